What follows belongs to an exercise in optimizing a design on an open flow for small area, a short achievable clock period and few clock cycles per item; a production flow would make more cautious choices. RTL that was checked went through simulation tests only; none was proved equivalent to the original. The runs stand in the order in which they began. Some may have run side by side, so a run need not build on the results above it, and the first need not be the original design. Not every run is shown, and edits may drop behaviour that the tests do not exercise. No functional check of the RTL was part of run 1.

`design/flow/config.mk`:
```
export PLATFORM = sky130hd
export DESIGN_NAME = cosine_vector_similarity
export DESIGN_NICKNAME = cosine_vector_similarity
export VERILOG_FILES = /design/flow/design.v
export SDC_FILE = /design/flow/constraint.sdc
export NUM_CORES = 4
export LEC_CHECK = 0
export CAP_MARGIN = 20
export CORE_MARGIN = 2
export CORE_UTILIZATION = 40
export SLEW_MARGIN = 20
```
`design/flow/run.sh`:
```
#!/bin/bash
# synth_recipe.tcl (not shown) runs the flow's synth.tcl, then flattens the netlist and writes it again
# the make line also repeats each setting of config.mk as NAME=value (left out here)
make -C /OpenROAD-flow-scripts/flow DESIGN_CONFIG=/design/flow/config.mk WORK_HOME=/design/flow/orfs CLKGATE_MAP_FILE= SYNTH_SCRIPT=/design/flow/synth_recipe.tcl finish
```
`design/flow/design.v`:
```
package cvs_pkg;
  localparam int unsigned QW = 60;
  localparam int unsigned RW = 30;
  localparam int unsigned SRW = RW + 2;
  localparam logic [30:0] ONE_Q30 = 31'h4000_0000;
  typedef struct packed {
    logic acc;          
    logic cap;          
    logic mul_step;     
    logic ld_d;         
    logic div_init;     
    logic div_step;     
    logic cnt_clr;      
    logic sqrt_step;    
    logic out_load;     
  } cvs_cmd_t;
  typedef struct packed {
    logic mul_last;
    logic div_last;
    logic sqrt_last;
    logic div_sat;
    logic out_free;
  } cvs_sts_t;
endpackage
module cvs_ctrl (
  input  logic              clk_i,
  input  logic              rst_ni,
  input  logic              in_valid_i,
  input  logic              last_pair_i,
  input  cvs_pkg::cvs_sts_t sts_i,
  output logic              in_ready_o,
  output cvs_pkg::cvs_cmd_t cmd_o
);
  typedef enum logic [7:0] {
    S_ACC  = 8'b0000_0001,
    S_MULP = 8'b0000_0010,
    S_LDD  = 8'b0000_0100,
    S_MULD = 8'b0000_1000,
    S_DIVC = 8'b0001_0000,
    S_DIV  = 8'b0010_0000,
    S_SQRT = 8'b0100_0000,
    S_OUT  = 8'b1000_0000
  } cvs_state_e;
  cvs_state_e state_q, state_d;
  always_comb begin
    state_d    = state_q;
    cmd_o      = '0;
    in_ready_o = 1'b0;
    unique case (state_q)
      S_ACC: begin
        in_ready_o = 1'b1;
        if (in_valid_i) begin
          if (last_pair_i) begin
            cmd_o.cap = 1'b1;
            state_d   = S_MULP;
          end else begin
            cmd_o.acc = 1'b1;
          end
        end
      end
      S_MULP: begin
        cmd_o.mul_step = 1'b1;
        if (sts_i.mul_last) state_d = S_LDD;
      end
      S_LDD: begin
        cmd_o.ld_d = 1'b1;
        state_d    = S_MULD;
      end
      S_MULD: begin
        cmd_o.mul_step = 1'b1;
        if (sts_i.mul_last) state_d = S_DIVC;
      end
      S_DIVC: begin
        cmd_o.div_init = 1'b1;
        state_d        = sts_i.div_sat ? S_OUT : S_DIV;
      end
      S_DIV: begin
        cmd_o.div_step = 1'b1;
        if (sts_i.div_last) begin
          cmd_o.cnt_clr = 1'b1;
          state_d       = S_SQRT;
        end
      end
      S_SQRT: begin
        cmd_o.sqrt_step = 1'b1;
        if (sts_i.sqrt_last) state_d = S_OUT;
      end
      S_OUT: begin
        if (sts_i.out_free) begin
          cmd_o.out_load = 1'b1;
          state_d        = S_ACC;
        end
      end
      default: begin
        state_d = S_ACC;
      end
    endcase
  end
  always_ff @(posedge clk_i or negedge rst_ni) begin
    if (!rst_ni) begin
      state_q <= S_ACC;
    end else begin
      state_q <= state_d;
    end
  end
endmodule
module cvs_datapath #(
  parameter int unsigned MAX_DIM = 4096
) (
  input  logic                clk_i,
  input  logic                rst_ni,
  input  logic signed [15:0]  a_elem_i,
  input  logic signed [15:0]  b_elem_i,
  input  cvs_pkg::cvs_cmd_t   cmd_i,
  input  logic                out_ready_i,
  output cvs_pkg::cvs_sts_t   sts_o,
  output logic                out_valid_o,
  output logic signed [31:0]  similarity_o,
  output logic                zero_norm_o
);
  localparam int unsigned NW      = $clog2(MAX_DIM) + 31;
  localparam int unsigned DW      = NW + 1;
  localparam int unsigned PW      = 2 * NW;
  localparam int unsigned CntMax  = (NW > cvs_pkg::QW) ? NW : cvs_pkg::QW;
  localparam int unsigned CntW    = $clog2(CntMax);
  localparam longint unsigned SumLimL = longint'(MAX_DIM) << 30;
  localparam logic [NW-1:0]       SumLim = SumLimL[NW-1:0];
  localparam logic signed [DW:0]  DotHi  = $signed({2'b00, SumLim});
  localparam logic signed [DW:0]  DotLo  = -DotHi;
  localparam logic [NW:0]         NormHi = {1'b0, SumLim};
  logic signed [DW-1:0] dot_q;
  logic [NW-1:0]        na_q, nb_q;
  logic [NW-1:0]        mag_q;
  logic                 sign_q, zero_q, sat_q;
  logic [PW-1:0]        mcand_q, prod_q, p_q;
  logic [NW-1:0]        mplr_q;
  logic [PW-1:0]        rem_q;
  logic [cvs_pkg::QW-1:0]        quo_q;
  logic [cvs_pkg::SRW-1:0]       srem_q;
  logic [cvs_pkg::RW-1:0]        root_q;
  logic [CntW-1:0]      cnt_q;
  logic                 out_valid_q;
  logic signed [31:0]   sim_q;
  logic                 zn_q;
  logic signed [31:0] ab, aa, bb;
  assign ab = a_elem_i * b_elem_i;
  assign aa = a_elem_i * a_elem_i;
  assign bb = b_elem_i * b_elem_i;
  logic signed [DW:0]   dot_w;
  logic signed [DW-1:0] dot_n, dot_abs;
  logic [NW:0]          na_w, nb_w;
  logic [NW-1:0]        na_n, nb_n, mag_n;
  always_comb begin
    dot_w = $signed({{(DW + 1 - 32){ab[31]}}, ab}) + $signed({dot_q[DW-1], dot_q});
    if (dot_w > DotHi) begin
      dot_n = DotHi[DW-1:0];
    end else if (dot_w < DotLo) begin
      dot_n = DotLo[DW-1:0];
    end else begin
      dot_n = dot_w[DW-1:0];
    end
    na_w    = {1'b0, na_q} + {{(NW - 30){1'b0}}, aa[30:0]};
    nb_w    = {1'b0, nb_q} + {{(NW - 30){1'b0}}, bb[30:0]};
    na_n    = (na_w > NormHi) ? SumLim : na_w[NW-1:0];
    nb_n    = (nb_w > NormHi) ? SumLim : nb_w[NW-1:0];
    dot_abs = dot_n[DW-1] ? -dot_n : dot_n;
    mag_n   = dot_abs[NW-1:0];
  end
  logic [PW:0] div_t, div_s;
  logic        div_ge;
  assign div_t  = {rem_q, 1'b0};
  assign div_ge = div_t >= {1'b0, p_q};
  assign div_s  = div_t - {1'b0, p_q};
  logic [cvs_pkg::SRW+1:0] sq_t, sq_trial, sq_s;
  logic           sq_ge;
  assign sq_t     = {srem_q, quo_q[cvs_pkg::QW-1:cvs_pkg::QW-2]};
  assign sq_trial = {2'b00, root_q, 2'b01};
  assign sq_ge    = sq_t >= sq_trial;
  assign sq_s     = sq_t - sq_trial;
  logic [30:0] res_mag;
  logic [31:0] res_pos;
  logic [31:0] sim_n;
  always_comb begin
    res_mag = sat_q ? cvs_pkg::ONE_Q30 : {1'b0, root_q};
    res_pos = {1'b0, res_mag};
    if (zero_q) begin
      sim_n = '0;
    end else if (sign_q) begin
      sim_n = -res_pos;
    end else begin
      sim_n = res_pos;
    end
  end
  always_comb begin
    sts_o           = '0;
    sts_o.mul_last  = (cnt_q == CntW'(NW - 1));
    sts_o.div_last  = (cnt_q == CntW'(cvs_pkg::QW - 1));
    sts_o.sqrt_last = (cnt_q == CntW'(cvs_pkg::RW - 1));
    sts_o.div_sat   = (prod_q >= p_q);
    sts_o.out_free  = !out_valid_q || out_ready_i;
  end
  always_ff @(posedge clk_i or negedge rst_ni) begin
    if (!rst_ni) begin
      dot_q       <= '0;
      na_q        <= '0;
      nb_q        <= '0;
      cnt_q       <= '0;
      out_valid_q <= 1'b0;
    end else begin
      if (cmd_i.cap) begin
        dot_q <= '0;
        na_q  <= '0;
        nb_q  <= '0;
      end else if (cmd_i.acc) begin
        dot_q <= dot_n;
        na_q  <= na_n;
        nb_q  <= nb_n;
      end
      if (cmd_i.cap || cmd_i.ld_d || cmd_i.div_init || cmd_i.cnt_clr) begin
        cnt_q <= '0;
      end else if (cmd_i.mul_step || cmd_i.div_step || cmd_i.sqrt_step) begin
        cnt_q <= cnt_q + 1'b1;
      end
      if (cmd_i.out_load) begin
        out_valid_q <= 1'b1;
      end else if (out_ready_i) begin
        out_valid_q <= 1'b0;
      end
    end
  end
  always_ff @(posedge clk_i) begin
    if (cmd_i.cap) begin
      mag_q   <= mag_n;
      sign_q  <= dot_n[DW-1];
      zero_q  <= (na_n == '0) || (nb_n == '0);
      mcand_q <= {{NW{1'b0}}, na_n};
      mplr_q  <= nb_n;
      prod_q  <= '0;
    end
    if (cmd_i.mul_step) begin
      if (mplr_q[0]) prod_q <= prod_q + mcand_q;
      mcand_q <= {mcand_q[PW-2:0], 1'b0};
      mplr_q  <= {1'b0, mplr_q[NW-1:1]};
    end
    if (cmd_i.ld_d) begin
      p_q     <= prod_q;
      mcand_q <= {{NW{1'b0}}, mag_q};
      mplr_q  <= mag_q;
      prod_q  <= '0;
    end
    if (cmd_i.div_init) begin
      sat_q  <= sts_o.div_sat;
      rem_q  <= prod_q;
      quo_q  <= '0;
      srem_q <= '0;
      root_q <= '0;
    end
    if (cmd_i.div_step) begin
      rem_q <= div_ge ? div_s[PW-1:0] : div_t[PW-1:0];
      quo_q <= {quo_q[cvs_pkg::QW-2:0], div_ge};
    end
    if (cmd_i.sqrt_step) begin
      srem_q <= sq_ge ? sq_s[cvs_pkg::SRW-1:0] : sq_t[cvs_pkg::SRW-1:0];
      root_q <= {root_q[cvs_pkg::RW-2:0], sq_ge};
      quo_q  <= {quo_q[cvs_pkg::QW-3:0], 2'b00};
    end
    if (cmd_i.out_load) begin
      sim_q <= sim_n;
      zn_q  <= zero_q;
    end
  end
  assign out_valid_o  = out_valid_q;
  assign similarity_o = sim_q;
  assign zero_norm_o  = zn_q;
endmodule
module cosine_vector_similarity #(
  parameter int unsigned MAX_DIM = 4096
) (
  input  logic               clk_i,
  input  logic               rst_ni,
  input  logic               in_valid_i,
  output logic               in_ready_o,
  input  logic signed [15:0] a_elem_i,
  input  logic signed [15:0] b_elem_i,
  input  logic               last_pair_i,
  output logic               out_valid_o,
  input  logic               out_ready_i,
  output logic signed [31:0] similarity_o,
  output logic               zero_norm_o
);
  cvs_pkg::cvs_cmd_t cmd;
  cvs_pkg::cvs_sts_t sts;
  cvs_ctrl u_ctrl (
    .clk_i       (clk_i),
    .rst_ni      (rst_ni),
    .in_valid_i  (in_valid_i),
    .last_pair_i (last_pair_i),
    .sts_i       (sts),
    .in_ready_o  (in_ready_o),
    .cmd_o       (cmd)
  );
  cvs_datapath #(
    .MAX_DIM (MAX_DIM)
  ) u_datapath (
    .clk_i        (clk_i),
    .rst_ni       (rst_ni),
    .a_elem_i     (a_elem_i),
    .b_elem_i     (b_elem_i),
    .cmd_i        (cmd),
    .out_ready_i  (out_ready_i),
    .sts_o        (sts),
    .out_valid_o  (out_valid_o),
    .similarity_o (similarity_o),
    .zero_norm_o  (zero_norm_o)
  );
endmodule
```
`design/flow/constraint.sdc`:
```
create_clock -name core_clock -period 14.0 [get_ports {clk_i}]
set_input_delay 2.8000 -clock core_clock [delete_from_list [all_inputs] [get_ports {clk_i}]]
set_output_delay 2.8000 -clock core_clock [all_outputs]
set_load 0.01 [all_outputs]
```
==> results of run 1 <==
[through the flow]
step / hold slack (ns) / std cells
5_1_grt: 0.461 / 11372
4_1_cts: 0.428 / 11370
3_3_place_gp: 0.459 / 11215
6_report: 0.440 / 11373
2_1_floorplan: 0.449 / 8720
3_5_place_dp: 0.465 / 11216
[layout make-up]
cell class,count,area [um^2],area share [%]
inverter,1216,4570,5.31
clock buffer,113,2330,2.70
tap,2640,3300,3.83
antenna,2,5.00,0.00581
clock inverter,41,634,0.736
timing repair buffer,248,2170,2.52
multi-input combinational,6380,53200,61.7
sequential,733,20000,23.2
[critical path, delay by kind of cell]
kind            cells  cell delay, ns
fa+ha+maj           8            3.90
compound gates     12            2.91
simple gates        7            1.96
buf+inv             9            1.67
xor+xnor            2            0.46
[cell families (layout without fill, tap and decap cells)]
kind of cell,count (synthesis),after routing
AO/OA/AOI/OAI,1948,1948
flip-flops,733,733
buffers and inverters,1607,1618
XOR/XNOR,427,427
other,0,2
AND/OR/NAND/NOR,2437,2437
multiplexers,98,98
adder cells (fa/ha/maj),1470,1470
[repair_timing]
item,CTS,global route
endpoints found under the setup margin,0,15
resized for setup,0,2
setup buffers,0,0
[final timing paths]
path	slack (ns)	cells past startpoint	startpoint	end
worst max-delay path	0.71	38	b_elem_i[2]	u_datapath.mplr_q[10]
worst min-delay path	0.44	2	u_datapath.mcand_q[47]	u_datapath.mcand_q[48]
worst max register to register	4.94	30	u_datapath.dot_q[12]	u_datapath.mag_q[36]
worst min register to register	0.44	2	u_datapath.mcand_q[47]	u_datapath.mcand_q[48]
max in group asynchronous	10.27	2	rst_ni	u_datapath.na_q[34]
min in group asynchronous	2.20	1	rst_ni	u_datapath.out_valid_q
[flip-flops by register name (all words and copies together) (netlist names), 44 cells and up]
| register | cells |
|---|---|
| u_datapath.dot_q | 44 |
| u_datapath.p_q | 86 |
| u_datapath.rem_q | 86 |
| u_datapath.quo_q | 60 |
| u_datapath.mcand_q | 86 |
| u_datapath.prod_q | 86 |
[synth_stat cells (all sizes together), types with 30 or more instances]
cell type	instances	area, um^2
inv	1213	4550
nand2	944	3550
fa	804	16100
ha	665	8320
nor2	581	2190
o21ai	508	2550
a21oi	504	2530
edfxtp	457	13700
clkbuf	355	1330
xnor2	279	2450
a21o	229	1720
nand3	178	891
xor2	148	1300
dfrtp	144	3600
and2	142	888
dfxtp	131	2620
nand4	106	663
nor3	101	510
mux2i	90	901
nand2b	85	532
a22o	83	727
nor2b	70	438
a31oi	65	413
and3	65	407
o21bai	61	458
o21a	53	398
a211oi	45	343
o31ai	44	335
buf	36	163
o311ai	35	307
a22oi	33	248
or3	31	194
a32oi	30	263
[routing by layer]
layer	global-route usage (%)	vias to the layer above
met5	0	-
met4	6.97	2
met3	2.07	320
met2	36.4	1556
met1	29.1	30507
li1	-	29538
==> run notes, run 1 <==
* Status: timing/DRC/antenna clean
* Residual DRC at 0
* Most frequent cells in the layout: inv_1, nand2_1, fa_1, ha_1, nor2_1
* GRT Total Usage at 21.5%
* Ys Warns at 2
* Compound-gate portion of the synthesized area at 15.9%
* Cells after Synth at 8720
* Fin Clk Skew at 0.0700 ns
* Number of fill cells at 19199
* Clock root cell: clkbuf_16
* Placed inst area at 0.0832 mm^2
* Dpl ws at -0.0821 ns
* DRT iter0 DRCs at 4425
* Largest family of logic cells by synthesized area: adder cells
* Worst-path clk slew at 0.06 ns
* WL final at 219000 um
* EDFF count, synth at 457
* CP Launch Type: primary input
* Area Overhead vs Synth at 8.95%
* Final setup fails at 0
* Simple-Gate Fraction of Synth Area at around 14%
* Unrepaired setup endpoints after global routing: no
* Met2 Routed Length at 104000 um
* Post-DR wirelength/cell at 19.3 um
* Met1 wire length at approximately 100000 um
* Commonest non-fill, non-tap cell in the layout: inv_1
* Slew Viols, Final at 0
* First-pass GRT wire length at ~350000 um
* Main synth FF type: edfxtp_1
* CTS max path bufs at 3
* RePlAce Congestion at 0.926
* Core Util, Final at a little over two fifths
* Vias in the first global route at 63329
* Synthesized-area fraction occupied by adder cells at 30.9%
* Worst slew pin tran at 1.08 ns
* Post-synth cell types at 106
* Fmax at 75.2 MHz
* Avg Synthesized Cell Area at 9.07 um^2
* Share of cells above drive strength 1 at between 4 and 5%
* Post-synth ARST share at approximately a fifth
* CP endpoint kind: register
* WS Path Type: in -> reg
* Final worst slack at just over 0.7 ns
* Die height at 449 um
* Maxcap violations at 0
* Seq/Total Area, Yosys at between 20% and 30%
* CTS H-Tree Depth at 3
* Initial core utilization at between 40% and 50%
* Standard-cell row count at around 160
* Mapped Area at 0.0791 mm^2
* HPWL after DPL at approximately 170000 um
* Buffers on Ports at 71
* Vias per cell at 5.44
* Final Cycle Share at 94.9%
* Slew headroom at between 20 and 30%
* Grt total ovfl at 0
* Horiz. Die Dim at between 400 and 500 um
* DR vias at 61923
* CTS tree: built
* Hold Buf Count CTS at 0
* Final Hold Vio Count at 0
* Top Ports at 72
* Critical Path Fanout Max at 37
* Nets at 10168
* Setup TNS at 0 ns
* Detailed Routing Iterations Pass 1 at 6
* Largest net degree at the start of global routing at 166
* Critical path's largest stage delay at 0.60 ns
* Die ar. at 0.201 mm^2
* Flop and latch count out of synthesis at 733
* CORE AREA at about 0.20 mm^2
* Hold Path Class: reg -> reg
* Worst path slowest cell: fa_1
* ANT nets after route at 0
* CTS buffer count at slightly above 80
* Multiplexer share of the synthesized area at 1.25%
* Max Used Layer: met5
* WL met3 at 9460 um
* Tmin final at 13.29 ns
* Worst-skew pair later-pin latency at 0.72 ns
* Worst Path Required at ~14 ns
* Critical path's most frequent cell: fa_1
* Xor/xnor share of the synthesized area at 4.74%
* Syn Nets at 10226
* WP data arrival at 13.73 ns
* Final Instance Area at ~0.086 mm^2
* Antenna violations before repair at 3
* CTS sink cnt at about 730
Power of run 1 is not shown: default switching activity piles up to over one toggle a cycle in this logic, so the estimate is an artifact.
==> inputs of run 2 (changes only) <==
==> design/flow/design.v (replaced) <==
package cvs_pkg;
  localparam logic [42:0] SUM_CAP = 43'h400_0000_0000;
  localparam int MUL_STEPS = 22;
  localparam int DIV_STEPS = 30;
  localparam logic [30:0] ONE_Q30 = 31'h4000_0000;
endpackage
module cvs_ctrl (
  input  logic clk_i,
  input  logic rst_ni,
  input  logic in_valid_i,
  input  logic last_pair_i,
  input  logic v0_i,         
  input  logic l0_i,         
  input  logic v1_i,         
  input  logic l1_i,         
  input  logic ps_idle_i,    
  input  logic ps_free_i,    
  output logic in_ready_o,
  output logic take_o,       
  output logic handoff_o,    
  output logic fresh_o       
);
  logic rdy_q, blk_q, pend_q, fresh_q;
  logic final_avail, last_in_flight, set_blk, clr_blk, blk_n;
  assign in_ready_o     = rdy_q;
  assign take_o         = in_valid_i & rdy_q;
  assign final_avail    = (v1_i & l1_i) | pend_q;
  assign handoff_o      = final_avail & ps_free_i;
  assign last_in_flight = (v0_i & l0_i) | (v1_i & l1_i) | pend_q;
  assign set_blk        = take_o & last_pair_i & !(ps_idle_i & !last_in_flight);
  assign clr_blk        = handoff_o & !(v0_i & l0_i);
  assign blk_n          = set_blk | (blk_q & !clr_blk);
  assign fresh_o        = fresh_q;
  always_ff @(posedge clk_i or negedge rst_ni) begin
    if (!rst_ni) begin
      rdy_q   <= 1'b1;
      blk_q   <= 1'b0;
      pend_q  <= 1'b0;
      fresh_q <= 1'b1;
    end else begin
      blk_q <= blk_n;
      rdy_q <= !blk_n;
      if (handoff_o) begin
        pend_q <= 1'b0;
      end else if (v1_i & l1_i) begin
        pend_q <= 1'b1;
      end
      if (handoff_o) begin
        fresh_q <= 1'b1;
      end else if (v1_i) begin
        fresh_q <= 1'b0;
      end
    end
  end
endmodule
module cvs_sq16 (
  input  logic [15:0] x,
  output logic [30:0] y
);
  logic t1, t2, t3, t4, t5, t6, t7, t8, t9, t10, t11, t12, t13, t14, t15, t16, t17, t18, t19, t20, t21, t22, t23, t24, t25, t26, t27, t28, t29, t30, t31, t32, t33, t34, t35, t36, t37, t38, t39, t40, t41, t42, t43, t44, t45, t46, t47, t48, t49, t50, t51, t52, t53, t54, t55, t56, t57, t58, t59, t60, t61, t62, t63, t64, t65, t66, t67, t68, t69, t70, t71, t72, t73, t74, t75, t76, t77, t78, t79, t80, t81, t82, t83, t84, t85, t86, t87, t88, t89, t90, t91, t92, t93, t94, t95, t96, t97, t98, t99, t100, t101, t102, t103, t104, t105, t106, t107, t108, t109, t110, t111, t112, t113, t114, t115, t116, t117, t118, t119, t120, t121, t122, t123, t124, t125, t126, t127, t128, t129, t130, t131, t132, t133, t134, t135, t136, t137, t138, t139, t140, t141, t142, t143, t144, t145, t146, t147, t148, t149, t150, t151, t152, t153, t154, t155, t156, t157, t158, t159, t160, t161, t162, t163, t164, t165, t166, t167, t168, t169, t170, t171, t172, t173, t174, t175, t176, t177, t178, t179, t180, t181, t182, t183, t184, t185, t186, t187, t188, t189, t190, t191, t192, t193, t194, t195, t196, t197, t198, t199, t200, t201, t202, t203, t204, t205, t206, t207, t208, t209, t210;
  assign t1 = (x[0] & x[3]) ^ (x[1] & x[2]) ^ x[2];
  assign t2 = ((x[0] & x[3]) & (x[1] & x[2])) | ((x[0] & x[3]) & x[2]) | ((x[1] & x[2]) & x[2]);
  assign t3 = (x[0] & x[5]) ^ (x[1] & x[4]) ^ (x[2] & x[3]);
  assign t4 = ((x[0] & x[5]) & (x[1] & x[4])) | ((x[0] & x[5]) & (x[2] & x[3])) | ((x[1] & x[4]) & (x[2] & x[3]));
  assign t5 = (x[0] & x[6]) ^ (x[1] & x[5]) ^ (x[2] & x[4]);
  assign t6 = ((x[0] & x[6]) & (x[1] & x[5])) | ((x[0] & x[6]) & (x[2] & x[4])) | ((x[1] & x[5]) & (x[2] & x[4]));
  assign t7 = (x[0] & x[7]) ^ (x[1] & x[6]) ^ (x[2] & x[5]);
  assign t8 = ((x[0] & x[7]) & (x[1] & x[6])) | ((x[0] & x[7]) & (x[2] & x[5])) | ((x[1] & x[6]) & (x[2] & x[5]));
  assign t9 = (x[3] & x[4]) ^ x[4];
  assign t10 = (x[3] & x[4]) & x[4];
  assign t11 = (x[0] & x[8]) ^ (x[1] & x[7]) ^ (x[2] & x[6]);
  assign t12 = ((x[0] & x[8]) & (x[1] & x[7])) | ((x[0] & x[8]) & (x[2] & x[6])) | ((x[1] & x[7]) & (x[2] & x[6]));
  assign t13 = (x[0] & x[9]) ^ (x[1] & x[8]) ^ (x[2] & x[7]);
  assign t14 = ((x[0] & x[9]) & (x[1] & x[8])) | ((x[0] & x[9]) & (x[2] & x[7])) | ((x[1] & x[8]) & (x[2] & x[7]));
  assign t15 = (x[3] & x[6]) ^ (x[4] & x[5]) ^ x[5];
  assign t16 = ((x[3] & x[6]) & (x[4] & x[5])) | ((x[3] & x[6]) & x[5]) | ((x[4] & x[5]) & x[5]);
  assign t17 = (x[0] & x[10]) ^ (x[1] & x[9]) ^ (x[2] & x[8]);
  assign t18 = ((x[0] & x[10]) & (x[1] & x[9])) | ((x[0] & x[10]) & (x[2] & x[8])) | ((x[1] & x[9]) & (x[2] & x[8]));
  assign t19 = (x[3] & x[7]) ^ (x[4] & x[6]);
  assign t20 = (x[3] & x[7]) & (x[4] & x[6]);
  assign t21 = (x[0] & x[11]) ^ (x[1] & x[10]) ^ (x[2] & x[9]);
  assign t22 = ((x[0] & x[11]) & (x[1] & x[10])) | ((x[0] & x[11]) & (x[2] & x[9])) | ((x[1] & x[10]) & (x[2] & x[9]));
  assign t23 = (x[3] & x[8]) ^ (x[4] & x[7]) ^ (x[5] & x[6]);
  assign t24 = ((x[3] & x[8]) & (x[4] & x[7])) | ((x[3] & x[8]) & (x[5] & x[6])) | ((x[4] & x[7]) & (x[5] & x[6]));
  assign t25 = (x[0] & x[12]) ^ (x[1] & x[11]) ^ (x[2] & x[10]);
  assign t26 = ((x[0] & x[12]) & (x[1] & x[11])) | ((x[0] & x[12]) & (x[2] & x[10])) | ((x[1] & x[11]) & (x[2] & x[10]));
  assign t27 = (x[3] & x[9]) ^ (x[4] & x[8]) ^ (x[5] & x[7]);
  assign t28 = ((x[3] & x[9]) & (x[4] & x[8])) | ((x[3] & x[9]) & (x[5] & x[7])) | ((x[4] & x[8]) & (x[5] & x[7]));
  assign t29 = (x[0] & x[13]) ^ (x[1] & x[12]) ^ (x[2] & x[11]);
  assign t30 = ((x[0] & x[13]) & (x[1] & x[12])) | ((x[0] & x[13]) & (x[2] & x[11])) | ((x[1] & x[12]) & (x[2] & x[11]));
  assign t31 = (x[3] & x[10]) ^ (x[4] & x[9]) ^ (x[5] & x[8]);
  assign t32 = ((x[3] & x[10]) & (x[4] & x[9])) | ((x[3] & x[10]) & (x[5] & x[8])) | ((x[4] & x[9]) & (x[5] & x[8]));
  assign t33 = (x[6] & x[7]) ^ x[7];
  assign t34 = (x[6] & x[7]) & x[7];
  assign t35 = (x[0] & x[14]) ^ (x[1] & x[13]) ^ (x[2] & x[12]);
  assign t36 = ((x[0] & x[14]) & (x[1] & x[13])) | ((x[0] & x[14]) & (x[2] & x[12])) | ((x[1] & x[13]) & (x[2] & x[12]));
  assign t37 = (x[3] & x[11]) ^ (x[4] & x[10]) ^ (x[5] & x[9]);
  assign t38 = ((x[3] & x[11]) & (x[4] & x[10])) | ((x[3] & x[11]) & (x[5] & x[9])) | ((x[4] & x[10]) & (x[5] & x[9]));
  assign t39 = (x[1] & x[14]) ^ (x[2] & x[13]) ^ (x[3] & x[12]);
  assign t40 = ((x[1] & x[14]) & (x[2] & x[13])) | ((x[1] & x[14]) & (x[3] & x[12])) | ((x[2] & x[13]) & (x[3] & x[12]));
  assign t41 = (x[4] & x[11]) ^ (x[5] & x[10]) ^ (x[6] & x[9]);
  assign t42 = ((x[4] & x[11]) & (x[5] & x[10])) | ((x[4] & x[11]) & (x[6] & x[9])) | ((x[5] & x[10]) & (x[6] & x[9]));
  assign t43 = (x[7] & x[8]) ^ x[8] ^ (x[15] & ~x[0]);
  assign t44 = ((x[7] & x[8]) & x[8]) | ((x[7] & x[8]) & (x[15] & ~x[0])) | (x[8] & (x[15] & ~x[0]));
  assign t45 = (x[2] & x[14]) ^ (x[3] & x[13]) ^ (x[4] & x[12]);
  assign t46 = ((x[2] & x[14]) & (x[3] & x[13])) | ((x[2] & x[14]) & (x[4] & x[12])) | ((x[3] & x[13]) & (x[4] & x[12]));
  assign t47 = (x[5] & x[11]) ^ (x[6] & x[10]) ^ (x[7] & x[9]);
  assign t48 = ((x[5] & x[11]) & (x[6] & x[10])) | ((x[5] & x[11]) & (x[7] & x[9])) | ((x[6] & x[10]) & (x[7] & x[9]));
  assign t49 = (x[3] & x[14]) ^ (x[4] & x[13]) ^ (x[5] & x[12]);
  assign t50 = ((x[3] & x[14]) & (x[4] & x[13])) | ((x[3] & x[14]) & (x[5] & x[12])) | ((x[4] & x[13]) & (x[5] & x[12]));
  assign t51 = (x[6] & x[11]) ^ (x[7] & x[10]) ^ (x[8] & x[9]);
  assign t52 = ((x[6] & x[11]) & (x[7] & x[10])) | ((x[6] & x[11]) & (x[8] & x[9])) | ((x[7] & x[10]) & (x[8] & x[9]));
  assign t53 = x[9] ^ (x[15] & ~x[2]);
  assign t54 = x[9] & (x[15] & ~x[2]);
  assign t55 = (x[4] & x[14]) ^ (x[5] & x[13]) ^ (x[6] & x[12]);
  assign t56 = ((x[4] & x[14]) & (x[5] & x[13])) | ((x[4] & x[14]) & (x[6] & x[12])) | ((x[5] & x[13]) & (x[6] & x[12]));
  assign t57 = (x[7] & x[11]) ^ (x[8] & x[10]) ^ (x[15] & ~x[3]);
  assign t58 = ((x[7] & x[11]) & (x[8] & x[10])) | ((x[7] & x[11]) & (x[15] & ~x[3])) | ((x[8] & x[10]) & (x[15] & ~x[3]));
  assign t59 = (x[5] & x[14]) ^ (x[6] & x[13]) ^ (x[7] & x[12]);
  assign t60 = ((x[5] & x[14]) & (x[6] & x[13])) | ((x[5] & x[14]) & (x[7] & x[12])) | ((x[6] & x[13]) & (x[7] & x[12]));
  assign t61 = (x[8] & x[11]) ^ (x[9] & x[10]) ^ x[10];
  assign t62 = ((x[8] & x[11]) & (x[9] & x[10])) | ((x[8] & x[11]) & x[10]) | ((x[9] & x[10]) & x[10]);
  assign t63 = (x[6] & x[14]) ^ (x[7] & x[13]) ^ (x[8] & x[12]);
  assign t64 = ((x[6] & x[14]) & (x[7] & x[13])) | ((x[6] & x[14]) & (x[8] & x[12])) | ((x[7] & x[13]) & (x[8] & x[12]));
  assign t65 = (x[9] & x[11]) ^ (x[15] & ~x[5]);
  assign t66 = (x[9] & x[11]) & (x[15] & ~x[5]);
  assign t67 = (x[7] & x[14]) ^ (x[8] & x[13]) ^ (x[9] & x[12]);
  assign t68 = ((x[7] & x[14]) & (x[8] & x[13])) | ((x[7] & x[14]) & (x[9] & x[12])) | ((x[8] & x[13]) & (x[9] & x[12]));
  assign t69 = (x[10] & x[11]) ^ x[11] ^ (x[15] & ~x[6]);
  assign t70 = ((x[10] & x[11]) & x[11]) | ((x[10] & x[11]) & (x[15] & ~x[6])) | (x[11] & (x[15] & ~x[6]));
  assign t71 = (x[8] & x[14]) ^ (x[9] & x[13]) ^ (x[10] & x[12]);
  assign t72 = ((x[8] & x[14]) & (x[9] & x[13])) | ((x[8] & x[14]) & (x[10] & x[12])) | ((x[9] & x[13]) & (x[10] & x[12]));
  assign t73 = (x[9] & x[14]) ^ (x[10] & x[13]) ^ (x[11] & x[12]);
  assign t74 = ((x[9] & x[14]) & (x[10] & x[13])) | ((x[9] & x[14]) & (x[11] & x[12])) | ((x[10] & x[13]) & (x[11] & x[12]));
  assign t75 = x[12] ^ (x[15] & ~x[8]);
  assign t76 = x[12] & (x[15] & ~x[8]);
  assign t77 = (x[10] & x[14]) ^ (x[11] & x[13]) ^ (x[15] & ~x[9]);
  assign t78 = ((x[10] & x[14]) & (x[11] & x[13])) | ((x[10] & x[14]) & (x[15] & ~x[9])) | ((x[11] & x[13]) & (x[15] & ~x[9]));
  assign t79 = (x[11] & x[14]) ^ (x[12] & x[13]) ^ x[13];
  assign t80 = ((x[11] & x[14]) & (x[12] & x[13])) | ((x[11] & x[14]) & x[13]) | ((x[12] & x[13]) & x[13]);
  assign t81 = (x[13] & x[14]) ^ x[14] ^ (x[15] & ~x[12]);
  assign t82 = ((x[13] & x[14]) & x[14]) | ((x[13] & x[14]) & (x[15] & ~x[12])) | (x[14] & (x[15] & ~x[12]));
  assign t83 = t2 ^ (x[0] & x[4]) ^ (x[1] & x[3]);
  assign t84 = (t2 & (x[0] & x[4])) | (t2 & (x[1] & x[3])) | ((x[0] & x[4]) & (x[1] & x[3]));
  assign t85 = t6 ^ t7 ^ t9;
  assign t86 = (t6 & t7) | (t6 & t9) | (t7 & t9);
  assign t87 = t8 ^ t10 ^ t11;
  assign t88 = (t8 & t10) | (t8 & t11) | (t10 & t11);
  assign t89 = t12 ^ t13 ^ t15;
  assign t90 = (t12 & t13) | (t12 & t15) | (t13 & t15);
  assign t91 = t14 ^ t16 ^ t17;
  assign t92 = (t14 & t16) | (t14 & t17) | (t16 & t17);
  assign t93 = t18 ^ t20 ^ t21;
  assign t94 = (t18 & t20) | (t18 & t21) | (t20 & t21);
  assign t95 = t23 ^ x[6];
  assign t96 = t23 & x[6];
  assign t97 = t22 ^ t24 ^ t25;
  assign t98 = (t22 & t24) | (t22 & t25) | (t24 & t25);
  assign t99 = t26 ^ t28 ^ t29;
  assign t100 = (t26 & t28) | (t26 & t29) | (t28 & t29);
  assign t101 = t31 ^ t33;
  assign t102 = t31 & t33;
  assign t103 = t30 ^ t32 ^ t34;
  assign t104 = (t30 & t32) | (t30 & t34) | (t32 & t34);
  assign t105 = t35 ^ t37 ^ (x[6] & x[8]);
  assign t106 = (t35 & t37) | (t35 & (x[6] & x[8])) | (t37 & (x[6] & x[8]));
  assign t107 = t36 ^ t38 ^ t39;
  assign t108 = (t36 & t38) | (t36 & t39) | (t38 & t39);
  assign t109 = t41 ^ t43 ^ x[15];
  assign t110 = (t41 & t43) | (t41 & x[15]) | (t43 & x[15]);
  assign t111 = t40 ^ t42 ^ t44;
  assign t112 = (t40 & t42) | (t40 & t44) | (t42 & t44);
  assign t113 = t45 ^ t47 ^ (x[15] & ~x[1]);
  assign t114 = (t45 & t47) | (t45 & (x[15] & ~x[1])) | (t47 & (x[15] & ~x[1]));
  assign t115 = t46 ^ t48 ^ t49;
  assign t116 = (t46 & t48) | (t46 & t49) | (t48 & t49);
  assign t117 = t51 ^ t53;
  assign t118 = t51 & t53;
  assign t119 = t50 ^ t52 ^ t54;
  assign t120 = (t50 & t52) | (t50 & t54) | (t52 & t54);
  assign t121 = t55 ^ t57;
  assign t122 = t55 & t57;
  assign t123 = t56 ^ t58 ^ t59;
  assign t124 = (t56 & t58) | (t56 & t59) | (t58 & t59);
  assign t125 = t61 ^ (x[15] & ~x[4]);
  assign t126 = t61 & (x[15] & ~x[4]);
  assign t127 = t60 ^ t62 ^ t63;
  assign t128 = (t60 & t62) | (t60 & t63) | (t62 & t63);
  assign t129 = t64 ^ t66 ^ t67;
  assign t130 = (t64 & t66) | (t64 & t67) | (t66 & t67);
  assign t131 = t68 ^ t70 ^ t71;
  assign t132 = (t68 & t70) | (t68 & t71) | (t70 & t71);
  assign t133 = t72 ^ t73 ^ t75;
  assign t134 = (t72 & t73) | (t72 & t75) | (t73 & t75);
  assign t135 = t74 ^ t76 ^ t77;
  assign t136 = (t74 & t76) | (t74 & t77) | (t76 & t77);
  assign t137 = t78 ^ t79 ^ (x[15] & ~x[10]);
  assign t138 = (t78 & t79) | (t78 & (x[15] & ~x[10])) | (t79 & (x[15] & ~x[10]));
  assign t139 = t80 ^ (x[12] & x[14]) ^ (x[15] & ~x[11]);
  assign t140 = (t80 & (x[12] & x[14])) | (t80 & (x[15] & ~x[11])) | ((x[12] & x[14]) & (x[15] & ~x[11]));
  assign t141 = t84 ^ t3 ^ x[3];
  assign t142 = (t84 & t3) | (t84 & x[3]) | (t3 & x[3]);
  assign t143 = t86 ^ t87 ^ (x[3] & x[5]);
  assign t144 = (t86 & t87) | (t86 & (x[3] & x[5])) | (t87 & (x[3] & x[5]));
  assign t145 = t90 ^ t91 ^ t19;
  assign t146 = (t90 & t91) | (t90 & t19) | (t91 & t19);
  assign t147 = t92 ^ t93 ^ t95;
  assign t148 = (t92 & t93) | (t92 & t95) | (t93 & t95);
  assign t149 = t94 ^ t96 ^ t97;
  assign t150 = (t94 & t96) | (t94 & t97) | (t96 & t97);
  assign t151 = t98 ^ t99 ^ t101;
  assign t152 = (t98 & t99) | (t98 & t101) | (t99 & t101);
  assign t153 = t100 ^ t102 ^ t103;
  assign t154 = (t100 & t102) | (t100 & t103) | (t102 & t103);
  assign t155 = t104 ^ t106 ^ t107;
  assign t156 = (t104 & t106) | (t104 & t107) | (t106 & t107);
  assign t157 = t108 ^ t110 ^ t111;
  assign t158 = (t108 & t110) | (t108 & t111) | (t110 & t111);
  assign t159 = t112 ^ t114 ^ t115;
  assign t160 = (t112 & t114) | (t112 & t115) | (t114 & t115);
  assign t161 = t116 ^ t118 ^ t119;
  assign t162 = (t116 & t118) | (t116 & t119) | (t118 & t119);
  assign t163 = t120 ^ t122 ^ t123;
  assign t164 = (t120 & t122) | (t120 & t123) | (t122 & t123);
  assign t165 = t124 ^ t126 ^ t127;
  assign t166 = (t124 & t126) | (t124 & t127) | (t126 & t127);
  assign t167 = t128 ^ t129 ^ t69;
  assign t168 = (t128 & t129) | (t128 & t69) | (t129 & t69);
  assign t169 = t130 ^ t131 ^ (x[15] & ~x[7]);
  assign t170 = (t130 & t131) | (t130 & (x[15] & ~x[7])) | (t131 & (x[15] & ~x[7]));
  assign t171 = t142 ^ t4 ^ t5;
  assign t172 = (t142 & t4) | (t142 & t5) | (t4 & t5);
  assign t173 = t144 ^ t88 ^ t89;
  assign t174 = (t144 & t88) | (t144 & t89) | (t88 & t89);
  assign t175 = t148 ^ t149 ^ t27;
  assign t176 = (t148 & t149) | (t148 & t27) | (t149 & t27);
  assign t177 = t152 ^ t153 ^ t105;
  assign t178 = (t152 & t153) | (t152 & t105) | (t153 & t105);
  assign t179 = t154 ^ t155 ^ t109;
  assign t180 = (t154 & t155) | (t154 & t109) | (t155 & t109);
  assign t181 = t156 ^ t157 ^ t113;
  assign t182 = (t156 & t157) | (t156 & t113) | (t157 & t113);
  assign t183 = t158 ^ t159 ^ t117;
  assign t184 = (t158 & t159) | (t158 & t117) | (t159 & t117);
  assign t185 = t160 ^ t161 ^ t121;
  assign t186 = (t160 & t161) | (t160 & t121) | (t161 & t121);
  assign t187 = t162 ^ t163 ^ t125;
  assign t188 = (t162 & t163) | (t162 & t125) | (t163 & t125);
  assign t189 = t164 ^ t165 ^ t65;
  assign t190 = (t164 & t165) | (t164 & t65) | (t165 & t65);
  assign t191 = t170 ^ t132 ^ t133;
  assign t192 = (t170 & t132) | (t170 & t133) | (t132 & t133);
  assign t193 = t176 ^ t150 ^ t151;
  assign t194 = (t176 & t150) | (t176 & t151) | (t150 & t151);
  assign t195 = t190 ^ t166 ^ t167;
  assign t196 = (t190 & t166) | (t190 & t167) | (t166 & t167);
  assign t197 = t192 ^ t134 ^ t135;
  assign t198 = (t192 & t134) | (t192 & t135) | (t134 & t135);
  assign t199 = t196 ^ t168 ^ t169;
  assign t200 = (t196 & t168) | (t196 & t169) | (t168 & t169);
  assign t201 = t198 ^ t136 ^ t137;
  assign t202 = (t198 & t136) | (t198 & t137) | (t136 & t137);
  assign t203 = t202 ^ t138 ^ t139;
  assign t204 = (t202 & t138) | (t202 & t139) | (t138 & t139);
  assign t205 = t204 ^ t140 ^ t81;
  assign t206 = (t204 & t140) | (t204 & t81) | (t140 & t81);
  assign t207 = t206 ^ t82 ^ (x[15] & ~x[13]);
  assign t208 = (t206 & t82) | (t206 & (x[15] & ~x[13])) | (t82 & (x[15] & ~x[13]));
  assign t209 = t208 ^ (x[15] & ~x[14]) ^ x[15];
  assign t210 = (t208 & (x[15] & ~x[14])) | (t208 & x[15]) | ((x[15] & ~x[14]) & x[15]);
  logic [30:0] r0, r1;
  assign r0 = {t209, t207, t205, t203, t201, t197, t200, t199, t195, t188, t186, t184, t182, t180, t178, t194, t193, t175, t146, t174, t173, t143, t172, t171, t141, t83, t1, (x[0] & x[2]), (x[0] & x[1]), 1'b0, x[0]};
  assign r1 = {1'b0, 1'b0, 1'b0, 1'b0, 1'b0, 1'b0, t191, 1'b0, 1'b0, t189, t187, t185, t183, t181, t179, t177, 1'b0, 1'b0, t147, t145, 1'b0, 1'b0, t85, 1'b0, 1'b0, 1'b0, 1'b0, 1'b0, x[1], 1'b0, 1'b0};
  assign y = r0 + r1;
endmodule
module cvs_sq17 (
  input  logic [16:0] x,
  output logic [32:0] y
);
  logic t1, t2, t3, t4, t5, t6, t7, t8, t9, t10, t11, t12, t13, t14, t15, t16, t17, t18, t19, t20, t21, t22, t23, t24, t25, t26, t27, t28, t29, t30, t31, t32, t33, t34, t35, t36, t37, t38, t39, t40, t41, t42, t43, t44, t45, t46, t47, t48, t49, t50, t51, t52, t53, t54, t55, t56, t57, t58, t59, t60, t61, t62, t63, t64, t65, t66, t67, t68, t69, t70, t71, t72, t73, t74, t75, t76, t77, t78, t79, t80, t81, t82, t83, t84, t85, t86, t87, t88, t89, t90, t91, t92, t93, t94, t95, t96, t97, t98, t99, t100, t101, t102, t103, t104, t105, t106, t107, t108, t109, t110, t111, t112, t113, t114, t115, t116, t117, t118, t119, t120, t121, t122, t123, t124, t125, t126, t127, t128, t129, t130, t131, t132, t133, t134, t135, t136, t137, t138, t139, t140, t141, t142, t143, t144, t145, t146, t147, t148, t149, t150, t151, t152, t153, t154, t155, t156, t157, t158, t159, t160, t161, t162, t163, t164, t165, t166, t167, t168, t169, t170, t171, t172, t173, t174, t175, t176, t177, t178, t179, t180, t181, t182, t183, t184, t185, t186, t187, t188, t189, t190, t191, t192, t193, t194, t195, t196, t197, t198, t199, t200, t201, t202, t203, t204, t205, t206, t207, t208, t209, t210, t211, t212, t213, t214, t215, t216, t217, t218, t219, t220, t221, t222, t223, t224, t225, t226, t227, t228, t229, t230, t231, t232, t233, t234, t235, t236, t237, t238;
  assign t1 = (x[0] & x[3]) ^ (x[1] & x[2]) ^ x[2];
  assign t2 = ((x[0] & x[3]) & (x[1] & x[2])) | ((x[0] & x[3]) & x[2]) | ((x[1] & x[2]) & x[2]);
  assign t3 = (x[0] & x[5]) ^ (x[1] & x[4]) ^ (x[2] & x[3]);
  assign t4 = ((x[0] & x[5]) & (x[1] & x[4])) | ((x[0] & x[5]) & (x[2] & x[3])) | ((x[1] & x[4]) & (x[2] & x[3]));
  assign t5 = (x[0] & x[6]) ^ (x[1] & x[5]) ^ (x[2] & x[4]);
  assign t6 = ((x[0] & x[6]) & (x[1] & x[5])) | ((x[0] & x[6]) & (x[2] & x[4])) | ((x[1] & x[5]) & (x[2] & x[4]));
  assign t7 = (x[0] & x[7]) ^ (x[1] & x[6]) ^ (x[2] & x[5]);
  assign t8 = ((x[0] & x[7]) & (x[1] & x[6])) | ((x[0] & x[7]) & (x[2] & x[5])) | ((x[1] & x[6]) & (x[2] & x[5]));
  assign t9 = (x[3] & x[4]) ^ x[4];
  assign t10 = (x[3] & x[4]) & x[4];
  assign t11 = (x[0] & x[8]) ^ (x[1] & x[7]) ^ (x[2] & x[6]);
  assign t12 = ((x[0] & x[8]) & (x[1] & x[7])) | ((x[0] & x[8]) & (x[2] & x[6])) | ((x[1] & x[7]) & (x[2] & x[6]));
  assign t13 = (x[0] & x[9]) ^ (x[1] & x[8]) ^ (x[2] & x[7]);
  assign t14 = ((x[0] & x[9]) & (x[1] & x[8])) | ((x[0] & x[9]) & (x[2] & x[7])) | ((x[1] & x[8]) & (x[2] & x[7]));
  assign t15 = (x[3] & x[6]) ^ (x[4] & x[5]) ^ x[5];
  assign t16 = ((x[3] & x[6]) & (x[4] & x[5])) | ((x[3] & x[6]) & x[5]) | ((x[4] & x[5]) & x[5]);
  assign t17 = (x[0] & x[10]) ^ (x[1] & x[9]) ^ (x[2] & x[8]);
  assign t18 = ((x[0] & x[10]) & (x[1] & x[9])) | ((x[0] & x[10]) & (x[2] & x[8])) | ((x[1] & x[9]) & (x[2] & x[8]));
  assign t19 = (x[3] & x[7]) ^ (x[4] & x[6]);
  assign t20 = (x[3] & x[7]) & (x[4] & x[6]);
  assign t21 = (x[0] & x[11]) ^ (x[1] & x[10]) ^ (x[2] & x[9]);
  assign t22 = ((x[0] & x[11]) & (x[1] & x[10])) | ((x[0] & x[11]) & (x[2] & x[9])) | ((x[1] & x[10]) & (x[2] & x[9]));
  assign t23 = (x[3] & x[8]) ^ (x[4] & x[7]) ^ (x[5] & x[6]);
  assign t24 = ((x[3] & x[8]) & (x[4] & x[7])) | ((x[3] & x[8]) & (x[5] & x[6])) | ((x[4] & x[7]) & (x[5] & x[6]));
  assign t25 = (x[0] & x[12]) ^ (x[1] & x[11]) ^ (x[2] & x[10]);
  assign t26 = ((x[0] & x[12]) & (x[1] & x[11])) | ((x[0] & x[12]) & (x[2] & x[10])) | ((x[1] & x[11]) & (x[2] & x[10]));
  assign t27 = (x[3] & x[9]) ^ (x[4] & x[8]) ^ (x[5] & x[7]);
  assign t28 = ((x[3] & x[9]) & (x[4] & x[8])) | ((x[3] & x[9]) & (x[5] & x[7])) | ((x[4] & x[8]) & (x[5] & x[7]));
  assign t29 = (x[0] & x[13]) ^ (x[1] & x[12]) ^ (x[2] & x[11]);
  assign t30 = ((x[0] & x[13]) & (x[1] & x[12])) | ((x[0] & x[13]) & (x[2] & x[11])) | ((x[1] & x[12]) & (x[2] & x[11]));
  assign t31 = (x[3] & x[10]) ^ (x[4] & x[9]) ^ (x[5] & x[8]);
  assign t32 = ((x[3] & x[10]) & (x[4] & x[9])) | ((x[3] & x[10]) & (x[5] & x[8])) | ((x[4] & x[9]) & (x[5] & x[8]));
  assign t33 = (x[6] & x[7]) ^ x[7];
  assign t34 = (x[6] & x[7]) & x[7];
  assign t35 = (x[0] & x[14]) ^ (x[1] & x[13]) ^ (x[2] & x[12]);
  assign t36 = ((x[0] & x[14]) & (x[1] & x[13])) | ((x[0] & x[14]) & (x[2] & x[12])) | ((x[1] & x[13]) & (x[2] & x[12]));
  assign t37 = (x[3] & x[11]) ^ (x[4] & x[10]) ^ (x[5] & x[9]);
  assign t38 = ((x[3] & x[11]) & (x[4] & x[10])) | ((x[3] & x[11]) & (x[5] & x[9])) | ((x[4] & x[10]) & (x[5] & x[9]));
  assign t39 = (x[0] & x[15]) ^ (x[1] & x[14]) ^ (x[2] & x[13]);
  assign t40 = ((x[0] & x[15]) & (x[1] & x[14])) | ((x[0] & x[15]) & (x[2] & x[13])) | ((x[1] & x[14]) & (x[2] & x[13]));
  assign t41 = (x[3] & x[12]) ^ (x[4] & x[11]) ^ (x[5] & x[10]);
  assign t42 = ((x[3] & x[12]) & (x[4] & x[11])) | ((x[3] & x[12]) & (x[5] & x[10])) | ((x[4] & x[11]) & (x[5] & x[10]));
  assign t43 = (x[6] & x[9]) ^ (x[7] & x[8]) ^ x[8];
  assign t44 = ((x[6] & x[9]) & (x[7] & x[8])) | ((x[6] & x[9]) & x[8]) | ((x[7] & x[8]) & x[8]);
  assign t45 = (x[1] & x[15]) ^ (x[2] & x[14]) ^ (x[3] & x[13]);
  assign t46 = ((x[1] & x[15]) & (x[2] & x[14])) | ((x[1] & x[15]) & (x[3] & x[13])) | ((x[2] & x[14]) & (x[3] & x[13]));
  assign t47 = (x[4] & x[12]) ^ (x[5] & x[11]) ^ (x[6] & x[10]);
  assign t48 = ((x[4] & x[12]) & (x[5] & x[11])) | ((x[4] & x[12]) & (x[6] & x[10])) | ((x[5] & x[11]) & (x[6] & x[10]));
  assign t49 = (x[7] & x[9]) ^ (x[16] & ~x[0]) ^ x[16];
  assign t50 = ((x[7] & x[9]) & (x[16] & ~x[0])) | ((x[7] & x[9]) & x[16]) | ((x[16] & ~x[0]) & x[16]);
  assign t51 = (x[2] & x[15]) ^ (x[3] & x[14]) ^ (x[4] & x[13]);
  assign t52 = ((x[2] & x[15]) & (x[3] & x[14])) | ((x[2] & x[15]) & (x[4] & x[13])) | ((x[3] & x[14]) & (x[4] & x[13]));
  assign t53 = (x[5] & x[12]) ^ (x[6] & x[11]) ^ (x[7] & x[10]);
  assign t54 = ((x[5] & x[12]) & (x[6] & x[11])) | ((x[5] & x[12]) & (x[7] & x[10])) | ((x[6] & x[11]) & (x[7] & x[10]));
  assign t55 = (x[8] & x[9]) ^ x[9] ^ (x[16] & ~x[1]);
  assign t56 = ((x[8] & x[9]) & x[9]) | ((x[8] & x[9]) & (x[16] & ~x[1])) | (x[9] & (x[16] & ~x[1]));
  assign t57 = (x[3] & x[15]) ^ (x[4] & x[14]) ^ (x[5] & x[13]);
  assign t58 = ((x[3] & x[15]) & (x[4] & x[14])) | ((x[3] & x[15]) & (x[5] & x[13])) | ((x[4] & x[14]) & (x[5] & x[13]));
  assign t59 = (x[6] & x[12]) ^ (x[7] & x[11]) ^ (x[8] & x[10]);
  assign t60 = ((x[6] & x[12]) & (x[7] & x[11])) | ((x[6] & x[12]) & (x[8] & x[10])) | ((x[7] & x[11]) & (x[8] & x[10]));
  assign t61 = (x[4] & x[15]) ^ (x[5] & x[14]) ^ (x[6] & x[13]);
  assign t62 = ((x[4] & x[15]) & (x[5] & x[14])) | ((x[4] & x[15]) & (x[6] & x[13])) | ((x[5] & x[14]) & (x[6] & x[13]));
  assign t63 = (x[7] & x[12]) ^ (x[8] & x[11]) ^ (x[9] & x[10]);
  assign t64 = ((x[7] & x[12]) & (x[8] & x[11])) | ((x[7] & x[12]) & (x[9] & x[10])) | ((x[8] & x[11]) & (x[9] & x[10]));
  assign t65 = x[10] ^ (x[16] & ~x[3]);
  assign t66 = x[10] & (x[16] & ~x[3]);
  assign t67 = (x[5] & x[15]) ^ (x[6] & x[14]) ^ (x[7] & x[13]);
  assign t68 = ((x[5] & x[15]) & (x[6] & x[14])) | ((x[5] & x[15]) & (x[7] & x[13])) | ((x[6] & x[14]) & (x[7] & x[13]));
  assign t69 = (x[8] & x[12]) ^ (x[9] & x[11]) ^ (x[16] & ~x[4]);
  assign t70 = ((x[8] & x[12]) & (x[9] & x[11])) | ((x[8] & x[12]) & (x[16] & ~x[4])) | ((x[9] & x[11]) & (x[16] & ~x[4]));
  assign t71 = (x[6] & x[15]) ^ (x[7] & x[14]) ^ (x[8] & x[13]);
  assign t72 = ((x[6] & x[15]) & (x[7] & x[14])) | ((x[6] & x[15]) & (x[8] & x[13])) | ((x[7] & x[14]) & (x[8] & x[13]));
  assign t73 = (x[9] & x[12]) ^ (x[10] & x[11]) ^ x[11];
  assign t74 = ((x[9] & x[12]) & (x[10] & x[11])) | ((x[9] & x[12]) & x[11]) | ((x[10] & x[11]) & x[11]);
  assign t75 = (x[7] & x[15]) ^ (x[8] & x[14]) ^ (x[9] & x[13]);
  assign t76 = ((x[7] & x[15]) & (x[8] & x[14])) | ((x[7] & x[15]) & (x[9] & x[13])) | ((x[8] & x[14]) & (x[9] & x[13]));
  assign t77 = (x[10] & x[12]) ^ (x[16] & ~x[6]);
  assign t78 = (x[10] & x[12]) & (x[16] & ~x[6]);
  assign t79 = (x[8] & x[15]) ^ (x[9] & x[14]) ^ (x[10] & x[13]);
  assign t80 = ((x[8] & x[15]) & (x[9] & x[14])) | ((x[8] & x[15]) & (x[10] & x[13])) | ((x[9] & x[14]) & (x[10] & x[13]));
  assign t81 = (x[11] & x[12]) ^ x[12] ^ (x[16] & ~x[7]);
  assign t82 = ((x[11] & x[12]) & x[12]) | ((x[11] & x[12]) & (x[16] & ~x[7])) | (x[12] & (x[16] & ~x[7]));
  assign t83 = (x[9] & x[15]) ^ (x[10] & x[14]) ^ (x[11] & x[13]);
  assign t84 = ((x[9] & x[15]) & (x[10] & x[14])) | ((x[9] & x[15]) & (x[11] & x[13])) | ((x[10] & x[14]) & (x[11] & x[13]));
  assign t85 = (x[10] & x[15]) ^ (x[11] & x[14]) ^ (x[12] & x[13]);
  assign t86 = ((x[10] & x[15]) & (x[11] & x[14])) | ((x[10] & x[15]) & (x[12] & x[13])) | ((x[11] & x[14]) & (x[12] & x[13]));
  assign t87 = x[13] ^ (x[16] & ~x[9]);
  assign t88 = x[13] & (x[16] & ~x[9]);
  assign t89 = (x[11] & x[15]) ^ (x[12] & x[14]) ^ (x[16] & ~x[10]);
  assign t90 = ((x[11] & x[15]) & (x[12] & x[14])) | ((x[11] & x[15]) & (x[16] & ~x[10])) | ((x[12] & x[14]) & (x[16] & ~x[10]));
  assign t91 = (x[12] & x[15]) ^ (x[13] & x[14]) ^ x[14];
  assign t92 = ((x[12] & x[15]) & (x[13] & x[14])) | ((x[12] & x[15]) & x[14]) | ((x[13] & x[14]) & x[14]);
  assign t93 = (x[14] & x[15]) ^ x[15] ^ (x[16] & ~x[13]);
  assign t94 = ((x[14] & x[15]) & x[15]) | ((x[14] & x[15]) & (x[16] & ~x[13])) | (x[15] & (x[16] & ~x[13]));
  assign t95 = t2 ^ (x[0] & x[4]) ^ (x[1] & x[3]);
  assign t96 = (t2 & (x[0] & x[4])) | (t2 & (x[1] & x[3])) | ((x[0] & x[4]) & (x[1] & x[3]));
  assign t97 = t6 ^ t7 ^ t9;
  assign t98 = (t6 & t7) | (t6 & t9) | (t7 & t9);
  assign t99 = t8 ^ t10 ^ t11;
  assign t100 = (t8 & t10) | (t8 & t11) | (t10 & t11);
  assign t101 = t12 ^ t13 ^ t15;
  assign t102 = (t12 & t13) | (t12 & t15) | (t13 & t15);
  assign t103 = t14 ^ t16 ^ t17;
  assign t104 = (t14 & t16) | (t14 & t17) | (t16 & t17);
  assign t105 = t18 ^ t20 ^ t21;
  assign t106 = (t18 & t20) | (t18 & t21) | (t20 & t21);
  assign t107 = t23 ^ x[6];
  assign t108 = t23 & x[6];
  assign t109 = t22 ^ t24 ^ t25;
  assign t110 = (t22 & t24) | (t22 & t25) | (t24 & t25);
  assign t111 = t26 ^ t28 ^ t29;
  assign t112 = (t26 & t28) | (t26 & t29) | (t28 & t29);
  assign t113 = t31 ^ t33;
  assign t114 = t31 & t33;
  assign t115 = t30 ^ t32 ^ t34;
  assign t116 = (t30 & t32) | (t30 & t34) | (t32 & t34);
  assign t117 = t35 ^ t37 ^ (x[6] & x[8]);
  assign t118 = (t35 & t37) | (t35 & (x[6] & x[8])) | (t37 & (x[6] & x[8]));
  assign t119 = t36 ^ t38 ^ t39;
  assign t120 = (t36 & t38) | (t36 & t39) | (t38 & t39);
  assign t121 = t41 ^ t43;
  assign t122 = t41 & t43;
  assign t123 = t40 ^ t42 ^ t44;
  assign t124 = (t40 & t42) | (t40 & t44) | (t42 & t44);
  assign t125 = t45 ^ t47 ^ t49;
  assign t126 = (t45 & t47) | (t45 & t49) | (t47 & t49);
  assign t127 = t46 ^ t48 ^ t50;
  assign t128 = (t46 & t48) | (t46 & t50) | (t48 & t50);
  assign t129 = t51 ^ t53 ^ t55;
  assign t130 = (t51 & t53) | (t51 & t55) | (t53 & t55);
  assign t131 = t52 ^ t54 ^ t56;
  assign t132 = (t52 & t54) | (t52 & t56) | (t54 & t56);
  assign t133 = t57 ^ t59 ^ (x[16] & ~x[2]);
  assign t134 = (t57 & t59) | (t57 & (x[16] & ~x[2])) | (t59 & (x[16] & ~x[2]));
  assign t135 = t58 ^ t60 ^ t61;
  assign t136 = (t58 & t60) | (t58 & t61) | (t60 & t61);
  assign t137 = t63 ^ t65;
  assign t138 = t63 & t65;
  assign t139 = t62 ^ t64 ^ t66;
  assign t140 = (t62 & t64) | (t62 & t66) | (t64 & t66);
  assign t141 = t67 ^ t69;
  assign t142 = t67 & t69;
  assign t143 = t68 ^ t70 ^ t71;
  assign t144 = (t68 & t70) | (t68 & t71) | (t70 & t71);
  assign t145 = t73 ^ (x[16] & ~x[5]);
  assign t146 = t73 & (x[16] & ~x[5]);
  assign t147 = t72 ^ t74 ^ t75;
  assign t148 = (t72 & t74) | (t72 & t75) | (t74 & t75);
  assign t149 = t76 ^ t78 ^ t79;
  assign t150 = (t76 & t78) | (t76 & t79) | (t78 & t79);
  assign t151 = t80 ^ t82 ^ t83;
  assign t152 = (t80 & t82) | (t80 & t83) | (t82 & t83);
  assign t153 = t84 ^ t85 ^ t87;
  assign t154 = (t84 & t85) | (t84 & t87) | (t85 & t87);
  assign t155 = t86 ^ t88 ^ t89;
  assign t156 = (t86 & t88) | (t86 & t89) | (t88 & t89);
  assign t157 = t90 ^ t91 ^ (x[16] & ~x[11]);
  assign t158 = (t90 & t91) | (t90 & (x[16] & ~x[11])) | (t91 & (x[16] & ~x[11]));
  assign t159 = t92 ^ (x[13] & x[15]) ^ (x[16] & ~x[12]);
  assign t160 = (t92 & (x[13] & x[15])) | (t92 & (x[16] & ~x[12])) | ((x[13] & x[15]) & (x[16] & ~x[12]));
  assign t161 = t96 ^ t3 ^ x[3];
  assign t162 = (t96 & t3) | (t96 & x[3]) | (t3 & x[3]);
  assign t163 = t98 ^ t99 ^ (x[3] & x[5]);
  assign t164 = (t98 & t99) | (t98 & (x[3] & x[5])) | (t99 & (x[3] & x[5]));
  assign t165 = t102 ^ t103 ^ t19;
  assign t166 = (t102 & t103) | (t102 & t19) | (t103 & t19);
  assign t167 = t104 ^ t105 ^ t107;
  assign t168 = (t104 & t105) | (t104 & t107) | (t105 & t107);
  assign t169 = t106 ^ t108 ^ t109;
  assign t170 = (t106 & t108) | (t106 & t109) | (t108 & t109);
  assign t171 = t110 ^ t111 ^ t113;
  assign t172 = (t110 & t111) | (t110 & t113) | (t111 & t113);
  assign t173 = t112 ^ t114 ^ t115;
  assign t174 = (t112 & t114) | (t112 & t115) | (t114 & t115);
  assign t175 = t116 ^ t118 ^ t119;
  assign t176 = (t116 & t118) | (t116 & t119) | (t118 & t119);
  assign t177 = t120 ^ t122 ^ t123;
  assign t178 = (t120 & t122) | (t120 & t123) | (t122 & t123);
  assign t179 = t124 ^ t126 ^ t127;
  assign t180 = (t124 & t126) | (t124 & t127) | (t126 & t127);
  assign t181 = t128 ^ t130 ^ t131;
  assign t182 = (t128 & t130) | (t128 & t131) | (t130 & t131);
  assign t183 = t132 ^ t134 ^ t135;
  assign t184 = (t132 & t134) | (t132 & t135) | (t134 & t135);
  assign t185 = t136 ^ t138 ^ t139;
  assign t186 = (t136 & t138) | (t136 & t139) | (t138 & t139);
  assign t187 = t140 ^ t142 ^ t143;
  assign t188 = (t140 & t142) | (t140 & t143) | (t142 & t143);
  assign t189 = t144 ^ t146 ^ t147;
  assign t190 = (t144 & t146) | (t144 & t147) | (t146 & t147);
  assign t191 = t148 ^ t149 ^ t81;
  assign t192 = (t148 & t149) | (t148 & t81) | (t149 & t81);
  assign t193 = t150 ^ t151 ^ (x[16] & ~x[8]);
  assign t194 = (t150 & t151) | (t150 & (x[16] & ~x[8])) | (t151 & (x[16] & ~x[8]));
  assign t195 = t162 ^ t4 ^ t5;
  assign t196 = (t162 & t4) | (t162 & t5) | (t4 & t5);
  assign t197 = t164 ^ t100 ^ t101;
  assign t198 = (t164 & t100) | (t164 & t101) | (t100 & t101);
  assign t199 = t168 ^ t169 ^ t27;
  assign t200 = (t168 & t169) | (t168 & t27) | (t169 & t27);
  assign t201 = t172 ^ t173 ^ t117;
  assign t202 = (t172 & t173) | (t172 & t117) | (t173 & t117);
  assign t203 = t174 ^ t175 ^ t121;
  assign t204 = (t174 & t175) | (t174 & t121) | (t175 & t121);
  assign t205 = t176 ^ t177 ^ t125;
  assign t206 = (t176 & t177) | (t176 & t125) | (t177 & t125);
  assign t207 = t178 ^ t179 ^ t129;
  assign t208 = (t178 & t179) | (t178 & t129) | (t179 & t129);
  assign t209 = t180 ^ t181 ^ t133;
  assign t210 = (t180 & t181) | (t180 & t133) | (t181 & t133);
  assign t211 = t182 ^ t183 ^ t137;
  assign t212 = (t182 & t183) | (t182 & t137) | (t183 & t137);
  assign t213 = t184 ^ t185 ^ t141;
  assign t214 = (t184 & t185) | (t184 & t141) | (t185 & t141);
  assign t215 = t186 ^ t187 ^ t145;
  assign t216 = (t186 & t187) | (t186 & t145) | (t187 & t145);
  assign t217 = t188 ^ t189 ^ t77;
  assign t218 = (t188 & t189) | (t188 & t77) | (t189 & t77);
  assign t219 = t194 ^ t152 ^ t153;
  assign t220 = (t194 & t152) | (t194 & t153) | (t152 & t153);
  assign t221 = t200 ^ t170 ^ t171;
  assign t222 = (t200 & t170) | (t200 & t171) | (t170 & t171);
  assign t223 = t218 ^ t190 ^ t191;
  assign t224 = (t218 & t190) | (t218 & t191) | (t190 & t191);
  assign t225 = t220 ^ t154 ^ t155;
  assign t226 = (t220 & t154) | (t220 & t155) | (t154 & t155);
  assign t227 = t224 ^ t192 ^ t193;
  assign t228 = (t224 & t192) | (t224 & t193) | (t192 & t193);
  assign t229 = t226 ^ t156 ^ t157;
  assign t230 = (t226 & t156) | (t226 & t157) | (t156 & t157);
  assign t231 = t230 ^ t158 ^ t159;
  assign t232 = (t230 & t158) | (t230 & t159) | (t158 & t159);
  assign t233 = t232 ^ t160 ^ t93;
  assign t234 = (t232 & t160) | (t232 & t93) | (t160 & t93);
  assign t235 = t234 ^ t94 ^ (x[16] & ~x[14]);
  assign t236 = (t234 & t94) | (t234 & (x[16] & ~x[14])) | (t94 & (x[16] & ~x[14]));
  assign t237 = t236 ^ (x[16] & ~x[15]) ^ x[16];
  assign t238 = (t236 & (x[16] & ~x[15])) | (t236 & x[16]) | ((x[16] & ~x[15]) & x[16]);
  logic [32:0] r0, r1;
  assign r0 = {t237, t235, t233, t231, t229, t225, t228, t227, t223, t216, t214, t212, t210, t208, t206, t204, t202, t222, t221, t199, t166, t198, t197, t163, t196, t195, t161, t95, t1, (x[0] & x[2]), (x[0] & x[1]), 1'b0, x[0]};
  assign r1 = {1'b0, 1'b0, 1'b0, 1'b0, 1'b0, 1'b0, t219, 1'b0, 1'b0, t217, t215, t213, t211, t209, t207, t205, t203, t201, 1'b0, 1'b0, t167, t165, 1'b0, 1'b0, t97, 1'b0, 1'b0, 1'b0, 1'b0, 1'b0, x[1], 1'b0, 1'b0};
  assign y = r0 + r1;
endmodule
module cosine_vector_similarity #(
  parameter int unsigned MAX_DIM = 4096
) (
  input  logic               clk_i,
  input  logic               rst_ni,
  input  logic               in_valid_i,
  output logic               in_ready_o,
  input  logic signed [15:0] a_elem_i,
  input  logic signed [15:0] b_elem_i,
  input  logic               last_pair_i,
  output logic               out_valid_o,
  input  logic               out_ready_i,
  output logic signed [31:0] similarity_o,
  output logic               zero_norm_o
);
  logic take, handoff, fresh;
  logic v0_q, l0_q, v1_q, l1_q;
  logic ps_idle, ps_free;
  cvs_ctrl u_ctrl (
    .clk_i       (clk_i),
    .rst_ni      (rst_ni),
    .in_valid_i  (in_valid_i),
    .last_pair_i (last_pair_i),
    .v0_i        (v0_q),
    .l0_i        (l0_q),
    .v1_i        (v1_q),
    .l1_i        (l1_q),
    .ps_idle_i   (ps_idle),
    .ps_free_i   (ps_free),
    .in_ready_o  (in_ready_o),
    .take_o      (take),
    .handoff_o   (handoff),
    .fresh_o     (fresh)
  );
  always_ff @(posedge clk_i or negedge rst_ni) begin
    if (!rst_ni) begin
      v0_q <= 1'b0;
      l0_q <= 1'b0;
      v1_q <= 1'b0;
      l1_q <= 1'b0;
    end else begin
      v0_q <= take;
      l0_q <= take & last_pair_i;
      v1_q <= v0_q;
      l1_q <= l0_q;
    end
  end
  logic [15:0] a0_q, b0_q;
  logic [16:0] s0_q;
  always_ff @(posedge clk_i) begin
    a0_q <= take ? a_elem_i : '0;
    b0_q <= take ? b_elem_i : '0;
    s0_q <= take ? ({a_elem_i[15], a_elem_i} + {b_elem_i[15], b_elem_i}) : '0;
  end
  logic [30:0] aa_w, bb_w, aa_q, bb_q;
  logic [32:0] ss_w, ss_q;
  logic        nza_q, nzb_q;
  cvs_sq16 u_sqa (.x(a0_q), .y(aa_w));
  cvs_sq16 u_sqb (.x(b0_q), .y(bb_w));
  cvs_sq17 u_sqs (.x(s0_q), .y(ss_w));
  always_ff @(posedge clk_i) begin
    aa_q  <= aa_w;
    bb_q  <= bb_w;
    ss_q  <= ss_w;
    nza_q <= |a0_q;
    nzb_q <= |b0_q;
  end
  logic [43:0] dot_q;                  
  logic [42:0] na_q, nb_q;             
  logic        nza_acc_q, nzb_acc_q;   
  logic [43:0] dot_in;
  logic [42:0] na_in, nb_in;
  logic [42:0] na_w, nb_w, na_n, nb_n;
  logic [44:0] x1, x2, x3, x4, s1, c1, s2, c2, t2;
  logic [43:0] dot_w, dot_n;
  logic        nza_n, nzb_n;
  assign dot_in = fresh ? '0 : dot_q;
  assign na_in  = fresh ? '0 : na_q;
  assign nb_in  = fresh ? '0 : nb_q;
  assign na_w = na_in + {12'd0, aa_q};
  assign nb_w = nb_in + {12'd0, bb_q};
  assign na_n = (na_w[42] & (|na_w[30:0])) ? cvs_pkg::SUM_CAP : na_w;
  assign nb_n = (nb_w[42] & (|nb_w[30:0])) ? cvs_pkg::SUM_CAP : nb_w;
  assign x1 = {dot_in, 1'b0};
  assign x2 = {12'd0, ss_q};
  assign x3 = ~{14'd0, aa_q};
  assign x4 = ~{14'd0, bb_q};
  assign s1 = x1 ^ x2 ^ x3;
  assign c1 = {((x1[43:0] & x2[43:0]) | (x1[43:0] & x3[43:0]) | (x2[43:0] & x3[43:0])), 1'b1};
  assign s2 = s1 ^ c1 ^ x4;
  assign c2 = {((s1[43:0] & c1[43:0]) | (s1[43:0] & x4[43:0]) | (c1[43:0] & x4[43:0])), 1'b1};
  assign t2 = s2 + c2;
  assign dot_w = t2[44:1];
  always_comb begin
    if (!dot_w[43] && dot_w[42] && (|dot_w[30:0])) begin
      dot_n = {1'b0, cvs_pkg::SUM_CAP};
    end else if (dot_w[43] && !dot_w[42]) begin
      dot_n = 44'hC00_0000_0000;
    end else begin
      dot_n = dot_w;
    end
  end
  assign nza_n = (nza_acc_q & !fresh) | nza_q;
  assign nzb_n = (nzb_acc_q & !fresh) | nzb_q;
  always_ff @(posedge clk_i) begin
    dot_q     <= dot_n;
    na_q      <= na_n;
    nb_q      <= nb_n;
    nza_acc_q <= nza_n;
    nzb_acc_q <= nzb_n;
  end
  localparam logic [1:0] PS_IDLE = 2'd0, PS_BUSY = 2'd1, PS_DONE = 2'd2;
  logic [1:0]  ps_st_q;
  logic [4:0]  pcnt_q;
  logic [42:0] ma_q, hp_q, hn_q;
  logic [43:0] lb_q;               
  logic [43:0] mu_q;               
  logic [43:0] lu_q;               
  logic        pneg_q, pzn_q;
  logic        ds_take;
  logic [43:0] u_abs;
  logic [44:0] sp_w, sn_w;
  assign u_abs = mu_q[43] ? (~mu_q + 44'd1) : mu_q;
  assign sp_w  = {2'b00, hp_q} + (lb_q[0] ? {2'b00, ma_q} : 45'd0)
               + (lb_q[1] ? {1'b0, ma_q, 1'b0} : 45'd0);
  assign sn_w  = {2'b00, hn_q} + (lu_q[0] ? {2'b00, mu_q[42:0]} : 45'd0)
               + (lu_q[1] ? {1'b0, mu_q[42:0], 1'b0} : 45'd0);
  assign ps_idle = (ps_st_q == PS_IDLE);
  assign ps_free = ps_idle | ds_take;
  always_ff @(posedge clk_i or negedge rst_ni) begin
    if (!rst_ni) begin
      ps_st_q <= PS_IDLE;
    end else if (handoff) begin
      ps_st_q <= PS_BUSY;
    end else if (ds_take) begin
      ps_st_q <= PS_IDLE;
    end else if (ps_st_q == PS_BUSY && pcnt_q == 5'(cvs_pkg::MUL_STEPS)) begin
      ps_st_q <= PS_DONE;
    end
  end
  always_ff @(posedge clk_i) begin
    if (handoff) begin
      pcnt_q <= '0;
      ma_q   <= na_n;
      lb_q   <= {1'b0, nb_n};
      mu_q   <= dot_n;
      hp_q   <= '0;
      hn_q   <= '0;
      pneg_q <= dot_n[43];
      pzn_q  <= !(nza_n & nzb_n);
    end else if (ps_st_q == PS_BUSY) begin
      pcnt_q <= pcnt_q + 5'd1;
      if (pcnt_q == 5'd0) begin
        mu_q <= u_abs;
        lu_q <= u_abs;
      end else begin
        hp_q <= sp_w[44:2];
        lb_q <= {sp_w[1:0], lb_q[43:2]};
        hn_q <= sn_w[44:2];
        lu_q <= {sn_w[1:0], lu_q[43:2]};
      end
    end
  end
  localparam logic [1:0] DS_IDLE = 2'd0, DS_BUSY = 2'd1, DS_FINAL = 2'd2;
  logic [1:0]  ds_st_q;
  logic [4:0]  dcnt_q;
  logic [84:0] rem_q, div_q;
  logic [1:0]  qd_q;
  logic [31:0] srem_q;
  logic [29:0] root_q;
  logic        dsat_q, dzn_q, dneg_q;
  logic        ov_q, zn_q;
  logic [31:0] sim_q;
  logic        out_load, ds_free;
  logic [84:0] n_full, p_full;
  assign n_full = {hn_q[40:0], lu_q};
  assign p_full = {hp_q[40:0], lb_q};
  assign ds_free = (ds_st_q == DS_IDLE) | ((ds_st_q == DS_FINAL) & !ov_q);
  assign ds_take = (ps_st_q == PS_DONE) & ds_free;
  assign out_load = (ds_st_q == DS_FINAL) & (!ov_q | out_ready_i);
  logic [87:0] r4, r4o, pd1, pd2, d1, d2, d3, e3s, e3c;
  logic [1:0]  q_w;
  logic [84:0] rem_n;
  assign r4  = {1'b0, rem_q, 2'b00};
  assign pd1 = {3'b000, div_q};
  assign pd2 = {2'b00, div_q, 1'b0};
  assign d1  = r4 - pd1;
  assign d2  = r4 - pd2;
  assign r4o = {r4[87:1], 1'b1};
  assign e3s = r4o ^ ~pd1 ^ ~pd2;
  assign e3c = {((r4o[86:0] & ~pd1[86:0]) | (r4o[86:0] & ~pd2[86:0]) | (~pd1[86:0] & ~pd2[86:0])), 1'b1};
  assign d3  = e3s + e3c;
  always_comb begin
    if (!d3[87]) begin
      q_w   = 2'd3;
      rem_n = d3[84:0];
    end else if (!d2[87]) begin
      q_w   = 2'd2;
      rem_n = d2[84:0];
    end else if (!d1[87]) begin
      q_w   = 2'd1;
      rem_n = d1[84:0];
    end else begin
      q_w   = 2'd0;
      rem_n = r4[84:0];
    end
  end
  logic [33:0] sq_t, sq_trial, sq_s;
  logic        sq_ge;
  assign sq_t     = {srem_q, qd_q};
  assign sq_trial = {2'b00, root_q, 2'b01};
  assign sq_s     = sq_t - sq_trial;
  assign sq_ge    = !sq_s[33];
  logic [30:0] res_mag;
  logic [31:0] res_pos, sim_n;
  always_comb begin
    res_mag = dsat_q ? cvs_pkg::ONE_Q30 : {1'b0, root_q[28:0], sq_ge};
    res_pos = {1'b0, res_mag};
    if (dzn_q) begin
      sim_n = '0;
    end else if (dneg_q) begin
      sim_n = -res_pos;
    end else begin
      sim_n = res_pos;
    end
  end
  always_ff @(posedge clk_i or negedge rst_ni) begin
    if (!rst_ni) begin
      ds_st_q <= DS_IDLE;
      ov_q    <= 1'b0;
    end else begin
      if (ds_take) begin
        ds_st_q <= (pzn_q || (n_full >= p_full)) ? DS_FINAL : DS_BUSY;
      end else if (out_load) begin
        ds_st_q <= DS_IDLE;
      end else if (ds_st_q == DS_BUSY && dcnt_q == 5'(cvs_pkg::DIV_STEPS - 1)) begin
        ds_st_q <= DS_FINAL;
      end
      if (out_load) begin
        ov_q <= 1'b1;
      end else if (out_ready_i) begin
        ov_q <= 1'b0;
      end
    end
  end
  always_ff @(posedge clk_i) begin
    if (ds_take) begin
      dcnt_q <= '0;
      rem_q  <= n_full;
      div_q  <= p_full;
      srem_q <= '0;
      root_q <= '0;
      qd_q   <= '0;
      dsat_q <= (n_full >= p_full);
      dzn_q  <= pzn_q;
      dneg_q <= pneg_q;
    end else if (ds_st_q == DS_BUSY) begin
      dcnt_q <= dcnt_q + 5'd1;
      rem_q  <= rem_n;
      qd_q   <= q_w;
      if (dcnt_q != 5'd0) begin
        srem_q <= sq_ge ? sq_s[31:0] : sq_t[31:0];
        root_q <= {root_q[28:0], sq_ge};
      end
    end
    if (out_load) begin
      sim_q <= sim_n;
      zn_q  <= dzn_q;
    end
  end
  assign out_valid_o  = ov_q;
  assign similarity_o = sim_q;
  assign zero_norm_o  = zn_q;
endmodule
==> run 2 against run 1 <==
Against the previous run: die area rose by 0.25%; synthesized cell count is 7.4% higher; wire length grew 13%; cell count rose by 4.7%; hold slack got worse by 0.053 ns; critical endpoint is now mu_q[18]; largest cell class unchanged; first-iteration DRC count increased by 16%.
==> run notes, run 2 <==
* Status: timing/DRC/antenna clean
* Slew headroom at 20.8%
* Busiest grt layer: met2
* HPWL after DPL at 199000 um
* Setup TNS at 0 ns
* ANT nets after route at 0
* Most frequent cells in the layout: nand2_1, inv_1, a21oi_1, ha_1, nor2_1
* Worst Path Required at between 10 and 15 ns
* Worst slew pin tran at 1.16 ns
* Clock root cell: clkbuf_16
* Area Overhead vs Synth at 7.84%
* Post-CTS Setup Repair Bufs at 0
* Hold Path Class: reg -> reg
* Die height at 449 um
* CORE AREA at 0.197 mm^2
* Hold Buf Count CTS at 0
* Fmax at 132 MHz
* Die ar. at just over 0.2 mm^2
* Cells after Synth at 9368
* Detailed Routing Iterations Pass 1 at 8
* Syn Nets at 10591
* Vias per cell at 5.60
* Largest net degree at the start of global routing at 88
* Top Registers: div_q (85), rem_q (85)
* Share of cells above drive strength 1 at 3.20%
* Largest area contributor in the netlist: edfxtp_1
* CTS H-Tree Depth at 3
* Main synth FF type: dfxtp_1
* DR vias at 66672
* Final Hold Vio Count at 0
* Top cells by area, synth: edfxtp_1, fa_1, dfxtp_1
* Initial core utilization at roughly two fifths
* Antenna violations before repair at 4
* WP data arrival at 8.11 ns
* Top post-synthesis cells by count: nand2_1, inv_1, a21oi_1
* Buffers on Ports at 71
* Final Cycle Share at ~54%
* GRT Total Usage at 24.2%
* Met1 Resource Use GR at a little over a third
* Ys Warns at 2
* RePlAce Congestion at 0.938
* WL final at 248000 um
* Standard-cell row count at 163
* Met3 Resource Use GR at 2.64%
* CTS tree: built
* Post-synth cell types at 87
* Horiz. Die Dim at 449 um
* Count leader, synth: nand2_1
* Commonest non-fill, non-tap cell in the layout: nand2_1
* Met2 Usage GRT at 38.0%
* Residual DRC at 0
* Post-DR wirelength/cell at approximately 21 um
* CTS buffer count at between 90 and 100
* Tmin final at 7.56 ns
* Nets at 10411
* DRT iter0 DRCs at 5120
* CTS max path bufs at 3
* Seq/Total Area, Yosys at 25.9%
* Final setup fails at 0
* Fin Clk Skew at 0.0459 ns
* Maxcap violations at 0
* CTS sink cnt at 831
* Worst-path clk slew at 0.06 ns
* Slew Viols, Final at 0
* CP endpoint kind: register
* Grt total ovfl at 0
* First-pass GRT wire length at 387000 um
* CTS resizes at 0
* Post-synth ARST share at 1.56%
* Vias in the first global route at 65833
* Unrepaired setup endpoints after global routing: no
* Avg Synthesized Cell Area at 8.46 um^2
* EDFF count, synth at 382
* Critical Path Fanout Max at 46
* Hold Path Depth at 0
* Worst-skew pair later-pin latency at 0.75 ns
* FF-to-FF path depth at 21
* WS Path Type: reg -> reg
* CP Launch Type: register
* Flop and latch count out of synthesis at just over 800
* Synth top area share at between 10 and 15%
* Top Ports at 72
* Mapped Area at 0.0793 mm^2
-- run 2: critical path, stage by stage, from the launching register on --
cell and delay, ns:
dfstp_2 1.09, inv_1 0.20, buf_4 0.35, nand2_1 0.17, fa_1 0.43, inv_1 0.09, fa_1 0.42, ha_1 0.38
o21a_1 0.15, o31a_1 0.14, o31a_1 0.31, o2111ai_1 0.26, a2111oi_1 0.93, nor4b_1 0.20, o41ai_1 0.45, xnor2_1 0.20
or3b_2 0.47, o211ai_1 0.24, o21ai_2 0.10, and2_1 0.19, buf_4 0.26, a211oi_1 0.26
-- run 2: layer usage --
metal,routed length (um),vias up
met3,14200,314
met4,8110,2
met2,110000,1945
li1,-,32111
met1,116000,32300
met5,8,-
-- run 2: metrics by stage --
step | cells | util (%) | hold WS, ns | instance area, um^2 | setup WS (ns)
floorplan | 9368 | - | 0.329 | 79300 | 7.68
global placement | 11733 | 41.8 | 0.357 | 82300 | 6.58
detailed placement | 11733 | 41.8 | 0.370 | 82300 | 6.50
CTS | 11907 | 43.4 | 0.385 | 85500 | 6.47
global route | 11908 | 43.4 | 0.405 | 85500 | 5.77
finish | 11911 | 43.4 | 0.387 | 85500 | 6.44
-- run 2: layout make-up --
cell class | count | area, um^2
Fill cell | 19543 | 112000
Clock inverter | 50 | 504
Clock buffer | 124 | 2650
Antenna cell | 4 | 10.0
Timing Repair Buffer | 129 | 1150
Inverter | 947 | 3560
Sequential cell | 831 | 20500
Multi-Input combinational cell | 7186 | 53800
Tap cell | 2640 | 3300
-- run 2: cells by family after synthesis --
| logic type | count (synthesis) | share of synthesized area [%] |
|---|---|---|
| simple gates | 2900 | 17.4 |
| mux | 44 | 0.570 |
| buf+inv | 1351 | 6.40 |
| flops | 831 | 25.9 |
| fa+ha+maj | 1186 | 23.4 |
| compound gates | 2431 | 19.4 |
| xor+xnor | 625 | 6.90 |
-- run 2: path summary, 6_finish.rpt --
check                                from           end  slack [ns]
max                        u_ctrl.fresh_q      mu_q[18]        6.44
max in group asynchronous          rst_ni  u_ctrl.blk_q       10.86
min reg2reg                          l0_q          l1_q        0.39
max reg2reg                u_ctrl.fresh_q      mu_q[18]        6.44
min in group asynchronous          rst_ni    ds_st_q[1]        2.58
min                                  l0_q          l1_q        0.39
Testbench counts for the RTL of run 2, summed over its fixed seeds: cycles 25,134, items 640.
Power of run 2 is not shown: the default activity estimate is doubtful for this run.
==> inputs of run 3 (changes only) <==
==> design/flow/design.v (replaced) <==
package cvs_pkg;
  localparam logic [42:0] SUM_CAP = 43'h400_0000_0000;
  localparam int MUL_STEPS = 22;
  localparam int DIV_STEPS = 30;
  localparam logic [30:0] ONE_Q30 = 31'h4000_0000;
endpackage
module cvs_ctrl (
  input  logic clk_i,
  input  logic rst_ni,
  input  logic in_valid_i,
  input  logic last_pair_i,
  input  logic v0_i,         
  input  logic l0_i,         
  input  logic v1_i,         
  input  logic l1_i,         
  input  logic ps_idle_i,    
  input  logic ps_free_i,    
  output logic in_ready_o,
  output logic take_o,       
  output logic handoff_o,    
  output logic clr_o         
);
  logic rdy_q, blk_q, pend_q, rclr_q;
  logic final_avail, last_in_flight, set_blk, clr_blk, blk_n;
  assign in_ready_o     = rdy_q;
  assign take_o         = in_valid_i & rdy_q;
  assign final_avail    = (v1_i & l1_i) | pend_q;
  assign handoff_o      = final_avail & ps_free_i;
  assign last_in_flight = (v0_i & l0_i) | (v1_i & l1_i) | pend_q;
  assign set_blk        = take_o & last_pair_i & !(ps_idle_i & !last_in_flight);
  assign clr_blk        = handoff_o & !(v0_i & l0_i);
  assign blk_n          = set_blk | (blk_q & !clr_blk);
  assign clr_o          = handoff_o | rclr_q;
  always_ff @(posedge clk_i or negedge rst_ni) begin
    if (!rst_ni) begin
      rdy_q   <= 1'b1;
      blk_q   <= 1'b0;
      pend_q  <= 1'b0;
      rclr_q  <= 1'b1;
    end else begin
      rclr_q <= 1'b0;
      blk_q <= blk_n;
      rdy_q <= !blk_n;
      if (handoff_o) begin
        pend_q <= 1'b0;
      end else if (v1_i & l1_i) begin
        pend_q <= 1'b1;
      end
    end
  end
endmodule
module cvs_sq16 (
  input  logic [15:0] x,
  output logic [30:0] y
);
  logic t1, t2, t3, t4, t5, t6, t7, t8, t9, t10, t11, t12, t13, t14, t15, t16, t17, t18, t19, t20, t21, t22, t23, t24, t25, t26, t27, t28, t29, t30, t31, t32, t33, t34, t35, t36, t37, t38, t39, t40, t41, t42, t43, t44, t45, t46, t47, t48, t49, t50, t51, t52, t53, t54, t55, t56, t57, t58, t59, t60, t61, t62, t63, t64, t65, t66, t67, t68, t69, t70, t71, t72, t73, t74, t75, t76, t77, t78, t79, t80, t81, t82, t83, t84, t85, t86, t87, t88, t89, t90, t91, t92, t93, t94, t95, t96, t97, t98, t99, t100, t101, t102, t103, t104, t105, t106, t107, t108, t109, t110, t111, t112, t113, t114, t115, t116, t117, t118, t119, t120, t121, t122, t123, t124, t125, t126, t127, t128, t129, t130, t131, t132, t133, t134, t135, t136, t137, t138, t139, t140, t141, t142, t143, t144, t145, t146, t147, t148, t149, t150, t151, t152, t153, t154, t155, t156, t157, t158, t159, t160, t161, t162, t163, t164, t165, t166, t167, t168, t169, t170, t171, t172, t173, t174, t175, t176, t177, t178, t179, t180, t181, t182, t183, t184, t185, t186, t187, t188, t189, t190, t191, t192, t193, t194, t195, t196, t197, t198, t199, t200, t201, t202, t203, t204, t205, t206, t207, t208, t209, t210, t211, t212;
  assign t1 = (x[1] & x[14]) ^ (x[2] & x[13]);
  assign t2 = (x[1] & x[14]) & (x[2] & x[13]);
  assign t3 = (x[0] & x[11]) ^ (x[1] & x[10]);
  assign t4 = (x[0] & x[11]) & (x[1] & x[10]);
  assign t5 = (x[0] & x[12]) ^ (x[1] & x[11]);
  assign t6 = (x[0] & x[12]) & (x[1] & x[11]);
  assign t7 = (x[0] & x[13]) ^ (x[1] & x[12]) ^ (x[2] & x[11]);
  assign t8 = ((x[0] & x[13]) & (x[1] & x[12])) | ((x[0] & x[13]) & (x[2] & x[11])) | ((x[1] & x[12]) & (x[2] & x[11]));
  assign t9 = (x[3] & x[10]) ^ (x[4] & x[9]);
  assign t10 = (x[3] & x[10]) & (x[4] & x[9]);
  assign t11 = (x[0] & x[14]) ^ (x[1] & x[13]) ^ (x[2] & x[12]);
  assign t12 = ((x[0] & x[14]) & (x[1] & x[13])) | ((x[0] & x[14]) & (x[2] & x[12])) | ((x[1] & x[13]) & (x[2] & x[12]));
  assign t13 = (x[3] & x[11]) ^ (x[4] & x[10]);
  assign t14 = (x[3] & x[11]) & (x[4] & x[10]);
  assign t15 = (x[3] & x[12]) ^ (x[4] & x[11]) ^ (x[5] & x[10]);
  assign t16 = ((x[3] & x[12]) & (x[4] & x[11])) | ((x[3] & x[12]) & (x[5] & x[10])) | ((x[4] & x[11]) & (x[5] & x[10]));
  assign t17 = (x[6] & x[9]) ^ (x[7] & x[8]) ^ x[8];
  assign t18 = ((x[6] & x[9]) & (x[7] & x[8])) | ((x[6] & x[9]) & x[8]) | ((x[7] & x[8]) & x[8]);
  assign t19 = (x[15] & ~x[0]) ^ x[15];
  assign t20 = (x[15] & ~x[0]) & x[15];
  assign t21 = (x[2] & x[14]) ^ (x[3] & x[13]) ^ (x[4] & x[12]);
  assign t22 = ((x[2] & x[14]) & (x[3] & x[13])) | ((x[2] & x[14]) & (x[4] & x[12])) | ((x[3] & x[13]) & (x[4] & x[12]));
  assign t23 = (x[5] & x[11]) ^ (x[6] & x[10]) ^ (x[7] & x[9]);
  assign t24 = ((x[5] & x[11]) & (x[6] & x[10])) | ((x[5] & x[11]) & (x[7] & x[9])) | ((x[6] & x[10]) & (x[7] & x[9]));
  assign t25 = (x[15] & ~x[1]) ^ t2;
  assign t26 = (x[15] & ~x[1]) & t2;
  assign t27 = (x[3] & x[14]) ^ (x[4] & x[13]) ^ (x[5] & x[12]);
  assign t28 = ((x[3] & x[14]) & (x[4] & x[13])) | ((x[3] & x[14]) & (x[5] & x[12])) | ((x[4] & x[13]) & (x[5] & x[12]));
  assign t29 = (x[6] & x[11]) ^ (x[7] & x[10]) ^ (x[8] & x[9]);
  assign t30 = ((x[6] & x[11]) & (x[7] & x[10])) | ((x[6] & x[11]) & (x[8] & x[9])) | ((x[7] & x[10]) & (x[8] & x[9]));
  assign t31 = x[9] ^ (x[15] & ~x[2]);
  assign t32 = x[9] & (x[15] & ~x[2]);
  assign t33 = (x[4] & x[14]) ^ (x[5] & x[13]) ^ (x[6] & x[12]);
  assign t34 = ((x[4] & x[14]) & (x[5] & x[13])) | ((x[4] & x[14]) & (x[6] & x[12])) | ((x[5] & x[13]) & (x[6] & x[12]));
  assign t35 = (x[7] & x[11]) ^ (x[8] & x[10]);
  assign t36 = (x[7] & x[11]) & (x[8] & x[10]);
  assign t37 = (x[5] & x[14]) ^ (x[6] & x[13]) ^ (x[7] & x[12]);
  assign t38 = ((x[5] & x[14]) & (x[6] & x[13])) | ((x[5] & x[14]) & (x[7] & x[12])) | ((x[6] & x[13]) & (x[7] & x[12]));
  assign t39 = (x[8] & x[11]) ^ (x[9] & x[10]);
  assign t40 = (x[8] & x[11]) & (x[9] & x[10]);
  assign t41 = (x[6] & x[14]) ^ (x[7] & x[13]);
  assign t42 = (x[6] & x[14]) & (x[7] & x[13]);
  assign t43 = (x[7] & x[14]) ^ (x[8] & x[13]);
  assign t44 = (x[7] & x[14]) & (x[8] & x[13]);
  assign t45 = (x[0] & x[7]) ^ (x[1] & x[6]);
  assign t46 = (x[0] & x[7]) & (x[1] & x[6]);
  assign t47 = (x[0] & x[8]) ^ (x[1] & x[7]);
  assign t48 = (x[0] & x[8]) & (x[1] & x[7]);
  assign t49 = (x[0] & x[9]) ^ (x[1] & x[8]) ^ (x[2] & x[7]);
  assign t50 = ((x[0] & x[9]) & (x[1] & x[8])) | ((x[0] & x[9]) & (x[2] & x[7])) | ((x[1] & x[8]) & (x[2] & x[7]));
  assign t51 = (x[3] & x[6]) ^ (x[4] & x[5]);
  assign t52 = (x[3] & x[6]) & (x[4] & x[5]);
  assign t53 = (x[0] & x[10]) ^ (x[1] & x[9]) ^ (x[2] & x[8]);
  assign t54 = ((x[0] & x[10]) & (x[1] & x[9])) | ((x[0] & x[10]) & (x[2] & x[8])) | ((x[1] & x[9]) & (x[2] & x[8]));
  assign t55 = (x[3] & x[7]) ^ (x[4] & x[6]);
  assign t56 = (x[3] & x[7]) & (x[4] & x[6]);
  assign t57 = (x[2] & x[9]) ^ (x[3] & x[8]) ^ (x[4] & x[7]);
  assign t58 = ((x[2] & x[9]) & (x[3] & x[8])) | ((x[2] & x[9]) & (x[4] & x[7])) | ((x[3] & x[8]) & (x[4] & x[7]));
  assign t59 = (x[5] & x[6]) ^ x[6] ^ t3;
  assign t60 = ((x[5] & x[6]) & x[6]) | ((x[5] & x[6]) & t3) | (x[6] & t3);
  assign t61 = (x[2] & x[10]) ^ (x[3] & x[9]) ^ (x[4] & x[8]);
  assign t62 = ((x[2] & x[10]) & (x[3] & x[9])) | ((x[2] & x[10]) & (x[4] & x[8])) | ((x[3] & x[9]) & (x[4] & x[8]));
  assign t63 = (x[5] & x[7]) ^ t4 ^ t5;
  assign t64 = ((x[5] & x[7]) & t4) | ((x[5] & x[7]) & t5) | (t4 & t5);
  assign t65 = (x[5] & x[8]) ^ (x[6] & x[7]) ^ x[7];
  assign t66 = ((x[5] & x[8]) & (x[6] & x[7])) | ((x[5] & x[8]) & x[7]) | ((x[6] & x[7]) & x[7]);
  assign t67 = t6 ^ t7 ^ t9;
  assign t68 = (t6 & t7) | (t6 & t9) | (t7 & t9);
  assign t69 = (x[5] & x[9]) ^ (x[6] & x[8]) ^ t8;
  assign t70 = ((x[5] & x[9]) & (x[6] & x[8])) | ((x[5] & x[9]) & t8) | ((x[6] & x[8]) & t8);
  assign t71 = t10 ^ t11 ^ t13;
  assign t72 = (t10 & t11) | (t10 & t13) | (t11 & t13);
  assign t73 = t1 ^ t12 ^ t14;
  assign t74 = (t1 & t12) | (t1 & t14) | (t12 & t14);
  assign t75 = t15 ^ t17 ^ t19;
  assign t76 = (t15 & t17) | (t15 & t19) | (t17 & t19);
  assign t77 = t16 ^ t18 ^ t20;
  assign t78 = (t16 & t18) | (t16 & t20) | (t18 & t20);
  assign t79 = t21 ^ t23 ^ t25;
  assign t80 = (t21 & t23) | (t21 & t25) | (t23 & t25);
  assign t81 = t22 ^ t24 ^ t26;
  assign t82 = (t22 & t24) | (t22 & t26) | (t24 & t26);
  assign t83 = t27 ^ t29 ^ t31;
  assign t84 = (t27 & t29) | (t27 & t31) | (t29 & t31);
  assign t85 = (x[15] & ~x[3]) ^ t28 ^ t30;
  assign t86 = ((x[15] & ~x[3]) & t28) | ((x[15] & ~x[3]) & t30) | (t28 & t30);
  assign t87 = t32 ^ t33 ^ t35;
  assign t88 = (t32 & t33) | (t32 & t35) | (t33 & t35);
  assign t89 = x[10] ^ (x[15] & ~x[4]) ^ t34;
  assign t90 = (x[10] & (x[15] & ~x[4])) | (x[10] & t34) | ((x[15] & ~x[4]) & t34);
  assign t91 = t36 ^ t37 ^ t39;
  assign t92 = (t36 & t37) | (t36 & t39) | (t37 & t39);
  assign t93 = (x[8] & x[12]) ^ (x[9] & x[11]) ^ (x[15] & ~x[5]);
  assign t94 = ((x[8] & x[12]) & (x[9] & x[11])) | ((x[8] & x[12]) & (x[15] & ~x[5])) | ((x[9] & x[11]) & (x[15] & ~x[5]));
  assign t95 = t38 ^ t40 ^ t41;
  assign t96 = (t38 & t40) | (t38 & t41) | (t40 & t41);
  assign t97 = (x[9] & x[12]) ^ (x[10] & x[11]) ^ x[11];
  assign t98 = ((x[9] & x[12]) & (x[10] & x[11])) | ((x[9] & x[12]) & x[11]) | ((x[10] & x[11]) & x[11]);
  assign t99 = (x[15] & ~x[6]) ^ t42 ^ t43;
  assign t100 = ((x[15] & ~x[6]) & t42) | ((x[15] & ~x[6]) & t43) | (t42 & t43);
  assign t101 = (x[8] & x[14]) ^ (x[9] & x[13]) ^ (x[10] & x[12]);
  assign t102 = ((x[8] & x[14]) & (x[9] & x[13])) | ((x[8] & x[14]) & (x[10] & x[12])) | ((x[9] & x[13]) & (x[10] & x[12]));
  assign t103 = (x[15] & ~x[7]) ^ t44;
  assign t104 = (x[15] & ~x[7]) & t44;
  assign t105 = (x[9] & x[14]) ^ (x[10] & x[13]) ^ (x[11] & x[12]);
  assign t106 = ((x[9] & x[14]) & (x[10] & x[13])) | ((x[9] & x[14]) & (x[11] & x[12])) | ((x[10] & x[13]) & (x[11] & x[12]));
  assign t107 = x[12] ^ (x[15] & ~x[8]);
  assign t108 = x[12] & (x[15] & ~x[8]);
  assign t109 = (x[10] & x[14]) ^ (x[11] & x[13]);
  assign t110 = (x[10] & x[14]) & (x[11] & x[13]);
  assign t111 = (x[11] & x[14]) ^ (x[12] & x[13]);
  assign t112 = (x[11] & x[14]) & (x[12] & x[13]);
  assign t113 = (x[0] & x[5]) ^ (x[1] & x[4]);
  assign t114 = (x[0] & x[5]) & (x[1] & x[4]);
  assign t115 = (x[0] & x[6]) ^ (x[1] & x[5]);
  assign t116 = (x[0] & x[6]) & (x[1] & x[5]);
  assign t117 = (x[2] & x[5]) ^ (x[3] & x[4]) ^ x[4];
  assign t118 = ((x[2] & x[5]) & (x[3] & x[4])) | ((x[2] & x[5]) & x[4]) | ((x[3] & x[4]) & x[4]);
  assign t119 = (x[2] & x[6]) ^ (x[3] & x[5]) ^ t46;
  assign t120 = ((x[2] & x[6]) & (x[3] & x[5])) | ((x[2] & x[6]) & t46) | ((x[3] & x[5]) & t46);
  assign t121 = x[5] ^ t48 ^ t49;
  assign t122 = (x[5] & t48) | (x[5] & t49) | (t48 & t49);
  assign t123 = t50 ^ t52 ^ t53;
  assign t124 = (t50 & t52) | (t50 & t53) | (t52 & t53);
  assign t125 = t54 ^ t56 ^ t57;
  assign t126 = (t54 & t56) | (t54 & t57) | (t56 & t57);
  assign t127 = t58 ^ t60 ^ t61;
  assign t128 = (t58 & t60) | (t58 & t61) | (t60 & t61);
  assign t129 = t62 ^ t64 ^ t65;
  assign t130 = (t62 & t64) | (t62 & t65) | (t64 & t65);
  assign t131 = t66 ^ t68 ^ t69;
  assign t132 = (t66 & t68) | (t66 & t69) | (t68 & t69);
  assign t133 = t70 ^ t72 ^ t73;
  assign t134 = (t70 & t72) | (t70 & t73) | (t72 & t73);
  assign t135 = t74 ^ t76 ^ t77;
  assign t136 = (t74 & t76) | (t74 & t77) | (t76 & t77);
  assign t137 = t78 ^ t80 ^ t81;
  assign t138 = (t78 & t80) | (t78 & t81) | (t80 & t81);
  assign t139 = t82 ^ t84 ^ t85;
  assign t140 = (t82 & t84) | (t82 & t85) | (t84 & t85);
  assign t141 = t86 ^ t88 ^ t89;
  assign t142 = (t86 & t88) | (t86 & t89) | (t88 & t89);
  assign t143 = t90 ^ t92 ^ t93;
  assign t144 = (t90 & t92) | (t90 & t93) | (t92 & t93);
  assign t145 = t94 ^ t96 ^ t97;
  assign t146 = (t94 & t96) | (t94 & t97) | (t96 & t97);
  assign t147 = t98 ^ t100 ^ t101;
  assign t148 = (t98 & t100) | (t98 & t101) | (t100 & t101);
  assign t149 = t102 ^ t104 ^ t105;
  assign t150 = (t102 & t104) | (t102 & t105) | (t104 & t105);
  assign t151 = (x[15] & ~x[9]) ^ t106 ^ t108;
  assign t152 = ((x[15] & ~x[9]) & t106) | ((x[15] & ~x[9]) & t108) | (t106 & t108);
  assign t153 = x[13] ^ (x[15] & ~x[10]) ^ t110;
  assign t154 = (x[13] & (x[15] & ~x[10])) | (x[13] & t110) | ((x[15] & ~x[10]) & t110);
  assign t155 = (x[12] & x[14]) ^ (x[15] & ~x[11]);
  assign t156 = (x[12] & x[14]) & (x[15] & ~x[11]);
  assign t157 = (x[13] & x[14]) ^ x[14];
  assign t158 = (x[13] & x[14]) & x[14];
  assign t159 = (x[0] & x[3]) ^ (x[1] & x[2]);
  assign t160 = (x[0] & x[3]) & (x[1] & x[2]);
  assign t161 = (x[0] & x[4]) ^ (x[1] & x[3]);
  assign t162 = (x[0] & x[4]) & (x[1] & x[3]);
  assign t163 = (x[2] & x[3]) ^ x[3] ^ t113;
  assign t164 = ((x[2] & x[3]) & x[3]) | ((x[2] & x[3]) & t113) | (x[3] & t113);
  assign t165 = (x[2] & x[4]) ^ t114 ^ t115;
  assign t166 = ((x[2] & x[4]) & t114) | ((x[2] & x[4]) & t115) | (t114 & t115);
  assign t167 = t45 ^ t116 ^ t117;
  assign t168 = (t45 & t116) | (t45 & t117) | (t116 & t117);
  assign t169 = t47 ^ t118 ^ t119;
  assign t170 = (t47 & t118) | (t47 & t119) | (t118 & t119);
  assign t171 = t51 ^ t120 ^ t121;
  assign t172 = (t51 & t120) | (t51 & t121) | (t120 & t121);
  assign t173 = t55 ^ t122 ^ t123;
  assign t174 = (t55 & t122) | (t55 & t123) | (t122 & t123);
  assign t175 = t59 ^ t124 ^ t125;
  assign t176 = (t59 & t124) | (t59 & t125) | (t124 & t125);
  assign t177 = t63 ^ t126 ^ t127;
  assign t178 = (t63 & t126) | (t63 & t127) | (t126 & t127);
  assign t179 = t67 ^ t128 ^ t129;
  assign t180 = (t67 & t128) | (t67 & t129) | (t128 & t129);
  assign t181 = t71 ^ t130 ^ t131;
  assign t182 = (t71 & t130) | (t71 & t131) | (t130 & t131);
  assign t183 = t75 ^ t132 ^ t133;
  assign t184 = (t75 & t132) | (t75 & t133) | (t132 & t133);
  assign t185 = t79 ^ t134 ^ t135;
  assign t186 = (t79 & t134) | (t79 & t135) | (t134 & t135);
  assign t187 = t83 ^ t136 ^ t137;
  assign t188 = (t83 & t136) | (t83 & t137) | (t136 & t137);
  assign t189 = t87 ^ t138 ^ t139;
  assign t190 = (t87 & t138) | (t87 & t139) | (t138 & t139);
  assign t191 = t91 ^ t140 ^ t141;
  assign t192 = (t91 & t140) | (t91 & t141) | (t140 & t141);
  assign t193 = t95 ^ t142 ^ t143;
  assign t194 = (t95 & t142) | (t95 & t143) | (t142 & t143);
  assign t195 = t99 ^ t144 ^ t145;
  assign t196 = (t99 & t144) | (t99 & t145) | (t144 & t145);
  assign t197 = t103 ^ t146 ^ t147;
  assign t198 = (t103 & t146) | (t103 & t147) | (t146 & t147);
  assign t199 = t107 ^ t148 ^ t149;
  assign t200 = (t107 & t148) | (t107 & t149) | (t148 & t149);
  assign t201 = t109 ^ t150 ^ t151;
  assign t202 = (t109 & t150) | (t109 & t151) | (t150 & t151);
  assign t203 = t111 ^ t152 ^ t153;
  assign t204 = (t111 & t152) | (t111 & t153) | (t152 & t153);
  assign t205 = t112 ^ t154 ^ t155;
  assign t206 = (t112 & t154) | (t112 & t155) | (t154 & t155);
  assign t207 = (x[15] & ~x[12]) ^ t156 ^ t157;
  assign t208 = ((x[15] & ~x[12]) & t156) | ((x[15] & ~x[12]) & t157) | (t156 & t157);
  assign t209 = (x[15] & ~x[13]) ^ t158;
  assign t210 = (x[15] & ~x[13]) & t158;
  assign t211 = (x[15] & ~x[14]) ^ x[15];
  assign t212 = (x[15] & ~x[14]) & x[15];
  logic [30:0] r0, r1;
  assign r0 = {t210, t208, t206, t204, t202, t200, t198, t196, t194, t192, t190, t188, t186, t184, t182, t180, t178, t176, t174, t172, t170, t168, t166, t164, t162, t160, x[2], (x[0] & x[2]), (x[0] & x[1]), 1'b0, x[0]};
  assign r1 = {t211, t209, t207, t205, t203, t201, t199, t197, t195, t193, t191, t189, t187, t185, t183, t181, t179, t177, t175, t173, t171, t169, t167, t165, t163, t161, t159, 1'b0, x[1], 1'b0, 1'b0};
  assign y = r0 + r1;
endmodule
module cvs_sq17 (
  input  logic [16:0] x,
  output logic [32:0] y
);
  logic t1, t2, t3, t4, t5, t6, t7, t8, t9, t10, t11, t12, t13, t14, t15, t16, t17, t18, t19, t20, t21, t22, t23, t24, t25, t26, t27, t28, t29, t30, t31, t32, t33, t34, t35, t36, t37, t38, t39, t40, t41, t42, t43, t44, t45, t46, t47, t48, t49, t50, t51, t52, t53, t54, t55, t56, t57, t58, t59, t60, t61, t62, t63, t64, t65, t66, t67, t68, t69, t70, t71, t72, t73, t74, t75, t76, t77, t78, t79, t80, t81, t82, t83, t84, t85, t86, t87, t88, t89, t90, t91, t92, t93, t94, t95, t96, t97, t98, t99, t100, t101, t102, t103, t104, t105, t106, t107, t108, t109, t110, t111, t112, t113, t114, t115, t116, t117, t118, t119, t120, t121, t122, t123, t124, t125, t126, t127, t128, t129, t130, t131, t132, t133, t134, t135, t136, t137, t138, t139, t140, t141, t142, t143, t144, t145, t146, t147, t148, t149, t150, t151, t152, t153, t154, t155, t156, t157, t158, t159, t160, t161, t162, t163, t164, t165, t166, t167, t168, t169, t170, t171, t172, t173, t174, t175, t176, t177, t178, t179, t180, t181, t182, t183, t184, t185, t186, t187, t188, t189, t190, t191, t192, t193, t194, t195, t196, t197, t198, t199, t200, t201, t202, t203, t204, t205, t206, t207, t208, t209, t210;
  assign t1 = (x[0] & x[11]) ^ (x[1] & x[10]);
  assign t2 = (x[0] & x[11]) & (x[1] & x[10]);
  assign t3 = (x[0] & x[12]) ^ (x[1] & x[11]);
  assign t4 = (x[0] & x[12]) & (x[1] & x[11]);
  assign t5 = (x[0] & x[13]) ^ (x[1] & x[12]) ^ (x[2] & x[11]);
  assign t6 = ((x[0] & x[13]) & (x[1] & x[12])) | ((x[0] & x[13]) & (x[2] & x[11])) | ((x[1] & x[12]) & (x[2] & x[11]));
  assign t7 = (x[3] & x[10]) ^ (x[4] & x[9]);
  assign t8 = (x[3] & x[10]) & (x[4] & x[9]);
  assign t9 = (x[0] & x[14]) ^ (x[1] & x[13]) ^ (x[2] & x[12]);
  assign t10 = ((x[0] & x[14]) & (x[1] & x[13])) | ((x[0] & x[14]) & (x[2] & x[12])) | ((x[1] & x[13]) & (x[2] & x[12]));
  assign t11 = (x[3] & x[11]) ^ (x[4] & x[10]);
  assign t12 = (x[3] & x[11]) & (x[4] & x[10]);
  assign t13 = (x[0] & x[15]) ^ (x[1] & x[14]) ^ (x[2] & x[13]);
  assign t14 = ((x[0] & x[15]) & (x[1] & x[14])) | ((x[0] & x[15]) & (x[2] & x[13])) | ((x[1] & x[14]) & (x[2] & x[13]));
  assign t15 = (x[3] & x[12]) ^ (x[4] & x[11]) ^ (x[5] & x[10]);
  assign t16 = ((x[3] & x[12]) & (x[4] & x[11])) | ((x[3] & x[12]) & (x[5] & x[10])) | ((x[4] & x[11]) & (x[5] & x[10]));
  assign t17 = (x[6] & x[9]) ^ (x[7] & x[8]);
  assign t18 = (x[6] & x[9]) & (x[7] & x[8]);
  assign t19 = (x[1] & x[15]) ^ (x[2] & x[14]) ^ (x[3] & x[13]);
  assign t20 = ((x[1] & x[15]) & (x[2] & x[14])) | ((x[1] & x[15]) & (x[3] & x[13])) | ((x[2] & x[14]) & (x[3] & x[13]));
  assign t21 = (x[4] & x[12]) ^ (x[5] & x[11]) ^ (x[6] & x[10]);
  assign t22 = ((x[4] & x[12]) & (x[5] & x[11])) | ((x[4] & x[12]) & (x[6] & x[10])) | ((x[5] & x[11]) & (x[6] & x[10]));
  assign t23 = (x[7] & x[9]) ^ (x[16] & ~x[0]) ^ x[16];
  assign t24 = ((x[7] & x[9]) & (x[16] & ~x[0])) | ((x[7] & x[9]) & x[16]) | ((x[16] & ~x[0]) & x[16]);
  assign t25 = (x[2] & x[15]) ^ (x[3] & x[14]) ^ (x[4] & x[13]);
  assign t26 = ((x[2] & x[15]) & (x[3] & x[14])) | ((x[2] & x[15]) & (x[4] & x[13])) | ((x[3] & x[14]) & (x[4] & x[13]));
  assign t27 = (x[5] & x[12]) ^ (x[6] & x[11]) ^ (x[7] & x[10]);
  assign t28 = ((x[5] & x[12]) & (x[6] & x[11])) | ((x[5] & x[12]) & (x[7] & x[10])) | ((x[6] & x[11]) & (x[7] & x[10]));
  assign t29 = (x[8] & x[9]) ^ x[9] ^ (x[16] & ~x[1]);
  assign t30 = ((x[8] & x[9]) & x[9]) | ((x[8] & x[9]) & (x[16] & ~x[1])) | (x[9] & (x[16] & ~x[1]));
  assign t31 = (x[3] & x[15]) ^ (x[4] & x[14]) ^ (x[5] & x[13]);
  assign t32 = ((x[3] & x[15]) & (x[4] & x[14])) | ((x[3] & x[15]) & (x[5] & x[13])) | ((x[4] & x[14]) & (x[5] & x[13]));
  assign t33 = (x[6] & x[12]) ^ (x[7] & x[11]) ^ (x[8] & x[10]);
  assign t34 = ((x[6] & x[12]) & (x[7] & x[11])) | ((x[6] & x[12]) & (x[8] & x[10])) | ((x[7] & x[11]) & (x[8] & x[10]));
  assign t35 = (x[4] & x[15]) ^ (x[5] & x[14]) ^ (x[6] & x[13]);
  assign t36 = ((x[4] & x[15]) & (x[5] & x[14])) | ((x[4] & x[15]) & (x[6] & x[13])) | ((x[5] & x[14]) & (x[6] & x[13]));
  assign t37 = (x[7] & x[12]) ^ (x[8] & x[11]) ^ (x[9] & x[10]);
  assign t38 = ((x[7] & x[12]) & (x[8] & x[11])) | ((x[7] & x[12]) & (x[9] & x[10])) | ((x[8] & x[11]) & (x[9] & x[10]));
  assign t39 = (x[5] & x[15]) ^ (x[6] & x[14]) ^ (x[7] & x[13]);
  assign t40 = ((x[5] & x[15]) & (x[6] & x[14])) | ((x[5] & x[15]) & (x[7] & x[13])) | ((x[6] & x[14]) & (x[7] & x[13]));
  assign t41 = (x[6] & x[15]) ^ (x[7] & x[14]) ^ (x[8] & x[13]);
  assign t42 = ((x[6] & x[15]) & (x[7] & x[14])) | ((x[6] & x[15]) & (x[8] & x[13])) | ((x[7] & x[14]) & (x[8] & x[13]));
  assign t43 = (x[0] & x[7]) ^ (x[1] & x[6]);
  assign t44 = (x[0] & x[7]) & (x[1] & x[6]);
  assign t45 = (x[0] & x[8]) ^ (x[1] & x[7]);
  assign t46 = (x[0] & x[8]) & (x[1] & x[7]);
  assign t47 = (x[0] & x[9]) ^ (x[1] & x[8]) ^ (x[2] & x[7]);
  assign t48 = ((x[0] & x[9]) & (x[1] & x[8])) | ((x[0] & x[9]) & (x[2] & x[7])) | ((x[1] & x[8]) & (x[2] & x[7]));
  assign t49 = (x[3] & x[6]) ^ (x[4] & x[5]);
  assign t50 = (x[3] & x[6]) & (x[4] & x[5]);
  assign t51 = (x[0] & x[10]) ^ (x[1] & x[9]) ^ (x[2] & x[8]);
  assign t52 = ((x[0] & x[10]) & (x[1] & x[9])) | ((x[0] & x[10]) & (x[2] & x[8])) | ((x[1] & x[9]) & (x[2] & x[8]));
  assign t53 = (x[3] & x[7]) ^ (x[4] & x[6]);
  assign t54 = (x[3] & x[7]) & (x[4] & x[6]);
  assign t55 = (x[2] & x[9]) ^ (x[3] & x[8]) ^ (x[4] & x[7]);
  assign t56 = ((x[2] & x[9]) & (x[3] & x[8])) | ((x[2] & x[9]) & (x[4] & x[7])) | ((x[3] & x[8]) & (x[4] & x[7]));
  assign t57 = (x[5] & x[6]) ^ x[6] ^ t1;
  assign t58 = ((x[5] & x[6]) & x[6]) | ((x[5] & x[6]) & t1) | (x[6] & t1);
  assign t59 = (x[2] & x[10]) ^ (x[3] & x[9]) ^ (x[4] & x[8]);
  assign t60 = ((x[2] & x[10]) & (x[3] & x[9])) | ((x[2] & x[10]) & (x[4] & x[8])) | ((x[3] & x[9]) & (x[4] & x[8]));
  assign t61 = (x[5] & x[7]) ^ t2 ^ t3;
  assign t62 = ((x[5] & x[7]) & t2) | ((x[5] & x[7]) & t3) | (t2 & t3);
  assign t63 = (x[5] & x[8]) ^ (x[6] & x[7]) ^ x[7];
  assign t64 = ((x[5] & x[8]) & (x[6] & x[7])) | ((x[5] & x[8]) & x[7]) | ((x[6] & x[7]) & x[7]);
  assign t65 = t4 ^ t5 ^ t7;
  assign t66 = (t4 & t5) | (t4 & t7) | (t5 & t7);
  assign t67 = (x[5] & x[9]) ^ (x[6] & x[8]) ^ t6;
  assign t68 = ((x[5] & x[9]) & (x[6] & x[8])) | ((x[5] & x[9]) & t6) | ((x[6] & x[8]) & t6);
  assign t69 = t8 ^ t9 ^ t11;
  assign t70 = (t8 & t9) | (t8 & t11) | (t9 & t11);
  assign t71 = x[8] ^ t10 ^ t12;
  assign t72 = (x[8] & t10) | (x[8] & t12) | (t10 & t12);
  assign t73 = t13 ^ t15 ^ t17;
  assign t74 = (t13 & t15) | (t13 & t17) | (t15 & t17);
  assign t75 = t14 ^ t16 ^ t18;
  assign t76 = (t14 & t16) | (t14 & t18) | (t16 & t18);
  assign t77 = t19 ^ t21 ^ t23;
  assign t78 = (t19 & t21) | (t19 & t23) | (t21 & t23);
  assign t79 = t20 ^ t22 ^ t24;
  assign t80 = (t20 & t22) | (t20 & t24) | (t22 & t24);
  assign t81 = t25 ^ t27 ^ t29;
  assign t82 = (t25 & t27) | (t25 & t29) | (t27 & t29);
  assign t83 = (x[16] & ~x[2]) ^ t26 ^ t28;
  assign t84 = ((x[16] & ~x[2]) & t26) | ((x[16] & ~x[2]) & t28) | (t26 & t28);
  assign t85 = t30 ^ t31 ^ t33;
  assign t86 = (t30 & t31) | (t30 & t33) | (t31 & t33);
  assign t87 = x[10] ^ (x[16] & ~x[3]) ^ t32;
  assign t88 = (x[10] & (x[16] & ~x[3])) | (x[10] & t32) | ((x[16] & ~x[3]) & t32);
  assign t89 = t34 ^ t35 ^ t37;
  assign t90 = (t34 & t35) | (t34 & t37) | (t35 & t37);
  assign t91 = (x[8] & x[12]) ^ (x[9] & x[11]) ^ (x[16] & ~x[4]);
  assign t92 = ((x[8] & x[12]) & (x[9] & x[11])) | ((x[8] & x[12]) & (x[16] & ~x[4])) | ((x[9] & x[11]) & (x[16] & ~x[4]));
  assign t93 = t36 ^ t38 ^ t39;
  assign t94 = (t36 & t38) | (t36 & t39) | (t38 & t39);
  assign t95 = (x[9] & x[12]) ^ (x[10] & x[11]) ^ x[11];
  assign t96 = ((x[9] & x[12]) & (x[10] & x[11])) | ((x[9] & x[12]) & x[11]) | ((x[10] & x[11]) & x[11]);
  assign t97 = (x[16] & ~x[5]) ^ t40 ^ t41;
  assign t98 = ((x[16] & ~x[5]) & t40) | ((x[16] & ~x[5]) & t41) | (t40 & t41);
  assign t99 = (x[7] & x[15]) ^ (x[8] & x[14]) ^ (x[9] & x[13]);
  assign t100 = ((x[7] & x[15]) & (x[8] & x[14])) | ((x[7] & x[15]) & (x[9] & x[13])) | ((x[8] & x[14]) & (x[9] & x[13]));
  assign t101 = (x[10] & x[12]) ^ (x[16] & ~x[6]) ^ t42;
  assign t102 = ((x[10] & x[12]) & (x[16] & ~x[6])) | ((x[10] & x[12]) & t42) | ((x[16] & ~x[6]) & t42);
  assign t103 = (x[8] & x[15]) ^ (x[9] & x[14]) ^ (x[10] & x[13]);
  assign t104 = ((x[8] & x[15]) & (x[9] & x[14])) | ((x[8] & x[15]) & (x[10] & x[13])) | ((x[9] & x[14]) & (x[10] & x[13]));
  assign t105 = (x[11] & x[12]) ^ x[12] ^ (x[16] & ~x[7]);
  assign t106 = ((x[11] & x[12]) & x[12]) | ((x[11] & x[12]) & (x[16] & ~x[7])) | (x[12] & (x[16] & ~x[7]));
  assign t107 = (x[9] & x[15]) ^ (x[10] & x[14]) ^ (x[11] & x[13]);
  assign t108 = ((x[9] & x[15]) & (x[10] & x[14])) | ((x[9] & x[15]) & (x[11] & x[13])) | ((x[10] & x[14]) & (x[11] & x[13]));
  assign t109 = (x[10] & x[15]) ^ (x[11] & x[14]) ^ (x[12] & x[13]);
  assign t110 = ((x[10] & x[15]) & (x[11] & x[14])) | ((x[10] & x[15]) & (x[12] & x[13])) | ((x[11] & x[14]) & (x[12] & x[13]));
  assign t111 = (x[0] & x[5]) ^ (x[1] & x[4]);
  assign t112 = (x[0] & x[5]) & (x[1] & x[4]);
  assign t113 = (x[0] & x[6]) ^ (x[1] & x[5]);
  assign t114 = (x[0] & x[6]) & (x[1] & x[5]);
  assign t115 = (x[2] & x[5]) ^ (x[3] & x[4]) ^ x[4];
  assign t116 = ((x[2] & x[5]) & (x[3] & x[4])) | ((x[2] & x[5]) & x[4]) | ((x[3] & x[4]) & x[4]);
  assign t117 = (x[2] & x[6]) ^ (x[3] & x[5]) ^ t44;
  assign t118 = ((x[2] & x[6]) & (x[3] & x[5])) | ((x[2] & x[6]) & t44) | ((x[3] & x[5]) & t44);
  assign t119 = x[5] ^ t46 ^ t47;
  assign t120 = (x[5] & t46) | (x[5] & t47) | (t46 & t47);
  assign t121 = t48 ^ t50 ^ t51;
  assign t122 = (t48 & t50) | (t48 & t51) | (t50 & t51);
  assign t123 = t52 ^ t54 ^ t55;
  assign t124 = (t52 & t54) | (t52 & t55) | (t54 & t55);
  assign t125 = t56 ^ t58 ^ t59;
  assign t126 = (t56 & t58) | (t56 & t59) | (t58 & t59);
  assign t127 = t60 ^ t62 ^ t63;
  assign t128 = (t60 & t62) | (t60 & t63) | (t62 & t63);
  assign t129 = t64 ^ t66 ^ t67;
  assign t130 = (t64 & t66) | (t64 & t67) | (t66 & t67);
  assign t131 = t68 ^ t70 ^ t71;
  assign t132 = (t68 & t70) | (t68 & t71) | (t70 & t71);
  assign t133 = t72 ^ t74 ^ t75;
  assign t134 = (t72 & t74) | (t72 & t75) | (t74 & t75);
  assign t135 = t76 ^ t78 ^ t79;
  assign t136 = (t76 & t78) | (t76 & t79) | (t78 & t79);
  assign t137 = t80 ^ t82 ^ t83;
  assign t138 = (t80 & t82) | (t80 & t83) | (t82 & t83);
  assign t139 = t84 ^ t86 ^ t87;
  assign t140 = (t84 & t86) | (t84 & t87) | (t86 & t87);
  assign t141 = t88 ^ t90 ^ t91;
  assign t142 = (t88 & t90) | (t88 & t91) | (t90 & t91);
  assign t143 = t92 ^ t94 ^ t95;
  assign t144 = (t92 & t94) | (t92 & t95) | (t94 & t95);
  assign t145 = t96 ^ t98 ^ t99;
  assign t146 = (t96 & t98) | (t96 & t99) | (t98 & t99);
  assign t147 = t100 ^ t102 ^ t103;
  assign t148 = (t100 & t102) | (t100 & t103) | (t102 & t103);
  assign t149 = (x[16] & ~x[8]) ^ t104 ^ t106;
  assign t150 = ((x[16] & ~x[8]) & t104) | ((x[16] & ~x[8]) & t106) | (t104 & t106);
  assign t151 = x[13] ^ (x[16] & ~x[9]) ^ t108;
  assign t152 = (x[13] & (x[16] & ~x[9])) | (x[13] & t108) | ((x[16] & ~x[9]) & t108);
  assign t153 = (x[11] & x[15]) ^ (x[12] & x[14]) ^ (x[16] & ~x[10]);
  assign t154 = ((x[11] & x[15]) & (x[12] & x[14])) | ((x[11] & x[15]) & (x[16] & ~x[10])) | ((x[12] & x[14]) & (x[16] & ~x[10]));
  assign t155 = (x[12] & x[15]) ^ (x[13] & x[14]) ^ x[14];
  assign t156 = ((x[12] & x[15]) & (x[13] & x[14])) | ((x[12] & x[15]) & x[14]) | ((x[13] & x[14]) & x[14]);
  assign t157 = (x[0] & x[3]) ^ (x[1] & x[2]);
  assign t158 = (x[0] & x[3]) & (x[1] & x[2]);
  assign t159 = (x[0] & x[4]) ^ (x[1] & x[3]);
  assign t160 = (x[0] & x[4]) & (x[1] & x[3]);
  assign t161 = (x[2] & x[3]) ^ x[3] ^ t111;
  assign t162 = ((x[2] & x[3]) & x[3]) | ((x[2] & x[3]) & t111) | (x[3] & t111);
  assign t163 = (x[2] & x[4]) ^ t112 ^ t113;
  assign t164 = ((x[2] & x[4]) & t112) | ((x[2] & x[4]) & t113) | (t112 & t113);
  assign t165 = t43 ^ t114 ^ t115;
  assign t166 = (t43 & t114) | (t43 & t115) | (t114 & t115);
  assign t167 = t45 ^ t116 ^ t117;
  assign t168 = (t45 & t116) | (t45 & t117) | (t116 & t117);
  assign t169 = t49 ^ t118 ^ t119;
  assign t170 = (t49 & t118) | (t49 & t119) | (t118 & t119);
  assign t171 = t53 ^ t120 ^ t121;
  assign t172 = (t53 & t120) | (t53 & t121) | (t120 & t121);
  assign t173 = t57 ^ t122 ^ t123;
  assign t174 = (t57 & t122) | (t57 & t123) | (t122 & t123);
  assign t175 = t61 ^ t124 ^ t125;
  assign t176 = (t61 & t124) | (t61 & t125) | (t124 & t125);
  assign t177 = t65 ^ t126 ^ t127;
  assign t178 = (t65 & t126) | (t65 & t127) | (t126 & t127);
  assign t179 = t69 ^ t128 ^ t129;
  assign t180 = (t69 & t128) | (t69 & t129) | (t128 & t129);
  assign t181 = t73 ^ t130 ^ t131;
  assign t182 = (t73 & t130) | (t73 & t131) | (t130 & t131);
  assign t183 = t77 ^ t132 ^ t133;
  assign t184 = (t77 & t132) | (t77 & t133) | (t132 & t133);
  assign t185 = t81 ^ t134 ^ t135;
  assign t186 = (t81 & t134) | (t81 & t135) | (t134 & t135);
  assign t187 = t85 ^ t136 ^ t137;
  assign t188 = (t85 & t136) | (t85 & t137) | (t136 & t137);
  assign t189 = t89 ^ t138 ^ t139;
  assign t190 = (t89 & t138) | (t89 & t139) | (t138 & t139);
  assign t191 = t93 ^ t140 ^ t141;
  assign t192 = (t93 & t140) | (t93 & t141) | (t140 & t141);
  assign t193 = t97 ^ t142 ^ t143;
  assign t194 = (t97 & t142) | (t97 & t143) | (t142 & t143);
  assign t195 = t101 ^ t144 ^ t145;
  assign t196 = (t101 & t144) | (t101 & t145) | (t144 & t145);
  assign t197 = t105 ^ t146 ^ t147;
  assign t198 = (t105 & t146) | (t105 & t147) | (t146 & t147);
  assign t199 = t107 ^ t148 ^ t149;
  assign t200 = (t107 & t148) | (t107 & t149) | (t148 & t149);
  assign t201 = t109 ^ t150 ^ t151;
  assign t202 = (t109 & t150) | (t109 & t151) | (t150 & t151);
  assign t203 = t110 ^ t152 ^ t153;
  assign t204 = (t110 & t152) | (t110 & t153) | (t152 & t153);
  assign t205 = (x[16] & ~x[11]) ^ t154 ^ t155;
  assign t206 = ((x[16] & ~x[11]) & t154) | ((x[16] & ~x[11]) & t155) | (t154 & t155);
  assign t207 = (x[13] & x[15]) ^ (x[16] & ~x[12]) ^ t156;
  assign t208 = ((x[13] & x[15]) & (x[16] & ~x[12])) | ((x[13] & x[15]) & t156) | ((x[16] & ~x[12]) & t156);
  assign t209 = (x[14] & x[15]) ^ x[15] ^ (x[16] & ~x[13]);
  assign t210 = ((x[14] & x[15]) & x[15]) | ((x[14] & x[15]) & (x[16] & ~x[13])) | (x[15] & (x[16] & ~x[13]));
  logic [32:0] r0, r1;
  assign r0 = {(x[16] & ~x[15]), (x[16] & ~x[14]), t208, t206, t204, t202, t200, t198, t196, t194, t192, t190, t188, t186, t184, t182, t180, t178, t176, t174, t172, t170, t168, t166, t164, t162, t160, t158, x[2], (x[0] & x[2]), (x[0] & x[1]), 1'b0, x[0]};
  assign r1 = {x[16], t210, t209, t207, t205, t203, t201, t199, t197, t195, t193, t191, t189, t187, t185, t183, t181, t179, t177, t175, t173, t171, t169, t167, t165, t163, t161, t159, t157, 1'b0, x[1], 1'b0, 1'b0};
  assign y = r0 + r1;
endmodule
module cosine_vector_similarity #(
  parameter int unsigned MAX_DIM = 4096
) (
  input  logic               clk_i,
  input  logic               rst_ni,
  input  logic               in_valid_i,
  output logic               in_ready_o,
  input  logic signed [15:0] a_elem_i,
  input  logic signed [15:0] b_elem_i,
  input  logic               last_pair_i,
  output logic               out_valid_o,
  input  logic               out_ready_i,
  output logic signed [31:0] similarity_o,
  output logic               zero_norm_o
);
  logic take, handoff, clr;
  logic v0_q, l0_q, v1_q, l1_q;
  logic ps_idle, ps_free;
  cvs_ctrl u_ctrl (
    .clk_i       (clk_i),
    .rst_ni      (rst_ni),
    .in_valid_i  (in_valid_i),
    .last_pair_i (last_pair_i),
    .v0_i        (v0_q),
    .l0_i        (l0_q),
    .v1_i        (v1_q),
    .l1_i        (l1_q),
    .ps_idle_i   (ps_idle),
    .ps_free_i   (ps_free),
    .in_ready_o  (in_ready_o),
    .take_o      (take),
    .handoff_o   (handoff),
    .clr_o       (clr)
  );
  always_ff @(posedge clk_i or negedge rst_ni) begin
    if (!rst_ni) begin
      v0_q <= 1'b0;
      l0_q <= 1'b0;
      v1_q <= 1'b0;
      l1_q <= 1'b0;
    end else begin
      v0_q <= take;
      l0_q <= take & last_pair_i;
      v1_q <= v0_q;
      l1_q <= l0_q;
    end
  end
  logic [15:0] a0_q, b0_q;
  logic [16:0] s0_q;
  always_ff @(posedge clk_i) begin
    a0_q <= take ? a_elem_i : '0;
    b0_q <= take ? b_elem_i : '0;
    s0_q <= take ? ({a_elem_i[15], a_elem_i} + {b_elem_i[15], b_elem_i}) : '0;
  end
  logic [30:0] aa_w, bb_w, aa_q, bb_q;
  logic [32:0] ss_w, ss_q;
  logic        nza_q, nzb_q;
  cvs_sq16 u_sqa (.x(a0_q), .y(aa_w));
  cvs_sq16 u_sqb (.x(b0_q), .y(bb_w));
  cvs_sq17 u_sqs (.x(s0_q), .y(ss_w));
  always_ff @(posedge clk_i) begin
    aa_q  <= aa_w;
    bb_q  <= bb_w;
    ss_q  <= ss_w;
    nza_q <= |a0_q;
    nzb_q <= |b0_q;
  end
  logic [43:0] dot_q;                  
  logic [42:0] na_q, nb_q;             
  logic        nza_acc_q, nzb_acc_q;   
  logic [43:0] dot_in;
  logic [42:0] na_in, nb_in;
  logic [42:0] na_w, nb_w, na_n, nb_n;
  logic [44:0] x1, x2, x3, x4, s1, c1, s2, c2, t2;
  logic [43:0] dot_w, dot_n;
  logic        nza_n, nzb_n;
  assign dot_in = dot_q;
  assign na_in  = na_q;
  assign nb_in  = nb_q;
  assign na_w = na_in + {12'd0, aa_q};
  assign nb_w = nb_in + {12'd0, bb_q};
  assign na_n = (na_w[42] & (|na_w[30:0])) ? cvs_pkg::SUM_CAP : na_w;
  assign nb_n = (nb_w[42] & (|nb_w[30:0])) ? cvs_pkg::SUM_CAP : nb_w;
  assign x1 = {dot_in, 1'b0};
  assign x2 = {12'd0, ss_q};
  assign x3 = ~{14'd0, aa_q};
  assign x4 = ~{14'd0, bb_q};
  assign s1 = x1 ^ x2 ^ x3;
  assign c1 = {((x1[43:0] & x2[43:0]) | (x1[43:0] & x3[43:0]) | (x2[43:0] & x3[43:0])), 1'b1};
  assign s2 = s1 ^ c1 ^ x4;
  assign c2 = {((s1[43:0] & c1[43:0]) | (s1[43:0] & x4[43:0]) | (c1[43:0] & x4[43:0])), 1'b1};
  assign t2 = s2 + c2;
  assign dot_w = t2[44:1];
  always_comb begin
    if (!dot_w[43] && dot_w[42] && (|dot_w[30:0])) begin
      dot_n = {1'b0, cvs_pkg::SUM_CAP};
    end else if (dot_w[43] && !dot_w[42]) begin
      dot_n = 44'hC00_0000_0000;
    end else begin
      dot_n = dot_w;
    end
  end
  assign nza_n = nza_acc_q | nza_q;
  assign nzb_n = nzb_acc_q | nzb_q;
  always_ff @(posedge clk_i) begin
    dot_q     <= clr ? '0 : dot_n;
    na_q      <= clr ? '0 : na_n;
    nb_q      <= clr ? '0 : nb_n;
    nza_acc_q <= !clr & nza_n;
    nzb_acc_q <= !clr & nzb_n;
  end
  localparam logic [1:0] PS_IDLE = 2'd0, PS_BUSY = 2'd1, PS_DONE = 2'd2;
  logic [1:0]  ps_st_q;
  logic [4:0]  pcnt_q;
  logic [42:0] ma_q, hp_q, hn_q;
  logic [43:0] lb_q;               
  logic [43:0] mu_q;               
  logic [43:0] lu_q;               
  logic        pneg_q, pzn_q;
  logic        ds_take;
  logic [43:0] u_abs;
  logic [44:0] sp_w, sn_w;
  assign u_abs = mu_q[43] ? (~mu_q + 44'd1) : mu_q;
  assign sp_w  = {2'b00, hp_q} + (lb_q[0] ? {2'b00, ma_q} : 45'd0)
               + (lb_q[1] ? {1'b0, ma_q, 1'b0} : 45'd0);
  assign sn_w  = {2'b00, hn_q} + (lu_q[0] ? {2'b00, mu_q[42:0]} : 45'd0)
               + (lu_q[1] ? {1'b0, mu_q[42:0], 1'b0} : 45'd0);
  assign ps_idle = (ps_st_q == PS_IDLE);
  assign ps_free = ps_idle | ds_take;
  always_ff @(posedge clk_i or negedge rst_ni) begin
    if (!rst_ni) begin
      ps_st_q <= PS_IDLE;
    end else if (handoff) begin
      ps_st_q <= PS_BUSY;
    end else if (ds_take) begin
      ps_st_q <= PS_IDLE;
    end else if (ps_st_q == PS_BUSY && pcnt_q == 5'(cvs_pkg::MUL_STEPS)) begin
      ps_st_q <= PS_DONE;
    end
  end
  always_ff @(posedge clk_i) begin
    if (handoff) begin
      pcnt_q <= '0;
      ma_q   <= na_n;
      lb_q   <= {1'b0, nb_n};
      mu_q   <= dot_n;
      hp_q   <= '0;
      hn_q   <= '0;
      pneg_q <= dot_n[43];
      pzn_q  <= !(nza_n & nzb_n);
    end else if (ps_st_q == PS_BUSY) begin
      pcnt_q <= pcnt_q + 5'd1;
      if (pcnt_q == 5'd0) begin
        mu_q <= u_abs;
        lu_q <= u_abs;
      end else begin
        hp_q <= sp_w[44:2];
        lb_q <= {sp_w[1:0], lb_q[43:2]};
        hn_q <= sn_w[44:2];
        lu_q <= {sn_w[1:0], lu_q[43:2]};
      end
    end
  end
  localparam logic [1:0] DS_IDLE = 2'd0, DS_BUSY = 2'd1, DS_FINAL = 2'd2;
  logic [1:0]  ds_st_q;
  logic [4:0]  dcnt_q;
  logic [84:0] rem_q, div_q;
  logic [1:0]  qd_q;
  logic [31:0] srem_q;
  logic [29:0] root_q;
  logic        dsat_q, dzn_q, dneg_q;
  logic        ov_q, zn_q;
  logic [31:0] sim_q;
  logic        out_load, ds_free;
  logic [84:0] n_full, p_full;
  assign n_full = {hn_q[40:0], lu_q};
  assign p_full = {hp_q[40:0], lb_q};
  assign ds_free = (ds_st_q == DS_IDLE) | ((ds_st_q == DS_FINAL) & !ov_q);
  assign ds_take = (ps_st_q == PS_DONE) & ds_free;
  assign out_load = (ds_st_q == DS_FINAL) & (!ov_q | out_ready_i);
  logic [87:0] r4, r4o, pd1, pd2, d1, d2, d3, e3s, e3c;
  logic [1:0]  q_w;
  logic [84:0] rem_n;
  assign r4  = {1'b0, rem_q, 2'b00};
  assign pd1 = {3'b000, div_q};
  assign pd2 = {2'b00, div_q, 1'b0};
  assign d1  = r4 - pd1;
  assign d2  = r4 - pd2;
  assign r4o = {r4[87:1], 1'b1};
  assign e3s = r4o ^ ~pd1 ^ ~pd2;
  assign e3c = {((r4o[86:0] & ~pd1[86:0]) | (r4o[86:0] & ~pd2[86:0]) | (~pd1[86:0] & ~pd2[86:0])), 1'b1};
  assign d3  = e3s + e3c;
  always_comb begin
    if (!d3[87]) begin
      q_w   = 2'd3;
      rem_n = d3[84:0];
    end else if (!d2[87]) begin
      q_w   = 2'd2;
      rem_n = d2[84:0];
    end else if (!d1[87]) begin
      q_w   = 2'd1;
      rem_n = d1[84:0];
    end else begin
      q_w   = 2'd0;
      rem_n = r4[84:0];
    end
  end
  logic [33:0] sq_t, sq_trial, sq_s;
  logic        sq_ge;
  assign sq_t     = {srem_q, qd_q};
  assign sq_trial = {2'b00, root_q, 2'b01};
  assign sq_s     = sq_t - sq_trial;
  assign sq_ge    = !sq_s[33];
  logic [30:0] r_pos, r_neg;
  logic [31:0] sim_n;
  assign r_pos = {2'b00, root_q[28:0]};
  assign r_neg = ~r_pos + 31'd1;
  always_comb begin
    if (dzn_q) begin
      sim_n = '0;
    end else if (dsat_q) begin
      sim_n = dneg_q ? -{1'b0, cvs_pkg::ONE_Q30} : {1'b0, cvs_pkg::ONE_Q30};
    end else if (dneg_q) begin
      sim_n = sq_ge ? {~r_pos, 1'b1} : {r_neg, 1'b0};
    end else begin
      sim_n = {r_pos, sq_ge};
    end
  end
  always_ff @(posedge clk_i or negedge rst_ni) begin
    if (!rst_ni) begin
      ds_st_q <= DS_IDLE;
      ov_q    <= 1'b0;
    end else begin
      if (ds_take) begin
        ds_st_q <= (pzn_q || (n_full >= p_full)) ? DS_FINAL : DS_BUSY;
      end else if (out_load) begin
        ds_st_q <= DS_IDLE;
      end else if (ds_st_q == DS_BUSY && dcnt_q == 5'(cvs_pkg::DIV_STEPS - 1)) begin
        ds_st_q <= DS_FINAL;
      end
      if (out_load) begin
        ov_q <= 1'b1;
      end else if (out_ready_i) begin
        ov_q <= 1'b0;
      end
    end
  end
  always_ff @(posedge clk_i) begin
    rem_q <= ds_take ? n_full : rem_n;
    if (ds_take) begin
      dcnt_q <= '0;
      div_q  <= p_full;
      srem_q <= '0;
      root_q <= '0;
      qd_q   <= '0;
      dsat_q <= (n_full >= p_full);
      dzn_q  <= pzn_q;
      dneg_q <= pneg_q;
    end else if (ds_st_q == DS_BUSY) begin
      dcnt_q <= dcnt_q + 5'd1;
      qd_q   <= q_w;
      if (dcnt_q != 5'd0) begin
        srem_q <= sq_ge ? sq_s[31:0] : sq_t[31:0];
        root_q <= {root_q[28:0], sq_ge};
      end
    end
    if (out_load) begin
      sim_q <= sim_n;
      zn_q  <= dzn_q;
    end
  end
  assign out_valid_o  = ov_q;
  assign similarity_o = sim_q;
  assign zero_norm_o  = zn_q;
endmodule
==> run 3 against run 2 <==
Against the previous run: clock-buffer cell count up 12; via count up 4.2%; global-route usage up 1.3 points; cell count up 3.4%; first-iteration DRC count up 22%; synthesized cell count up 3.9%; critical path depth down 4; hold slack worse by 0.0078 ns; die area up 1.1%.
==> run notes, run 3 <==
* CTS tree: built
* Synth top area share at 13.0%
* Horiz. Die Dim at 452 um
* Largest area contributor in the netlist: dfxtp_1
* CTS H-Tree Depth at 3
* Residual DRC at 0
* Met2 Routed Length at 118000 um
* Cells after Synth at 9737
* Post-CTS Setup Repair Bufs at 0
* Post-DR wirelength/cell at 21.5 um
* Nets at roughly 11000
* Share of cells above drive strength 1 at 3.55%
* Top Ports at 72
* RePlAce Congestion at about 0.95
* Count leader, synth: inv_1
* Die height at 452 um
* Initial core utilization at 40.2%
* CTS buffer count at 101
* Antenna violations before repair at 11
* Largest net degree at the start of global routing at 118
* Hold Path Class: reg -> reg
* Final Cycle Share at 43.7%
* Placed inst area at 0.0832 mm^2
* First-pass GRT wire length at between 400000 and 500000 um
* Most frequent cells in the layout: inv_1, nand2_1, a21oi_1, ha_1, nor2_1
* Multi-input gate area at approximately 0.055 mm^2
* Max Used Layer: met5
* Standard-cell row count at 164
* Top Registers: div_q (85), rem_q (85)
* Top post-synthesis cells by count: inv_1, nand2_1, a21oi_1
* Post-synth cell types at 103
* WL final at roughly 260000 um
* Commonest non-fill, non-tap cell in the layout: inv_1
* Top cells by area, synth: dfxtp_1, ha_1, fa_1
* Final setup fails at 0
* WS Path Type: reg -> reg
* Vias in the first global route at 68076
* Ys Warns at 2
* Area Overhead vs Synth at 8.12%
* EDFF count, synth at 297
* Post-synth ARST share at about 1.6%
* Met1 wire length at ~120000 um
* Tmin final at 6.12 ns
* Buffers on Ports at 71
* Seq/Total Area, Yosys at approximately 25%
* Main synth FF type: dfxtp_1
* Setup TNS at 0 ns
* Slew Viols, Final at 0
* Grt total ovfl at 0
* Syn Nets at between 10000 and 15000
* Worst-path clk slew at around 0.060 ns
* Worst slew pin tran at 1.18 ns
* CP endpoint kind: register
* CTS max path bufs at 3
* Worst-skew pair later-pin latency at 0.76 ns
* Sequential cell area at 0.0197 mm^2
* Detailed Routing Iterations Pass 1 at 8
* Fmax at around 160 MHz
* Maxcap violations at 0
* CP Launch Type: register
* WL met3 at 15700 um
* HPWL after DPL at 213000 um
* ANT nets after route at 0
* Unrepaired setup endpoints after global routing: no
* Clock root cell: clkbuf_16
* CTS resizes at 0
* Slew headroom at 20.6%
* Mapped Area at 0.0802 mm^2
* Critical Path Fanout Max at 43
* Vias per cell at 5.64
* Avg Synthesized Cell Area at around 8.2 um^2
* CTS sink cnt at 831
* Worst Path Required at 14.68 ns
* Number of fill cells at 20039
* Final Hold Vio Count at 0
* Hold Buf Count CTS at 0
* Final Instance Area at around 0.087 mm^2
* WP data arrival at a little under 7 ns
* DRT iter0 DRCs at 6244
* CORE AREA at 0.199 mm^2
* DR vias at 69483
* Flop and latch count out of synthesis at 831
* Status: timing/DRC/antenna clean
* Fin Clk Skew at 0.0440 ns
* GRT Total Usage at between 20% and 30%
* Die ar. at 0.204 mm^2
[run 3: cell types whose count changed in the layout (fill, tap and decap cells not counted), moves of 87 or more]
cell | previous run | this run
inv_1 | 944 | 1160
nand2_1 | 1091 | 922
nor2_1 | 604 | 758
a21oi_1 | 718 | 827
nor2b_1 | 196 | 109
[run 3: per-stage QoR]
stage / std cells / worst slack [ns] / hold WS, ns / util (%)
6_report: 12312 / 7.88 / 0.379 / 43.5
5_1_grt: 12311 / 7.36 / 0.389 / 43.4
4_1_cts: 12310 / 7.78 / 0.380 / 43.4
3_5_place_dp: 12120 / 7.62 / 0.368 / 41.7
3_3_place_gp: 12120 / 7.74 / 0.364 / 41.7
2_1_floorplan: 9737 / 8.63 / 0.329 / -
[run 3: metal layers]
| layer | vias to the layer above | track usage (%) |
|---|---|---|
| met2 | 2180 | 40.5 |
| met3 | 377 | 2.67 |
| met4 | 4 | 9.75 |
| li1 | 33280 | - |
| met1 | 33642 | 35.6 |
| met5 | - | 0 |
[run 3: cells by family (layout without fill, tap and decap cells)]
| group | Yosys count | in the layout | share of synthesized area (%) |
|---|---|---|---|
| and+or+nand+nor | 2889 | 2889 | 17.1 |
| other | 1 | 3 | 0.00468 |
| DFF | 831 | 831 | 24.5 |
| buffers and inverters | 1562 | 1479 | 7.36 |
| xor gates and xnor gates | 608 | 608 | 6.66 |
| adders and majority gates | 1220 | 1220 | 23.3 |
| AOI/OAI and AO/OA | 2577 | 2577 | 20.3 |
| muxes | 49 | 49 | 0.645 |
[run 3: worst paths after layout]
kind,from,end,slack [ns],cells past startpoint
max,div_q[6],rem_q[82],7.88,17
min,l0_q,l1_q,0.38,0
max reg2reg,div_q[6],rem_q[82],7.88,17
min reg2reg,l0_q,l1_q,0.38,0
max in group asynchronous,rst_ni,l0_q,11.03,1
min in group asynchronous,rst_ni,ov_q,2.51,1
[run 3: layout make-up]
| type | instances | share of cell area (%) |
|---|---|---|
| multi-input cells | 7344 | 63.1 |
| flip-flops and latches | 831 | 22.7 |
| inverters | 1163 | 5.05 |
| well taps | 2656 | 3.83 |
| clock buffers | 136 | 3.32 |
| repair buffers | 126 | 1.31 |
| clock inverters | 54 | 0.632 |
| diodes | 2 | 0.00578 |
[run 3: critical path, cell delays in order (launching register included)]
cell and delay, ns:
edfxtp_1 0.36, inv_1 0.19, fa_1 0.45, ha_1 0.37, a21oi_1 0.29, o221ai_1 0.28, nand3_1 0.23, a211oi_1 0.17
o31ai_1 0.64, a2111oi_0 0.24, buf_4 0.20, o2111ai_1 0.40, a211oi_2 0.17, o32a_2 0.40, buf_4 0.29, nor2_1 0.94
o21ai_0 0.22, o211ai_1 0.21
Testbench counts for the RTL of run 3, summed over its fixed seeds: cycles 25,134, items 640.
Power of run 3 is not shown: the default activity estimate is doubtful for this run.
==> inputs of run 4 (changes only) <==
==> design/flow/flow/run.sh (new file) <==
#!/bin/bash
set -euo pipefail
export SETUP_SLACK_MARGIN=8.5
bash standard.sh > standard.log 2>&1
==> design/flow/standard.sh (new file) <==
#!/bin/bash
# synth_recipe.tcl (not shown) runs the flow's synth.tcl, then flattens the netlist and writes it again
# the make line also repeats each setting of config.mk as NAME=value (left out here)
make -C /OpenROAD-flow-scripts/flow DESIGN_CONFIG=/design/flow/config.mk WORK_HOME=/design/flow/orfs CLKGATE_MAP_FILE= SYNTH_SCRIPT=/design/flow/synth_recipe.tcl "${@:-finish}"
removed: design/flow/run.sh
==> run 4 against run 3 <==
Against the previous run: still clean; first-iteration DRC count grew 4.3%; via count grew 0.35%; hold slack is essentially flat; cell count grew 0.42%; utilization grew 0.63 points; synthesized cell count is the same; sequential share of layout area shrank 0.17 points; maximum frequency grew 13%; clock skew grew 0.0026 ns; largest cell class unchanged.
==> run notes, run 4 <==
* Status: timing/DRC/antenna clean
* Mapped Area at 0.0802 mm^2
* Multiplexer share of the synthesized area at 0.645%
* Area Overhead vs Synth at 9.70%
* Clock root cell: clkbuf_16
* DRT iter0 DRCs at 6513
* GRT Total Usage at between 20% and 30%
* Detailed Routing Iterations Pass 1 at 6
* Synth top area share at 13.0%
* Met1 wire length at 121000 um
* Unrepaired setup endpoints after global routing: yes
* Flop and latch count out of synthesis at about 830
* CTS tree: built
* CTS max path bufs at 3
* Most frequent cells in the layout: inv_1, nand2_1, a21oi_1, ha_1, nor2_1
* Count leader, synth: inv_1
* Residual DRC at 0
* Worst-skew pair later-pin latency at ~0.75 ns
* Standard-cell row count at around 160
* Hold Path Class: reg -> reg
* First-pass GRT wire length at 408000 um
* Top cells by area, synth: dfxtp_1, ha_1, fa_1
* Worst-path clk slew at 0.06 ns
* Slew Viols, Final at 0
* WP data arrival at 5.97 ns
* Die height at around 450 um
* Vias in the first global route at about 68000
* Xor/xnor share of the synthesized area at under 10%
* Critical Path Fanout Max at 5
* Commonest non-fill, non-tap cell in the layout: inv_1
* CP endpoint kind: register
* Nets at 10876
* Worst slew pin tran at 1.05 ns
* Setup TNS at 0 ns
* Syn Nets at 10994
* DR vias at 69728
* Seq/Total Area, Yosys at roughly a quarter
* WL met3 at 15100 um
* Ys Warns at 2
* RePlAce Congestion at 0.954
* WS Path Type: reg -> reg
* Buffers on Ports at just over 70
* Synthesized-area fraction occupied by adder cells at 23.3%
* Worst Path Required at 14.56 ns
* Final setup fails at 0
* CTS buffer count at around 100
* Final Instance Area at ~0.088 mm^2
* Initial core utilization at 40.2%
* Post-DR wirelength/cell at 21.6 um
* Largest net degree at the start of global routing at between 100 and 150
* Tmin final at 5.41 ns
* Fin Clk Skew at 0.0466 ns
* Post-synth ARST share at 1.56%
* Max Used Layer: met5
* CTS H-Tree Depth at 3
* Largest family of logic cells by synthesized area: adder cells
* Final Cycle Share at about two fifths
* Cells after Synth at between 9000 and 10000
* Fmax at 185 MHz
* Grt total ovfl at 0
* Met2 Routed Length at 120000 um
* Maxcap violations at 0
* CP Launch Type: register
* Placed inst area at 0.0832 mm^2
* Top Ports at between 70 and 80
* ANT nets after route at 0
* CTS sink cnt at between 800 and 900
* Top Registers: div_q (85), rem_q (85)
* Share of cells above drive strength 1 at 5.38%
* Horiz. Die Dim at 452 um
* Final Hold Vio Count at 0
* WL final at 267000 um
* Top post-synthesis cells by count: inv_1, nand2_1, a21oi_1
* HPWL after DPL at ~210000 um
* Hold Buf Count CTS at 0
* Antenna violations before repair at 11
* Compound-gate portion of the synthesized area at 20.3%
* CORE AREA at between 0.15 and 0.2 mm^2
* EDFF count, synth at 297
* Slew headroom at 29.3%
* Simple-Gate Fraction of Synth Area at 17.1%
* Vias per cell at 5.64
* Main synth FF type: dfxtp_1
* Post-synth cell types at 103
* Die ar. at 0.204 mm^2
* Avg Synthesized Cell Area at 8.23 um^2
* Largest area contributor in the netlist: dfxtp_1
==> run 4: per-layer routing <==
layer / vias to the layer above / GRT usage [%]
met1: 33761 / 35.6
met5: - / 0
met2: 2215 / 40.5
met3: 399 / 2.49
li1: 33351 / -
met4: 2 / 10.1
==> run 4: timing repair <==
item | in CTS | in global routing
gates resized for setup | 70 | 154
cloned | 0 | 5
pin swaps | 0 | 16
setup endpoints to repair | 166 | 215
setup buffers | 0 | 47
==> run 4: final timing paths <==
path	start	endpoint	slack, ns	cells after the start
max in group asynchronous	rst_ni	l0_q	11.04	1
worst max-delay path	aa_q[13]	mu_q[37]	8.59	19
min in group asynchronous	rst_ni	ov_q	2.51	1
worst max register to register	aa_q[13]	mu_q[37]	8.59	19
worst min register to register	l0_q	l1_q	0.38	0
worst min-delay path	l0_q	l1_q	0.38	0
==> run 4: layout make-up <==
type | instances | area, um^2
Clock inverter | 54 | 548
Multi-Input combinational cell | 7344 | 55300
Clock buffer | 136 | 2880
Sequential cell | 831 | 19800
Inverter | 1163 | 4380
Timing Repair Buffer | 178 | 1670
Fill cell | 19925 | 112000
Antenna cell | 2 | 5.00
Tap cell | 2656 | 3320
==> run 4: kinds of logic after synthesis <==
family          count (synthesis)
mux                            49
flops                         831
simple gates                 2889
other cells                     1
buf+inv                      1562
xor+xnor                      608
compound gates               2577
fa+ha+maj                    1220
==> run 4: critical path, stage by stage (launching register included) <==
cell and delay, ns:
dfxtp_2 0.38, fa_1 0.54, inv_1 0.06, fa_1 0.49, ha_1 0.38, a21o_1 0.19
a21o_1 0.16, a21o_1 0.23, a221oi_2 0.32, o211ai_1 0.21, and3_1 0.25, or2_2 0.32
a311oi_4 0.34, o31a_1 0.24, nand4_1 0.12, nand4b_1 0.18, o211ai_1 0.16, buf_4 0.22
clkdlybuf4s15_2 0.26, o22ai_1 0.17
==> run 4: stage by stage <==
step | util [%] | instances | hold WS, ns | setup slack, ns
2_1_floorplan | - | 9737 | 0.329 | 8.63
3_3_place_gp | 41.7 | 12120 | 0.364 | 7.74
3_5_place_dp | 41.7 | 12120 | 0.368 | 7.62
4_1_cts | 43.6 | 12310 | 0.380 | 8.50
5_1_grt | 44.1 | 12363 | 0.389 | 8.40
6_report | 44.1 | 12364 | 0.379 | 8.59
Power of run 4 is not shown: the default activity estimate is doubtful for this run.
==> inputs of run 5 (changes only) <==
--- a/design/flow/design.v
+++ b/design/flow/design.v
@@ -1,5 +1,5 @@
 package cvs_pkg;
   localparam logic [42:0] SUM_CAP = 43'h400_0000_0000;
-  localparam int MUL_STEPS = 22;
+  localparam int MUL_STEPS = 15;
   localparam int DIV_STEPS = 30;
   localparam logic [30:0] ONE_Q30 = 31'h4000_0000;
@@ -10,4 +10,6 @@
   input  logic in_valid_i,
   input  logic last_pair_i,
+  input  logic vi_i,         
+  input  logic li_i,         
   input  logic v0_i,         
   input  logic l0_i,         
@@ -27,7 +29,7 @@
   assign final_avail    = (v1_i & l1_i) | pend_q;
   assign handoff_o      = final_avail & ps_free_i;
-  assign last_in_flight = (v0_i & l0_i) | (v1_i & l1_i) | pend_q;
+  assign last_in_flight = (vi_i & li_i) | (v0_i & l0_i) | (v1_i & l1_i) | pend_q;
   assign set_blk        = take_o & last_pair_i & !(ps_idle_i & !last_in_flight);
-  assign clr_blk        = handoff_o & !(v0_i & l0_i);
+  assign clr_blk        = handoff_o & !(vi_i & li_i) & !(v0_i & l0_i);
   assign blk_n          = set_blk | (blk_q & !clr_blk);
   assign clr_o          = handoff_o | rclr_q;
@@ -508,5 +510,5 @@
 );
   logic take, handoff, clr;
-  logic v0_q, l0_q, v1_q, l1_q;
+  logic vi_q, li_q, v0_q, l0_q, v1_q, l1_q;
   logic ps_idle, ps_free;
   cvs_ctrl u_ctrl (
@@ -515,4 +517,6 @@
     .in_valid_i  (in_valid_i),
     .last_pair_i (last_pair_i),
+    .vi_i        (vi_q),
+    .li_i        (li_q),
     .v0_i        (v0_q),
     .l0_i        (l0_q),
@@ -528,4 +532,6 @@
   always_ff @(posedge clk_i or negedge rst_ni) begin
     if (!rst_ni) begin
+      vi_q <= 1'b0;
+      li_q <= 1'b0;
       v0_q <= 1'b0;
       l0_q <= 1'b0;
@@ -533,16 +539,20 @@
       l1_q <= 1'b0;
     end else begin
-      v0_q <= take;
-      l0_q <= take & last_pair_i;
+      vi_q <= take;
+      li_q <= take & last_pair_i;
+      v0_q <= vi_q;
+      l0_q <= li_q;
       v1_q <= v0_q;
       l1_q <= l0_q;
     end
   end
-  logic [15:0] a0_q, b0_q;
+  logic [15:0] ai_q, bi_q, a0_q, b0_q;
   logic [16:0] s0_q;
   always_ff @(posedge clk_i) begin
-    a0_q <= take ? a_elem_i : '0;
-    b0_q <= take ? b_elem_i : '0;
-    s0_q <= take ? ({a_elem_i[15], a_elem_i} + {b_elem_i[15], b_elem_i}) : '0;
+    ai_q <= a_elem_i;
+    bi_q <= b_elem_i;
+    a0_q <= vi_q ? ai_q : '0;
+    b0_q <= vi_q ? bi_q : '0;
+    s0_q <= vi_q ? ({ai_q[15], ai_q} + {bi_q[15], bi_q}) : '0;
   end
   logic [30:0] aa_w, bb_w, aa_q, bb_q;
@@ -607,16 +617,18 @@
   logic [4:0]  pcnt_q;
   logic [42:0] ma_q, hp_q, hn_q;
-  logic [43:0] lb_q;               
+  logic [44:0] lb_q;               
   logic [43:0] mu_q;               
-  logic [43:0] lu_q;               
+  logic [44:0] lu_q;               
   logic        pneg_q, pzn_q;
   logic        ds_take;
   logic [43:0] u_abs;
-  logic [44:0] sp_w, sn_w;
+  logic [45:0] sp_w, sn_w;
   assign u_abs = mu_q[43] ? (~mu_q + 44'd1) : mu_q;
-  assign sp_w  = {2'b00, hp_q} + (lb_q[0] ? {2'b00, ma_q} : 45'd0)
-               + (lb_q[1] ? {1'b0, ma_q, 1'b0} : 45'd0);
-  assign sn_w  = {2'b00, hn_q} + (lu_q[0] ? {2'b00, mu_q[42:0]} : 45'd0)
-               + (lu_q[1] ? {1'b0, mu_q[42:0], 1'b0} : 45'd0);
+  assign sp_w  = {3'b000, hp_q} + (lb_q[0] ? {3'b000, ma_q} : 46'd0)
+               + (lb_q[1] ? {2'b00, ma_q, 1'b0} : 46'd0)
+               + (lb_q[2] ? {1'b0, ma_q, 2'b00} : 46'd0);
+  assign sn_w  = {3'b000, hn_q} + (lu_q[0] ? {3'b000, mu_q[42:0]} : 46'd0)
+               + (lu_q[1] ? {2'b00, mu_q[42:0], 1'b0} : 46'd0)
+               + (lu_q[2] ? {1'b0, mu_q[42:0], 2'b00} : 46'd0);
   assign ps_idle = (ps_st_q == PS_IDLE);
   assign ps_free = ps_idle | ds_take;
@@ -636,5 +648,5 @@
       pcnt_q <= '0;
       ma_q   <= na_n;
-      lb_q   <= {1'b0, nb_n};
+      lb_q   <= {2'b00, nb_n};
       mu_q   <= dot_n;
       hp_q   <= '0;
@@ -646,15 +658,14 @@
       if (pcnt_q == 5'd0) begin
         mu_q <= u_abs;
-        lu_q <= u_abs;
+        lu_q <= {1'b0, u_abs};
       end else begin
-        hp_q <= sp_w[44:2];
-        lb_q <= {sp_w[1:0], lb_q[43:2]};
-        hn_q <= sn_w[44:2];
-        lu_q <= {sn_w[1:0], lu_q[43:2]};
+        hp_q <= sp_w[45:3];
+        lb_q <= {sp_w[2:0], lb_q[44:3]};
+        hn_q <= sn_w[45:3];
+        lu_q <= {sn_w[2:0], lu_q[44:3]};
       end
     end
   end
-  localparam logic [1:0] DS_IDLE = 2'd0, DS_BUSY = 2'd1, DS_FINAL = 2'd2;
-  logic [1:0]  ds_st_q;
+  logic        dbusy_q, tail_q;
   logic [4:0]  dcnt_q;
   logic [84:0] rem_q, div_q;
@@ -662,14 +673,18 @@
   logic [31:0] srem_q;
   logic [29:0] root_q;
-  logic        dsat_q, dzn_q, dneg_q;
+  logic        bsat_q, bzn_q, bneg_q;    
+  logic        tsat_q, tzn_q, tneg_q;    
   logic        ov_q, zn_q;
   logic [31:0] sim_q;
-  logic        out_load, ds_free;
+  logic        out_load, dstep, last_step, n_ge_p;
   logic [84:0] n_full, p_full;
-  assign n_full = {hn_q[40:0], lu_q};
-  assign p_full = {hp_q[40:0], lb_q};
-  assign ds_free = (ds_st_q == DS_IDLE) | ((ds_st_q == DS_FINAL) & !ov_q);
-  assign ds_take = (ps_st_q == PS_DONE) & ds_free;
-  assign out_load = (ds_st_q == DS_FINAL) & (!ov_q | out_ready_i);
+  assign n_full = {hn_q[39:0], lu_q};
+  assign p_full = {hp_q[39:0], lb_q};
+  assign n_ge_p    = (n_full >= p_full);
+  assign dstep     = dbusy_q;
+  assign last_step = dbusy_q & (dcnt_q == 5'(cvs_pkg::DIV_STEPS - 1));
+  assign ds_take   = (ps_st_q == PS_DONE)
+                   & ((!dbusy_q & (!tail_q | !ov_q)) | (last_step & !ov_q));
+  assign out_load  = tail_q & (!ov_q | out_ready_i);
   logic [87:0] r4, r4o, pd1, pd2, d1, d2, d3, e3s, e3c;
   logic [1:0]  q_w;
@@ -700,7 +715,12 @@
   end
   logic [33:0] sq_t, sq_trial, sq_s;
-  logic        sq_ge;
-  assign sq_t     = {srem_q, qd_q};
-  assign sq_trial = {2'b00, root_q, 2'b01};
+  logic [31:0] srem_in;
+  logic [29:0] root_in;
+  logic        sq_ge, sq_first;
+  assign sq_first = (dcnt_q == 5'd1);
+  assign srem_in  = sq_first ? '0 : srem_q;
+  assign root_in  = sq_first ? '0 : root_q;
+  assign sq_t     = {srem_in, qd_q};
+  assign sq_trial = {2'b00, root_in, 2'b01};
   assign sq_s     = sq_t - sq_trial;
   assign sq_ge    = !sq_s[33];
@@ -710,9 +730,9 @@
   assign r_neg = ~r_pos + 31'd1;
   always_comb begin
-    if (dzn_q) begin
+    if (tzn_q) begin
       sim_n = '0;
-    end else if (dsat_q) begin
-      sim_n = dneg_q ? -{1'b0, cvs_pkg::ONE_Q30} : {1'b0, cvs_pkg::ONE_Q30};
-    end else if (dneg_q) begin
+    end else if (tsat_q) begin
+      sim_n = tneg_q ? -{1'b0, cvs_pkg::ONE_Q30} : {1'b0, cvs_pkg::ONE_Q30};
+    end else if (tneg_q) begin
       sim_n = sq_ge ? {~r_pos, 1'b1} : {r_neg, 1'b0};
     end else begin
@@ -722,13 +742,17 @@
   always_ff @(posedge clk_i or negedge rst_ni) begin
     if (!rst_ni) begin
-      ds_st_q <= DS_IDLE;
+      dbusy_q <= 1'b0;
+      tail_q  <= 1'b0;
       ov_q    <= 1'b0;
     end else begin
       if (ds_take) begin
-        ds_st_q <= (pzn_q || (n_full >= p_full)) ? DS_FINAL : DS_BUSY;
+        dbusy_q <= 1'b1;
+      end else if (last_step) begin
+        dbusy_q <= 1'b0;
+      end
+      if (last_step) begin
+        tail_q <= 1'b1;
       end else if (out_load) begin
-        ds_st_q <= DS_IDLE;
-      end else if (ds_st_q == DS_BUSY && dcnt_q == 5'(cvs_pkg::DIV_STEPS - 1)) begin
-        ds_st_q <= DS_FINAL;
+        tail_q <= 1'b0;
       end
       if (out_load) begin
@@ -742,23 +766,27 @@
     rem_q <= ds_take ? n_full : rem_n;
     if (ds_take) begin
-      dcnt_q <= '0;
+      dcnt_q <= (pzn_q || n_ge_p) ? 5'(cvs_pkg::DIV_STEPS - 1) : 5'd0;
       div_q  <= p_full;
-      srem_q <= '0;
-      root_q <= '0;
-      qd_q   <= '0;
-      dsat_q <= (n_full >= p_full);
-      dzn_q  <= pzn_q;
-      dneg_q <= pneg_q;
-    end else if (ds_st_q == DS_BUSY) begin
+      bsat_q <= n_ge_p;
+      bzn_q  <= pzn_q;
+      bneg_q <= pneg_q;
+    end else if (dstep) begin
       dcnt_q <= dcnt_q + 5'd1;
-      qd_q   <= q_w;
+    end
+    if (dstep) begin
+      qd_q <= q_w;
       if (dcnt_q != 5'd0) begin
         srem_q <= sq_ge ? sq_s[31:0] : sq_t[31:0];
-        root_q <= {root_q[28:0], sq_ge};
+        root_q <= {root_in[28:0], sq_ge};
       end
     end
+    if (last_step) begin
+      tsat_q <= bsat_q;
+      tzn_q  <= bzn_q;
+      tneg_q <= bneg_q;
+    end
     if (out_load) begin
       sim_q <= sim_n;
-      zn_q  <= dzn_q;
+      zn_q  <= tzn_q;
     end
   end
==> run 5 against run 4 <==
Against the previous run: die area increased by 2.0%; via count decreased by 0.25%; largest cell class unchanged; global-route usage decreased by 1.4 points; highest routed layer unchanged; area after synthesis increased by 2.0%; wire length fell by 1.9%.
==> run notes, run 5 <==
* Status: timing/DRC/antenna clean
* Initial core utilization at 40.3%
* Main synth FF type: dfxtp_1
* Avg Synthesized Cell Area at 8.49 um^2
* WHS at 0.379 ns
* EDFF count, synth at 370
* Grt total ovfl at 0
* Setup TNS at 0 ns
* CTS sink cnt at 870
* Slew headroom at 20.8%
* Hold Startpoint: l0_q
* Post-synth cell types at 85
* Syn Nets at approximately 11000
* Hold Path Class: reg -> reg
* Top cells by area, synth: edfxtp_1, fa_1, dfxtp_1
* Commonest non-fill, non-tap cell in the layout: nand2_1
* First-pass GRT wire length at 399000 um
* Top Ports at 72
* Slew Viols, Final at 0
* Final Cycle Share at 38.6%
* Fmax at about 180 MHz
* ANT nets after route at 0
* R2R Setup Slk at 8.59 ns
* Final setup fails at 0
* WP data arrival at 5.98 ns
* Buffers on Ports at 71
* Largest net degree at the start of global routing at 145
* Maxcap violations at 0
* CP endpoint kind: register
* Top Registers: div_q (85), rem_q (85)
* Worst-skew pair later-pin latency at 0.78 ns
* Critical Path Fanout Max at 7
* Area Overhead vs Synth at 12.0%
* Vias per cell at 5.63
* Vias in the first global route at 68308
* Unrepaired setup endpoints after global routing: yes
* WS Path Type: reg -> reg
* CTS H-Tree Depth at 3
* Hold Buf Count CTS at 0
* Most frequent cells in the layout: nand2_1, inv_1, ha_1, a21oi_1, nor2_1
* DRT iter0 DRCs at 6453
* Tmin final at 5.41 ns
* Mapped Area at 0.0818 mm^2
* Detailed Routing Iterations Pass 1 at 8
* Fin Clk Skew at 0.0739 ns
* Die height at 456 um
* Die ar. at approximately 0.21 mm^2
* Seq/Total Area, Yosys at 25.9%
* CP Launch Type: register
* WL final at 262000 um
* Worst slew pin tran at 1.19 ns
* Nets at between 10000 and 15000
* Clock root cell: clkbuf_16
* Number of fill cells at 19781
* Worst-path clk slew at 0.06 ns
* Flop and latch count out of synthesis at 870
* Worst Setup SP: lb_q[1]
* CTS buffer count at between 100 and 150
* Worst Path Required at 14.57 ns
* Origin of the critical flop-to-flop path: lb_q[1]
* Largest area contributor in the netlist: edfxtp_1
* Cells after Synth at about 9600
* Final Hold Vio Count at 0
* Post-synth ARST share at 1.72%
* Synth top area share at 13.6%
* RePlAce Congestion at 0.968
* Antenna violations before repair at 7
* HPWL after DPL at 200000 um
* DR vias at just under 70000
* Standard-cell row count at 165
* CORE AREA at around 0.2 mm^2
* Post-DR wirelength/cell at about 21 um
* Horiz. Die Dim at 456 um
* CTS tree: built
* Share of cells above drive strength 1 at a little over 7%
* CTS max path bufs at 3
* Residual DRC at 0
* Top post-synthesis cells by count: nand2_1, inv_1, ha_1
* Count leader, synth: nand2_1
* GRT Total Usage at between 20% and 30%
* Ys Warns at 2
## run 5: changes by cell type after synthesis, moves of 26 or more
cell	change
edfxtp_1	+73
o31ai_1	+38
a211oi_1	-52
dfxtp_1	-36
nor2_1	-135
o32ai_1	+30
mux2i_1	-26
fa_1	+82
nand2_1	+223
o22ai_1	-98
a21oi_1	-126
and2_1	+84
inv_1	-60
## run 5: path summary, 6_finish.rpt
| path | to | cells past startpoint |
|---|---|---|
| min reg2reg | l1_q | 0 |
| min in group asynchronous | ov_q | 1 |
| max in group asynchronous | ps_st_q[1] | 1 |
| max reg2reg | hp_q[41] | 23 |
| max | hp_q[41] | 23 |
| min | l1_q | 0 |
## run 5: cell type report
| class | count | area, um^2 | share of cell area, % |
|---|---|---|---|
| tap | 2672 | 3340 | 3.65 |
| clock buffer | 130 | 2830 | 3.09 |
| sequential | 870 | 21300 | 23.2 |
| antenna | 1 | 2.50 | 0.00273 |
| timing repair buffer | 265 | 2730 | 2.98 |
| multi-input combinational | 7262 | 56400 | 61.6 |
| inverter | 1103 | 4150 | 4.53 |
| clock inverter | 61 | 860 | 0.939 |
## run 5: stage by stage
step	area (um^2)	std cells	util (%)	setup slack [ns]
5_1_grt	91600	12363	45.2	8.38
3_5_place_dp	85000	12043	41.9	7.15
6_report	91600	12364	45.2	8.59
2_1_floorplan	81800	9630	-	8.53
3_3_place_gp	85000	12043	41.9	7.24
4_1_cts	89800	12276	44.3	8.48
## run 5: metal layers
layer | GRT usage [%] | wire length (um) | vias to the layer above
met3 | 3.48 | 17900 | 404
met1 | 33.2 | 116000 | 33914
li1 | - | - | 32851
met5 | 0 | 24 | -
met4 | 7.29 | 9560 | 4
met2 | 39.1 | 118000 | 2378
## run 5: timing repair
action,in CTS,in global routing
setup endpoints to repair,307,332
pin swaps,43,87
setup buffers,33,73
resized for setup,186,195
hold endpoints to repair,0,0
gates cloned,9,14
## run 5: worst max-delay path, stage by stage (launching register included)
cell,delay [ns]
edfxtp_1,0.47
buf_12,0.18
buf_12,0.14
buf_4,0.13
nand2_1,0.06
fa_1,0.51
inv_1,0.05
fa_1,0.46
ha_1,0.38
o21a_1,0.21
o21a_1,0.17
o21ai_0,0.22
a21oi_1,0.13
o21ai_0,0.24
a31oi_2,0.11
o21ai_2,0.23
o21ai_2,0.10
a31o_2,0.29
nand3_2,0.11
a31oi_4,0.10
or4_1,0.44
a31oi_1,0.23
xor2_1,0.16
o21ai_0,0.08
## run 5: logic make-up (layout without fill, tap and decap cells)
| group | after synthesis | in the layout | share of synthesized area, % |
|---|---|---|---|
| compound gates | 2291 | 2293 | 17.7 |
| xor+xnor | 617 | 617 | 6.61 |
| fa+ha+maj | 1310 | 1310 | 25.0 |
| buf+inv | 1503 | 1559 | 6.90 |
| flops | 870 | 870 | 25.9 |
| mux | 43 | 43 | 0.571 |
| other cells | 1 | 2 | 0.00459 |
| simple gates | 2995 | 2998 | 17.3 |
Testbench counts for the RTL of run 5, summed over its fixed seeds: cycles 24,280, items 640.
Power of run 5 is left out: the tool's default activity adds up to more than one toggle a clock period on the data nets, which glitch-free logic cannot reach.
==> inputs of run 6 (changes only) <==
==> design/flow/design.v: back to that of run 3 <==
--- a/design/flow/config.mk
+++ b/design/flow/config.mk
@@ -8,4 +8,4 @@
 export CAP_MARGIN = 20
 export CORE_MARGIN = 2
-export CORE_UTILIZATION = 40
+export CORE_UTILIZATION = 55
 export SLEW_MARGIN = 20
==> run 6 against run 5 <==
Against the previous run: still clean on timing, DRC and antenna; cell count decreased by 6.2%; register-to-register slack got worse by 0.03 ns; area after synthesis decreased by 2.0%; cell area decreased by 5.3%; via count increased by 0.31%; clock-buffer cell count decreased by 5; hold slack got worse by 0.0070 ns; die area decreased by 28%; largest cell class unchanged.
==> run notes, run 6 <==
* Status: timing/DRC/antenna clean
* Dpl ws at around 7.7 ns
* Synth top area share at 13.0%
* Die height at 386 um
* Hold Path Class: reg -> reg
* Setup TNS at 0 ns
* Maxcap violations at 0
* CTS sink cnt at 831
* CTS H-Tree Depth at 3
* Seq/Total Area, Yosys at 24.5%
* Top post-synthesis cells by count: inv_1, nand2_1, a21oi_1
* CTS buffer count at 97
* Detailed Routing Iterations Pass 1 at 6
* Critical path's largest stage delay at 0.59 ns
* Final Instance Area at 0.0867 mm^2
* Count leader, synth: inv_1
* Ys Warns at 2
* Area Overhead vs Synth at 8.17%
* Syn Nets at 10994
* Clock root cell: clkbuf_16
* EDFF count, synth at 297
* HPWL after DPL at 204000 um
* Post-synth ARST share at 1.56%
* Final Cycle Share at 38.9%
* WL final at 256000 um
* Post-DR wirelength/cell at roughly 22 um
* Vias per cell at between 6 and 7
* Worst path slowest cell: a211oi_1
* Vias in the first global route at 66705
* Hold Startpoint: l0_q
* First-pass GRT wire length at 389000 um
* Worst Setup SP: div_q[37]
* Die ar. at 0.149 mm^2
* Hold Buf Count CTS at 0
* RePlAce Congestion at 0.988
* Flop and latch count out of synthesis at 831
* Initial core utilization at a little under three fifths
* Final Hold Vio Count at 0
* Fin Clk Skew at 0.0279 ns
* Top cells by area, synth: dfxtp_1, ha_1, fa_1
* WHS at 0.372 ns
* GRT Total Usage at between 30 and 40%
* Share of cells above drive strength 1 at 5.02%
* Origin of the critical flop-to-flop path: div_q[37]
* Slew Viols, Final at 0
* Standard-cell row count at 140
* Grt total ovfl at 0
* Stages on the worst setup path at 15
* Nets at 10849
* CP endpoint kind: register
* Residual DRC at 0
* Final worst slack at 8.56 ns
* Worst Path Required at 14.60 ns
* Largest net degree at the start of global routing at 88
* Crit path cell chain: inv_1 > ha_1 > nand2_1 > nor3_1 > nand3_1 > nor4_1 > o21ai_0 > a311oi_2 > o211ai_1 > a211oi_1 > o22ai_1 > o31ai_1 > xnor2_1 > o211a_1 > a221o_1
* DR vias at 69769
* Slew headroom at between 20% and 30%
* Top Ports at slightly above 70
* Crit path to: rem_q[80]
* Largest area contributor in the netlist: dfxtp_1
* CP Launch Type: register
* WP data arrival at 6.04 ns
* ANT nets after route at 0
* Worst-skew pair later-pin latency at 0.73 ns
* Avg Synthesized Cell Area at 8.23 um^2
* Commonest non-fill, non-tap cell in the layout: inv_1
* Horiz. Die Dim at about 390 um
* Placed inst area at approximately 0.08 mm^2
* Reg-to-reg endpoint: rem_q[80]
* FF-to-FF path depth at 15
* Mapped Area at between 0.08 and 0.09 mm^2
* Top Registers: div_q (85), rem_q (85)
* CTS tree: built
* Cell family contributing the most delay on the critical path: compound AO/OA/AOI/OAI gates
* Post-synth cell types at 103
* Main synth FF type: dfxtp_1
* Tmin final at 5.44 ns
* Fmax at about 180 MHz
* Most frequent cells in the layout: inv_1, nand2_1, a21oi_1, ha_1, nor2_1
* Cells after Synth at 9737
* Critical Path Fanout Max at 7
* Unrepaired setup endpoints after global routing: yes
* Worst-path clk slew at around 0.060 ns
* CTS max path bufs at 3
* Buf+Inv Stages, Crit Path at 1
* WS Path Type: reg -> reg
* Buffers on Ports at 71
* R2R Setup Slk at roughly 8.6 ns
* Worst slew pin tran at 1.05 ns
* CORE AREA at 0.145 mm^2
* Final setup fails at 0
* Antenna violations before repair at 10
* DRT iter0 DRCs at 5883
[run 6: cell count changes after synthesis, sizes merged, moves of 60 or more]
| cell | delta |
|---|---|
| a21oi | +126 |
| and2 | -84 |
| edfxtp | -73 |
| fa | -82 |
| inv | +60 |
| nand2 | -222 |
| nor2 | +136 |
| o22ai | +98 |
[run 6: worst min-delay path by stage]
| stage | to | slack [ns] | depth (start not counted) |
|---|---|---|---|
| final | l1_q | 0.37 | 0 |
| after global routing | l1_q | 0.38 | 0 |
| after CTS | l1_q | 0.37 | 0 |
| after detailed placement | l1_q | 0.36 | 0 |
| after global placement | l1_q | 0.36 | 0 |
| after floorplan | aa_q[0] | 0.33 | 0 |
[run 6: cell type report]
type / instances / area [um^2]
fillers: 13155 / 58500
multi-input cells: 7345 / 55200
clock inverters: 57 / 678
diodes: 5 / 12.5
repair buffers: 154 / 1480
flip-flops and latches: 831 / 19800
clock buffers: 125 / 2740
inverters: 1163 / 4380
well taps: 1917 / 2400
[run 6: cell families (layout without fill, tap and decap cells)]
family                     Yosys count  in the layout  synth area share, %
adders and majority gates         1220           1220                 23.3
AOI/OAI and AO/OA                 2577           2578                 20.3
xor gates and xnor gates           608            608                 6.66
buffers and inverters             1562           1499                 7.36
other                                1              6              0.00468
and+or+nand+nor                   2889           2889                 17.1
muxes                               49             49                0.645
DFF                                831            831                 24.5
[run 6: through the flow]
step / util [%] / cells
after floorplan: - / 9737
after global placement: 56.7 / 11384
after detailed placement: 56.7 / 11384
after CTS: 59.2 / 11570
after global routing: 59.7 / 11593
final: 59.7 / 11597
[run 6: per-layer routing]
metal / up-vias / share of wire, % / GRT usage [%]
met5: - / 0.011 / 0
met4: 4 / 5.3 / 16.2
met3: 464 / 6.6 / 4.22
met2: 2306 / 45 / 53.4
met1: 33614 / 44 / 45.9
li1: 33381 / - / -
[run 6: timing repair]
action | in CTS | in global routing
cloned | 1 | 4
pin swaps | 2 | 16
setup buffers | 3 | 18
resized for setup | 65 | 129
endpoints found under the hold margin | 0 | 0
endpoints found under the setup margin | 178 | 192
Testbench counts for the RTL of run 6, summed over its fixed seeds: cycles 25,134, items 640.
Power of run 6 is not shown: the default activity estimate is doubtful for this run.
==> inputs of run 7 (changes only) <==
--- a/design/flow/design.v
+++ b/design/flow/design.v
@@ -14,6 +14,6 @@
   input  logic v1_i,         
   input  logic l1_i,         
-  input  logic ps_idle_i,    
-  input  logic ps_free_i,    
+  input  logic slot_ok_i,    
+  input  logic buf_free_i,   
   output logic in_ready_o,
   output logic take_o,       
@@ -26,7 +26,7 @@
   assign take_o         = in_valid_i & rdy_q;
   assign final_avail    = (v1_i & l1_i) | pend_q;
-  assign handoff_o      = final_avail & ps_free_i;
+  assign handoff_o      = final_avail & buf_free_i;
   assign last_in_flight = (v0_i & l0_i) | (v1_i & l1_i) | pend_q;
-  assign set_blk        = take_o & last_pair_i & !(ps_idle_i & !last_in_flight);
+  assign set_blk        = take_o & last_pair_i & !(slot_ok_i & !last_in_flight);
   assign clr_blk        = handoff_o & !(v0_i & l0_i);
   assign blk_n          = set_blk | (blk_q & !clr_blk);
@@ -509,5 +509,5 @@
   logic take, handoff, clr;
   logic v0_q, l0_q, v1_q, l1_q;
-  logic ps_idle, ps_free;
+  logic ps_idle, slot_ok, buf_free;
   cvs_ctrl u_ctrl (
     .clk_i       (clk_i),
@@ -519,6 +519,6 @@
     .v1_i        (v1_q),
     .l1_i        (l1_q),
-    .ps_idle_i   (ps_idle),
-    .ps_free_i   (ps_free),
+    .slot_ok_i   (slot_ok),
+    .buf_free_i  (buf_free),
     .in_ready_o  (in_ready_o),
     .take_o      (take),
@@ -603,4 +603,27 @@
     nzb_acc_q <= !clr & nzb_n;
   end
+  logic [43:0] xd_q;
+  logic [42:0] xa_q, xb_q;
+  logic        xzn_q, xfull_q;
+  logic        ps_load;
+  assign slot_ok  = !xfull_q | ps_idle;
+  assign buf_free = !xfull_q | ps_load;
+  always_ff @(posedge clk_i or negedge rst_ni) begin
+    if (!rst_ni) begin
+      xfull_q <= 1'b0;
+    end else if (handoff) begin
+      xfull_q <= 1'b1;
+    end else if (ps_load) begin
+      xfull_q <= 1'b0;
+    end
+  end
+  always_ff @(posedge clk_i) begin
+    if (handoff) begin
+      xd_q  <= dot_n;
+      xa_q  <= na_n;
+      xb_q  <= nb_n;
+      xzn_q <= !(nza_n & nzb_n);
+    end
+  end
   localparam logic [1:0] PS_IDLE = 2'd0, PS_BUSY = 2'd1, PS_DONE = 2'd2;
   logic [1:0]  ps_st_q;
@@ -608,5 +631,5 @@
   logic [42:0] ma_q, hp_q, hn_q;
   logic [43:0] lb_q;               
-  logic [43:0] mu_q;               
+  logic [42:0] mu_q;               
   logic [43:0] lu_q;               
   logic        pneg_q, pzn_q;
@@ -614,47 +637,42 @@
   logic [43:0] u_abs;
   logic [44:0] sp_w, sn_w;
-  assign u_abs = mu_q[43] ? (~mu_q + 44'd1) : mu_q;
+  assign u_abs = xd_q[43] ? (~xd_q + 44'd1) : xd_q;
   assign sp_w  = {2'b00, hp_q} + (lb_q[0] ? {2'b00, ma_q} : 45'd0)
                + (lb_q[1] ? {1'b0, ma_q, 1'b0} : 45'd0);
-  assign sn_w  = {2'b00, hn_q} + (lu_q[0] ? {2'b00, mu_q[42:0]} : 45'd0)
-               + (lu_q[1] ? {1'b0, mu_q[42:0], 1'b0} : 45'd0);
+  assign sn_w  = {2'b00, hn_q} + (lu_q[0] ? {2'b00, mu_q} : 45'd0)
+               + (lu_q[1] ? {1'b0, mu_q, 1'b0} : 45'd0);
   assign ps_idle = (ps_st_q == PS_IDLE);
-  assign ps_free = ps_idle | ds_take;
+  assign ps_load = xfull_q & (ps_idle | ds_take);
   always_ff @(posedge clk_i or negedge rst_ni) begin
     if (!rst_ni) begin
       ps_st_q <= PS_IDLE;
-    end else if (handoff) begin
+    end else if (ps_load) begin
       ps_st_q <= PS_BUSY;
     end else if (ds_take) begin
       ps_st_q <= PS_IDLE;
-    end else if (ps_st_q == PS_BUSY && pcnt_q == 5'(cvs_pkg::MUL_STEPS)) begin
+    end else if (ps_st_q == PS_BUSY && pcnt_q == 5'(cvs_pkg::MUL_STEPS - 1)) begin
       ps_st_q <= PS_DONE;
     end
   end
   always_ff @(posedge clk_i) begin
-    if (handoff) begin
+    if (ps_load) begin
       pcnt_q <= '0;
-      ma_q   <= na_n;
-      lb_q   <= {1'b0, nb_n};
-      mu_q   <= dot_n;
+      ma_q   <= xa_q;
+      lb_q   <= {1'b0, xb_q};
+      mu_q   <= u_abs[42:0];
+      lu_q   <= u_abs;
       hp_q   <= '0;
       hn_q   <= '0;
-      pneg_q <= dot_n[43];
-      pzn_q  <= !(nza_n & nzb_n);
+      pneg_q <= xd_q[43];
+      pzn_q  <= xzn_q;
     end else if (ps_st_q == PS_BUSY) begin
       pcnt_q <= pcnt_q + 5'd1;
-      if (pcnt_q == 5'd0) begin
-        mu_q <= u_abs;
-        lu_q <= u_abs;
-      end else begin
-        hp_q <= sp_w[44:2];
-        lb_q <= {sp_w[1:0], lb_q[43:2]};
-        hn_q <= sn_w[44:2];
-        lu_q <= {sn_w[1:0], lu_q[43:2]};
-      end
+      hp_q   <= sp_w[44:2];
+      lb_q   <= {sp_w[1:0], lb_q[43:2]};
+      hn_q   <= sn_w[44:2];
+      lu_q   <= {sn_w[1:0], lu_q[43:2]};
     end
   end
-  localparam logic [1:0] DS_IDLE = 2'd0, DS_BUSY = 2'd1, DS_FINAL = 2'd2;
-  logic [1:0]  ds_st_q;
+  logic        dbusy_q, tail_q;
   logic [4:0]  dcnt_q;
   logic [84:0] rem_q, div_q;
@@ -662,14 +680,18 @@
   logic [31:0] srem_q;
   logic [29:0] root_q;
-  logic        dsat_q, dzn_q, dneg_q;
+  logic        bsat_q, bzn_q, bneg_q;    
+  logic        tsat_q, tzn_q, tneg_q;    
   logic        ov_q, zn_q;
   logic [31:0] sim_q;
-  logic        out_load, ds_free;
+  logic        out_load, dstep, last_step, n_ge_p;
   logic [84:0] n_full, p_full;
   assign n_full = {hn_q[40:0], lu_q};
   assign p_full = {hp_q[40:0], lb_q};
-  assign ds_free = (ds_st_q == DS_IDLE) | ((ds_st_q == DS_FINAL) & !ov_q);
-  assign ds_take = (ps_st_q == PS_DONE) & ds_free;
-  assign out_load = (ds_st_q == DS_FINAL) & (!ov_q | out_ready_i);
+  assign n_ge_p    = (n_full >= p_full);
+  assign dstep     = dbusy_q;
+  assign last_step = dbusy_q & (dcnt_q == 5'(cvs_pkg::DIV_STEPS - 1));
+  assign ds_take   = (ps_st_q == PS_DONE)
+                   & ((!dbusy_q & (!tail_q | !ov_q)) | (last_step & !ov_q));
+  assign out_load  = tail_q & (!ov_q | out_ready_i);
   logic [87:0] r4, r4o, pd1, pd2, d1, d2, d3, e3s, e3c;
   logic [1:0]  q_w;
@@ -700,7 +722,12 @@
   end
   logic [33:0] sq_t, sq_trial, sq_s;
-  logic        sq_ge;
-  assign sq_t     = {srem_q, qd_q};
-  assign sq_trial = {2'b00, root_q, 2'b01};
+  logic [31:0] srem_in;
+  logic [29:0] root_in;
+  logic        sq_ge, sq_first;
+  assign sq_first = (dcnt_q == 5'd1);
+  assign srem_in  = sq_first ? '0 : srem_q;
+  assign root_in  = sq_first ? '0 : root_q;
+  assign sq_t     = {srem_in, qd_q};
+  assign sq_trial = {2'b00, root_in, 2'b01};
   assign sq_s     = sq_t - sq_trial;
   assign sq_ge    = !sq_s[33];
@@ -710,9 +737,9 @@
   assign r_neg = ~r_pos + 31'd1;
   always_comb begin
-    if (dzn_q) begin
+    if (tzn_q) begin
       sim_n = '0;
-    end else if (dsat_q) begin
-      sim_n = dneg_q ? -{1'b0, cvs_pkg::ONE_Q30} : {1'b0, cvs_pkg::ONE_Q30};
-    end else if (dneg_q) begin
+    end else if (tsat_q) begin
+      sim_n = tneg_q ? -{1'b0, cvs_pkg::ONE_Q30} : {1'b0, cvs_pkg::ONE_Q30};
+    end else if (tneg_q) begin
       sim_n = sq_ge ? {~r_pos, 1'b1} : {r_neg, 1'b0};
     end else begin
@@ -722,13 +749,17 @@
   always_ff @(posedge clk_i or negedge rst_ni) begin
     if (!rst_ni) begin
-      ds_st_q <= DS_IDLE;
+      dbusy_q <= 1'b0;
+      tail_q  <= 1'b0;
       ov_q    <= 1'b0;
     end else begin
       if (ds_take) begin
-        ds_st_q <= (pzn_q || (n_full >= p_full)) ? DS_FINAL : DS_BUSY;
+        dbusy_q <= 1'b1;
+      end else if (last_step) begin
+        dbusy_q <= 1'b0;
+      end
+      if (last_step) begin
+        tail_q <= 1'b1;
       end else if (out_load) begin
-        ds_st_q <= DS_IDLE;
-      end else if (ds_st_q == DS_BUSY && dcnt_q == 5'(cvs_pkg::DIV_STEPS - 1)) begin
-        ds_st_q <= DS_FINAL;
+        tail_q <= 1'b0;
       end
       if (out_load) begin
@@ -742,23 +773,27 @@
     rem_q <= ds_take ? n_full : rem_n;
     if (ds_take) begin
-      dcnt_q <= '0;
+      dcnt_q <= (pzn_q || n_ge_p) ? 5'(cvs_pkg::DIV_STEPS - 1) : 5'd0;
       div_q  <= p_full;
-      srem_q <= '0;
-      root_q <= '0;
-      qd_q   <= '0;
-      dsat_q <= (n_full >= p_full);
-      dzn_q  <= pzn_q;
-      dneg_q <= pneg_q;
-    end else if (ds_st_q == DS_BUSY) begin
+      bsat_q <= n_ge_p;
+      bzn_q  <= pzn_q;
+      bneg_q <= pneg_q;
+    end else if (dstep) begin
       dcnt_q <= dcnt_q + 5'd1;
-      qd_q   <= q_w;
+    end
+    if (dstep) begin
+      qd_q <= q_w;
       if (dcnt_q != 5'd0) begin
         srem_q <= sq_ge ? sq_s[31:0] : sq_t[31:0];
-        root_q <= {root_q[28:0], sq_ge};
+        root_q <= {root_in[28:0], sq_ge};
       end
     end
+    if (last_step) begin
+      tsat_q <= bsat_q;
+      tzn_q  <= bzn_q;
+      tneg_q <= bneg_q;
+    end
     if (out_load) begin
       sim_q <= sim_n;
-      zn_q  <= dzn_q;
+      zn_q  <= tzn_q;
     end
   end
--- a/design/flow/config.mk
+++ b/design/flow/config.mk
@@ -8,4 +8,4 @@
 export CAP_MARGIN = 20
 export CORE_MARGIN = 2
-export CORE_UTILIZATION = 55
+export CORE_UTILIZATION = 40
 export SLEW_MARGIN = 20
==> run 7 against run 6 <==
Against the previous run: still clean; flip-flop and latch count up 134; synthesized cell count down 0.51%; cell area up 6.2%; critical path depth up 4; sequential share of layout area up 3.8 points; largest cell class unchanged.
==> run notes, run 7 <==
* Multi-input gate area at roughly 0.054 mm^2
* Top Registers: div_q (85), rem_q (85)
* Most frequent cells in the layout: inv_1, nand2_1, ha_1, a21oi_1, nor2_1
* Crit path cell chain: fa_1 > inv_1 > fa_1 > ha_4 > nor2b_1 > o2111a_1 > o311a_1 > o211ai_4 > and2_1 > o211ai_1 > and4b_1 > and4_1 > nand4_1 > or4_4 > o41ai_4 > mux2i_4 > buf_12 > buf_4 > nor3_2
* WL final at 254000 um
* Antenna violations before repair at 5
* Final Cycle Share at 38.8%
* Final worst slack at 8.57 ns
* Count leader, synth: inv_1
* RePlAce Congestion at about 0.95
* Worst path slowest cell: fa_1
* CTS max path bufs at 3
* Critical path's most frequent cell: fa_1
* Fmax at approximately 180 MHz
* Dpl ws at 7.34 ns
* Final Hold Vio Count at 0
* Worst slew pin tran at 1.23 ns
* Area Overhead vs Synth at 10.3%
* HPWL after DPL at roughly 200000 um
* Top cells by area, synth: edfxtp_1, ha_1, fa_1
* Status: timing/DRC/antenna clean
* GRT Total Usage at 23.4%
* WS Path Type: reg -> reg
* Worst-skew pair later-pin latency at ~0.8 ns
* CP Launch Type: register
* Die ar. at roughly 0.21 mm^2
* Clock root cell: clkbuf_16
* Standard-cell row count at 167
* Commonest non-fill, non-tap cell in the layout: inv_1
* Initial core utilization at 40.3%
* Synth top area share at around 18%
* EDFF count, synth at 499
* Share of cells above drive strength 1 at 5.27%
* CTS tree: built
* DR vias at 68901
* Hold Path Class: reg -> reg
* Main synth FF type: edfxtp_1
* Die height at approximately 460 um
* Critical path's largest stage delay at 0.54 ns
* Setup TNS at 0 ns
* Unrepaired setup endpoints after global routing: yes
* Slew headroom at roughly 17%
* Post-synth ARST share at 1.45%
* Hold Buf Count CTS at 0
* Cells after Synth at 9687
* Core Util, Final at 44.4%
* Detailed Routing Iterations Pass 1 at 8
* DRT iter0 DRCs at 5678
* Post-synth cell types at 100
* CP endpoint kind: register
* Slew Viols, Final at 0
* Critical Path Fanout Max at 8
* Top post-synthesis cells by count: inv_1, nand2_1, ha_1
* ANT nets after route at 0
* Post-DR wirelength/cell at 20.3 um
* Horiz. Die Dim at 461 um
* Residual DRC at 0
* Largest net degree at the start of global routing at 99
* Avg Synthesized Cell Area at 8.62 um^2
* Tmin final at 5.43 ns
* CORE AREA at roughly 0.21 mm^2
* Vias per cell at 5.51
* Buffers on Ports at 71
* CTS buffer count at 113
* Flop and latch count out of synthesis at 965
* Worst-path clk slew at 0.06 ns
* CTS sink cnt at 965
* Final setup fails at 0
* Vias in the first global route at 66786
* Maxcap violations at 0
* Seq/Total Area, Yosys at 29.2%
* Worst Path Required at between 10 and 15 ns
* Sequential cell area at 0.0245 mm^2
* First-pass GRT wire length at about 390000 um
* CTS H-Tree Depth at 3
* Top Ports at 72
* Nets at ~11000
* Grt total ovfl at 0
* Mapped Area at 0.0835 mm^2
* Largest area contributor in the netlist: edfxtp_1
* Fin Clk Skew at approximately 0.064 ns
* Ys Warns at 2
* Syn Nets at 10943
* WP data arrival at 6.09 ns
* Number of fill cells at 20348
## run 7: logic make-up (layout without fill, tap and decap cells)
family | Yosys count | count (layout) | synth area share [%]
buffers and inverters | 1544 | 1567 | 6.99
DFF | 965 | 965 | 29.2
other | 1 | 4 | 0.00449
xor gates and xnor gates | 618 | 618 | 6.49
adders and majority gates | 1219 | 1219 | 22.4
AOI/OAI and AO/OA | 2361 | 2361 | 18.0
muxes | 23 | 23 | 0.288
and+or+nand+nor | 2956 | 2957 | 16.7
## run 7: area by class of cell
cell class / instances / share of cell area [%]
Sequential cell: 965 / 26.7
Antenna cell: 3 / 0.00816
Multi-Input combinational cell: 7179 / 58.5
Timing Repair Buffer: 181 / 1.89
Clock buffer: 142 / 3.31
Inverter: 1169 / 4.79
Timing Repair inverter: 1 / 0.00816
Clock inverter: 74 / 1.02
Tap cell: 2788 / 3.79
## run 7: per-layer routing
layer,GRT usage [%],vias up,wire [um],share of wire [%]
li1,-,33138,-,-
met1,33.5,33358,118000,46
met3,2.56,357,14300,5.6
met5,0,-,0,0
met2,36.6,2048,113000,44
met4,8.16,0,9810,3.9
## run 7: final timing paths
check                              start          to  slack (ns)  depth (start not counted)
worst min-delay path            xa_q[14]    ma_q[14]        0.38                          0
worst min register to register  xa_q[14]    ma_q[14]        0.38                          0
max in group asynchronous         rst_ni        v1_q       11.03                          1
worst max-delay path             aa_q[2]   dot_q[26]        8.57                         19
min in group asynchronous         rst_ni  ps_st_q[0]        2.45                          1
worst max register to register   aa_q[2]   dot_q[26]        8.57                         19
## run 7: repair_timing
action / 4_1_cts / 5_1_grt
endpoints found under the setup margin: 275 / 324
gates cloned: 3 / 3
resized for setup: 119 / 111
setup buffers: 19 / 40
pin swaps: 7 / 18
## run 7: critical path, delay by kind of cell, from the launching register on
| family | cells | cell delay (ns) |
|---|---|---|
| and+or+nand+nor | 7 | 1.67 |
| AOI/OAI and AO/OA | 5 | 1.40 |
| adders and majority gates | 3 | 1.33 |
| DFF | 1 | 0.37 |
| buffers and inverters | 3 | 0.37 |
| muxes | 1 | 0.18 |
## run 7: per-stage QoR
step / cell area (um^2) / hold WS, ns / cells
floorplan: 83500 / 0.329 / 9687
CTS: 91300 / 0.385 / 12456
finish: 92100 / 0.380 / 12502
global placement: 86700 / 0.359 / 12218
detailed placement: 86700 / 0.371 / 12218
global route: 92100 / 0.397 / 12501
Testbench counts for the RTL of run 7, summed over its fixed seeds: cycles 23,100, items 640.
Power of run 7 is not shown: the default activity estimate is doubtful for this run.
==> inputs of run 8 (changes only) <==
--- a/design/flow/design.v
+++ b/design/flow/design.v
@@ -492,4 +492,46 @@
   assign y = r0 + r1;
 endmodule
+module cvs_bk_add #(parameter int W = 88) (
+  input  logic [W-1:0] a, b,
+  input  logic         ci,
+  output logic [W-1:0] y
+);
+  localparam int L = $clog2(W);
+  logic [W-1:0] g [0:2*L];
+  logic [W-1:0] p [0:2*L];
+  logic [W-1:0] g0, p0;
+  assign g0 = a & b;
+  assign p0 = a ^ b;
+  assign g[0] = {g0[W-1:1], g0[0] | (p0[0] & ci)};
+  assign p[0] = p0;
+  genvar l, i;
+  generate
+    for (l = 0; l < L; l++) begin : up
+      for (i = 0; i < W; i++) begin : b
+        if ((i % (2 << l)) == ((2 << l) - 1)) begin : m
+          assign g[l+1][i] = g[l][i] | (p[l][i] & g[l][i - (1 << l)]);
+          assign p[l+1][i] = p[l][i] & p[l][i - (1 << l)];
+        end else begin : k
+          assign g[l+1][i] = g[l][i];
+          assign p[l+1][i] = p[l][i];
+        end
+      end
+    end
+    for (l = L - 2; l >= 0; l--) begin : dn
+      for (i = 0; i < W; i++) begin : b
+        if ((i % (2 << l)) == ((1 << l) - 1) && i >= ((3 << l) - 1)) begin : m
+          assign g[2*L-1-l][i] = g[2*L-2-l][i] | (p[2*L-2-l][i] & g[2*L-2-l][i - (1 << l)]);
+          assign p[2*L-1-l][i] = p[2*L-2-l][i] & p[2*L-2-l][i - (1 << l)];
+        end else begin : k
+          assign g[2*L-1-l][i] = g[2*L-2-l][i];
+          assign p[2*L-1-l][i] = p[2*L-2-l][i];
+        end
+      end
+    end
+  endgenerate
+  logic [W-1:0] c;
+  assign c = {g[2*L-1][W-2:0], ci};
+  assign y = p0 ^ c;
+endmodule
 module cosine_vector_similarity #(
   parameter int unsigned MAX_DIM = 4096
@@ -634,4 +676,5 @@
   logic [43:0] lu_q;               
   logic        pneg_q, pzn_q;
+  logic        plo_ge_q;           
   logic        ds_take;
   logic [43:0] u_abs;
@@ -666,6 +709,8 @@
       pneg_q <= xd_q[43];
       pzn_q  <= xzn_q;
+      plo_ge_q <= 1'b1;
     end else if (ps_st_q == PS_BUSY) begin
       pcnt_q <= pcnt_q + 5'd1;
+      plo_ge_q <= (sn_w[1:0] > sp_w[1:0]) | ((sn_w[1:0] == sp_w[1:0]) & plo_ge_q);
       hp_q   <= sp_w[44:2];
       lb_q   <= {sp_w[1:0], lb_q[43:2]};
@@ -688,5 +733,5 @@
   assign n_full = {hn_q[40:0], lu_q};
   assign p_full = {hp_q[40:0], lb_q};
-  assign n_ge_p    = (n_full >= p_full);
+  assign n_ge_p    = (hn_q[40:0] > hp_q[40:0]) | ((hn_q[40:0] == hp_q[40:0]) & plo_ge_q);
   assign dstep     = dbusy_q;
   assign last_step = dbusy_q & (dcnt_q == 5'(cvs_pkg::DIV_STEPS - 1));
@@ -700,10 +745,10 @@
   assign pd1 = {3'b000, div_q};
   assign pd2 = {2'b00, div_q, 1'b0};
-  assign d1  = r4 - pd1;
-  assign d2  = r4 - pd2;
+  cvs_bk_add #(.W(88)) u_d1 (.a(r4), .b(~pd1), .ci(1'b1), .y(d1));
+  cvs_bk_add #(.W(88)) u_d2 (.a(r4), .b(~pd2), .ci(1'b1), .y(d2));
   assign r4o = {r4[87:1], 1'b1};
   assign e3s = r4o ^ ~pd1 ^ ~pd2;
   assign e3c = {((r4o[86:0] & ~pd1[86:0]) | (r4o[86:0] & ~pd2[86:0]) | (~pd1[86:0] & ~pd2[86:0])), 1'b1};
-  assign d3  = e3s + e3c;
+  cvs_bk_add #(.W(88)) u_d3 (.a(e3s), .b(e3c), .ci(1'b0), .y(d3));
   always_comb begin
     if (!d3[87]) begin
--- a/design/flow/config.mk
+++ b/design/flow/config.mk
@@ -8,4 +8,4 @@
 export CAP_MARGIN = 20
 export CORE_MARGIN = 2
-export CORE_UTILIZATION = 40
+export CORE_UTILIZATION = 55
 export SLEW_MARGIN = 20
==> run 8 against run 7 <==
Against the previous run: flip-flop and latch count up 1; utilization is 16 points higher; maximum frequency rose by 2.1%; highest routed layer is now met5; largest cell class unchanged; die area shrank 31%; clock skew fell by 0.032 ns; critical path type unchanged; global-route usage increased by 6.4 points; via count fell by 12%; non-clock buffer count fell by 43; synthesized cell count down 11%; setup slack improved by 0.11 ns; critical path depth is 2 higher.
==> run notes, run 8 <==
* Cells after Synth at 8582
* Worst-path clk slew at 0.07 ns
* Multi-input gate area at 0.0498 mm^2
* CTS buffer count at approximately 110
* Fin Clk Skew at between 0.03 and 0.04 ns
* Top Registers: div_q (85), rem_q (85)
* Final Cycle Share at 38.0%
* Slew Viols, Final at 0
* CP endpoint kind: register
* Area Overhead vs Synth at 9.41%
* RePlAce Congestion at 0.929
* Fmax at around 190 MHz
* Buffers on Ports at 71
* Critical Path Fanout Max at 4
* GRT Total Usage at between 20% and 30%
* Worst Path Required at 14.63 ns
* Top post-synthesis cells by count: inv_1, nand2_1, ha_1
* Tmin final at 5.32 ns
* Top cells by area, synth: edfxtp_1, fa_1, dfxtp_1
* Post-synth cell types at 92
* EDFF count, synth at ~500
* Setup TNS at 0 ns
* Post-DR wirelength/cell at 21.0 um
* Initial core utilization at 55.2%
* Share of cells above drive strength 1 at 5.44%
* CTS max path bufs at 3
* CORE AREA at 0.143 mm^2
* Avg Synthesized Cell Area at 9.21 um^2
* Antenna violations before repair at 10
* Worst-skew pair later-pin latency at about 0.76 ns
* Clock root cell: clkbuf_16
* Worst slew pin tran at 1.17 ns
* Standard-cell row count at 139
* Sequential cell area at 0.0245 mm^2
* CTS tree: built
* Final setup fails at 0
* Vias per cell at 5.73
* Nets at 9882
* DRT iter0 DRCs at about 4500
* Maxcap violations at 0
* Vias in the first global route at 59271
* Hold Path Class: reg -> reg
* Post-synth ARST share at about 1.4%
* Unrepaired setup endpoints after global routing: yes
* WL final at approximately 220000 um
* CTS sink cnt at approximately 970
* Flop and latch count out of synthesis at 966
* Detailed Routing Iterations Pass 1 at 6
* Syn Nets at 9916
* Count leader, synth: inv_1
* Status: timing/DRC/antenna clean
* Top Ports at just over 70
* Final Hold Vio Count at 0
* WP data arrival at around 6 ns
* Residual DRC at 0
* Number of fill cells at 12613
* Synth top area share at 19.0%
* Slew headroom at 21.8%
* Die ar. at 0.147 mm^2
* Horiz. Die Dim at between 300 and 400 um
* First-pass GRT wire length at 340000 um
* DR vias at 60483
* Main synth FF type: edfxtp_1
* CP Launch Type: register
* CTS H-Tree Depth at 3
* WS Path Type: reg -> reg
* Hold Buf Count CTS at 0
* Largest net degree at the start of global routing at 159
* HPWL after DPL at around 170000 um
* Mapped Area at 0.0791 mm^2
* Largest area contributor in the netlist: edfxtp_1
* Ys Warns at 5
* Commonest non-fill, non-tap cell in the layout: inv_1
* Die height at 383 um
* Most frequent cells in the layout: inv_1, nand2_1, ha_1, fa_1, edfxtp_1
* Seq/Total Area, Yosys at 30.9%
* Grt total ovfl at 0
* ANT nets after route at 0
-- run 8: layout make-up --
class	count	area share (%)
Antenna cell	2	0.00579
Clock inverter	69	0.988
Sequential cell	966	28.3
Timing Repair Buffer	138	1.63
Timing Repair inverter	1	0.00868
Clock buffer	145	3.62
Multi-Input combinational cell	6155	57.6
Inverter	1173	5.11
Tap cell	1903	2.75
-- run 8: cells by family after synthesis --
| kind of cell | count (synthesis) | synth area share [%] |
|---|---|---|
| and+or+nand+nor | 2646 | 16.3 |
| AOI/OAI and AO/OA | 1643 | 13.5 |
| buffers and inverters | 1464 | 6.97 |
| adders and majority gates | 1297 | 26.0 |
| DFF | 966 | 30.9 |
| xor gates and xnor gates | 500 | 5.54 |
| muxes | 65 | 0.836 |
| other | 1 | 0.00474 |
-- run 8: final timing paths --
kind	from	end	slack, ns	depth (start not counted)
worst min-delay path	l0_q	l1_q	0.38	0
max in group asynchronous	rst_ni	u_ctrl.pend_q	11.03	1
min in group asynchronous	rst_ni	dbusy_q	2.50	1
worst min register to register	l0_q	l1_q	0.38	0
worst max register to register	div_q[7]	rem_q[55]	8.68	21
worst max-delay path	div_q[7]	rem_q[55]	8.68	21
-- run 8: through the flow --
stage	cells	cell area (um^2)	setup WS, ns	hold WS (ns)	util [%]
after floorplan	8582	79100	8.75	0.329	-
after global placement	10304	81500	6.94	0.358	57.0
after detailed placement	10304	81500	6.68	0.370	57.0
after CTS	10530	86000	8.50	0.384	60.1
after global routing	10551	86500	8.35	0.403	60.4
final	10552	86500	8.68	0.381	60.4
-- run 8: critical path: stages (launching register included) --
cell,delay [ns]
edfxtp_1,0.43
inv_1,0.20
fa_1,0.47
ha_1,0.38
nand2_1,0.07
o21ai_0,0.25
o311ai_2,0.21
o21ai_1,0.32
nand3_2,0.24
a211oi_4,0.40
nor2_1,0.14
o21bai_2,0.20
a21o_1,0.24
inv_1,0.11
o21ai_0,0.31
a21o_1,0.17
a21oi_1,0.08
fa_1,0.39
xor2_1,0.17
nand2_1,0.07
o22ai_1,0.09
a221oi_1,0.26
-- run 8: layer usage --
metal  up-vias  track usage, %  share of wire (%)
met1     29477            40.4                 44
met4         4            13.5                4.7
li1      29063               -                  -
met5         -               0              0.011
met2      1585            48.4                 46
met3       354            3.04                5.3
-- run 8: timing repair --
action                     4_1_cts  5_1_grt
setup buffers                    8       15
gates resized for setup         80      104
setup endpoints to repair      213      266
cloned                           4        5
pin swaps                        5       12
Testbench counts for the RTL of run 8, summed over its fixed seeds: cycles 23,100, items 640.
Power of run 8 is not shown: the default activity estimate is doubtful for this run.
==> inputs of run 9 (changes only) <==
--- a/design/flow/design.v
+++ b/design/flow/design.v
@@ -613,6 +613,6 @@
   assign na_in  = na_q;
   assign nb_in  = nb_q;
-  assign na_w = na_in + {12'd0, aa_q};
-  assign nb_w = nb_in + {12'd0, bb_q};
+  cvs_bk_add #(.W(43)) u_na (.a(na_in), .b({12'd0, aa_q}), .ci(1'b0), .y(na_w));
+  cvs_bk_add #(.W(43)) u_nb (.a(nb_in), .b({12'd0, bb_q}), .ci(1'b0), .y(nb_w));
   assign na_n = (na_w[42] & (|na_w[30:0])) ? cvs_pkg::SUM_CAP : na_w;
   assign nb_n = (nb_w[42] & (|nb_w[30:0])) ? cvs_pkg::SUM_CAP : nb_w;
==> run 9 against run 8 <==
Against the previous run: critical endpoint is now bb_q[27]; global-route usage shrank 0.93 points; cell area shrank 2.1%; hold slack lost 0.00065 ns; still clean; critical path type unchanged; via count shrank 4.8%; utilization grew 0.19 points.
==> run notes, run 9 <==
* ANT nets after route at 0
* Fmax at about 190 MHz
* Synth top area share at 19.3%
* WP data arrival at 5.99 ns
* Maxcap violations at 0
* Nets at 9583
* EDFF count, synth at approximately 500
* Count leader, synth: inv_1
* Post-DR wirelength/cell at 20.5 um
* CTS buffer count at 108
* Clock root cell: clkbuf_16
* CTS max path bufs at 3
* Final setup fails at 0
* CP Launch Type: register
* Post-synth ARST share at 1.45%
* RePlAce Congestion at 0.921
* Core Util, Final at 60.6%
* Setup TNS at 0 ns
* Vias in the first global route at 57435
* Detailed Routing Iterations Pass 1 at 5
* CTS H-Tree Depth at 3
* Top Registers: div_q (85), rem_q (85)
* WS Path Type: reg -> reg
* Ys Warns at 8
* Critical Path Fanout Max at 18
* Most frequent cells in the layout: inv_1, nand2_1, ha_1, fa_1, edfxtp_1
* Antenna cell count at 0
* Largest area contributor in the netlist: edfxtp_1
* Commonest non-fill, non-tap cell in the layout: inv_1
* Die height at 380 um
* Worst slew pin tran at 1.10 ns
* Flop and latch count out of synthesis at 966
* Worst Setup SP: b0_q[9]
* Hold Buf Count CTS at 0
* Horiz. Die Dim at between 300 and 400 um
* Avg Synthesized Cell Area at 9.43 um^2
* First-pass GRT wire length at 329000 um
* CTS tree: built
* Worst-path clk slew at 0.06 ns
* Area Overhead vs Synth at 9.14%
* Cells after Synth at 8227
* DR vias at around 58000
* Worst Path Required at about 15 ns
* DRT iter0 DRCs at 4450
* Vias per cell at 5.66
* Post-synth cell types at 90
* Seq/Total Area, Yosys at 31.5%
* Share of cells above drive strength 1 at a little over 6%
* Status: timing/DRC/antenna clean
* Unrepaired setup endpoints after global routing: yes
* Hold Path Class: reg -> reg
* Main synth FF type: edfxtp_1
* CORE AREA at 0.140 mm^2
* Slew headroom at 26.8%
* Buffers on Ports at 71
* Largest net degree at the start of global routing at 87
* Die ar. at 0.144 mm^2
* Tmin final at 5.33 ns
* CTS sink cnt at 966
* Final Instance Area at 0.0847 mm^2
* Initial core utilization at a little under three fifths
* Worst-skew pair later-pin latency at 0.73 ns
* Top Ports at 72
* GRT Total Usage at 28.9%
* Final Hold Vio Count at 0
* Antenna violations before repair at 5
* Standard-cell row count at 137
* Placed inst area at 0.0800 mm^2
* Final Cycle Share at 38.1%
* Mapped Area at roughly 0.078 mm^2
* Top post-synthesis cells by count: inv_1, nand2_1, ha_1
* CP endpoint kind: register
* WL final at approximately 210000 um
* Top cells by area, synth: edfxtp_1, fa_1, ha_1
* Grt total ovfl at 0
* Fin Clk Skew at 0.0376 ns
* Residual DRC at 0
* HPWL after DPL at 160000 um
* Hold Startpoint: l0_q
* Syn Nets at 9601
* Origin of the critical flop-to-flop path: b0_q[9]
* Slew Viols, Final at 0
run 9: final cells by class:
class	instances	area (um^2)
Clock inverter	56	410
Sequential cell	966	24500
Tap cell	1876	2350
Clock buffer	149	3050
Inverter	1170	4410
Fill cell	12235	55000
Timing Repair Buffer	140	1380
Multi-Input combinational cell	5823	48600
run 9: cells by family after synthesis:
logic type               Yosys count  synth area share [%]
AO/OA/AOI/OAI                   1609                  13.5
XOR/XNOR                         480                  5.42
adder cells (fa/ha/maj)         1337                  27.4
buffers and inverters           1443                  7.00
flip-flops                       966                  31.5
multiplexers                      48                 0.692
other                              1               0.00483
AND/OR/NAND/NOR                 2343                  14.5
run 9: critical path: stages, from the launching register on:
cell       delay [ns]
dfxtp_1          0.29
buf_4            0.19
and2_1           0.18
fa_1             0.53
inv_1            0.05
fa_1             0.47
fa_1             0.50
inv_1            0.05
ha_2             0.32
nand2_2          0.11
nor2_1           0.06
a211oi_2         0.25
o31ai_4          0.16
o31ai_4          0.31
o2111ai_2        0.17
o31a_1           0.32
a41o_1           0.23
or4b_4           0.50
a31o_2           0.26
a21oi_1          0.17
xnor2_1          0.13
run 9: stage by stage:
stage / hold slack [ns] / instances / setup WS [ns]
3_3_place_gp: 0.359 / 9943 / 7.07
5_1_grt: 0.390 / 10180 / 8.39
3_5_place_dp: 0.367 / 9943 / 7.33
4_1_cts: 0.381 / 10158 / 8.51
2_1_floorplan: 0.329 / 8227 / 8.61
6_report: 0.380 / 10180 / 8.67
run 9: worst paths after layout:
kind / endpoint / slack [ns] / depth (start not counted)
hold / removal: l1_q / 0.38 / 0
hold reg to reg: l1_q / 0.38 / 0
max in group asynchronous: xfull_q / 10.98 / 1
setup reg to reg: bb_q[27] / 8.67 / 20
setup / recovery: bb_q[27] / 8.67 / 20
min in group asynchronous: tail_q / 2.53 / 1
run 9: timing repair:
action / 4_1_cts / 5_1_grt
cloned: 3 / 4
endpoints found under the hold margin: 0 / 0
pin swaps: 8 / 33
resized for setup: 86 / 152
endpoints found under the setup margin: 337 / 341
setup buffers: 7 / 18
run 9: metal layers:
layer  vias to the layer above  global-route usage (%)  part of all wire [%]
li1                      27719                       -                     -
met1                     28135                    41.5                    46
met2                      1471                    45.9                    45
met3                       264                    2.91                   5.5
met4                         0                    9.53                   3.3
met5                         -                       0                     0
Testbench counts for the RTL of run 9, summed over its fixed seeds: cycles 23,100, items 640.
Power of run 9 is not shown: the default activity estimate is doubtful for this run.
==> inputs of run 10 (changes only) <==
--- a/design/flow/config.mk
+++ b/design/flow/config.mk
@@ -8,4 +8,4 @@
 export CAP_MARGIN = 20
 export CORE_MARGIN = 2
-export CORE_UTILIZATION = 55
+export CORE_UTILIZATION = 68
 export SLEW_MARGIN = 20
==> run 10 against run 9 <==
Against the previous run: hold slack got worse by 0.0078 ns; critical endpoint is now xa_q[16]; maximum frequency fell by 0.72%; largest cell class unchanged; utilization rose by 14 points; highest routed layer unchanged; clock skew rose by 0.0061 ns; area after synthesis did not move; critical path depth rose by 3; first-iteration DRC count rose by 6.5%; still clean; cell area fell by 0.23%.
==> run notes, run 10 <==
* Avg Synthesized Cell Area at about 9.4 um^2
* Synth top area share at 19.3%
* HPWL after DPL at 153000 um
* Maxcap violations at 0
* Synthesized-area fraction occupied by adder cells at 27.4%
* Xor/xnor share of the synthesized area at under 10%
* Worst-path clk slew at 0.06 ns
* Antenna violations before repair at 2
* Post-DR wirelength/cell at 20.7 um
* CTS H-Tree Depth at 3
* Main synth FF type: edfxtp_1
* Post-synth cell types at 90
* DRT iter0 DRCs at around 4700
* Top post-synthesis cells by count: inv_1, nand2_1, ha_1
* Crit path cell chain: ha_1 > ha_1 > a21o_1 > a21oi_2 > o21bai_1 > a31o_2 > nand4_1 > nand2_1 > a41o_1 > a31o_2 > a211o_4 > a21o_1 > a21o_1 > a21o_1 > fa_1 > nor2_2 > nand4_1 > nor4_2 > nand4_1 > nand2b_1 > mux2i_4 > buf_6 > nor2b_1
* Status: timing/DRC/antenna clean
* Final setup fails at 0
* CTS sink cnt at 966
* Cells after Synth at 8227
* Hold Path Class: reg -> reg
* First-pass GRT wire length at 318000 um
* CORE AREA at ~0.11 mm^2
* Sequential cell area at between 0.02 and 0.025 mm^2
* Tmin final at 5.37 ns
* Antenna cell count at 0
* Multi-input gate area at 0.0485 mm^2
* Share of cells above drive strength 1 at ~6.1%
* WP data arrival at a little under 6 ns
* CTS buffer count at 106
* Top cells by area, synth: edfxtp_1, fa_1, ha_1
* DR vias at roughly 59000
* Critical path's most frequent cell: a21o_1
* Critical path's largest stage delay at roughly 0.50 ns
* ANT nets after route at 0
* Commonest non-fill, non-tap cell in the layout: inv_1
* Syn Nets at 9601
* Vias per cell at 6.00
* Cell family contributing the most delay on the critical path: compound AO/OA/AOI/OAI gates
* Seq/Total Area, Yosys at 31.5%
* Number of fill cells at 8200
* Top Registers: div_q (85), rem_q (85)
* Largest area contributor in the netlist: edfxtp_1
* Detailed Routing Iterations Pass 1 at 5
* Final Cycle Share at 38.3%
* Initial core utilization at ~70%
* Final Hold Vio Count at 0
* Slew headroom at 22.1%
* Area Overhead vs Synth at 8.89%
* CTS max path bufs at 3
* Worst Path Required at 14.57 ns
* Horiz. Die Dim at 342 um
* Unrepaired setup endpoints after global routing: yes
* Compound-gate portion of the synthesized area at 13.5%
* Nets at around 9600
* Fin Clk Skew at 0.0437 ns
* CP endpoint kind: register
* Clock root cell: clkbuf_16
* Critical Path Fanout Max at 21
* Largest family of logic cells by synthesized area: adder cells
* Largest net degree at the start of global routing at 90
* Post-synth ARST share at about 1.4%
* Slew Viols, Final at 0
* EDFF count, synth at 499
* Top Ports at 72
* RePlAce Congestion at 0.966
* Worst-skew pair later-pin latency at 0.73 ns
* Fmax at 186 MHz
* Worst path slowest cell: fa_1
* Buffers on Ports at 71
* Die height at 342 um
* WL final at 204000 um
* Die ar. at 0.117 mm^2
* CP Launch Type: register
* Ys Warns at 8
* Buf+Inv Stages, Crit Path at 1
* WS Path Type: reg -> reg
* CTS tree: built
* Worst slew pin tran at about 1.2 ns
* Setup TNS at 0 ns
* Flop and latch count out of synthesis at 966
* Simple-Gate Fraction of Synth Area at between 10 and 15%
* Vias in the first global route at 57959
* Standard-cell row count at roughly 120
* Mapped Area at 0.0776 mm^2
* Multiplexer share of the synthesized area at 0.692%
* GRT Total Usage at 34.7%
* Most frequent cells in the layout: inv_1, nand2_1, ha_1, fa_1, edfxtp_1
* Count leader, synth: inv_1
* Residual DRC at 0
* Grt total ovfl at 0
run 10: cell count changes in the layout (fill, tap and decap cells not counted), moves of 5 or more:
cell       previous run  this run
buf_4                51        56
buf_12                4         9
dfxtp_2              10        15
bufinv_16             3        12
clkinv_2             23        15
run 10: through the flow:
stage / utilization, % / setup slack [ns] / instances / instance area (um^2) / hold slack, ns
floorplan: - / 8.61 / 8227 / 77600 / 0.329
finish: 74.9 / 8.63 / 9815 / 84500 / 0.373
CTS: 74.2 / 8.50 / 9788 / 83700 / 0.375
global placement: 70.5 / 7.77 / 9567 / 79600 / 0.357
detailed placement: 70.5 / 7.51 / 9567 / 79600 / 0.361
global route: 74.9 / 8.46 / 9815 / 84500 / 0.392
run 10: final timing paths:
check	to	slack, ns	depth (start not counted)	startpoint
hold / removal	v1_q	0.37	0	v0_q
min in group asynchronous	dbusy_q	2.54	1	rst_ni
setup / recovery	xa_q[16]	8.63	23	aa_q[0]
max in group asynchronous	u_ctrl.pend_q	10.97	1	rst_ni
setup reg to reg	xa_q[16]	8.63	23	aa_q[0]
hold reg to reg	v1_q	0.37	0	v0_q
run 10: kinds of logic after synthesis:
logic type / after synthesis
buffers and inverters: 1443
multiplexers: 48
AND/OR/NAND/NOR: 2343
other: 1
flip-flops: 966
adder cells (fa/ha/maj): 1337
XOR/XNOR: 480
AO/OA/AOI/OAI: 1609
run 10: routing by layer:
layer	share of wire [%]	track usage, %	vias up
met5	0	0	-
met4	5.0	15.9	0
met3	7.6	5.13	394
met2	45	54.8	2056
met1	42	47.4	28634
li1	-	-	27763
run 10: cell type report:
type	count	area share [%]
Timing Repair Buffer	151	1.77
Inverter	1170	5.22
Multi-Input combinational cell	5828	57.5
Sequential cell	966	29.0
Clock inverter	59	0.838
Clock buffer	141	3.47
Tap cell	1500	2.22
run 10: what timing repair did:
| action | in CTS | in global routing |
|---|---|---|
| pin swaps | 8 | 20 |
| hold buffers | 0 | 0 |
| resized for setup | 83 | 138 |
| cloned | 8 | 5 |
| setup buffers | 13 | 22 |
| setup endpoints to repair | 370 | 412 |
Power of run 10 is not shown: default switching activity piles up to over one toggle a cycle in this logic, so the estimate is an artifact.
==> inputs of run 11 (changes only) <==
==> design/flow/flow/run.sh (replaced) <==
#!/bin/bash
set -euo pipefail
export SETUP_SLACK_MARGIN=8.8
bash standard.sh > standard.log 2>&1
--- a/design/flow/config.mk
+++ b/design/flow/config.mk
@@ -8,4 +8,4 @@
 export CAP_MARGIN = 20
 export CORE_MARGIN = 2
-export CORE_UTILIZATION = 68
+export CORE_UTILIZATION = 55
 export SLEW_MARGIN = 20
==> run 11 against run 10 <==
Against the previous run: cell count is 5.4% higher; clock-buffer cell count is 15 higher; flip-flop and latch count stayed put.
==> run notes, run 11 <==
* Status: timing/DRC/antenna clean
* Largest area contributor in the netlist: edfxtp_1
* Final Cycle Share at between 30% and 40%
* CTS tree: built
* GRT Total Usage at 28.8%
* WL met3 at between 10000 and 15000 um
* CP endpoint kind: register
* DRT iter0 DRCs at 4403
* Flop and latch count out of synthesis at roughly 970
* Max Used Layer: met4
* DR vias at between 50000 and 60000
* Cells after Synth at 8227
* Top cells by area, synth: edfxtp_1, fa_1, ha_1
* CP Launch Type: primary input
* RePlAce Congestion at between 0.9 and 1
* Antenna violations before repair at 7
* Buffers on Ports at 71
* Number of fill cells at 11849
* CTS H-Tree Depth at 3
* WL final at between 200000 and 250000 um
* Horiz. Die Dim at 380 um
* Met1 wire length at ~96000 um
* Detailed Routing Iterations Pass 1 at 8
* Die ar. at 0.144 mm^2
* Worst-skew pair later-pin latency at about 0.74 ns
* Vias in the first global route at about 57000
* Critical path's most frequent cell: buf_4
* Die height at around 380 um
* Mapped Area at 0.0776 mm^2
* Top Registers: div_q (85), rem_q (85)
* Ys Warns at 8
* Vias per cell at about 5.6
* Final Hold Vio Count at 0
* Setup TNS at 0 ns
* Commonest non-fill, non-tap cell in the layout: inv_1
* CORE AREA at between 0.1 and 0.15 mm^2
* Post-synth ARST share at 1.45%
* Maxcap violations at 0
* Fmax at 194 MHz
* Worst-path clk slew at 0.06 ns
* Slew headroom at 26.3%
* Unrepaired setup endpoints after global routing: yes
* Top Ports at 72
* Grt total ovfl at 0
* Share of cells above drive strength 1 at 9.79%
* Residual DRC at 0
* Main synth FF type: edfxtp_1
* Tmin final at 5.17 ns
* Met2 Routed Length at 97500 um
* Critical Path Fanout Max at 2
* Critical path's largest stage delay at approximately 0.45 ns
* WS Path Type: in -> reg
* Avg Synthesized Cell Area at 9.43 um^2
* Largest net degree at the start of global routing at 87
* Area Overhead vs Synth at 12.7%
* Nets at 9747
* CTS max path bufs at 3
* Slew Viols, Final at 0
* ANT nets after route at 0
* Worst Path Required at 14.66 ns
* Initial core utilization at 55.5%
* Post-DR wirelength/cell at 20.6 um
* Synth top area share at 19.3%
* CTS sink cnt at slightly below 1000
* Worst path slowest cell: clkdlybuf4s50_1
* First-pass GRT wire length at 328000 um
* Worst slew pin tran at between 1 and 1.5 ns
* Count leader, synth: inv_1
* Seq/Total Area, Yosys at a little under a third
* Final setup fails at 0
* Buf+Inv Stages, Crit Path at 16
* Standard-cell row count at 137
* Syn Nets at around 9600
* Post-synth cell types at 90
* Hold Path Class: reg -> reg
* Clock root cell: clkbuf_16
* Top post-synthesis cells by count: inv_1, nand2_1, ha_1
* Fin Clk Skew at 0.0343 ns
* Most frequent cells in the layout: inv_1, nand2_1, ha_1, fa_1, edfxtp_1
* Cell family contributing the most delay on the critical path: buffers and inverters
* Crit path cell chain: clkdlybuf4s50_1 > inv_1 > fa_2 > nor2b_4 > o21ai_2 > a21boi_2 > buf_4 > buf_4 > buf_4 > buf_4 > buf_4 > buf_4 > buf_4 > buf_4 > buf_4 > buf_4 > buf_4 > buf_4 > buf_4 > buf_4 > nor3_2
* CTS buffer count at 111
* HPWL after DPL at 159000 um
* WP data arrival at 5.82 ns
* EDFF count, synth at approximately 500
==> run 11: cell count changes in the layout (fill, tap and decap cells not counted), sizes merged, moves of 2 or more <==
cell	change
buf	+137
clkbuf	+24
o31a	-4
clkdlybuf4s50	-3
clkinvlp	-3
dlymetal6s2s	+3
and2	+2
==> run 11: worst paths after layout <==
| path | to | startpoint | slack, ns | depth (start not counted) |
|---|---|---|---|---|
| max | s0_q[4] | b_elem_i[1] | 8.83 | 21 |
| min | l1_q | l0_q | 0.38 | 0 |
| max reg2reg | dot_q[4] | aa_q[13] | 8.87 | 18 |
| min reg2reg | l1_q | l0_q | 0.38 | 0 |
| max in group asynchronous | ov_q | rst_ni | 10.98 | 1 |
| min in group asynchronous | v0_q | rst_ni | 2.52 | 1 |
==> run 11: what timing repair did <==
item / CTS / global route
pin swaps: 32 / 107
gates resized for setup: 192 / 287
endpoints found under the setup margin: 414 / 366
setup buffers: 60 / 108
hold buffers: 0 / 0
cloned: 10 / 15
==> run 11: cell families after synthesis <==
group                      after synthesis  share of synthesized area, %
other                                    1                       0.00483
muxes                                   48                         0.692
DFF                                    966                          31.5
adders and majority gates             1337                          27.4
AOI/OAI and AO/OA                     1609                          13.5
and+or+nand+nor                       2343                          14.5
xor gates and xnor gates               480                          5.42
buffers and inverters                 1443                          7.00
==> run 11: per-layer routing <==
metal | global-route usage (%) | vias up
met4 | 9.51 | 0
met5 | 0 | -
met2 | 46.0 | 1495
met1 | 41.0 | 28568
li1 | - | 28059
met3 | 3.21 | 311
==> run 11: final cells by class <==
cell class	instances	area (um^2)	share of cell area [%]
Clock inverter	56	703	0.804
Tap cell	1876	2350	2.68
Sequential cell	966	24600	28.1
Antenna cell	1	2.50	0.00286
Inverter	1170	4410	5.04
Timing Repair Buffer	297	2920	3.34
Clock buffer	156	3110	3.56
Multi-Input combinational cell	5827	49400	56.5
==> run 11: through the flow <==
stage	instances	hold slack, ns	util, %	area (um^2)	worst slack, ns
after detailed placement	9943	0.367	57.3	80100	7.22
after global routing	10348	0.403	62.6	87500	8.71
final	10349	0.382	62.6	87500	8.83
after floorplan	8227	0.329	-	77600	8.80
after global placement	9943	0.359	57.3	80100	7.30
after CTS	10225	0.380	61.0	85200	8.79
Power of run 11 is left out for the same reason.
==> inputs of run 12 (changes only) <==
==> design/flow/flow/run.sh (replaced) <==
#!/bin/bash
set -euo pipefail
export SETUP_SLACK_MARGIN=8.5
bash standard.sh > standard.log 2>&1
--- a/design/flow/config.mk
+++ b/design/flow/config.mk
@@ -9,3 +9,5 @@
 export CORE_MARGIN = 2
 export CORE_UTILIZATION = 55
+export CTS_CLUSTER_DIAMETER = 100
+export CTS_CLUSTER_SIZE = 20
 export SLEW_MARGIN = 20
==> run 12 against run 11 <==
Against the previous run: critical path depth decreased by 4; register-to-register slack worse by 0.19 ns; critical path type is now reg -> reg; clock skew down 0.0095 ns; still clean; clock-buffer cell count shrank 61; first-iteration DRC count shrank 5.0%.
==> run notes, run 12 <==
* RePlAce Congestion at 0.921
* Die height at 380 um
* Final Hold Vio Count at 0
* Setup TNS at 0 ns
* Clock root cell: clkbuf_16
* Initial core utilization at between 50 and 60%
* Post-DR wirelength/cell at 20.6 um
* Detailed Routing Iterations Pass 1 at 6
* CP Launch Type: register
* Commonest non-fill, non-tap cell in the layout: inv_1
* Seq/Total Area, Yosys at 31.5%
* CTS max path bufs at 3
* Critical Path Fanout Max at 11
* Worst path slowest cell: fa_1
* Count leader, synth: inv_1
* Flop and latch count out of synthesis at 966
* Largest net degree at the start of global routing at 87
* WHS at around 0.38 ns
* Syn Nets at 9601
* Area Overhead vs Synth at 6.79%
* Top post-synthesis cells by count: inv_1, nand2_1, ha_1
* Tmin final at 5.32 ns
* First-pass GRT wire length at 326000 um
* Worst-skew pair later-pin latency at 0.70 ns
* Most frequent cells in the layout: inv_1, nand2_1, ha_1, fa_1, edfxtp_1
* CORE AREA at ~0.14 mm^2
* Synth top area share at ~19%
* Crit path cell chain: fa_1 > fa_1 > inv_1 > ha_1 > or2_2 > o311a_1 > o21ai_0 > a21oi_1 > nor3_2 > buf_4 > xor2_1 > nand4_1 > and4b_1 > nand4_1 > buf_4 > o31a_4 > nor3_1
* Buffers on Ports at 71
* Buf+Inv Stages, Crit Path at 3
* Worst Setup SP: aa_q[4]
* Final setup fails at 0
* Worst-path clk slew at around 0.09 ns
* WP data arrival at 5.91 ns
* Slew headroom at 28.3%
* Unrepaired setup endpoints after global routing: yes
* GRT Total Usage at 28.6%
* CTS H-Tree Depth at 2
* CTS tree: built
* HPWL after DPL at about 160000 um
* CTS sink cnt at 966
* Horiz. Die Dim at roughly 380 um
* Maxcap violations at 0
* Crit path to: dot_q[39]
* FF-to-FF path depth at 17
* Main synth FF type: edfxtp_1
* Ys Warns at 8
* WS Path Type: reg -> reg
* Origin of the critical flop-to-flop path: aa_q[4]
* WL final at 208000 um
* CTS buffer count at 56
* Hold Path Class: reg -> reg
* DP Cell Count at a little under 10000
* R2R Setup Slk at ~8.7 ns
* EDFF count, synth at 499
* Share of cells above drive strength 1 at 4.89%
* Stages on the worst setup path at 17
* DRT iter0 DRCs at between 4000 and 5000
* Post-synth cell types at 90
* Standard-cell row count at 137
* Cell family contributing the most delay on the critical path: simple AND/OR/NAND/NOR gates
* Top cells by area, synth: edfxtp_1, fa_1, ha_1
* Fin Clk Skew at around 0.025 ns
* Worst Path Required at 14.60 ns
* Status: timing/DRC/antenna clean
* Antenna violations before repair at 9
* DR vias at 57068
* Residual DRC at 0
* Final Instance Count excl. Fillers at about 10000
* Die ar. at 0.144 mm^2
* Grt total ovfl at 0
* Top Registers: div_q (85), rem_q (85)
* CP endpoint kind: register
* Nets at 9528
* Mapped Area at 0.0776 mm^2
* Post-synth ARST share at 1.45%
* Critical path's largest stage delay at 0.54 ns
* Final Cycle Share at a little under two fifths
* Worst slew pin tran at 1.08 ns
* Vias per cell at 5.66
* Top Ports at 72
* Reg-to-reg endpoint: dot_q[39]
* Fmax at 188 MHz
* ANT nets after route at 0
* Avg Synthesized Cell Area at 9.43 um^2
* Slew Viols, Final at 0
* Cells after Synth at approximately 8200
* Largest area contributor in the netlist: edfxtp_1
* Vias in the first global route at 56874
run 12: metrics by stage:
| stage | setup slack (ns) | utilization, % | area, um^2 |
|---|---|---|---|
| 2_1_floorplan | 8.61 | - | 77600 |
| 3_3_place_gp | 7.07 | 57.3 | 80000 |
| 3_5_place_dp | 7.33 | 57.3 | 80000 |
| 4_1_cts | 8.50 | 58.7 | 82100 |
| 5_1_grt | 8.39 | 59.3 | 82900 |
| 6_report | 8.68 | 59.3 | 82900 |
run 12: worst min-delay path by stage:
stage | from | to | slack, ns | cells after the start
final | l0_q | l1_q | 0.38 | 0
after global routing | l0_q | l1_q | 0.39 | 0
after CTS | v0_q | v1_q | 0.39 | 0
after detailed placement | v0_q | v1_q | 0.37 | 0
after global placement | l0_q | l1_q | 0.36 | 0
after floorplan | a0_q[0] | aa_q[0] | 0.33 | 0
run 12: layer usage:
metal / wire length (um) / share of wire [%] / track usage (%) / vias up
met2: 94100 / 45 / 45.5 / 1372
met4: 6990 / 3.4 / 9.02 / 0
li1: - / - / - / 27526
met1: 95600 / 46 / 41.4 / 27926
met3: 11000 / 5.3 / 2.57 / 244
met5: 0 / 0 / 0 / -
run 12: cells by family (layout without fill, tap and decap cells):
group | Yosys count | after routing | share of synthesized area, %
flops | 966 | 966 | 31.5
xor+xnor | 480 | 480 | 5.42
other cells | 1 | 2 | 0.00483
mux | 48 | 50 | 0.692
compound gates | 1609 | 1612 | 13.5
buf+inv | 1443 | 1411 | 7.00
simple gates | 2343 | 2343 | 14.5
fa+ha+maj | 1337 | 1337 | 27.4
run 12: final cells by class:
class                      count  area [um^2]
sequential                   966        24500
antenna                        1         2.50
clock inverter                 9         86.3
inverter                    1170         4410
timing repair buffer         137         1340
multi-input combinational   5823        48600
tap                         1876         2350
clock buffer                  95         1570
fill                       12398        56800
run 12: worst register-to-register path, stage by stage (launching register included):
cell and delay (ns):
dfxtp_1 0.53, fa_1 0.48, fa_1 0.54, inv_1 0.04, ha_1 0.22, or2_2 0.28, o311a_1 0.37, o21ai_0 0.24
a21oi_1 0.18, nor3_2 0.36, buf_4 0.18, xor2_1 0.39, nand4_1 0.13, and4b_1 0.27, nand4_1 0.18, buf_4 0.22
o31a_4 0.34, nor3_1 0.27
run 12: timing repair:
action                     in CTS  in global routing
hold buffers                    0                  0
setup endpoints to repair     328                335
pin swaps                       7                 29
setup buffers                   6                 17
gates cloned                    3                  3
resized for setup              85                154
Power of run 12 is not shown: the default activity estimate is doubtful for this run.
==> inputs of run 13 (changes only) <==
--- a/design/flow/config.mk
+++ b/design/flow/config.mk
@@ -9,5 +9,5 @@
 export CORE_MARGIN = 2
 export CORE_UTILIZATION = 55
-export CTS_CLUSTER_DIAMETER = 100
-export CTS_CLUSTER_SIZE = 20
+export CTS_CLUSTER_DIAMETER = 80
+export CTS_CLUSTER_SIZE = 24
 export SLEW_MARGIN = 20
==> run 13 against run 12 <==
Against the previous run: setup slack worse by 0.0045 ns; highest routed layer unchanged; maximum frequency barely moved; clock-buffer cell count is 16 lower; clock skew grew 0.011 ns; largest cell class unchanged; synthesized cell count is the same.
==> run notes, run 13 <==
* DR vias at 57242
* Slew Viols, Final at 0
* Flop and latch count out of synthesis at between 900 and 1000
* Critical path's largest stage delay at between 0.5 and 0.6 ns
* Met3 Resource Use GR at 2.90%
* WP data arrival at 5.93 ns
* Crit path cell chain: and2_1 > fa_1 > inv_1 > fa_1 > fa_1 > inv_1 > ha_2 > nand2_2 > nor2_1 > a211oi_2 > o31ai_4 > o31ai_4 > o2111ai_2 > o31a_1 > a41o_1 > or4b_4 > a31o_2 > a21oi_1 > xnor2_1
* Top Registers: div_q (85), rem_q (85)
* Top post-synthesis cells by count: inv_1, nand2_1, ha_1
* Unrepaired setup endpoints after global routing: yes
* Detailed Routing Iterations Pass 1 at 5
* Residual DRC at 0
* EDFF count, synth at approximately 500
* Critical path's most frequent cell: fa_1
* DRT iter0 DRCs at 4139
* CTS buffer count at 68
* CORE AREA at 0.140 mm^2
* Met1 Resource Use GR at roughly two fifths
* Worst path slowest cell: fa_1
* Hold Startpoint: v0_q
* Busiest grt layer: met2
* Avg Synthesized Cell Area at 9.43 um^2
* Area Overhead vs Synth at 7.73%
* Final setup fails at 0
* GRT Total Usage at between 20% and 30%
* Final Hold Vio Count at 0
* Mapped Area at 0.0776 mm^2
* Slew headroom at 27.7%
* CTS sink cnt at 966
* Horiz. Die Dim at ~380 um
* Die ar. at 0.144 mm^2
* Fin Clk Skew at 0.0356 ns
* R2R Setup Slk at 8.68 ns
* Tmin final at 5.32 ns
* Most frequent cells in the layout: inv_1, nand2_1, ha_1, fa_1, edfxtp_1
* ANT nets after route at 0
* CTS H-Tree Depth at 3
* Share of cells above drive strength 1 at 5.53%
* Post-synth ARST share at 1.45%
* Vias per cell at roughly 5.7
* Largest area contributor in the netlist: edfxtp_1
* CP endpoint kind: register
* Number of fill cells at 12341
* Syn Nets at 9601
* Top cells by area, synth: edfxtp_1, fa_1, ha_1
* Final Cycle Share at around two fifths
* Hold Path Depth at 0
* First-pass GRT wire length at approximately 330000 um
* Post-synth cell types at 90
* Origin of the critical flop-to-flop path: b0_q[0]
* Final Instance Area at 0.0836 mm^2
* CTS tree: built
* Standard-cell row count at 137
* Maxcap violations at 0
* Hold Path Class: reg -> reg
* WS Path Type: reg -> reg
* Count leader, synth: inv_1
* Met2 Usage GRT at 45.6%
* Initial core utilization at between 50% and 60%
* Ys Warns at 8
* Worst Setup SP: b0_q[0]
* FF-to-FF path depth at 19
* Fmax at 188 MHz
* Setup TNS at 0 ns
* Synth top area share at 19.3%
* Nets at 9541
* Worst-path clk slew at ~0.09 ns
* CTS max path bufs at 3
* Commonest non-fill, non-tap cell in the layout: inv_1
* Cells after Synth at just over 8000
* WL final at 208000 um
* Grt total ovfl at 0
* Antenna violations before repair at 8
* Worst-skew pair later-pin latency at around 0.70 ns
* CP Launch Type: register
* Buffers on Ports at 71
* Post-DR wirelength/cell at 20.6 um
* RePlAce Congestion at between 0.9 and 1
* HPWL after DPL at 160000 um
* Hold Buf Count CTS at 0
* Placed inst area at 0.0800 mm^2
* Vias in the first global route at between 50000 and 60000
* Seq/Total Area, Yosys at a little under a third
* Worst Path Required at 14.61 ns
* Largest net degree at the start of global routing at 87
* Top Ports at slightly above 70
* Reg-to-reg endpoint: bb_q[27]
* Clock root cell: clkbuf_16
* Main synth FF type: edfxtp_1
* Die height at 380 um
* Worst Hold End: v1_q
* Worst slew pin tran at 1.08 ns
* Critical Path Fanout Max at 20
* Status: timing/DRC/antenna clean
run 13: how the worst max path moves through the flow:
stage | end | slack [ns] | depth (start not counted)
2_1_floorplan | s0_q[14] | 8.61 | 16
3_3_place_gp | rem_q[10] | 7.07 | 17
3_5_place_dp | rem_q[10] | 7.33 | 17
4_1_cts | bb_q[30] | 8.50 | 21
5_1_grt | bb_q[29] | 8.39 | 20
6_report | bb_q[27] | 8.68 | 19
run 13: repair_timing:
action	CTS	global route
pin swaps	7	30
endpoints found under the hold margin	0	0
setup buffers	7	17
gates resized for setup	86	157
setup endpoints to repair	325	334
cloned	3	3
run 13: per-layer routing:
| layer | wire length (um) | part of all wire, % |
|---|---|---|
| met5 | 0 | 0 |
| met4 | 7270 | 3.5 |
| met3 | 10500 | 5.0 |
| met2 | 94200 | 45 |
| met1 | 96300 | 46 |
run 13: kinds of logic (layout without fill, tap and decap cells):
group	after synthesis	in the layout	share of synthesized area, %
flops	966	966	31.5
xor+xnor	480	480	5.42
compound gates	1609	1612	13.5
fa+ha+maj	1337	1337	27.4
mux	48	50	0.692
buf+inv	1443	1433	7.00
simple gates	2343	2343	14.5
other cells	1	2	0.00483
run 13: cell type report:
class                   count  area, um^2  share of cell area, %
diodes                      1        2.50                0.00299
clock buffers              79        1810                   2.16
clock inverters            46         577                  0.690
inverters                1170        4410                   5.27
multi-input cells        5823       48600                   58.1
flip-flops and latches    966       24500                   29.3
well taps                1876        2350                   2.81
repair buffers            138        1350                   1.61
run 13: through the flow:
stage               hold WS, ns  util [%]  instances  worst slack, ns
floorplan                 0.329         -       8227             8.61
global placement          0.359      57.3       9943             7.07
detailed placement        0.367      57.3       9943             7.33
CTS                       0.389      59.3      10078             8.50
global route              0.397      59.8      10098             8.39
finish                    0.387      59.8      10099             8.68
run 13: worst max-delay path: cells and delay by family (launching register included):
family | cells | cell delay (ns)
xor+xnor | 1 | 0.13
simple gates | 4 | 0.90
flops | 1 | 0.44
compound gates | 8 | 1.87
fa+ha+maj | 4 | 1.82
buf+inv | 2 | 0.10
Power of run 13 is not shown: the default activity estimate is doubtful for this run.

static timing again, ports no longer ideal:
How much do the figures lean on ideal ports? The routed layouts below were timed once more, with nothing changed but the port constraints.
Step 1, drivers: a clkbuf_16 drives clk_i and a buf_2 each remaining input, both assumed.
Step 2 adds t to the input delays and takes it off the output delays; t is the mean of the earliest and latest rising clock arrival at the registers after step 1. Input paths then give back, and output paths get back, about the clock's delay inside the block.
Slacks: ideal ports / drivers / drivers and shift; pairs: ideal ports / drivers.
| run | shift t [ns] | setup WS [ns] | cell pins on the clock port's net |
|---|---|---|---|
| run 1 | 0.774 | 0.708 / 0.758 / -0.016 | 1 |
| run 2 | 0.826 | 6.436 / 6.436 / 6.436 | 1 |
| run 3 | 0.831 | 7.880 / 7.880 / 7.637 | 1 |
| run 4 | 0.831 | 8.586 / 8.586 / 7.990 | 1 |
| run 5 | 0.828 | 8.593 / 8.593 / 8.593 | 1 |
| run 6 | 0.795 | 8.558 / 8.558 / 8.056 | 1 |
| run 7 | 0.852 | 8.569 / 8.569 / 7.966 | 1 |
| run 8 | 0.818 | 8.683 / 8.683 / 7.972 | 1 |
| run 9 | 0.793 | 8.670 / 8.670 / 7.990 | 1 |
| run 10 | 0.780 | 8.631 / 8.631 / 8.113 | 1 |
| run 11 | 0.801 | 8.834 / 8.866 / 8.079 | 1 |
| run 12 | 0.773 | 8.683 / 8.683 / 7.993 | 1 |
| run 13 | 0.756 | 8.679 / 8.679 / 8.012 | 1 |
With both steps, setup timing fails in run 1, where it was met with ideal ports. The setup slack of run 11, which loses most, moves by +0.032 ns with the drivers and by -0.755 ns with both steps.
